Context: an optimization exercise on an open-source flow, tuned for small area, a short achievable clock period and few clock cycles per item. The choices shown serve that exercise and are no tape-out recipe. RTL that was checked went through simulation tests only; none was proved equivalent to the original. The runs stand in the order in which they began. Some may have run side by side, so a run need not build on the results above it, and the first need not be the original design. The series may have gaps, and a smaller design here may also do less where the tests do not look. No functional check of the RTL was part of runs 4, 5, 10 and 12 to 15. Power and IR drop assume default switching activity.

[design/flow/config.mk]
export PLATFORM = sky130hd
export DESIGN_NAME = matmul_adder_tree_pipe
export DESIGN_NICKNAME = matmul_adder_tree_pipe
export VERILOG_FILES = /design/flow/design.v
export SDC_FILE = /design/flow/constraint.sdc
export NUM_CORES = 4
export LEC_CHECK = 0
export CAP_MARGIN = 20
export CORE_MARGIN = 2
export CORE_UTILIZATION = 40
export SLEW_MARGIN = 20
[design/flow/constraint.sdc]
create_clock -name core_clock -period 4.5 [get_ports {clk}]
set_input_delay 0.9000 -clock core_clock [delete_from_list [all_inputs] [get_ports {clk}]]
set_output_delay 0.9000 -clock core_clock [all_outputs]
set_load 0.01 [all_outputs]
[design/flow/design.v]
`default_nettype none
module matmul_adder_tree_pipe #(
  parameter int DIM_M     = 3,
  parameter int DIM_K     = 3,
  parameter int DIM_N     = 3,
  parameter int ACC_WIDTH = 16,
  parameter int OUT_WIDTH = 24,
  parameter bit SAT_EN    = 1'b1
) (
  input  logic                                          clk,
  input  logic                                          rst_n,
  input  logic                                          in_valid,
  output logic                                          in_ready,
  input  logic [DIM_M*DIM_K*DIM_N*ACC_WIDTH-1:0]        prod,
  input  logic                                          in_last,
  input  logic                                          accum_en,
  output logic                                          out_valid,
  input  logic                                          out_ready,
  output logic [DIM_M*DIM_N*OUT_WIDTH-1:0]              mult,
  output logic [DIM_M*DIM_N-1:0]                        sat_flag,
  output logic [7:0]                                    beat_cnt
);
  localparam int c_dim_mn = DIM_M * DIM_N;
  localparam int c_k_log  = $clog2(DIM_K);
  localparam int c_tree_w = ACC_WIDTH + c_k_log;
  localparam int c_levels = (c_k_log < 1) ? 1 : c_k_log;
  localparam int c_sum_w  = ((OUT_WIDTH > c_tree_w) ? OUT_WIDTH : c_tree_w) + 1;
  function automatic integer f_lvl_cnt(input integer lvl);
    f_lvl_cnt = (DIM_K + (1 << lvl) - 1) >> lvl;
  endfunction
  function automatic integer f_lvl_off(input integer lvl);
    integer off;
    integer l;
    off = 0;
    for (l = 1; l < lvl; l = l + 1) off = off + ((DIM_K + (1 << l) - 1) >> l);
    f_lvl_off = off;
  endfunction
  localparam int c_nodes = f_lvl_off(c_levels + 1);
  localparam int c_root  = f_lvl_off(c_levels);
  localparam logic signed [OUT_WIDTH-1:0] c_out_max = {1'b0, {(OUT_WIDTH-1){1'b1}}};
  localparam logic signed [OUT_WIDTH-1:0] c_out_min = {1'b1, {(OUT_WIDTH-1){1'b0}}};
  localparam logic signed [c_sum_w-1:0]   c_sum_max = c_sum_w'(c_out_max);
  localparam logic signed [c_sum_w-1:0]   c_sum_min = c_sum_w'(c_out_min);
  logic w_en;
  logic w_accept;
  logic r_alive;
  logic [c_levels-1:0] r_vld;
  logic [c_levels-1:0] r_last;
  logic [c_levels-1:0] r_acc_en;
  logic signed [c_tree_w-1:0] w_term [c_dim_mn][DIM_K];
  logic signed [c_tree_w-1:0] r_node [c_dim_mn][c_nodes];
  logic signed [OUT_WIDTH-1:0]             r_acc [c_dim_mn];
  logic [c_dim_mn-1:0]                     r_sat_acc;
  logic [7:0]                              r_cnt;
  logic                                    r_fresh;
  logic                                    r_out_valid;
  logic [c_dim_mn-1:0][OUT_WIDTH-1:0]      r_mult;
  logic [c_dim_mn-1:0]                     r_sat_flag;
  logic [7:0]                              r_beat_cnt;
  logic signed [c_sum_w-1:0]   w_base [c_dim_mn];
  logic signed [c_sum_w-1:0]   w_add  [c_dim_mn];
  logic signed [c_sum_w-1:0]   w_sum  [c_dim_mn];
  logic signed [OUT_WIDTH-1:0] w_next [c_dim_mn];
  logic [c_dim_mn-1:0]         w_ovf;
  logic [c_dim_mn-1:0]         w_sat_next;
  logic [7:0]                  w_cnt_next;
  logic                        w_close;
  logic                        w_fire;
  assign w_en         = ~r_out_valid | out_ready;
  assign in_ready = r_alive & w_en;
  assign w_accept     = in_valid & in_ready;
  generate
    for (genvar i = 0; i < DIM_M; i++) begin : g_row
      for (genvar j = 0; j < DIM_N; j++) begin : g_col
        for (genvar k = 0; k < DIM_K; k++) begin : g_term
          assign w_term[i*DIM_N+j][k] =
            c_tree_w'($signed(prod[((i*DIM_K+k)*DIM_N+j)*ACC_WIDTH +: ACC_WIDTH]));
        end
      end
    end
  endgenerate
  generate
    for (genvar l = 1; l <= c_levels; l++) begin : g_lvl
      localparam int c_cnt  = f_lvl_cnt(l);
      localparam int c_prev = f_lvl_cnt(l - 1);
      localparam int c_off  = f_lvl_off(l);
      for (genvar p = 0; p < c_cnt; p++) begin : g_node
        for (genvar e = 0; e < c_dim_mn; e++) begin : g_elem
          logic signed [c_tree_w-1:0] w_a;
          logic signed [c_tree_w-1:0] w_b;
          if (l == 1) begin : g_src_term
            assign w_a = w_term[e][2*p];
            if (2*p + 1 < c_prev) begin : g_pair
              assign w_b = w_term[e][2*p+1];
            end else begin : g_pass
              assign w_b = '0;
            end
          end else begin : g_src_node
            localparam int c_src = f_lvl_off(l - 1);
            assign w_a = r_node[e][c_src+2*p];
            if (2*p + 1 < c_prev) begin : g_pair
              assign w_b = r_node[e][c_src+2*p+1];
            end else begin : g_pass
              assign w_b = '0;
            end
          end
          always_ff @(posedge clk) begin
            if (w_en) r_node[e][c_off+p] <= w_a + w_b;
          end
        end
      end
    end
  endgenerate
  always_ff @(posedge clk or negedge rst_n) begin
    if (!rst_n) begin
      r_vld    <= '0;
      r_last   <= '0;
      r_acc_en <= '0;
      r_alive  <= 1'b0;
    end else begin
      r_alive <= 1'b1;
      if (w_en) begin
        r_vld[0]    <= w_accept;
        r_last[0]   <= in_last;
        r_acc_en[0] <= accum_en;
        for (int l = 1; l < c_levels; l++) begin
          r_vld[l]    <= r_vld[l-1];
          r_last[l]   <= r_last[l-1];
          r_acc_en[l] <= r_acc_en[l-1];
        end
      end
    end
  end
  assign w_close = r_last[c_levels-1] | ~r_acc_en[c_levels-1];
  assign w_fire  = w_en & r_vld[c_levels-1];
  always_comb begin
    for (int e = 0; e < c_dim_mn; e++) begin
      w_base[e] = '0;
      if (!r_fresh) w_base[e] = c_sum_w'(r_acc[e]);
      w_add[e] = c_sum_w'(r_node[e][c_root]);
      w_sum[e] = w_base[e] + w_add[e];
      w_ovf[e] = (w_sum[e] > c_sum_max) || (w_sum[e] < c_sum_min);
      if (SAT_EN && w_ovf[e])
        w_next[e] = w_sum[e][c_sum_w-1] ? c_out_min : c_out_max;
      else
        w_next[e] = w_sum[e][OUT_WIDTH-1:0];
    end
    w_sat_next = r_fresh ? w_ovf : (r_sat_acc | w_ovf);
    if (r_fresh)
      w_cnt_next = 8'd1;
    else if (r_cnt == 8'hFF)
      w_cnt_next = 8'hFF;
    else
      w_cnt_next = r_cnt + 8'd1;
  end
  always_ff @(posedge clk or negedge rst_n) begin
    if (!rst_n) begin
      for (int e = 0; e < c_dim_mn; e++) r_acc[e] <= '0;
      r_sat_acc   <= '0;
      r_cnt       <= '0;
      r_fresh     <= 1'b1;
      r_out_valid <= 1'b0;
      r_mult      <= '0;
      r_sat_flag  <= '0;
      r_beat_cnt  <= '0;
    end else begin
      if (w_en) r_out_valid <= r_vld[c_levels-1] & w_close;
      if (w_fire) begin
        for (int e = 0; e < c_dim_mn; e++) r_acc[e] <= w_next[e];
        r_sat_acc <= w_sat_next;
        r_cnt     <= w_cnt_next;
        r_fresh   <= w_close;
        if (w_close) begin
          for (int e = 0; e < c_dim_mn; e++) r_mult[e] <= w_next[e];
          r_sat_flag <= w_sat_next;
          r_beat_cnt <= w_cnt_next;
        end
      end
    end
  end
  assign out_valid = r_out_valid;
  assign mult      = r_mult;
  assign sat_flag  = r_sat_flag;
  assign beat_cnt  = r_beat_cnt;
endmodule
`default_nettype wire
[design/flow/run.sh]
#!/bin/bash
# synth_recipe.tcl (not shown) runs the flow's synth.tcl, then flattens the netlist and writes it again
# the make line also repeats each setting of config.mk as NAME=value (left out here)
make -C /OpenROAD-flow-scripts/flow DESIGN_CONFIG=/design/flow/config.mk WORK_HOME=/design/flow/orfs CLKGATE_MAP_FILE= SYNTH_SCRIPT=/design/flow/synth_recipe.tcl finish
==> impl_metrics.yaml, run 1 <==
detailed_routing:
  drtAntennaViolNets: 0
  vias_per_cell: 5.28
  drt-wirelength-per-cell_um: 18.4
  via_count: 43700
  wl_um: 152000
  drt-initial-drc-count: 2237
  dr.pass1.iters: 7
  drc: 0
place:
  port_buffers: 672
  placed_cells: 8069
  hpwl_um: 115000
  place.gp.congestion: 0.882
critical_path:
  crit_required_ns: 5.10
  cp_slowest_cell: "dfstp_4"
  crit_family: "compound AO/OA/AOI/OAI gates"
  worstSetupEndpointType: "flop"
  startpoint: "r_fresh"
  critPathLaunchType: "flop"
  path_cells: "buf_12 -> buf_4 -> nor2b_1 -> ha_1 -> inv_1 -> o21bai_1 -> a211o_1 -> or3b_1 -> a211o_1 -> and3_1 -> o21bai_1 -> nand2_1 -> o21ai_0"
  crit_type: "reg -> reg"
  crit_path_max_fanout: 43
  arrival_ns: 4.84
  path_buf_inv: 3
  r2r_start: "r_fresh"
  max_stage_delay_ns: 0.64
grt:
  grt_antenna_before_repair: 2
  grtUsageMet2_pct: 35.5
  use_met1_pct: 26.5
  grt_overflow: 0
  gr-max-usage-layer: "met2"
  grt_max_degree: 140
  use_met3_pct: 4.32
  grt_use_total_pct: 20.7
  grt_pass1_wl_um: 241000
  grt_pass1_vias: 43700
run_status:
  status: "no timing/DRC/antenna violations"
cts:
  root_buffer: "clkbuf_16"
  clk_path_buf_depth: 3
  cts_tree: "done"
  postCtsSetupRepairBufs: 0
  clock_sinks: 934
  cts_max_level: 3
  numCtsBuffers: 108
  clock_latency_ns: 0.71
  path_clk_slew_ns: 0.06
yosys:
  async_flop_share_pct: 50.9
  synth_area_per_cell_um2: 10.2
  yosysWarnings: 8
  netlist_area_mm2: 0.0567
  synth_flop_cell: "dfrtp_1"
  ys_ff_latch: 934
  synth-edff-count: 459
  syn_nets: 6553
  synthTopCellsByArea: "edfxtp_1 (24%), dfrtp_1 (21%), ha_1 (11%), xnor2_1 (4.2%), a21oi_1 (4.1%)"
  synth.top_cell.area_share_pct: 24.3
  synth_cells: 5574
  yosysSeqAreaShare_pct: 45.3
  synth_cell_types: 106
  synth_area_leader_cell: "edfxtp_1"
die:
  core_mm2: 0.141
  die_w_um: 380
  fp.dieArea_mm2: 0.145
  rows: 138
  die_h_um: 380
  start_util_pct: 40.2
  io_pins: 673
layout:
  drive_above_1_share_pct: 6.89
  fillers: 13000
  layout.cells.non_filler: 8273
  nNetsFinal: 7268
  post-route-util_pct: 49.4
  syn_to_final_growth_pct: 23.0
timing:
  setup_violations: 0
  finalHoldViolCount: 0
  finalSetupTns_ns: 0
  max_slew.worst_pin.slew_ns: 0.940
  fin_skew_ns: 0.0216
  rsz0062_at_grt: "false"
  timing.final.crit_share_pct: 94.1
  fmax_mhz: 236
  fin_crit_ns: 4.24
  maxSlewViolCount: 0
  maxSlewHeadroom_pct: 37.4
pwr:
  p_leak_nw: 29.7
  p_per_area_mw_per_mm2: 834
  vdd_ir_drop_max_mv: 0.451
flow_run:
  maxCapViolations: 0
hold_path:
  min_path_type: "in -> async"
==> per-layer routing <==
metal	routed length, um	share of wire, %
met1	66700	44
met2	73900	48
met3	8530	5.6
met4	3220	2.1
met5	0	0
==> cell usage after synthesis (14+ instances only) <==
cell type	n
xor2_1	113
and3_1	59
a21oi_1	467
buf_2	30
ha_1	514
nor2_1	376
mux2_2	74
a211o_1	25
clkbuf_1	112
nor2b_1	285
a22o_1	22
a211oi_1	71
maj3_1	17
o21bai_1	63
a21o_1	153
nand3b_1	18
o31ai_1	22
a31oi_1	37
o22a_1	14
nor3_1	90
o21ai_1	116
o21ai_0	337
fa_1	27
and2_1	34
nand2b_1	37
nand2_1	536
xnor2_1	270
dfrtp_1	474
a41oi_1	14
o211ai_1	35
nand3_1	120
o21a_1	51
or3_1	56
edfxtp_1	459
inv_1	192
==> area by class of cell <==
cell class                 instances  area (um^2)  area share [%]
antenna                            1         2.50         0.00359
timing repair buffer             758         7600            10.9
clock buffer                     147         3120            4.47
inverter                         192          721            1.03
multi-input combinational       4295        29700            42.7
clock inverter                    56          489           0.702
tap                             1890         2360            3.39
sequential                       934        25700            36.8
==> power by group <==
part	internal, W	switching [W]	total (W)
clock network	0.00516	0.00373	0.00888
registers	0.0131	0.00200	0.0151
logic	0.0146	0.0195	0.0341
==> kinds of logic after synthesis <==
logic type,synth area share (%)
AND/OR/NAND/NOR,14.2
AO/OA/AOI/OAI,17.8
flip-flops,45.3
adder cells (fa/ha/maj),12.7
XOR/XNOR,5.92
buffers and inverters,2.41
multiplexers,1.64
other,0.00662
==> stage by stage <==
step | total power [W] | hold slack [ns] | setup WS, ns | area (um^2)
after floorplan | 0.0386 | 0.441 | 0.197 | 56700
after global placement | 0.0489 | 0.454 | 0.257 | 66000
after detailed placement | 0.0492 | 0.459 | 0.196 | 66000
after CTS | 0.0585 | 0.228 | 0.143 | 69600
after global routing | 0.0629 | 0.283 | 0.00648 | 69700
final | 0.0581 | 0.248 | 0.265 | 69700
==> final timing paths <==
kind                       slack [ns]            to  cells past startpoint
max                              0.26   r_acc[3][3]                     13
min                              0.25   r_mult[179]                      1
max reg2reg                      0.26   r_acc[3][3]                     13
min reg2reg                      0.47  r_acc[5][16]                      2
max in group asynchronous        3.11   r_mult[131]                      2
min in group core_clock          0.47  r_acc[5][16]                      2
==> cell usage in the layout, fill, tap and decap left out, types with 19 or more instances in the layout <==
cell type	count
clkdlybuf4s50_1	671
nand2_1	535
ha_1	514
dfrtp_1	474
a21oi_1	464
edfxtp_1	459
nor2_1	376
o21ai_0	336
nor2b_1	285
xnor2_1	270
inv_1	192
a21o_1	153
nand3_1	118
o21ai_1	116
clkbuf_16	114
xor2_1	113
nor3_1	89
mux2_2	74
a211oi_1	70
buf_4	68
o21bai_1	63
and3_1	58
or3_1	56
o21a_1	51
a31oi_1	37
nand2b_1	36
o211ai_1	35
and2_1	33
fa_1	27
a211o_1	25
clkinv_2	23
o31ai_1	22
a22o_1	22
clkbuf_1	19
==> what timing repair did <==
item	4_1_cts	5_1_grt
setup endpoints to repair	0	55
hold buffers	0	0
endpoints found under the hold margin	0	0
gates resized for setup	0	11
==> sequential cells by signal (all words and copies together) (netlist names) <==
signal       count
r_acc          216
r_acc_en         2
r_alive          1
r_beat_cnt       8
r_cnt            8
r_fresh          1
r_last           2
r_mult         216
r_node         459
r_out_valid      1
r_sat_acc        9
r_sat_flag       9
r_vld            2
==> worst reg2reg max path: stages (launching register included) <==
cell and delay [ns]:
dfstp_4 0.64, buf_12 0.25, buf_4 0.28, nor2b_1 0.07
ha_1 0.30, inv_1 0.12, o21bai_1 0.09, a211o_1 0.30
or3b_1 0.37, a211o_1 0.26, and3_1 0.23, o21bai_1 0.58
nand2_1 0.36, o21ai_0 0.28
Testbench counts, summed over its fixed seeds: cycles 16,032, items 16,000.
==> inputs of run 2 (changes only) <==
==> design/flow/design.v (replaced) <==
`default_nettype none
module matmul_adder_tree_pipe (
  input  logic         clk,
  input  logic         rst_n,
  input  logic         in_valid,
  output logic         in_ready,
  input  logic [431:0] prod,
  input  logic         in_last,
  input  logic         accum_en,
  output logic         out_valid,
  input  logic         out_ready,
  output logic [215:0] mult,
  output logic [8:0]   sat_flag,
  output logic [7:0]   beat_cnt
);
  logic        r_out_valid;
  logic        r_fresh;
  logic [7:0]  r_cnt;
  logic [8:0]  r_sat;
  logic [23:0] r_acc [9];
  logic        w_accept;
  logic        w_close;
  logic [23:0] w_next [9];
  logic [8:0]  w_ovf;
  assign in_ready = ~r_out_valid | out_ready;
  assign w_accept = in_valid & in_ready;
  assign w_close  = in_last | ~accum_en;
  generate
    for (genvar i = 0; i < 3; i++) begin : g_row
      for (genvar j = 0; j < 3; j++) begin : g_col
        localparam int e = i*3 + j;
        logic signed [24:0] w_t;
        logic signed [24:0] w_base;
        logic signed [24:0] w_s;
        assign w_t = 25'($signed(prod[((i*3+0)*3+j)*16 +: 16]))
                   + 25'($signed(prod[((i*3+1)*3+j)*16 +: 16]))
                   + 25'($signed(prod[((i*3+2)*3+j)*16 +: 16]));
        assign w_base = r_fresh ? 25'sd0 : 25'($signed(r_acc[e]));
        assign w_s    = w_base + w_t;
        assign w_ovf[e]  = w_s[24] ^ w_s[23];
        assign w_next[e] = w_ovf[e] ? {w_s[24], {23{~w_s[24]}}} : w_s[23:0];
      end
    end
  endgenerate
  always_ff @(posedge clk or negedge rst_n) begin
    if (!rst_n) begin
      r_out_valid <= 1'b0;
      r_fresh     <= 1'b1;
    end else begin
      r_out_valid <= (w_accept & w_close) | (r_out_valid & ~out_ready);
      if (w_accept) r_fresh <= w_close;
    end
  end
  always_ff @(posedge clk) begin
    if (w_accept) begin
      for (int e = 0; e < 9; e++) r_acc[e] <= w_next[e];
      r_sat <= r_fresh ? w_ovf : (r_sat | w_ovf);
      r_cnt <= r_fresh ? 8'd1 : (r_cnt + {7'd0, ~&r_cnt});
    end
  end
  assign out_valid = r_out_valid;
  for (genvar e = 0; e < 9; e++) begin : g_out
    assign mult[e*24 +: 24] = r_acc[e];
  end
  assign sat_flag = r_sat;
  assign beat_cnt = r_cnt;
endmodule
`default_nettype wire
==> impl_metrics.yaml, run 2 <==
flow_run:
  maxCapViolations: 0
detailed_routing:
  via_count: 27200
  drc: 0
  drt-initial-drc-count: 1540
  drt-wirelength-per-cell_um: 18.0
  wl_um: 100000
  dr.pass1.iters: 5
  vias_per_cell: 4.88
  drtAntennaViolNets: 0
critical_path:
  crit_type: "in -> reg"
  crit_required_ns: 4.78
  crit_path_max_fanout: 5
  critPathLaunchType: "input pin"
  arrival_ns: 4.80
  worstSetupEndpointType: "flop"
die:
  start_util_pct: 40.3
  rows: 100
  fp.dieArea_mm2: 0.0770
  die_h_um: 277
  core_mm2: 0.0742
  io_pins: 673
  die_w_um: 277
layout:
  multi_input_area_mm2: 0.0224
  regArea_mm2: 0.00705
  fillers: 6132
  final_cell_mix: "buf_4 (646), inv_1 (570), clkdlybuf4s50_1 (504), fa_1 (303), edfxtp_1 (233)"
  top_regs: "r_acc x216, r_sat x9, r_cnt x8"
  antennaDiodeCount: 0
  post-route-util_pct: 64.1
  nNetsFinal: 5582
  largest_reg_flops: 216
  largest-register: "r_acc"
  final_common_cell: "buf_4"
  design_area_mm2: 0.0475
  drive_above_1_share_pct: 30.5
  syn_to_final_growth_pct: 58.9
pwr:
  p_per_area_mw_per_mm2: 784
  vdd_ir_drop_max_mv: 0.425
  p_leak_nw: 22.7
grt:
  grt_antenna_before_repair: 1
  grt_overflow: 0
  grt_use_total_pct: 24.9
  grt_max_degree: 45
  grt_pass1_wl_um: 151000
  grt_pass1_vias: 28100
yosys:
  synthTopCellsByArea: "fa_1 (24%), edfxtp_1 (23%), inv_1 (9.3%), ha_1 (9.1%), a21oi_1 (5.2%)"
  synth_cell_types: 77
  synth.top_cell.area_share_pct: 24.1
  synth_top_cells_by_count: "inv_1 (738), fa_1 (360), a21oi_1 (309)"
  async_flop_share_pct: 0.851
  synth_flop_cell: "edfxtp_1"
  netlist_area_mm2: 0.0299
  synth-edff-count: 233
  ys_ff_latch: 235
  yosysWarnings: 3
  synth_area_per_cell_um2: 9.35
  yosysMostFrequentCell: "inv_1"
  syn_nets: 4215
  synth_cells: 3199
  yosysSeqAreaShare_pct: 23.6
  synth_area_leader_cell: "fa_1"
run_status:
  violatedChecks: "negative setup slack"
  status: "complete, but fails checks"
cts:
  clk_path_buf_depth: 3
  cts_max_level: 2
  hold_buffers: 0
  cts_tree: "done"
  path_clk_slew_ns: 0.05
  root_buffer: "clkbuf_16"
  clock_sinks: 235
  clock_latency_ns: 0.55
  numCtsBuffers: 35
timing:
  rsz0062_at_grt: "true"
  fin_crit_ns: 4.52
  setup_violations: 10
  max_slew.worst_pin.slew_ns: 0.844
  fmax_mhz: 221
  fin_skew_ns: 0.0155
  maxSlewHeadroom_pct: 43.8
  fin_ws_ns: -0.0221
  maxSlewViolCount: 0
  finalHoldViolCount: 0
  timing.final.crit_share_pct: 100
hold_path:
  min_path_type: "in -> async"
place:
  place.gp.congestion: 0.876
  port_buffers: 672
  place_area_mm2: 0.0428
  hpwl_um: 79400
## run 2: path summary, 6_finish.rpt
kind / startpoint / to / slack [ns] / cells after the start
max: prod[209] / r_acc[4][20] / -0.02 / 17
min: rst_n / r_out_valid / 0.51 / 1
max reg2reg: r_fresh / r_acc[4][20] / 0.02 / 16
min reg2reg: r_out_valid / r_out_valid / 0.55 / 2
max in group asynchronous: rst_n / r_fresh / 3.79 / 1
min in group core_clock: r_out_valid / r_out_valid / 0.55 / 2
## run 2: repair_timing
action,CTS,global route
setup buffers,42,51
endpoints found under the setup margin,213,219
gates cloned,5,14
pin swaps,158,287
gates resized for setup,292,604
## run 2: cell families after synthesis
logic type | synth area share [%]
XOR/XNOR | 5.78
flip-flops | 23.6
AND/OR/NAND/NOR | 11.2
AO/OA/AOI/OAI | 15.1
multiplexers | 0.0711
buffers and inverters | 10.2
adder cells (fa/ha/maj) | 34.1
## run 2: per-layer routing
metal / part of all wire (%) / GRT usage (%)
met2: 50 / 43.3
met1: 41 / 31.1
met3: 5.3 / 4.43
met4: 3.7 / 8.39
met5: 0 / 0
## run 2: critical path, stage by stage
cell and delay (ns):
buf_6 0.07, inv_4 0.04, fa_1 0.49, fa_1 0.55
inv_2 0.06, ha_4 0.16, fa_2 0.39, a21oi_2 0.18
o21ai_2 0.10, a2111oi_4 0.34, o211ai_2 0.17, a311o_1 0.33
a311oi_2 0.32, xnor2_2 0.16, nor2_4 0.28, clkbuf_16 0.22
a21oi_4 0.03
## run 2: through the flow
| stage | setup WS [ns] | cells | hold WS [ns] | setup TNS (ns) | total power (W) |
|---|---|---|---|---|---|
| 4_1_cts | -0.0266 | 5499 | 0.486 | -0.0310 | 0.0340 |
| 2_1_floorplan | -0.246 | 3199 | 0.604 | -5.69 | 0.0185 |
| 3_3_place_gp | -0.929 | 5389 | 0.547 | -166.39 | 0.0292 |
| 5_1_grt | -0.124 | 5562 | 0.496 | -3.29 | 0.0400 |
| 3_5_place_dp | -1.04 | 5389 | 0.543 | -174.86 | 0.0294 |
| 6_report | -0.0221 | 5562 | 0.512 | -0.114 | 0.0373 |
## run 2: power by group
| part | switching, W | internal [W] | total (W) |
|---|---|---|---|
| Combinational | 0.0140 | 0.0150 | 0.0290 |
| Sequential | 0.000768 | 0.00480 | 0.00557 |
| Clock | 0.00113 | 0.00157 | 0.00270 |
| Total | 0.0159 | 0.0214 | 0.0373 |
## run 2: cell type report
class / instances / area share, %
multi-input combinational: 2158 / 47.0
timing repair buffer: 1398 / 27.4
tap: 969 / 2.55
inverter: 738 / 5.90
sequential: 235 / 14.8
clock inverter: 18 / 0.316
clock buffer: 46 / 1.95
Testbench counts for the RTL of run 2, summed over its fixed seeds: cycles 16,008, items 16,000.
==> inputs of run 3 (changes only) <==
==> design/flow/flow/run.sh (new file) <==
#!/bin/bash
set -euo pipefail
export BUFFER_PORTS_ARGS="-buffer_cell sky130_fd_sc_hd__buf_1"
bash standard.sh > standard_flow.log 2>&1
==> design/flow/standard.sh (new file) <==
#!/bin/bash
# synth_recipe.tcl (not shown) runs the flow's synth.tcl, then flattens the netlist and writes it again
# the make line also repeats each setting of config.mk as NAME=value (left out here)
make -C /OpenROAD-flow-scripts/flow DESIGN_CONFIG=/design/flow/config.mk WORK_HOME=/design/flow/orfs CLKGATE_MAP_FILE= SYNTH_SCRIPT=/design/flow/synth_recipe.tcl "${@:-finish}"
removed: design/flow/run.sh
==> impl_metrics.yaml, run 3 <==
critical_path:
  timing.rr.end: "r_acc[4][3]"
  crit_type: "in -> reg"
  rrSetupSlack_ns: 0.11
  r2r_cells: 17
  worstSetupEndpointType: "flop"
  r2r_start: "r_fresh"
  arrival_ns: 4.84
  endpoint: "r_acc[4][3]"
  crit_required_ns: 4.89
  startpoint: "prod[257]"
  crit_path_max_fanout: 6
  critPathLaunchType: "input pin"
layout:
  largest_reg_flops: 216
  top_regs: "r_acc x216, r_sat x9, r_cnt x8"
  final_cell_mix: "inv_1 (726), buf_1 (667), buf_4 (471), fa_1 (348), a21oi_1 (275)"
  syn_to_final_growth_pct: 30.7
  fillers: 6976
  drive_above_1_share_pct: 16.4
  final_common_cell: "inv_1"
  nNetsFinal: 5353
  largest-register: "r_acc"
  antennaDiodeCount: 0
grt:
  grt_pass1_vias: 26600
  grt_use_total_pct: 22.6
  grt_antenna_before_repair: 0
  grt_max_degree: 111
  grt_pass1_wl_um: 139000
  grt_overflow: 0
timing:
  fin_crit_ns: 4.45
  maxSlewViolCount: 0
  timing.final.crit_share_pct: 98.8
  finalHoldWorstSlack_ns: 0.141
  maxSlewHeadroom_pct: 52.0
  finalHoldViolCount: 0
  rsz0062_at_grt: "true"
  setup_violations: 0
  fin_ws_ns: 0.0546
  fin_skew_ns: 0.0147
  max_slew.worst_pin.slew_ns: 0.719
  fmax_mhz: 225
cts:
  clock_latency_ns: 0.54
  clock_sinks: 235
  cts_tree: "done"
  path_clk_slew_ns: 0.06
  cts_max_level: 2
  clk_path_buf_depth: 3
  numCtsBuffers: 35
  hold_buffers: 0
  root_buffer: "clkbuf_16"
die:
  core_mm2: 0.0742
  rows: 100
  die_w_um: 277
  io_pins: 673
  die_h_um: 277
  fp.dieArea_mm2: 0.0770
  start_util_pct: 40.3
yosys:
  synthTopCellsByArea: "fa_1 (24%), edfxtp_1 (23%), inv_1 (9.3%), ha_1 (9.1%), a21oi_1 (5.2%)"
  synth.top_cell.area_share_pct: 24.1
  synth_cell_types: 77
  ys_ff_latch: 235
  yosysSeqAreaShare_pct: 23.6
  synth_flop_cell: "edfxtp_1"
  netlist_area_mm2: 0.0299
  synth_area_leader_cell: "fa_1"
  syn_nets: 4215
  synth_area_per_cell_um2: 9.35
  synth-edff-count: 233
  synth_cells: 3199
  yosysWarnings: 3
  synth_top_cells_by_count: "inv_1 (738), fa_1 (360), a21oi_1 (309)"
  async_flop_share_pct: 0.851
  yosysMostFrequentCell: "inv_1"
detailed_routing:
  drt-initial-drc-count: 1290
  via_count: 25800
  vias_per_cell: 4.85
  drt-wirelength-per-cell_um: 16.6
  dr.pass1.iters: 5
  wl_um: 88400
  drtAntennaViolNets: 0
  drc: 0
hold_path:
  min_path_type: "in -> async"
pwr:
  p_leak_nw: 18.6
  p_per_area_mw_per_mm2: 778
  vdd_ir_drop_max_mv: 0.388
place:
  dpl_worst_slack_ns: -0.658
  hpwl_um: 73800
  port_buffers: 672
  place.gp.congestion: 0.901
flow_run:
  maxCapViolations: 0
run_status:
  status: "no timing/DRC/antenna violations"
-- run 3: cell counts after synthesis --
Identical to the previous run, type by type.
-- run 3: worst min path at each step --
stage                      from  depth (start not counted)           to
floorplan                 rst_n                          0  r_out_valid
global placement    r_out_valid                          2  r_out_valid
detailed placement     r_sat[5]                          2     r_sat[5]
CTS                       rst_n                          1  r_out_valid
global route              rst_n                          1  r_out_valid
finish                    rst_n                          1  r_out_valid
-- run 3: power by group --
group	internal (W)	leakage, nW	switching, W
clock network	0.00155	0.517	0.00109
logic	0.0104	15.8	0.0117
registers	0.00481	2.26	0.000892
-- run 3: routing by layer --
layer	global-route usage [%]	wire (um)	vias to the layer above	share of wire, %
met5	0	0	-	0
met4	6.33	2590	0	2.9
met3	3.34	4380	115	5.0
met2	39.5	43500	633	49
met1	29.1	37900	12400	43
li1	-	-	12700	-
-- run 3: cell type report --
type,instances,area [um^2],share of cell area [%]
clock buffers,44,952,2.44
clock inverters,16,98.8,0.253
inverters,738,2810,7.18
multi-input cells,2158,20400,52.1
flip-flops and latches,235,7050,18.0
well taps,969,1210,3.10
repair buffers,1169,6600,16.9
-- run 3: per-stage QoR --
| stage | cells | instance area [um^2] | setup TNS, ns | total power [W] | util, % |
|---|---|---|---|---|---|
| 2_1_floorplan | 3199 | 30300 | -5.69 | 0.0185 | - |
| 3_3_place_gp | 5262 | 37600 | -72.19 | 0.0269 | 50.7 |
| 3_5_place_dp | 5262 | 37600 | -82.52 | 0.0271 | 50.7 |
| 4_1_cts | 5323 | 38700 | 0 | 0.0300 | 52.2 |
| 5_1_grt | 5329 | 39100 | -1.29 | 0.0330 | 52.7 |
| 6_report | 5329 | 39100 | 0 | 0.0304 | 52.7 |
-- run 3: cell families after synthesis --
logic type      share of synthesized area (%)
flops                                    23.6
simple gates                             11.2
buf+inv                                  10.2
xor+xnor                                 5.78
fa+ha+maj                                34.1
mux                                    0.0711
compound gates                           15.1
-- run 3: what timing repair did --
action,CTS,global route
cloned,0,2
pin swaps,0,25
setup endpoints to repair,19,195
gates resized for setup,3,78
setup buffers,1,4
-- run 3: critical path: stages --
cell       delay (ns)
buf_8            0.07
inv_4            0.03
fa_1             0.49
fa_1             0.54
inv_2            0.05
ha_4             0.16
fa_2             0.37
a21oi_2          0.17
o21ai_2          0.10
a2111oi_4        0.34
o211ai_2         0.17
a311o_1          0.41
a311oi_2         0.33
xnor2_2          0.18
buf_6            0.17
nand2_8          0.07
clkbuf_16        0.17
a21oi_2          0.13
==> inputs of run 4 (changes only) <==
--- a/design/flow/design.v
+++ b/design/flow/design.v
@@ -13,6 +13,7 @@
   output logic [8:0]   sat_flag,
   output logic [7:0]   beat_cnt
 );
+  localparam logic [24:0] c_k = 25'h17E8000;
   logic        r_out_valid;
   logic        r_fresh;
   logic [7:0]  r_cnt;
@@ -29,14 +30,21 @@
     for (genvar i = 0; i < 3; i++) begin : g_row
       for (genvar j = 0; j < 3; j++) begin : g_col
         localparam int e = i*3 + j;
-        logic signed [24:0] w_t;
-        logic signed [24:0] w_base;
-        logic signed [24:0] w_s;
-        assign w_t = 25'($signed(prod[((i*3+0)*3+j)*16 +: 16]))
-                   + 25'($signed(prod[((i*3+1)*3+j)*16 +: 16]))
-                   + 25'($signed(prod[((i*3+2)*3+j)*16 +: 16]));
-        assign w_base = r_fresh ? 25'sd0 : 25'($signed(r_acc[e]));
-        assign w_s    = w_base + w_t;
+        logic [15:0] w_p0, w_p1, w_p2;
+        logic [24:0] w_x, w_y, w_z;
+        logic [24:0] w_s2, w_c2, w_s3, w_c3;
+        logic [24:0] w_s;
+        assign w_p0 = prod[((i*3+0)*3+j)*16 +: 16] ^ 16'h8000;
+        assign w_p1 = prod[((i*3+1)*3+j)*16 +: 16] ^ 16'h8000;
+        assign w_p2 = prod[((i*3+2)*3+j)*16 +: 16] ^ 16'h8000;
+        assign w_x = {9'd0, w_p0 ^ w_p1 ^ w_p2};
+        assign w_y = {8'd0, (w_p0 & w_p1) | (w_p0 & w_p2) | (w_p1 & w_p2), 1'b0};
+        assign w_z = r_fresh ? 25'h0800000 : {1'b0, r_acc[e] ^ 24'h800000};
+        assign w_s2 = w_x ^ w_y ^ w_z;
+        assign w_c2 = {(w_x[23:0] & w_y[23:0]) | (w_x[23:0] & w_z[23:0]) | (w_y[23:0] & w_z[23:0]), 1'b0};
+        assign w_s3 = w_s2 ^ w_c2 ^ c_k;
+        assign w_c3 = {(w_s2[23:0] & w_c2[23:0]) | (w_s2[23:0] & c_k[23:0]) | (w_c2[23:0] & c_k[23:0]), 1'b0};
+        assign w_s  = w_s3 + w_c3;
         assign w_ovf[e]  = w_s[24] ^ w_s[23];
         assign w_next[e] = w_ovf[e] ? {w_s[24], {23{~w_s[24]}}} : w_s[23:0];
       end
==> impl_metrics.yaml, run 4 <==
yosys:
  synthTopCellsByArea: "edfxtp_1 (25%), fa_1 (21%), ha_1 (17%), a21oi_1 (4.8%), inv_1 (4.2%)"
  synth-edff-count: 233
  netlist_area_mm2: 0.0281
  synth_area_leader_cell: "edfxtp_1"
  synth.top_cell.area_share_pct: 24.9
  syn_nets: 3884
  ys_ff_latch: 235
  synth_cells: 2787
  yosysMostFrequentCell: "ha_1"
  yosysWarnings: 3
  synth_flop_cell: "edfxtp_1"
  async_flop_share_pct: 0.851
  yosysSeqAreaShare_pct: 25.1
  synth_area_per_cell_um2: 10.1
  synth_top_cells_by_count: "ha_1 (371), inv_1 (315), fa_1 (288)"
  synth_cell_types: 87
die:
  core_mm2: 0.0698
  fp.dieArea_mm2: 0.0724
  rows: 97
  die_h_um: 269
  die_w_um: 269
  io_pins: 673
  start_util_pct: 40.3
detailed_routing:
  via_count: 24600
  drt-wirelength-per-cell_um: 17.3
  dr.pass1.iters: 5
  drc: 0
  drt-initial-drc-count: 977
  vias_per_cell: 5.01
  drtAntennaViolNets: 0
  wl_um: 85000
layout:
  largest-register: "r_acc"
  drive_above_1_share_pct: 22.9
  final_common_cell: "buf_1"
  syn_to_final_growth_pct: 38.2
  nNetsFinal: 5035
  top_regs: "r_acc x216, r_sat x9, r_cnt x8"
  layout.cells.non_filler: 4903
  largest_reg_flops: 216
  final_cell_mix: "buf_1 (671), buf_4 (454), ha_1 (309), inv_1 (300), fa_1 (278)"
timing:
  timing.final.crit_share_pct: 102
  setup_violations: 27
  fin_ws_ns: -0.0978
  fmax_mhz: 217
  finalHoldWorstSlack_ns: 0.0890
  max_slew.worst_pin.slew_ns: 0.835
  finalSetupTns_ns: -1.88
  fin_crit_ns: 4.60
  finalHoldViolCount: 0
  maxSlewViolCount: 0
  rsz0062_at_grt: "true"
  fin_skew_ns: 0.0103
  maxSlewHeadroom_pct: 44.3
grt:
  grt_use_total_pct: 22.7
  grt_pass1_vias: 25300
  grt_max_degree: 54
  grt_antenna_before_repair: 2
  grt_pass1_wl_um: 133000
  grt_overflow: 0
pwr:
  p_per_area_mw_per_mm2: 1000
  p_leak_nw: 17.1
  vdd_ir_drop_max_mv: 0.599
cts:
  clock_latency_ns: 0.58
  cts_tree: "done"
  clk_path_buf_depth: 3
  root_buffer: "clkbuf_16"
  clock_sinks: 235
  path_clk_slew_ns: 0.06
  cts_max_level: 1
  numCtsBuffers: 30
critical_path:
  crit_required_ns: 4.81
  max_stage_delay_ns: 0.54
  crit_type: "in -> reg"
  crit_path_max_fanout: 5
  rrSetupSlack_ns: -0.09
  worstSetupEndpointType: "flop"
  critPathLaunchType: "input pin"
  path_buf_inv: 5
  arrival_ns: 4.91
  cp_slowest_cell: "fa_1"
  path_cells: "buf_2 -> inv_8 -> fa_1 -> inv_1 -> fa_1 -> ha_4 -> ha_4 -> a21o_2 -> a221o_1 -> a21o_1 -> a311o_2 -> a211oi_2 -> o31ai_2 -> and2_4 -> o41ai_4 -> buf_4 -> buf_6 -> o21ai_1"
  crit_family: "compound AO/OA/AOI/OAI gates"
place:
  placed_cells: 4781
  place.gp.congestion: 0.911
  port_buffers: 672
  hpwl_um: 69400
  dpl_worst_slack_ns: -0.732
run_status:
  status: "complete, but fails checks"
  violatedChecks: "negative setup slack"
hold_path:
  min_path_type: "in -> async"
flow_run:
  maxCapViolations: 0
## run 4: path summary, 6_finish.rpt
path | startpoint | end | cells after the start
max | prod[333] | r_acc[8][15] | 18
min | rst_n | r_out_valid | 1
max reg2reg | r_fresh | r_acc[8][15] | 16
min reg2reg | r_out_valid | r_out_valid | 2
max in group asynchronous | rst_n | r_fresh | 1
min in group core_clock | in_valid | r_out_valid | 3
## run 4: power breakdown
group          switching, W  internal [W]  leakage, nW  total (W)
combinational        0.0157        0.0151         14.3     0.0308
clock               0.00103       0.00147        0.469    0.00250
sequential         0.000818       0.00491         2.27    0.00573
## run 4: worst reg2reg max path: stages, from the launching register on
cell	delay (ns)
dfstp_4	0.70
buf_12	0.18
nor2b_1	0.11
fa_1	0.60
ha_4	0.22
ha_4	0.25
a21o_2	0.18
a221o_1	0.34
a21o_1	0.19
a311o_2	0.37
a211oi_2	0.24
o31ai_2	0.10
and2_4	0.17
o41ai_4	0.27
buf_4	0.20
buf_6	0.13
o21ai_1	0.07
## run 4: what timing repair did
action / in CTS / in global routing
endpoints found under the setup margin: 200 / 220
cloned: 3 / 5
hold buffers: 0 / 0
gates resized for setup: 68 / 206
pin swaps: 43 / 82
setup buffers: 24 / 33
## run 4: layer usage
metal,vias to the layer above,GRT usage [%],part of all wire (%)
met5,-,0,0
met4,0,6.57,3.1
met3,121,2.85,4.5
met2,606,40.0,50
met1,11900,29.2,42
li1,12000,-,-
## run 4: cells by family after synthesis
| logic type | synth area share, % |
|---|---|
| xor gates and xnor gates | 5.36 |
| adders and majority gates | 37.7 |
| DFF | 25.1 |
| buffers and inverters | 5.33 |
| and+or+nand+nor | 10.9 |
| AOI/OAI and AO/OA | 15.6 |
## run 4: layout make-up
class / instances / area (um^2)
clock inverters: 18 / 188
repair buffers: 1190 / 6970
multi-input cells: 2165 / 21500
inverters: 316 / 1220
flip-flops and latches: 235 / 7050
fillers: 6276 / 30900
well taps: 940 / 1180
diodes: 3 / 7.51
clock buffers: 36 / 795
## run 4: metrics by stage
| step | instance area (um^2) | utilization (%) | power, W |
|---|---|---|---|
| after floorplan | 29100 | - | 0.0233 |
| after global placement | 35900 | 51.5 | 0.0333 |
| after detailed placement | 35900 | 51.5 | 0.0335 |
| after CTS | 37500 | 53.7 | 0.0370 |
| after global routing | 38900 | 55.7 | 0.0425 |
| final | 38900 | 55.7 | 0.0390 |
==> inputs of run 5 (changes only) <==
--- a/design/flow/config.mk
+++ b/design/flow/config.mk
@@ -7,5 +7,6 @@
 export LEC_CHECK = 0
 export CAP_MARGIN = 20
 export CORE_MARGIN = 2
-export CORE_UTILIZATION = 40
+export CORE_UTILIZATION = 65
+export CTS_BUF_LIST = sky130_fd_sc_hd__clkbuf_2 sky130_fd_sc_hd__clkbuf_4 sky130_fd_sc_hd__clkbuf_8
 export SLEW_MARGIN = 20
==> impl_metrics.yaml, run 5 <==
run_status:
  status: "aborted with a tool error"
  lastStage: "5_1_grt"
  error: "[ERROR GRT-0232] Routing congestion too high. Check the congestion heatmap in the GUI."
yosys:
  synth_area_leader_cell: "edfxtp_1"
  synthTopCellsByArea: "edfxtp_1 (25%), fa_1 (21%), ha_1 (17%), a21oi_1 (4.8%), inv_1 (4.2%)"
  syn_nets: 3884
  netlist_area_mm2: 0.0281
  synth_top_cells_by_count: "ha_1 (371), inv_1 (315), fa_1 (288)"
  yosysMostFrequentCell: "ha_1"
  synth_cell_types: 87
  synth.top_cell.area_share_pct: 24.9
  synth_cells: 2787
  yosysSeqAreaShare_pct: 25.1
  yosysWarnings: 3
  synth_flop_cell: "edfxtp_1"
  synth-edff-count: 233
  async_flop_share_pct: 0.851
  synth_area_per_cell_um2: 10.1
  ys_ff_latch: 235
timing:
  postGrtWorstEndpoint: "r_sat[8]$_DFFE_PP_/D"
  worst_endpoint_kind: "register data pin"
cts:
  numCtsBuffers: 46
  clk_path_buf_depth: 3
  root_buffer: "clkbuf_8"
  clock_sinks: 235
  hold_buffers: 0
  cts_max_level: 2
grt:
  grt_overflow: 29
  grt_max_degree: 62
  grt_use_total_pct: 54.6
place:
  place.gp.congestion: 1.01
  hpwl_um: 71700
  placed_cells: 4367
  port_buffers: 672
die:
  die_h_um: 212
  io_pins: 673
  die_w_um: 212
  rows: 76
  start_util_pct: 65.6
## run 5: cell counts after synthesis
No cell type changed its count.
## run 5: logic make-up after synthesis
kind of cell / after synthesis / share of synthesized area [%]
AO/OA/AOI/OAI: 699 / 15.6
adder cells (fa/ha/maj): 679 / 37.7
AND/OR/NAND/NOR: 614 / 10.9
buffers and inverters: 388 / 5.33
flip-flops: 235 / 25.1
XOR/XNOR: 172 / 5.36
## run 5: worst max-delay path by stage
stage,startpoint,end,cells after the start
global placement,prod[322],r_sat[8],17
detailed placement,prod[322],r_sat[8],17
CTS,r_fresh,r_acc[8][17],17
floorplan,prod[333],r_acc[8][0],16
## run 5: repair_timing
| action | in CTS |
|---|---|
| setup buffers | 40 |
| cloned | 7 |
| resized for setup | 93 |
| pin swaps | 62 |
| setup endpoints to repair | 219 |
## run 5: power groups by stage
stage               clock, W  sequential [W]  combinational [W]
floorplan                  0         0.00596             0.0174
global placement           0         0.00570             0.0264
detailed placement         0         0.00572             0.0275
CTS                  0.00228         0.00569             0.0295
## run 5: metrics by stage
stage                     TNS, ns  instance area [um^2]  setup WS (ns)  utilization (%)  total power (W)
after floorplan            -20.20                 29100         -0.341                -           0.0233
after global placement     -85.84                 35100         -0.727             81.7           0.0321
after detailed placement  -104.61                 35100         -0.817             81.7           0.0332
after CTS                   -5.91                 36900         -0.110             86.1           0.0374
## run 5: metal layers
metal | overflow | track usage (%)
met4 | 18 | 51.1
met3 | 0 | 26.5
met5 | 0 | 6.01
met2 | 11 | 81.3
met1 | 0 | 55.7
==> inputs of run 6 (changes only) <==
==> design/flow/design.v (replaced) <==
`default_nettype none
module matmul_adder_tree_pipe (
  input  logic         clk,
  input  logic         rst_n,
  input  logic         in_valid,
  output logic         in_ready,
  input  logic [431:0] prod,
  input  logic         in_last,
  input  logic         accum_en,
  output logic         out_valid,
  input  logic         out_ready,
  output logic [215:0] mult,
  output logic [8:0]   sat_flag,
  output logic [7:0]   beat_cnt
);
  logic        w_en;
  logic        w_fire;
  logic        r_vld;
  logic        r_close;
  logic [17:0] r_tree [9];
  logic        r_out_valid;
  logic        r_fresh;
  logic [7:0]  r_cnt;
  logic [8:0]  r_sat;
  logic [23:0] r_acc [9];
  logic [23:0] w_next [9];
  logic [8:0]  w_ovf;
  assign w_en     = ~r_out_valid | out_ready;
  assign in_ready = w_en;
  assign w_fire   = w_en & r_vld;
  generate
    for (genvar i = 0; i < 3; i++) begin : g_row
      for (genvar j = 0; j < 3; j++) begin : g_col
        localparam int e = i*3 + j;
        logic signed [17:0] w_t;
        logic signed [24:0] w_s;
        assign w_t = 18'($signed(prod[((i*3+0)*3+j)*16 +: 16]))
                   + 18'($signed(prod[((i*3+1)*3+j)*16 +: 16]))
                   + 18'($signed(prod[((i*3+2)*3+j)*16 +: 16]));
        always_ff @(posedge clk) begin
          if (w_en) r_tree[e] <= w_t;
        end
        assign w_s    = 25'($signed(r_acc[e])) + 25'($signed(r_tree[e]));
        assign w_ovf[e]  = ~r_fresh & (w_s[24] ^ w_s[23]);
        assign w_next[e] = r_fresh ? 24'($signed(r_tree[e])) :
                           (w_s[24] ^ w_s[23]) ? {w_s[24], {23{~w_s[24]}}} : w_s[23:0];
      end
    end
  endgenerate
  always_ff @(posedge clk) begin
    if (w_en) r_close <= in_last | ~accum_en;
  end
  always_ff @(posedge clk or negedge rst_n) begin
    if (!rst_n) begin
      r_vld       <= 1'b0;
      r_out_valid <= 1'b0;
      r_fresh     <= 1'b1;
    end else if (w_en) begin
      r_vld       <= in_valid;
      r_out_valid <= r_vld & r_close;
      if (r_vld) r_fresh <= r_close;
    end
  end
  always_ff @(posedge clk) begin
    if (w_fire) begin
      for (int e = 0; e < 9; e++) r_acc[e] <= w_next[e];
      r_sat <= r_fresh ? w_ovf : (r_sat | w_ovf);
      r_cnt <= r_fresh ? 8'd1 : (r_cnt + {7'd0, ~&r_cnt});
    end
  end
  assign out_valid = r_out_valid;
  for (genvar e = 0; e < 9; e++) begin : g_out
    assign mult[e*24 +: 24] = r_acc[e];
  end
  assign sat_flag = r_sat;
  assign beat_cnt = r_cnt;
endmodule
`default_nettype wire
--- a/design/flow/config.mk
+++ b/design/flow/config.mk
@@ -5,8 +5,10 @@
 export SDC_FILE = /design/flow/constraint.sdc
 export NUM_CORES = 4
 export LEC_CHECK = 0
+export ABC_AREA = 1
 export CAP_MARGIN = 20
 export CORE_MARGIN = 2
-export CORE_UTILIZATION = 65
+export CORE_UTILIZATION = 50
 export CTS_BUF_LIST = sky130_fd_sc_hd__clkbuf_2 sky130_fd_sc_hd__clkbuf_4 sky130_fd_sc_hd__clkbuf_8
+export GPL_TIMING_DRIVEN = 0
 export SLEW_MARGIN = 20
==> impl_metrics.yaml, run 6 <==
yosys:
  yosysSeqAreaShare_pct: 31.0
  synth_cell_types: 46
  synth_area_per_cell_um2: 7.85
  yosysMostFrequentCell: "nand2_1"
  synth_area_leader_cell: "edfxtp_1"
  synth_cells: 4919
  netlist_area_mm2: 0.0386
  synth.top_cell.area_share_pct: 30.8
  synthTopCellsByArea: "edfxtp_1 (31%), nand2_1 (13%), ha_1 (12%), fa_1 (8.4%), inv_1 (5.6%)"
  async_flop_share_pct: 0.752
  yosysWarnings: 4
  syn_nets: 5881
  synth_top_cells_by_count: "nand2_1 (1386), inv_1 (575), nor2_1 (472)"
  ys_ff_latch: 399
  synth_flop_cell: "edfxtp_1"
  synth-edff-count: 396
timing:
  maxSlewViolCount: 0
  fin_ws_ns: 1.18
  maxSlewHeadroom_pct: 20.7
  setup_violations: 0
  rsz0062_at_grt: "false"
  fmax_mhz: 301
  max_slew.worst_pin.slew_ns: 1.19
  finalHoldViolCount: 0
  finalHoldWorstSlack_ns: 0.0779
  timing.final.crit_share_pct: 73.7
  fin_skew_ns: 0.0226
  finalSetupTns_ns: 0
  fin_crit_ns: 3.32
cts:
  cts_max_level: 3
  cts-resized-gates: 0
  path_clk_slew_ns: 0.06
  root_buffer: "clkbuf_8"
  clk_path_buf_depth: 3
  numCtsBuffers: 74
  postCtsSetupRepairBufs: 0
  clock_sinks: 399
  cts_tree: "done"
  hold_buffers: 0
  clock_latency_ns: 0.66
flow_run:
  maxCapViolations: 0
critical_path:
  crit_path_max_fanout: 28
  arrival_ns: 2.42
  rrSetupSlack_ns: 1.19
  crit_required_ns: 3.60
  critPathLaunchType: "flop"
  r2r_start: "r_fresh"
  worstSetupEndpointType: "output port"
  crit_type: "reg -> out"
  r2r_cells: 5
  timing.rr.end: "r_acc[0][21]"
die:
  start_util_pct: 50.7
  core_mm2: 0.0762
  io_pins: 673
  die_w_um: 282
  fp.dieArea_mm2: 0.0795
  die_h_um: 282
  rows: 101
layout:
  post-route-util_pct: 58.2
  drive_above_1_share_pct: 5.12
  nNetsFinal: 6645
  largest-register: "r_acc"
  final_common_cell: "nand2_1"
  largest_reg_flops: 216
  syn_to_final_growth_pct: 14.8
  final_cell_mix: "nand2_1 (1386), buf_1 (677), inv_1 (574), nor2_1 (470), a21oi_1 (421)"
  top_regs: "r_acc x216, r_tree x162, r_sat x9"
detailed_routing:
  dr.pass1.iters: 8
  via_count: 35100
  wl_um: 116000
  drt-wirelength-per-cell_um: 17.1
  vias_per_cell: 5.18
  drtAntennaViolNets: 0
  drt-initial-drc-count: 1841
  drc: 0
pwr:
  vdd_ir_drop_max_mv: 0.271
  switching_share_pct: 52.2
  clkPwrFrac_pct: 9.6
  power_w: 0.0388
  p_leak_nw: 20.5
  p_per_area_mw_per_mm2: 876
  p_seq_share_pct: 21.0
  p_comb_share_pct: 69.3
  p_int_w: 0.0186
  netSwitchingPower_w: 0.0203
place:
  place.gp.congestion: 0.958
  hpwl_um: 95700
  dpl_worst_slack_ns: 0.876
  port_buffers: 672
grt:
  grt_use_total_pct: 28.5
  grt_max_degree: 36
  grt_overflow: 0
  grt_antenna_before_repair: 2
  grt_pass1_wl_um: 178000
  grt_pass1_vias: 33800
run_status:
  status: "no timing/DRC/antenna violations"
hold_path:
  min_path_type: "in -> async"
-- run 6: cell count changes after synthesis, sizes merged, moves of 28 or more --
| cell | change |
|---|---|
| a21o | -72 |
| a21oi | +216 |
| clkbuf | -28 |
| edfxtp | +163 |
| fa | -126 |
| inv | +260 |
| nand2 | +1214 |
| nand3 | +277 |
| nand4 | +74 |
| nor2 | +374 |
| nor2b | -160 |
| nor3 | +33 |
| xnor2 | -37 |
| xor2 | +127 |
-- run 6: routing by layer --
metal / global-route usage [%] / wire, um
met1: 37.2 / 51100
met2: 47.9 / 54400
met3: 5.01 / 6890
met4: 8.93 / 3380
met5: 0 / 0
-- run 6: cell type report --
cell class	count	area, um^2
Inverter	576	2170
Clock buffer	93	1170
Multi-Input combinational cell	3886	24100
Sequential cell	399	12000
Antenna cell	1	2.50
Timing Repair Buffer	688	2870
Tap cell	1030	1290
Buffer	58	399
Clock inverter	38	359
Fill cell	7368	31900
-- run 6: cell families (layout without fill, tap and decap cells) --
family | after synthesis | count (layout) | share of synthesized area [%]
AOI/OAI and AO/OA | 711 | 711 | 10.6
buffers and inverters | 634 | 1453 | 6.62
DFF | 399 | 399 | 31.0
and+or+nand+nor | 2389 | 2389 | 25.7
xor gates and xnor gates | 262 | 262 | 5.94
other | 0 | 1 | 0
adders and majority gates | 524 | 524 | 20.1
-- run 6: power groups by stage --
stage | logic (W) | registers (W) | clock network [W]
floorplan | 0.0193 | 0.00837 | 0
CTS | 0.0269 | 0.00819 | 0.00383
global placement | 0.0264 | 0.00829 | 0
finish | 0.0269 | 0.00818 | 0.00374
global route | 0.0304 | 0.00838 | 0.00398
detailed placement | 0.0267 | 0.00824 | 0
-- run 6: metrics by stage --
stage                     instances  area (um^2)
final                          6769        44300
after global routing           6769        44300
after CTS                      6768        44300
after detailed placement       6637        42800
after global placement         6621        42400
after floorplan                4919        38600
-- run 6: worst max path at each step --
stage                            from            end
after global placement      out_ready        r_fresh
after CTS                 r_out_valid       in_ready
after detailed placement    prod[161]  r_tree[4][17]
final                     r_out_valid       in_ready
after global routing      r_out_valid       in_ready
after floorplan             out_ready    r_acc[0][0]
-- run 6: worst max-delay path: stages (launching register included) --
cell,delay (ns)
dfrtp_1,0.37
inv_1,0.08
nor2_4,0.17
clkinvlp_4,0.57
buf_12,0.42
buf_1,0.15
Testbench counts for the RTL of run 6, summed over its fixed seeds: cycles 16,016, items 16,000.
==> inputs of run 7 (changes only) <==
--- a/design/flow/config.mk
+++ b/design/flow/config.mk
@@ -10,5 +10,4 @@
 export CORE_MARGIN = 2
 export CORE_UTILIZATION = 50
 export CTS_BUF_LIST = sky130_fd_sc_hd__clkbuf_2 sky130_fd_sc_hd__clkbuf_4 sky130_fd_sc_hd__clkbuf_8
-export GPL_TIMING_DRIVEN = 0
 export SLEW_MARGIN = 20
==> impl_metrics.yaml, run 7 <==
timing:
  rsz0062_at_grt: "false"
  setup_violations: 0
  maxSlewViolCount: 0
  max_slew.worst_pin.slew_ns: 1.00
  fmax_mhz: 322
  finalHoldViolCount: 0
  timing.final.crit_share_pct: 69.1
  fin_crit_ns: 3.11
  maxSlewHeadroom_pct: 33.4
  fin_skew_ns: 0.0256
grt:
  grt_antenna_before_repair: 1
  gr-max-usage-layer: "met2"
  grt_pass1_wl_um: 174000
  grt_overflow: 0
  grt_max_degree: 127
  grt_pass1_vias: 33500
  use_met1_pct: 35.9
  use_met3_pct: 4.80
  grtUsageMet2_pct: 46.5
  grt_use_total_pct: 27.5
detailed_routing:
  vias_per_cell: 5.19
  wl_um: 112000
  drt-initial-drc-count: 1775
  via_count: 34800
  drt-wirelength-per-cell_um: 16.7
  drtAntennaViolNets: 0
  dr.pass1.iters: 7
  drc: 0
critical_path:
  r2r_start: "r_tree[8][17]"
  critPathLaunchType: "flop"
  timing.rr.end: "r_acc[8][17]"
  startpoint: "r_tree[8][17]"
  worstSetupEndpointType: "flop"
  arrival_ns: 3.50
  crit_type: "reg -> reg"
  r2r_cells: 14
  crit_required_ns: 4.89
  rrSetupSlack_ns: 1.39
  crit_path_max_fanout: 23
yosys:
  yosysWarnings: 4
  ys_ff_latch: 399
  yosysMostFrequentCell: "nand2_1"
  yosysSeqAreaShare_pct: 31.0
  netlist_area_mm2: 0.0386
  synth-edff-count: 396
  synth_area_per_cell_um2: 7.85
  async_flop_share_pct: 0.752
  synth_cell_types: 46
  synth_flop_cell: "edfxtp_1"
  synth_cells: 4919
  synthTopCellsByArea: "edfxtp_1 (31%), nand2_1 (13%), ha_1 (12%), fa_1 (8.4%), inv_1 (5.6%)"
  syn_nets: 5881
  synth_area_leader_cell: "edfxtp_1"
  synth.top_cell.area_share_pct: 30.8
  synth_top_cells_by_count: "nand2_1 (1386), inv_1 (575), nor2_1 (472)"
cts:
  cts_tree: "done"
  cts_max_level: 3
  postCtsSetupRepairBufs: 0
  clock_latency_ns: 0.66
  clock_sinks: 399
  clk_path_buf_depth: 3
  hold_buffers: 0
  numCtsBuffers: 77
  path_clk_slew_ns: 0.06
  root_buffer: "clkbuf_8"
  cts-resized-gates: 0
layout:
  layout.cells.non_filler: 6705
  final_common_cell: "nand2_1"
  drive_above_1_share_pct: 4.44
  top_regs: "r_acc x216, r_tree x162, r_sat x9"
  largest-register: "r_acc"
  fillers: 7479
  final_cell_mix: "nand2_1 (1386), buf_1 (672), inv_1 (574), nor2_1 (470), a21oi_1 (421)"
  nNetsFinal: 6583
  syn_to_final_growth_pct: 13.0
  largest_reg_flops: 216
place:
  port_buffers: 672
  hpwl_um: 90200
  place.gp.congestion: 0.938
  placed_cells: 6572
pwr:
  vdd_ir_drop_max_mv: 0.306
  netSwitchingPower_w: 0.0200
  p_int_w: 0.0180
  p_comb_share_pct: 68.7
  clkPwrFrac_pct: 9.3
  p_per_area_mw_per_mm2: 869
  p_seq_share_pct: 22.0
  switching_share_pct: 52.7
  power_w: 0.0379
  p_leak_nw: 20.1
die:
  start_util_pct: 50.7
  core_mm2: 0.0762
  fp.dieArea_mm2: 0.0795
  io_pins: 673
  rows: 101
  die_w_um: 282
  die_h_um: 282
run_status:
  status: "no timing/DRC/antenna violations"
hold_path:
  min_path_type: "in -> async"
flow_run:
  maxCapViolations: 0
[run 7: cells by family (layout without fill, tap and decap cells)]
logic type | count (synthesis) | after routing | share of synthesized area [%]
compound gates | 711 | 711 | 10.6
xor+xnor | 262 | 262 | 5.94
fa+ha+maj | 524 | 524 | 20.1
buf+inv | 634 | 1389 | 6.62
flops | 399 | 399 | 31.0
other cells | 0 | 1 | 0
simple gates | 2389 | 2389 | 25.7
[run 7: layout make-up]
class,instances,area (um^2),share of cell area [%]
clock buffers,99,1220,2.81
inverters,576,2170,4.98
flip-flops and latches,399,12000,27.4
well taps,1030,1290,2.95
diodes,1,2.50,0.00574
repair buffers,681,2640,6.05
clock inverters,33,228,0.522
multi-input cells,3886,24100,55.2
[run 7: per-stage QoR]
| stage | hold WS [ns] | cell area, um^2 | utilization, % | setup slack [ns] | setup TNS, ns |
|---|---|---|---|---|---|
| 4_1_cts | 0.00865 | 43600 | 57.2 | 1.33 | 0 |
| 3_5_place_dp | 0.453 | 42200 | 55.3 | 0.991 | 0 |
| 6_report | 0.0567 | 43600 | 57.3 | 1.39 | 0 |
| 5_1_grt | 0.0342 | 43600 | 57.3 | 1.04 | 0 |
| 3_3_place_gp | 0.451 | 42200 | 55.3 | 1.02 | 0 |
| 2_1_floorplan | 0.432 | 38600 | - | -0.313 | -73.61 |
[run 7: worst max-delay path, cell delays in order, from the launching register on]
cell and delay [ns]:
edfxtp_1 0.58, ha_1 0.48, nand2_1 0.10, nor2_1 0.19
nand2_1 0.13, nor2_1 0.11, nand2_1 0.09, nand3_1 0.12
nand2_1 0.06, nand2_1 0.07, nand3_2 0.48, nand2_1 0.28
inv_1 0.07, nand2_1 0.06, nand2_1 0.04
[run 7: worst max path at each step]
stage | cells past startpoint | slack [ns] | to
after floorplan | 2 | -0.31 | r_acc[0][0]
after global placement | 11 | 1.02 | r_tree[6][11]
after detailed placement | 11 | 0.99 | r_tree[6][11]
after CTS | 13 | 1.33 | r_acc[5][0]
after global routing | 13 | 1.04 | r_sat[6]
final | 14 | 1.39 | r_acc[8][17]
[run 7: power by group through the flow]
stage	Combinational [W]	Sequential (W)	Clock [W]
CTS	0.0260	0.00836	0.00366
detailed placement	0.0259	0.00840	0
global placement	0.0258	0.00839	0
finish	0.0261	0.00834	0.00354
global route	0.0296	0.00853	0.00379
floorplan	0.0193	0.00837	0
[run 7: layer usage]
metal | wire length (um) | vias to the layer above
met1 | 49100 | 16000
met2 | 52700 | 867
met4 | 3180 | 0
met3 | 6780 | 139
li1 | - | 17800
met5 | 0 | -
==> inputs of run 8 (changes only) <==
--- a/design/flow/design.v
+++ b/design/flow/design.v
@@ -40,7 +40,8 @@
         always_ff @(posedge clk) begin
           if (w_en) r_tree[e] <= w_t;
         end
-        assign w_s    = 25'($signed(r_acc[e])) + 25'($signed(r_tree[e]));
+        matmul_adder_tree_pipe_skl #(.N(25)) u_add_s (
+          .a(25'($signed(r_acc[e]))), .b(25'($signed(r_tree[e]))), .sum(w_s));
         assign w_ovf[e]  = ~r_fresh & (w_s[24] ^ w_s[23]);
         assign w_next[e] = r_fresh ? 24'($signed(r_tree[e])) :
                            (w_s[24] ^ w_s[23]) ? {w_s[24], {23{~w_s[24]}}} : w_s[23:0];
@@ -75,4 +76,30 @@
   assign sat_flag = r_sat;
   assign beat_cnt = r_cnt;
 endmodule
+module matmul_adder_tree_pipe_skl #(
+  parameter int N = 8
+) (
+  input  logic [N-1:0] a,
+  input  logic [N-1:0] b,
+  output logic [N-1:0] sum
+);
+  localparam int L = $clog2(N);
+  logic [N-1:0] g [L+1];
+  logic [N-1:0] p [L+1];
+  assign g[0] = a & b;
+  assign p[0] = a ^ b;
+  for (genvar l = 0; l < L; l++) begin : g_lvl
+    for (genvar i = 0; i < N; i++) begin : g_bit
+      if ((i >> l) & 1) begin : g_op
+        localparam int j = ((i >> l) << l) - 1;
+        assign g[l+1][i] = g[l][i] | (p[l][i] & g[l][j]);
+        assign p[l+1][i] = p[l][i] & p[l][j];
+      end else begin : g_pass
+        assign g[l+1][i] = g[l][i];
+        assign p[l+1][i] = p[l][i];
+      end
+    end
+  end
+  assign sum = p[0] ^ {g[L][N-2:0], 1'b0};
+endmodule
 `default_nettype wire
--- a/design/flow/config.mk
+++ b/design/flow/config.mk
@@ -10,4 +10,7 @@
 export CORE_MARGIN = 2
 export CORE_UTILIZATION = 50
 export CTS_BUF_LIST = sky130_fd_sc_hd__clkbuf_2 sky130_fd_sc_hd__clkbuf_4 sky130_fd_sc_hd__clkbuf_8
+export CTS_CLUSTER_DIAMETER = 80
+export CTS_CLUSTER_SIZE = 20
+export SETUP_SLACK_MARGIN = 1.9
 export SLEW_MARGIN = 20
==> impl_metrics.yaml, run 8 <==
run_status:
  status: "no timing/DRC/antenna violations"
layout:
  largest_reg_flops: 216
  syn_to_final_growth_pct: 19.0
  largest-register: "r_acc"
  fillers: 6031
  top_regs: "r_acc x216, r_tree x162, r_sat x9"
  drive_above_1_share_pct: 11.9
  layout.cells.non_filler: 5398
  regArea_mm2: 0.0120
  multi_input_area_mm2: 0.0219
  final_common_cell: "nand2_1"
  nNetsFinal: 5487
  final_cell_mix: "nand2_1 (961), buf_1 (668), edfxtp_1 (396), inv_1 (381), ha_1 (313)"
  design_area_mm2: 0.0407
cts:
  hold_buffers: 0
  cts_max_level: 2
  clock_sinks: 399
  clk_path_buf_depth: 3
  cts_tree: "done"
  numCtsBuffers: 36
  clock_latency_ns: 0.65
  path_clk_slew_ns: 0.11
  root_buffer: "clkbuf_8"
timing:
  fin_skew_ns: 0.0440
  timing.final.crit_share_pct: 57.1
  maxSlewHeadroom_pct: 18.0
  finalHoldWorstSlack_ns: 0.0719
  max_slew.worst_pin.slew_ns: 1.23
  rsz0062_at_grt: "true"
  fmax_mhz: 389
  fin_crit_ns: 2.57
  finalSetupTns_ns: 0
  maxSlewViolCount: 0
  finalHoldViolCount: 0
  setup_violations: 0
die:
  core_mm2: 0.0675
  fp.dieArea_mm2: 0.0705
  die_h_um: 266
  start_util_pct: 50.7
  io_pins: 673
  rows: 95
  die_w_um: 266
critical_path:
  crit_family: "adder cells"
  path_buf_inv: 1
  crit_required_ns: 4.89
  crit_path_max_fanout: 3
  arrival_ns: 2.96
  worstSetupEndpointType: "flop"
  path_cells: "buf_1 -> fa_1 -> ha_2 -> fa_2 -> nand3_2 -> nand3_2 -> a21o_1 -> nand2_1 -> nand2_2 -> nand3_2 -> nand2_2 -> nand2_1 -> nand2_1 -> xor2_1"
  max_stage_delay_ns: 0.50
  critPathLaunchType: "input pin"
  crit_type: "in -> reg"
  cp_slowest_cell: "fa_1"
pwr:
  p_leak_nw: 18.2
  p_per_area_mw_per_mm2: 774
  vdd_ir_drop_max_mv: 0.736
yosys:
  synth-edff-count: 396
  synthTopCellsByArea: "edfxtp_1 (35%), ha_1 (13%), fa_1 (12%), nand2_1 (11%), nand3_1 (4.3%)"
  synth_top_cells_by_count: "nand2_1 (1004), edfxtp_1 (396), inv_1 (389)"
  synth_cell_types: 51
  synth_flop_cell: "edfxtp_1"
  synth_compound_area_share_pct: 8.51
  yosysSeqAreaShare_pct: 35.0
  synth.top_cell.area_share_pct: 34.8
  ys_ff_latch: 399
  synth_comb_area_leader: "adder cells"
  syn_nets: 4734
  yosysWarnings: 7
  synth_cells: 3745
  async_flop_share_pct: 0.752
  synth-xor-area-share_pct: 5.61
  synthSimpleGateAreaFrac_pct: 21.0
  yosysMostFrequentCell: "nand2_1"
  muxShareOfSynthArea_pct: 0
  synth_area_leader_cell: "edfxtp_1"
  synth_area_per_cell_um2: 9.14
  netlist_area_mm2: 0.0342
  synthAdderAreaFrac_pct: 24.5
place:
  hpwl_um: 72600
  port_buffers: 672
  placed_cells: 5256
  place.gp.congestion: 0.883
  place_area_mm2: 0.0384
detailed_routing:
  via_count: 28200
  vias_per_cell: 5.22
  wl_um: 93200
  drt-initial-drc-count: 1372
  drtAntennaViolNets: 0
  drc: 0
  drt-wirelength-per-cell_um: 17.3
  dr.pass1.iters: 5
grt:
  grt_antenna_before_repair: 1
  grt_overflow: 0
  grt_max_degree: 186
  grt_use_total_pct: 25.6
  grt_pass1_wl_um: 143000
  grt_pass1_vias: 26700
hold_path:
  min_path_type: "in -> async"
flow_run:
  maxCapViolations: 0
[run 8: cell types whose count changed after synthesis, sizes merged, moves of 21 or more]
cell,previous run,this run
fa,162,198
nor2,483,142
xor2,197,149
nand2,1421,1041
or2,4,39
nor3,41,20
o211ai,1,40
inv,576,403
o21bai,43,13
o21ai,133,92
a21oi,490,266
nand4,90,24
[run 8: routing by layer]
| metal | GRT usage, % | routed length [um] | vias to the layer above |
|---|---|---|---|
| met3 | 4.90 | 5720 | 130 |
| li1 | - | - | 14200 |
| met2 | 42.7 | 44500 | 676 |
| met5 | 0 | 0 | - |
| met4 | 8.37 | 2890 | 0 |
| met1 | 33.5 | 40000 | 13200 |
[run 8: metrics by stage]
step	worst slack [ns]	utilization, %	power [W]
5_1_grt	1.85	60.3	0.0346
3_3_place_gp	1.14	56.8	0.0270
3_5_place_dp	1.15	56.8	0.0273
2_1_floorplan	-0.313	-	0.0224
4_1_cts	1.81	58.8	0.0305
6_report	1.93	60.3	0.0315
[run 8: layout make-up]
type	instances	share of cell area, %
inverters	403	3.82
well taps	873	2.68
diodes	1	0.00614
clock buffers	40	1.31
multi-input cells	2898	53.7
flip-flops and latches	399	29.4
repair buffers	760	8.35
clock inverters	24	0.759
[run 8: final timing paths]
check	cells past startpoint	endpoint	startpoint	slack [ns]
max in group asynchronous	1	r_fresh	rst_n	4.20
min in group core_clock	2	r_out_valid	r_close	0.48
hold / removal	1	r_vld	rst_n	0.07
hold reg to reg	2	r_out_valid	r_close	0.48
setup / recovery	14	r_tree[5][13]	prod[225]	1.93
setup reg to reg	12	r_acc[2][16]	r_acc[2][0]	1.99
[run 8: cell families (layout without fill, tap and decap cells)]
family	count (synthesis)	in the layout
AOI/OAI and AO/OA	497	497
adders and majority gates	551	551
other	0	1
buffers and inverters	452	1227
DFF	399	399
xor gates and xnor gates	219	219
and+or+nand+nor	1627	1631
[run 8: repair_timing]
item / CTS / global route
setup buffers: 30 / 41
resized for setup: 40 / 144
hold endpoints to repair: 0 / 0
endpoints found under the setup margin: 205 / 225
pin swaps: 5 / 27
cloned: 1 / 5
[run 8: where the power goes]
group | internal, W | leakage (nW) | total, W | switching, W
Sequential | 0.00690 | 3.94 | 0.00831 | 0.00141
Clock | 0.00110 | 0.426 | 0.00259 | 0.00149
Combinational | 0.00816 | 13.9 | 0.0206 | 0.0125
Testbench counts for the RTL of run 8, summed over its fixed seeds: cycles 16,016, items 16,000.
==> inputs of run 9 (changes only) <==
--- a/design/flow/design.v
+++ b/design/flow/design.v
@@ -40,8 +40,7 @@
         always_ff @(posedge clk) begin
           if (w_en) r_tree[e] <= w_t;
         end
-        matmul_adder_tree_pipe_skl #(.N(25)) u_add_s (
-          .a(25'($signed(r_acc[e]))), .b(25'($signed(r_tree[e]))), .sum(w_s));
+        assign w_s    = 25'($signed(r_acc[e])) + 25'($signed(r_tree[e]));
         assign w_ovf[e]  = ~r_fresh & (w_s[24] ^ w_s[23]);
         assign w_next[e] = r_fresh ? 24'($signed(r_tree[e])) :
                            (w_s[24] ^ w_s[23]) ? {w_s[24], {23{~w_s[24]}}} : w_s[23:0];
@@ -76,30 +75,4 @@
   assign sat_flag = r_sat;
   assign beat_cnt = r_cnt;
 endmodule
-module matmul_adder_tree_pipe_skl #(
-  parameter int N = 8
-) (
-  input  logic [N-1:0] a,
-  input  logic [N-1:0] b,
-  output logic [N-1:0] sum
-);
-  localparam int L = $clog2(N);
-  logic [N-1:0] g [L+1];
-  logic [N-1:0] p [L+1];
-  assign g[0] = a & b;
-  assign p[0] = a ^ b;
-  for (genvar l = 0; l < L; l++) begin : g_lvl
-    for (genvar i = 0; i < N; i++) begin : g_bit
-      if ((i >> l) & 1) begin : g_op
-        localparam int j = ((i >> l) << l) - 1;
-        assign g[l+1][i] = g[l][i] | (p[l][i] & g[l][j]);
-        assign p[l+1][i] = p[l][i] & p[l][j];
-      end else begin : g_pass
-        assign g[l+1][i] = g[l][i];
-        assign p[l+1][i] = p[l][i];
-      end
-    end
-  end
-  assign sum = p[0] ^ {g[L][N-2:0], 1'b0};
-endmodule
 `default_nettype wire
--- a/design/flow/config.mk
+++ b/design/flow/config.mk
@@ -10,7 +10,5 @@
 export CORE_MARGIN = 2
 export CORE_UTILIZATION = 50
 export CTS_BUF_LIST = sky130_fd_sc_hd__clkbuf_2 sky130_fd_sc_hd__clkbuf_4 sky130_fd_sc_hd__clkbuf_8
-export CTS_CLUSTER_DIAMETER = 80
-export CTS_CLUSTER_SIZE = 20
-export SETUP_SLACK_MARGIN = 1.9
+export SETUP_SLACK_MARGIN = 1.7
 export SLEW_MARGIN = 20
==> impl_metrics.yaml, run 9 <==
run_status:
  status: "no timing/DRC/antenna violations"
critical_path:
  timing.rr.end: "r_acc[2][15]"
  crit_family: "simple AND/OR/NAND/NOR gates"
  arrival_ns: 3.08
  path_buf_inv: 3
  path_cells: "buf_4 -> ha_1 -> nand2_1 -> nor2_1 -> nand2_1 -> nor2_1 -> nand2_1 -> nand4_1 -> buf_4 -> nand3_4 -> buf_4 -> nand2_1 -> a21oi_2"
  crit_path_max_fanout: 8
  startpoint: "r_tree[2][17]"
  crit_type: "reg -> reg"
  cp.depth: 13
  r2r_cells: 13
  r2r_start: "r_tree[2][17]"
  crit_required_ns: 4.90
  path_common_cell: "nand2_1"
  max_stage_delay_ns: 0.41
  worstSetupEndpointType: "flop"
  cp_slowest_cell: "ha_1"
  rrSetupSlack_ns: 1.82
  critPathLaunchType: "flop"
cts:
  clock_sinks: 399
  clk_path_buf_depth: 3
  root_buffer: "clkbuf_8"
  clock_latency_ns: 0.67
  path_clk_slew_ns: 0.06
  cts_tree: "done"
  cts_max_level: 3
  numCtsBuffers: 75
place:
  place_area_mm2: 0.0424
  hpwl_um: 90000
  place.gp.congestion: 0.933
  port_buffers: 672
grt:
  grt_pass1_wl_um: 175000
  grt_antenna_before_repair: 1
  grt_overflow: 0
  grt_max_degree: 133
  grt_pass1_vias: 33600
  grt_use_total_pct: 27.7
yosys:
  netlist_area_mm2: 0.0386
  synth_top_cells_by_count: "nand2_1 (1386), inv_1 (575), nor2_1 (472)"
  synthTopCellsByArea: "edfxtp_1 (31%), nand2_1 (13%), ha_1 (12%), fa_1 (8.4%), inv_1 (5.6%)"
  syn_nets: 5881
  async_flop_share_pct: 0.752
  yosysWarnings: 4
  synth_area_leader_cell: "edfxtp_1"
  synth-edff-count: 396
  synth_flop_cell: "edfxtp_1"
  yosysSeqAreaShare_pct: 31.0
  synth.top_cell.area_share_pct: 30.8
  synth_area_per_cell_um2: 7.85
  yosysMostFrequentCell: "nand2_1"
  synth_cells: 4919
  synth_cell_types: 46
  ys_ff_latch: 399
layout:
  top_regs: "r_acc x216, r_tree x162, r_sat x9"
  nNetsFinal: 6645
  drive_above_1_share_pct: 7.43
  largest_reg_flops: 216
  syn_to_final_growth_pct: 16.1
  final_cell_mix: "nand2_1 (1354), buf_1 (672), inv_1 (571), nor2_1 (467), a21oi_1 (409)"
  design_area_mm2: 0.0448
  fillers: 7339
  final_common_cell: "nand2_1"
  largest-register: "r_acc"
die:
  rows: 101
  core_mm2: 0.0762
  fp.dieArea_mm2: 0.0795
  die_h_um: 282
  die_w_um: 282
  io_pins: 673
  start_util_pct: 50.7
timing:
  setup_violations: 0
  finalHoldWorstSlack_ns: 0.0616
  fin_crit_ns: 2.68
  rsz0062_at_grt: "true"
  finalHoldViolCount: 0
  fin_skew_ns: 0.0374
  timing.final.crit_share_pct: 59.5
  maxSlewHeadroom_pct: 42.1
  maxSlewViolCount: 0
  fmax_mhz: 373
  max_slew.worst_pin.slew_ns: 0.869
  finalSetupTns_ns: 0
flow_run:
  maxCapViolations: 0
detailed_routing:
  drt-initial-drc-count: 2198
  vias_per_cell: 5.20
  drc: 0
  drtAntennaViolNets: 0
  wl_um: 115000
  dr.pass1.iters: 8
  drt-wirelength-per-cell_um: 17.0
  via_count: 35200
pwr:
  p_leak_nw: 20.5
  power_w: 0.0398
  p_per_area_mw_per_mm2: 887
  vdd_ir_drop_max_mv: 0.315
hold_path:
  min_path_type: "in -> async"
## run 9: cell count changes in the layout (fill, tap and decap cells not counted), moves of 30 or more
cell	delta
a21oi_1	+194
clkbuf_8	+42
fa_1	-33
inv_1	+190
nand2_1	+393
nand3_2	-33
nand4_1	+65
nor2_1	+331
o211ai_1	-31
o21ai_0	+51
o21bai_1	+30
or2_2	-34
xor2_1	+48
## run 9: metal layers
layer,GRT usage (%),wire (um),vias to the layer above
met5,0,0,-
met4,10.1,4410,0
met3,5.29,7210,192
met2,46.2,53400,912
met1,35.9,49800,16200
li1,-,-,17900
## run 9: cell type report
type                       instances  area, um^2  share of cell area (%)
antenna                            1        2.50                 0.00558
clock buffer                     101        1250                    2.79
clock inverter                    26         193                   0.430
inverter                         576        2170                    4.85
multi-input combinational       3896       24800                    55.2
sequential                       399       12000                    26.7
tap                             1030        1290                    2.87
timing repair buffer             735        3190                    7.12
## run 9: timing repair
item	CTS	global route
gates cloned	2	9
setup buffers	17	35
endpoints found under the setup margin	198	216
pin swaps	10	19
hold buffers	0	0
endpoints found under the hold margin	0	0
gates resized for setup	15	76
## run 9: worst max path at each step
stage | end | slack (ns)
floorplan | r_acc[0][0] | -0.31
global placement | r_tree[6][10] | 1.24
detailed placement | r_tree[6][10] | 1.21
CTS | r_acc[7][19] | 1.70
global route | r_sat[3] | 1.67
finish | r_acc[2][15] | 1.82
## run 9: kinds of logic (layout without fill, tap and decap cells)
| family | after synthesis | count (layout) | share of synthesized area [%] |
|---|---|---|---|
| compound gates | 711 | 712 | 10.6 |
| xor+xnor | 262 | 262 | 5.94 |
| fa+ha+maj | 524 | 524 | 20.1 |
| buf+inv | 634 | 1438 | 6.62 |
| flops | 399 | 399 | 31.0 |
| other cells | 0 | 1 | 0 |
| simple gates | 2389 | 2398 | 25.7 |
## run 9: power by group
group / internal (W) / switching (W) / leakage [nW]
sequential: 0.00694 / 0.00132 / 3.93
combinational: 0.00998 / 0.0180 / 15.8
clock: 0.00196 / 0.00158 / 0.761
total: 0.0189 / 0.0209 / 20.5
## run 9: stage by stage
stage               util (%)  setup slack (ns)  instances
CTS                     58.0              1.70       6719
global placement        55.6              1.24       6573
floorplan                  -            -0.313       4919
finish                  58.8              1.82       6764
global route            58.8              1.67       6764
detailed placement      55.6              1.21       6573
Testbench counts for the RTL of run 9, summed over its fixed seeds: cycles 16,016, items 16,000.
==> inputs of run 10 (changes only) <==
--- a/design/flow/design.v
+++ b/design/flow/design.v
@@ -33,17 +33,37 @@
       for (genvar j = 0; j < 3; j++) begin : g_col
         localparam int e = i*3 + j;
         logic signed [17:0] w_t;
-        logic signed [24:0] w_s;
         assign w_t = 18'($signed(prod[((i*3+0)*3+j)*16 +: 16]))
                    + 18'($signed(prod[((i*3+1)*3+j)*16 +: 16]))
                    + 18'($signed(prod[((i*3+2)*3+j)*16 +: 16]));
         always_ff @(posedge clk) begin
           if (w_en) r_tree[e] <= w_t;
         end
-        assign w_s    = 25'($signed(r_acc[e])) + 25'($signed(r_tree[e]));
-        assign w_ovf[e]  = ~r_fresh & (w_s[24] ^ w_s[23]);
+        logic [18:0] w_lo;
+        logic [5:0]  w_hi, w_hi_inc, w_hi_dec, w_hi_next;
+        logic        w_t_neg, w_up, w_dn, w_pos, w_neg;
+        matmul_adder_tree_pipe_skl #(.N(19)) u_add_lo (
+          .a({1'b0, r_acc[e][17:0]}), .b({1'b0, r_tree[e]}), .sum(w_lo));
+        assign w_hi     = r_acc[e][23:18];
+        for (genvar b = 0; b < 6; b++) begin : g_step
+          if (b == 0) begin : g_lsb
+            assign w_hi_inc[b] = ~w_hi[b];
+            assign w_hi_dec[b] = ~w_hi[b];
+          end else begin : g_bit
+            assign w_hi_inc[b] = w_hi[b] ^ (&w_hi[b-1:0]);
+            assign w_hi_dec[b] = w_hi[b] ^ ~(|w_hi[b-1:0]);
+          end
+        end
+        assign w_t_neg  = r_tree[e][17];
+        assign w_up     = w_lo[18] & ~w_t_neg;
+        assign w_dn     = ~w_lo[18] & w_t_neg;
+        assign w_pos    = w_up & (w_hi == 6'h1F);
+        assign w_neg    = w_dn & (w_hi == 6'h20);
+        assign w_hi_next = w_up ? w_hi_inc : (w_dn ? w_hi_dec : w_hi);
+        assign w_ovf[e]  = ~r_fresh & (w_pos | w_neg);
         assign w_next[e] = r_fresh ? 24'($signed(r_tree[e])) :
-                           (w_s[24] ^ w_s[23]) ? {w_s[24], {23{~w_s[24]}}} : w_s[23:0];
+                           w_pos ? 24'h7FFFFF : w_neg ? 24'h800000 :
+                           {w_hi_next, w_lo[17:0]};
       end
     end
   endgenerate
@@ -75,4 +95,30 @@
   assign sat_flag = r_sat;
   assign beat_cnt = r_cnt;
 endmodule
+module matmul_adder_tree_pipe_skl #(
+  parameter int N = 8
+) (
+  input  logic [N-1:0] a,
+  input  logic [N-1:0] b,
+  output logic [N-1:0] sum
+);
+  localparam int L = $clog2(N);
+  logic [N-1:0] g [L+1];
+  logic [N-1:0] p [L+1];
+  assign g[0] = a & b;
+  assign p[0] = a ^ b;
+  for (genvar l = 0; l < L; l++) begin : g_lvl
+    for (genvar i = 0; i < N; i++) begin : g_bit
+      if ((i >> l) & 1) begin : g_op
+        localparam int j = ((i >> l) << l) - 1;
+        assign g[l+1][i] = g[l][i] | (p[l][i] & g[l][j]);
+        assign p[l+1][i] = p[l][i] & p[l][j];
+      end else begin : g_pass
+        assign g[l+1][i] = g[l][i];
+        assign p[l+1][i] = p[l][i];
+      end
+    end
+  end
+  assign sum = p[0] ^ {g[L][N-2:0], 1'b0};
+endmodule
 `default_nettype wire
--- a/design/flow/config.mk
+++ b/design/flow/config.mk
@@ -10,5 +10,7 @@
 export CORE_MARGIN = 2
 export CORE_UTILIZATION = 50
 export CTS_BUF_LIST = sky130_fd_sc_hd__clkbuf_2 sky130_fd_sc_hd__clkbuf_4 sky130_fd_sc_hd__clkbuf_8
-export SETUP_SLACK_MARGIN = 1.7
+export CTS_CLUSTER_DIAMETER = 60
+export CTS_CLUSTER_SIZE = 14
+export SETUP_SLACK_MARGIN = 1.9
 export SLEW_MARGIN = 20
==> impl_metrics.yaml, run 10 <==
timing:
  rsz0062_at_grt: "true"
  maxSlewViolCount: 0
  max_slew.worst_pin.slew_ns: 0.960
  maxSlewHeadroom_pct: 36.0
  timing.final.crit_share_pct: 59.0
  fin_crit_ns: 2.65
  finalSetupTns_ns: 0
  fin_skew_ns: 0.0571
  fmax_mhz: 377
  finalHoldWorstSlack_ns: 0.0694
  setup_violations: 0
  finalHoldViolCount: 0
detailed_routing:
  drt-initial-drc-count: 1864
  wl_um: 97500
  drtAntennaViolNets: 0
  dr.pass1.iters: 8
  vias_per_cell: 5.24
  via_count: 28700
  drt-wirelength-per-cell_um: 17.8
  drc: 0
die:
  die_h_um: 264
  die_w_um: 264
  rows: 95
  start_util_pct: 50.4
  core_mm2: 0.0669
  fp.dieArea_mm2: 0.0696
  io_pins: 673
yosys:
  yosysMostFrequentCell: "nand2_1"
  synth.top_cell.area_share_pct: 35.3
  netlist_area_mm2: 0.0337
  yosysWarnings: 7
  synthTopCellsByArea: "edfxtp_1 (35%), fa_1 (12%), ha_1 (11%), nand2_1 (7.9%), inv_1 (6.0%)"
  synth_flop_cell: "edfxtp_1"
  synth-edff-count: 396
  synth_area_leader_cell: "edfxtp_1"
  yosysSeqAreaShare_pct: 35.5
  synth_cell_types: 58
  synth_area_per_cell_um2: 8.98
  synth_cells: 3758
  synth_top_cells_by_count: "nand2_1 (709), inv_1 (538), a21oi_1 (402)"
  syn_nets: 4693
  ys_ff_latch: 399
  async_flop_share_pct: 0.752
layout:
  nNetsFinal: 5501
  largest-register: "r_acc"
  syn_to_final_growth_pct: 23.1
  final_common_cell: "buf_1"
  layout.cells.non_filler: 5475
  top_regs: "r_acc x216, r_tree x162, r_sat x9"
  final_cell_mix: "buf_1 (668), nand2_1 (630), inv_1 (503), edfxtp_1 (396), a21oi_1 (309)"
  largest_reg_flops: 216
  design_area_mm2: 0.0415
  drive_above_1_share_pct: 16.8
cts:
  clock_sinks: 399
  clock_latency_ns: 0.68
  cts_max_level: 2
  root_buffer: "clkbuf_8"
  hold_buffers: 0
  numCtsBuffers: 45
  clk_path_buf_depth: 3
  cts_tree: "done"
  path_clk_slew_ns: 0.08
grt:
  grt_use_total_pct: 26.6
  grt_antenna_before_repair: 2
  grt_max_degree: 87
  grt_pass1_vias: 27000
  grt_overflow: 0
  grt_pass1_wl_um: 147000
place:
  port_buffers: 672
  place_area_mm2: 0.0378
  hpwl_um: 71100
  place.gp.congestion: 0.927
  placed_cells: 5266
hold_path:
  min_path_type: "in -> async"
pwr:
  vdd_ir_drop_max_mv: 0.277
  p_leak_nw: 18.0
  p_per_area_mw_per_mm2: 712
critical_path:
  crit_required_ns: 3.60
  arrival_ns: 1.75
  worstSetupEndpointType: "output port"
  critPathLaunchType: "flop"
  crit_path_max_fanout: 2
  crit_type: "reg -> out"
run_status:
  status: "no timing/DRC/antenna violations"
flow_run:
  maxCapViolations: 0
run 10: cell type report:
| cell class | count | area, um^2 |
|---|---|---|
| Multi-Input combinational cell | 2767 | 21600 |
| Clock inverter | 31 | 373 |
| Fill cell | 5931 | 25400 |
| Antenna cell | 2 | 5.00 |
| Timing Repair Buffer | 785 | 3590 |
| Timing Repair inverter | 7 | 68.8 |
| Sequential cell | 399 | 12000 |
| Clock buffer | 50 | 669 |
| Inverter | 561 | 2180 |
| Tap cell | 873 | 1090 |
run 10: worst max-delay path, cell delays in order (launching register included):
cell and delay, ns:
dfrtp_1 0.36, inv_2 0.05, nor2_4 0.20, clkinvlp_4 0.29, buf_6 0.21
run 10: repair_timing:
| item | 4_1_cts | 5_1_grt |
|---|---|---|
| pin swaps | 6 | 105 |
| gates resized for setup | 54 | 312 |
| cloned | 13 | 18 |
| endpoints found under the setup margin | 261 | 291 |
| setup buffers | 3 | 92 |
run 10: cell families (layout without fill, tap and decap cells):
kind of cell             after synthesis  count (layout)  synth area share [%]
AND/OR/NAND/NOR                     1461            1485                  19.3
flip-flops                           399             399                  35.5
adder cells (fa/ha/maj)              497             497                  22.8
AO/OA/AOI/OAI                        597             597                  9.93
XOR/XNOR                             188             188                  4.88
buffers and inverters                616            1434                  7.52
other                                  0               2                     0
run 10: final timing paths:
check / startpoint / end / slack [ns] / cells after the start
min in group core_clock: r_close / r_out_valid / 0.48 / 2
hold / removal: rst_n / r_out_valid / 0.07 / 1
max in group asynchronous: rst_n / r_fresh / 4.19 / 1
setup / recovery: r_out_valid / in_ready / 1.85 / 4
hold reg to reg: r_close / r_out_valid / 0.48 / 2
setup reg to reg: r_tree[6][0] / r_acc[6][4] / 1.87 / 17
run 10: power by group:
group / internal [W] / leakage, nW / total [W] / switching [W]
Clock: 0.00140 / 0.508 / 0.00295 / 0.00155
Combinational: 0.00768 / 13.6 / 0.0188 / 0.0111
Sequential: 0.00652 / 3.91 / 0.00779 / 0.00127
run 10: metrics by stage:
| step | power [W] | utilization [%] | setup slack (ns) |
|---|---|---|---|
| after detailed placement | 0.0237 | 56.4 | 1.11 |
| final | 0.0296 | 62.1 | 1.85 |
| after global placement | 0.0235 | 56.4 | 1.14 |
| after global routing | 0.0323 | 62.0 | 1.75 |
| after floorplan | 0.0197 | - | 0.617 |
| after CTS | 0.0271 | 58.6 | 1.76 |
run 10: routing by layer:
layer  vias up  routed length (um)  GRT usage [%]  share of wire (%)
li1      14200                   -              -                  -
met1     13600               42100           35.9                 43
met2       771               46700           44.0                 48
met3       128                6100           5.07                6.3
met4         2                2630           7.31                2.7
met5         -                  13              0              0.013
==> inputs of run 11 (changes only) <==
--- a/design/flow/design.v
+++ b/design/flow/design.v
@@ -33,37 +33,18 @@
       for (genvar j = 0; j < 3; j++) begin : g_col
         localparam int e = i*3 + j;
         logic signed [17:0] w_t;
+        logic signed [24:0] w_s;
         assign w_t = 18'($signed(prod[((i*3+0)*3+j)*16 +: 16]))
                    + 18'($signed(prod[((i*3+1)*3+j)*16 +: 16]))
                    + 18'($signed(prod[((i*3+2)*3+j)*16 +: 16]));
         always_ff @(posedge clk) begin
           if (w_en) r_tree[e] <= w_t;
         end
-        logic [18:0] w_lo;
-        logic [5:0]  w_hi, w_hi_inc, w_hi_dec, w_hi_next;
-        logic        w_t_neg, w_up, w_dn, w_pos, w_neg;
-        matmul_adder_tree_pipe_skl #(.N(19)) u_add_lo (
-          .a({1'b0, r_acc[e][17:0]}), .b({1'b0, r_tree[e]}), .sum(w_lo));
-        assign w_hi     = r_acc[e][23:18];
-        for (genvar b = 0; b < 6; b++) begin : g_step
-          if (b == 0) begin : g_lsb
-            assign w_hi_inc[b] = ~w_hi[b];
-            assign w_hi_dec[b] = ~w_hi[b];
-          end else begin : g_bit
-            assign w_hi_inc[b] = w_hi[b] ^ (&w_hi[b-1:0]);
-            assign w_hi_dec[b] = w_hi[b] ^ ~(|w_hi[b-1:0]);
-          end
-        end
-        assign w_t_neg  = r_tree[e][17];
-        assign w_up     = w_lo[18] & ~w_t_neg;
-        assign w_dn     = ~w_lo[18] & w_t_neg;
-        assign w_pos    = w_up & (w_hi == 6'h1F);
-        assign w_neg    = w_dn & (w_hi == 6'h20);
-        assign w_hi_next = w_up ? w_hi_inc : (w_dn ? w_hi_dec : w_hi);
-        assign w_ovf[e]  = ~r_fresh & (w_pos | w_neg);
+        matmul_adder_tree_pipe_skl #(.N(25)) u_add_s (
+          .a(25'($signed(r_acc[e]))), .b(25'($signed(r_tree[e]))), .sum(w_s));
+        assign w_ovf[e]  = ~r_fresh & (w_s[24] ^ w_s[23]);
         assign w_next[e] = r_fresh ? 24'($signed(r_tree[e])) :
-                           w_pos ? 24'h7FFFFF : w_neg ? 24'h800000 :
-                           {w_hi_next, w_lo[17:0]};
+                           (w_s[24] ^ w_s[23]) ? {w_s[24], {23{~w_s[24]}}} : w_s[23:0];
       end
     end
   endgenerate
==> impl_metrics.yaml, run 11 <==
layout:
  drive_above_1_share_pct: 12.0
  final_common_cell: "nand2_1"
  fillers: 6003
  multi_input_area_mm2: 0.0218
  regArea_mm2: 0.0120
  syn_to_final_growth_pct: 19.6
  largest_reg_flops: 216
  post-route-util_pct: 60.6
  nNetsFinal: 5502
  largest-register: "r_acc"
  final_cell_mix: "nand2_1 (961), buf_1 (670), edfxtp_1 (396), inv_1 (382), ha_1 (315)"
  top_regs: "r_acc x216, r_tree x162, r_sat x9"
timing:
  max_slew.worst_pin.slew_ns: 1.07
  maxSlewHeadroom_pct: 28.6
  rsz0062_at_grt: "true"
  fmax_mhz: 385
  maxSlewViolCount: 0
  setup_violations: 0
  timing.final.crit_share_pct: 57.8
  finalHoldViolCount: 0
  fin_crit_ns: 2.60
  finalSetupTns_ns: 0
  fin_skew_ns: 0.0253
cts:
  cts_tree: "done"
  clock_sinks: 399
  clock_latency_ns: 0.65
  clk_path_buf_depth: 3
  path_clk_slew_ns: 0.08
  numCtsBuffers: 44
  cts_max_level: 2
  root_buffer: "clkbuf_8"
  hold_buffers: 0
yosys:
  synth-edff-count: 396
  synth_comb_area_leader: "adder cells"
  synthAdderAreaFrac_pct: 24.5
  yosysWarnings: 7
  synth-xor-area-share_pct: 5.61
  synth.top_cell.area_share_pct: 34.8
  synth_compound_area_share_pct: 8.51
  yosysSeqAreaShare_pct: 35.0
  synthTopCellsByArea: "edfxtp_1 (35%), ha_1 (13%), fa_1 (12%), nand2_1 (11%), nand3_1 (4.3%)"
  synthSimpleGateAreaFrac_pct: 21.0
  async_flop_share_pct: 0.752
  synth_cells: 3745
  synth_area_leader_cell: "edfxtp_1"
  synth_cell_types: 51
  synth_flop_cell: "edfxtp_1"
  netlist_area_mm2: 0.0342
  ys_ff_latch: 399
  syn_nets: 4734
  muxShareOfSynthArea_pct: 0
  synth_top_cells_by_count: "nand2_1 (1004), edfxtp_1 (396), inv_1 (389)"
  synth_area_per_cell_um2: 9.14
  yosysMostFrequentCell: "nand2_1"
grt:
  grt_use_total_pct: 25.7
  grt_pass1_vias: 26800
  grt_overflow: 0
  grt_pass1_wl_um: 144000
  grt_max_degree: 186
  grt_antenna_before_repair: 1
detailed_routing:
  drc: 0
  via_count: 28300
  drt-wirelength-per-cell_um: 17.4
  dr.pass1.iters: 5
  vias_per_cell: 5.23
  drtAntennaViolNets: 0
  drt-initial-drc-count: 1458
  wl_um: 94100
die:
  die_h_um: 266
  die_w_um: 266
  rows: 95
  core_mm2: 0.0675
  fp.dieArea_mm2: 0.0705
  start_util_pct: 50.7
  io_pins: 673
critical_path:
  r2r_start: "r_tree[4][17]"
  crit_family: "adder cells"
  critPathLaunchType: "input pin"
  crit_required_ns: 4.89
  path_buf_inv: 1
  max_stage_delay_ns: 0.50
  worstSetupEndpointType: "flop"
  crit_type: "in -> reg"
  crit_path_max_fanout: 3
  startpoint: "prod[225]"
  r2r_cells: 8
  arrival_ns: 2.99
  cp_slowest_cell: "fa_1"
  cp.depth: 14
  rrSetupSlack_ns: 1.94
  path_cells: "buf_6 -> fa_1 -> ha_2 -> fa_2 -> nand3_2 -> nand3_2 -> a21o_1 -> nand2_1 -> nand2_2 -> nand3_2 -> nand2_2 -> nand2_1 -> nand2_1 -> xor2_1"
place:
  port_buffers: 672
  hpwl_um: 72600
  place.gp.congestion: 0.883
pwr:
  p_leak_nw: 18.3
  power_w: 0.0319
  p_per_area_mw_per_mm2: 781
  vdd_ir_drop_max_mv: 0.748
flow_run:
  maxCapViolations: 0
run_status:
  status: "no timing/DRC/antenna violations"
hold_path:
  min_path_type: "in -> async"
==> run 11: changes by cell type after synthesis, moves of 18 or more <==
| cell | before | now |
|---|---|---|
| nand2_1 | 709 | 1004 |
| inv_1 | 538 | 389 |
| a21oi_1 | 402 | 255 |
| nor2_1 | 283 | 138 |
| ha_1 | 299 | 353 |
| o211ai_1 | 0 | 32 |
| xor2_1 | 119 | 149 |
| a21o_1 | 13 | 35 |
| nand3_2 | 10 | 28 |
==> run 11: metal layers <==
metal / up-vias / GRT usage [%] / part of all wire (%)
met5: - / 0 / 0
met4: 0 / 7.00 / 2.6
met3: 123 / 4.63 / 5.5
met2: 617 / 43.5 / 48
met1: 13300 / 34.0 / 44
li1: 14300 / - / -
==> run 11: cells by family after synthesis <==
| group | after synthesis |
|---|---|
| AO/OA/AOI/OAI | 497 |
| XOR/XNOR | 219 |
| flip-flops | 399 |
| adder cells (fa/ha/maj) | 551 |
| buffers and inverters | 452 |
| AND/OR/NAND/NOR | 1627 |
==> run 11: worst paths after layout <==
kind,endpoint
max reg2reg,r_acc[4][6]
max,r_tree[5][13]
max in group asynchronous,r_fresh
min in group core_clock,r_out_valid
min,r_out_valid
min reg2reg,r_out_valid
==> run 11: metrics by stage <==
step	instances	instance area, um^2	setup WS [ns]	hold WS (ns)
2_1_floorplan	3745	34900	-0.313	0.432
3_3_place_gp	5256	38400	1.14	0.440
3_5_place_dp	5256	38400	1.15	0.459
4_1_cts	5370	40000	1.87	0.00861
5_1_grt	5415	40900	1.84	0.0274
6_report	5415	40900	1.90	0.0567
==> run 11: repair_timing <==
action	4_1_cts	5_1_grt
gates resized for setup	48	126
pin swaps	4	22
cloned	1	7
setup endpoints to repair	204	224
setup buffers	39	37
==> run 11: report_power, final <==
| part | leakage (nW) | switching (W) | internal, W |
|---|---|---|---|
| Combinational | 13.9 | 0.0125 | 0.00816 |
| Sequential | 3.94 | 0.00139 | 0.00691 |
| Clock | 0.506 | 0.00151 | 0.00145 |
| Total | 18.3 | 0.0154 | 0.0165 |
==> run 11: cell type report <==
type	instances	area share [%]
multi-input combinational	2899	53.3
sequential	399	29.3
timing repair buffer	766	8.47
inverter	403	3.81
tap	873	2.67
clock buffer	47	1.55
clock inverter	27	0.970
antenna	1	0.00612
Testbench counts for the RTL of run 11, summed over its fixed seeds: cycles 16,016, items 16,000.
==> inputs of run 12 (changes only) <==
--- a/design/flow/design.v
+++ b/design/flow/design.v
@@ -18,14 +18,14 @@
   logic        r_vld;
   logic        r_close;
   logic [17:0] r_tree [9];
-  logic        r_out_valid;
+  logic        r_idle;        
   logic        r_fresh;
   logic [7:0]  r_cnt;
   logic [8:0]  r_sat;
   logic [23:0] r_acc [9];
   logic [23:0] w_next [9];
   logic [8:0]  w_ovf;
-  assign w_en     = ~r_out_valid | out_ready;
+  assign w_en     = r_idle | out_ready;
   assign in_ready = w_en;
   assign w_fire   = w_en & r_vld;
   generate
@@ -54,11 +54,11 @@
   always_ff @(posedge clk or negedge rst_n) begin
     if (!rst_n) begin
       r_vld       <= 1'b0;
-      r_out_valid <= 1'b0;
+      r_idle      <= 1'b1;
       r_fresh     <= 1'b1;
     end else if (w_en) begin
       r_vld       <= in_valid;
-      r_out_valid <= r_vld & r_close;
+      r_idle      <= ~(r_vld & r_close);
       if (r_vld) r_fresh <= r_close;
     end
   end
@@ -69,7 +69,7 @@
       r_cnt <= r_fresh ? 8'd1 : (r_cnt + {7'd0, ~&r_cnt});
     end
   end
-  assign out_valid = r_out_valid;
+  assign out_valid = ~r_idle;
   for (genvar e = 0; e < 9; e++) begin : g_out
     assign mult[e*24 +: 24] = r_acc[e];
   end
--- a/design/flow/config.mk
+++ b/design/flow/config.mk
@@ -12,5 +12,5 @@
 export CTS_BUF_LIST = sky130_fd_sc_hd__clkbuf_2 sky130_fd_sc_hd__clkbuf_4 sky130_fd_sc_hd__clkbuf_8
 export CTS_CLUSTER_DIAMETER = 60
 export CTS_CLUSTER_SIZE = 14
-export SETUP_SLACK_MARGIN = 1.9
+export SETUP_SLACK_MARGIN = 2.1
 export SLEW_MARGIN = 20
==> impl_metrics.yaml, run 12 <==
critical_path:
  path_cells: "ha_2 -> fa_2 -> nand2_2 -> nand2_2 -> nand3_2 -> nand2_2 -> nand2_2 -> nand2_4 -> nand2_4 -> buf_6 -> nand3_4 -> nand2_8 -> clkinv_8 -> nand3_2 -> nand3_2"
  rrSetupSlack_ns: 2.02
  crit_required_ns: 4.90
  cp_slowest_cell: "edfxtp_1"
  crit_family: "simple AND/OR/NAND/NOR gates"
  worstSetupEndpointType: "flop"
  max_stage_delay_ns: 0.43
  path_common_cell: "nand2_2"
  arrival_ns: 2.88
  critPathLaunchType: "flop"
  crit_path_max_fanout: 7
  crit_type: "reg -> reg"
  path_buf_inv: 2
place:
  hpwl_um: 73600
  port_buffers: 672
  place.gp.congestion: 0.876
  dpl_worst_slack_ns: 1.20
die:
  start_util_pct: 50.3
  io_pins: 673
  core_mm2: 0.0682
  die_h_um: 266
  rows: 96
  fp.dieArea_mm2: 0.0707
  die_w_um: 266
timing:
  rsz0062_at_grt: "true"
  timing.final.crit_share_pct: 55.1
  fin_crit_ns: 2.48
  setup_violations: 0
  fin_skew_ns: 0.0492
  fin_ws_ns: 2.02
  fmax_mhz: 403
  finalHoldWorstSlack_ns: 0.425
  finalHoldViolCount: 0
  maxSlewViolCount: 0
  maxSlewHeadroom_pct: 39.8
  max_slew.worst_pin.slew_ns: 0.903
yosys:
  synth_area_leader_cell: "edfxtp_1"
  synth.top_cell.area_share_pct: 34.7
  synth_cells: 3722
  synthTopCellsByArea: "edfxtp_1 (35%), ha_1 (13%), fa_1 (12%), nand2_1 (11%), inv_1 (4.2%)"
  yosysWarnings: 7
  synth_cell_types: 50
  netlist_area_mm2: 0.0343
  synth-edff-count: 396
  async_flop_share_pct: 0.752
  yosysMostFrequentCell: "nand2_1"
  synth_top_cells_by_count: "nand2_1 (965), edfxtp_1 (396), inv_1 (388)"
  synth_area_per_cell_um2: 9.22
  synth_flop_cell: "edfxtp_1"
  yosysSeqAreaShare_pct: 34.9
  syn_nets: 4711
  ys_ff_latch: 399
detailed_routing:
  dr.pass1.iters: 7
  wl_um: 103000
  via_count: 29600
  drt-initial-drc-count: 1532
  vias_per_cell: 5.32
  drt-wirelength-per-cell_um: 18.5
  drtAntennaViolNets: 0
  drc: 0
cts:
  numCtsBuffers: 47
  root_buffer: "clkbuf_8"
  cts_max_level: 2
  clk_path_buf_depth: 3
  clock_latency_ns: 0.69
  path_clk_slew_ns: 0.09
  cts_tree: "done"
  clock_sinks: 399
layout:
  drive_above_1_share_pct: 23.9
  syn_to_final_growth_pct: 31.8
  nNetsFinal: 5636
  largest-register: "r_acc"
  final_common_cell: "nand2_1"
  final_cell_mix: "nand2_1 (799), buf_1 (659), edfxtp_1 (396), inv_1 (363), ha_1 (236)"
  top_regs: "r_acc x216, r_tree x162, r_sat x9"
  largest_reg_flops: 216
pwr:
  p_per_area_mw_per_mm2: 780
  vdd_ir_drop_max_mv: 0.316
  p_leak_nw: 19.7
grt:
  grt_max_degree: 133
  grt_antenna_before_repair: 1
  grt_pass1_wl_um: 151000
  grt_pass1_vias: 27900
  grt_overflow: 0
  grt_use_total_pct: 27.1
hold_path:
  min_path_type: "reg -> reg"
run_status:
  status: "no timing/DRC/antenna violations"
flow_run:
  maxCapViolations: 0
-- run 12: cell types whose count changed after synthesis, moves of 9 or more --
| cell | before | now |
|---|---|---|
| nand3_1 | 295 | 261 |
| o211ai_1 | 32 | 47 |
| nand3_2 | 28 | 37 |
| nand2_2 | 31 | 42 |
| nand2_1 | 1004 | 965 |
| or2_2 | 35 | 26 |
-- run 12: repair_timing --
action / CTS / global route
hold buffers: 1 / 0
cloned: 13 / 7
hold endpoints to repair: 1 / 0
setup endpoints to repair: 227 / 261
resized for setup: 196 / 542
pin swaps: 52 / 213
setup buffers: 106 / 110
-- run 12: through the flow --
stage          util [%]  total power, W  instances  cell area (um^2)  setup TNS, ns
5_1_grt            66.3          0.0382       5564             45200              0
2_1_floorplan         -          0.0214       3722             35000         -73.72
6_report           66.3          0.0353       5564             45200              0
3_5_place_dp       56.5          0.0260       5243             38500              0
3_3_place_gp       56.5          0.0258       5243             38500              0
4_1_cts            61.2          0.0313       5446             41700              0
-- run 12: layout make-up --
type | count | area, um^2
multi-input cells | 2881 | 24500
fillers | 5632 | 23000
flip-flops and latches | 399 | 12000
repair buffers | 909 | 4910
inverters | 402 | 1610
well taps | 882 | 1100
clock buffers | 49 | 662
clock inverters | 34 | 389
repair inverters | 7 | 71.3
diodes | 1 | 2.50
-- run 12: routing by layer --
layer	vias to the layer above	track usage (%)	part of all wire (%)	wire [um]
met4	0	6.42	2.8	2900
met1	14200	35.5	43	44000
li1	14500	-	-	-
met3	151	4.88	5.6	5730
met2	769	46.5	49	50500
met5	-	0	0	0
-- run 12: cells by family (layout without fill, tap and decap cells) --
family / after synthesis / after routing / synth area share, %
fa+ha+maj: 551 / 551 / 24.4
flops: 399 / 399 / 34.9
buf+inv: 448 / 1401 / 5.33
xor+xnor: 224 / 224 / 5.72
other cells: 0 / 1 / 0
simple gates: 1572 / 1578 / 20.5
compound gates: 528 / 528 / 9.17
-- run 12: path summary, 6_finish.rpt --
path / from / to / depth (start not counted)
setup / recovery: r_acc[8][0] / r_acc[8][10] / 15
hold / removal: r_vld / r_idle / 1
setup reg to reg: r_acc[8][0] / r_acc[8][10] / 15
hold reg to reg: r_vld / r_idle / 1
max in group asynchronous: rst_n / r_idle / 2
min in group asynchronous: rst_n / r_vld / 2
-- run 12: where the power goes --
part           total (W)  leakage, nW  switching, W  internal [W]
combinational     0.0242         15.2        0.0139        0.0102
clock            0.00295        0.501       0.00160       0.00135
sequential       0.00816         3.92       0.00143       0.00673
total             0.0353         19.7        0.0170        0.0183
-- run 12: worst reg2reg max path: cells and delay by family, from the launching register on --
family | cells | cell delay, ns
adder cells (fa/ha/maj) | 2 | 0.59
buffers and inverters | 2 | 0.22
flip-flops | 1 | 0.43
AND/OR/NAND/NOR | 11 | 0.99
==> inputs of run 13 (changes only) <==
--- a/design/flow/config.mk
+++ b/design/flow/config.mk
@@ -12,5 +12,5 @@
 export CTS_BUF_LIST = sky130_fd_sc_hd__clkbuf_2 sky130_fd_sc_hd__clkbuf_4 sky130_fd_sc_hd__clkbuf_8
 export CTS_CLUSTER_DIAMETER = 60
 export CTS_CLUSTER_SIZE = 14
-export SETUP_SLACK_MARGIN = 2.1
+export SETUP_SLACK_MARGIN = 1.8
 export SLEW_MARGIN = 20
==> impl_metrics.yaml, run 13 <==
layout:
  largest-register: "r_acc"
  final_common_cell: "nand2_1"
  largest_reg_flops: 216
  drive_above_1_share_pct: 10.4
  final_cell_mix: "nand2_1 (940), buf_1 (671), edfxtp_1 (396), inv_1 (380), ha_1 (324)"
  nNetsFinal: 5455
  top_regs: "r_acc x216, r_tree x162, r_sat x9"
  syn_to_final_growth_pct: 17.5
  post-route-util_pct: 59.1
  layout.cells.non_filler: 5385
yosys:
  synth_area_leader_cell: "edfxtp_1"
  synth_cells: 3722
  synth_area_per_cell_um2: 9.22
  ys_ff_latch: 399
  yosysSeqAreaShare_pct: 34.9
  yosysWarnings: 7
  yosysMostFrequentCell: "nand2_1"
  netlist_area_mm2: 0.0343
  synth_cell_types: 50
  synth_top_cells_by_count: "nand2_1 (965), edfxtp_1 (396), inv_1 (388)"
  synth_flop_cell: "edfxtp_1"
  synth.top_cell.area_share_pct: 34.7
  syn_nets: 4711
  async_flop_share_pct: 0.752
  synth-edff-count: 396
  synthTopCellsByArea: "edfxtp_1 (35%), ha_1 (13%), fa_1 (12%), nand2_1 (11%), inv_1 (4.2%)"
grt:
  grt_max_degree: 150
  grt_antenna_before_repair: 2
  use_met1_pct: 35.3
  gr-max-usage-layer: "met2"
  use_met3_pct: 4.74
  grt_use_total_pct: 26.1
  grt_pass1_vias: 26900
  grt_pass1_wl_um: 146000
  grt_overflow: 0
  grtUsageMet2_pct: 43.5
timing:
  maxSlewViolCount: 0
  setup_violations: 0
  fin_skew_ns: 0.0321
  rsz0062_at_grt: "false"
  finalHoldWorstSlack_ns: 0.0748
  timing.final.crit_share_pct: 57.5
  fin_crit_ns: 2.59
  maxSlewHeadroom_pct: 32.5
  finalHoldViolCount: 0
  max_slew.worst_pin.slew_ns: 1.01
  fmax_mhz: 386
place:
  port_buffers: 672
  placed_cells: 5238
  hpwl_um: 72700
  place.gp.congestion: 0.934
die:
  die_h_um: 266
  die_w_um: 266
  start_util_pct: 50.3
  core_mm2: 0.0682
  rows: 96
  io_pins: 673
  fp.dieArea_mm2: 0.0707
detailed_routing:
  drc: 0
  drtAntennaViolNets: 0
  via_count: 28000
  vias_per_cell: 5.21
  drt-initial-drc-count: 1579
  drt-wirelength-per-cell_um: 17.5
  wl_um: 94200
  dr.pass1.iters: 5
pwr:
  p_leak_nw: 18.0
  vdd_ir_drop_max_mv: 0.272
  p_per_area_mw_per_mm2: 736
critical_path:
  crit_path_max_fanout: 16
  arrival_ns: 2.99
  crit_required_ns: 4.91
  critPathLaunchType: "flop"
  worstSetupEndpointType: "flop"
  crit_type: "reg -> reg"
cts:
  clock_latency_ns: 0.68
  numCtsBuffers: 46
  path_clk_slew_ns: 0.09
  clk_path_buf_depth: 3
  cts_max_level: 2
  cts_tree: "done"
  root_buffer: "clkbuf_8"
  clock_sinks: 399
flow_run:
  maxCapViolations: 0
hold_path:
  min_path_type: "in -> async"
run_status:
  status: "no timing/DRC/antenna violations"
[run 13: cell type report]
| cell class | instances | area (um^2) |
|---|---|---|
| fill | 6237 | 27900 |
| multi-input combinational | 2880 | 21500 |
| sequential | 399 | 12000 |
| timing repair buffer | 734 | 3190 |
| inverter | 402 | 1540 |
| tap | 882 | 1100 |
| clock buffer | 50 | 663 |
| clock inverter | 33 | 325 |
| timing repair inverter | 3 | 22.5 |
| antenna | 2 | 5.00 |
[run 13: cell families after synthesis]
family	synth area share, %
xor gates and xnor gates	5.72
adders and majority gates	24.4
DFF	34.9
buffers and inverters	5.33
and+or+nand+nor	20.5
AOI/OAI and AO/OA	9.17
[run 13: what timing repair did]
action / 4_1_cts / 5_1_grt
cloned: 5 / 4
resized for setup: 29 / 63
pin swaps: 1 / 7
setup endpoints to repair: 121 / 201
hold buffers: 0 / 0
setup buffers: 24 / 29
[run 13: worst paths after layout]
check / slack (ns) / from / to / cells after the start
worst max-delay path: 1.91 / r_acc[4][0] / r_acc[4][9] / 15
worst min-delay path: 0.07 / rst_n / r_vld / 1
worst max register to register: 1.91 / r_acc[4][0] / r_acc[4][9] / 15
worst min register to register: 0.42 / r_vld / r_idle / 1
max in group asynchronous: 4.16 / rst_n / r_idle / 1
min in group core_clock: 0.42 / r_vld / r_idle / 1
[run 13: through the flow]
stage | TNS (ns) | total power [W] | cell area, um^2 | worst slack, ns
floorplan | -73.72 | 0.0214 | 34900 | -0.315
global placement | 0 | 0.0258 | 38300 | 1.12
detailed placement | 0 | 0.0259 | 38300 | 1.10
CTS | 0 | 0.0293 | 39800 | 1.79
global route | 0 | 0.0327 | 40300 | 1.78
finish | 0 | 0.0297 | 40300 | 1.91
[run 13: layer usage]
layer / up-vias / wire length (um) / share of wire, %
met3: 102 / 5290 / 5.6
li1: 14100 / - / -
met2: 636 / 44500 / 47
met1: 13200 / 42300 / 45
met4: 2 / 2080 / 2.2
met5: - / 13 / 0.014
[run 13: report_power, final]
part	switching, W	internal, W
clock	0.00158	0.00124
sequential	0.00122	0.00672
combinational	0.0115	0.00741
total	0.0143	0.0154
[run 13: critical path, stage by stage, from the launching register on]
cell and delay (ns):
edfxtp_1 0.42, ha_1 0.23, fa_1 0.40, nand2_1 0.08, nand2_1 0.07, nand3_1 0.10
nand2_2 0.11, nand2_1 0.09, nand2_2 0.12, nand2_4 0.12, nand2_1 0.05, nand2_1 0.08
nand2_2 0.08, nand3_4 0.08, buf_12 0.16, o211ai_1 0.11
==> inputs of run 14 (changes only) <==
--- a/design/flow/config.mk
+++ b/design/flow/config.mk
@@ -14,3 +14,4 @@
 export CTS_CLUSTER_SIZE = 14
 export SETUP_SLACK_MARGIN = 1.8
 export SLEW_MARGIN = 20
+export TNS_END_PERCENT = 10
==> impl_metrics.yaml, run 14 <==
place:
  place.gp.congestion: 0.890
  dpl_worst_slack_ns: 1.02
  placed_cells: 5239
  port_buffers: 672
  hpwl_um: 70300
pwr:
  switching_share_pct: 47.8
  vdd_ir_drop_max_mv: 0.304
  p_per_area_mw_per_mm2: 737
  p_seq_share_pct: 27.5
  p_comb_share_pct: 62.8
  p_int_w: 0.0151
  netSwitchingPower_w: 0.0139
  p_leak_nw: 17.8
  clkPwrFrac_pct: 9.6
grt:
  grt_pass1_wl_um: 140000
  grt_overflow: 0
  grt_use_total_pct: 24.9
  grt_antenna_before_repair: 1
  grt_pass1_vias: 26800
  grt_max_degree: 111
yosys:
  synthTopCellsByArea: "edfxtp_1 (35%), ha_1 (13%), fa_1 (12%), nand2_1 (11%), inv_1 (4.2%)"
  yosysSeqAreaShare_pct: 34.9
  async_flop_share_pct: 0.752
  synth_area_per_cell_um2: 9.22
  syn_nets: 4711
  synth-edff-count: 396
  synth_area_leader_cell: "edfxtp_1"
  yosysWarnings: 7
  netlist_area_mm2: 0.0343
  synth_top_cells_by_count: "nand2_1 (965), edfxtp_1 (396), inv_1 (388)"
  synth_flop_cell: "edfxtp_1"
  synth_cell_types: 50
  synth_cells: 3722
  yosysMostFrequentCell: "nand2_1"
  synth.top_cell.area_share_pct: 34.7
  ys_ff_latch: 399
layout:
  largest-register: "r_acc"
  largest_reg_flops: 216
  final_cell_mix: "nand2_1 (955), buf_1 (672), edfxtp_1 (396), inv_1 (382), ha_1 (351)"
  regArea_mm2: 0.0120
  post-route-util_pct: 57.7
  fillers: 6270
  layout.cells.non_filler: 5362
  nNetsFinal: 5434
  syn_to_final_growth_pct: 14.8
  final_common_cell: "nand2_1"
  top_regs: "r_acc x216, r_tree x162, r_sat x9"
  multi_input_area_mm2: 0.0208
  drive_above_1_share_pct: 7.41
detailed_routing:
  via_count: 27900
  drt-wirelength-per-cell_um: 16.8
  drtAntennaViolNets: 0
  vias_per_cell: 5.20
  drt-met1-wl_um: 38600
  wl_um: 89900
  wl_met3_um: 5160
  routed-wl-met2_um: 43000
  dr.pass1.iters: 8
  drc: 0
  routed.top_layer: "met4"
  drt-initial-drc-count: 1466
cts:
  numCtsBuffers: 45
  clock_sinks: 399
  root_buffer: "clkbuf_8"
  hold_buffers: 0
  cts_max_level: 2
  cts_tree: "done"
  clk_path_buf_depth: 3
  path_clk_slew_ns: 0.09
  clock_latency_ns: 0.67
critical_path:
  crit_path_max_fanout: 3
  crit_family: "adder cells"
  r2r_cells: 15
  cp_slowest_cell: "fa_1"
  arrival_ns: 3.14
  cp.depth: 11
  worstSetupEndpointType: "flop"
  max_stage_delay_ns: 0.48
  path_cells: "buf_1 -> fa_1 -> ha_1 -> fa_1 -> nand2_1 -> nand2_1 -> o21a_1 -> a21boi_0 -> o21ai_0 -> a21oi_1 -> xor2_1"
  critPathLaunchType: "input pin"
  crit_type: "in -> reg"
  path_buf_inv: 1
  crit_required_ns: 4.91
timing:
  fin_ws_ns: 1.76
  timing.final.crit_share_pct: 60.8
  fin_skew_ns: 0.0370
  finalHoldWorstSlack_ns: 0.0696
  rsz0062_at_grt: "true"
  maxSlewHeadroom_pct: 22.5
  fin_crit_ns: 2.74
  setup_violations: 0
  maxSlewViolCount: 0
  finalHoldViolCount: 0
  max_slew.worst_pin.slew_ns: 1.16
  fmax_mhz: 365
run_status:
  status: "no timing/DRC/antenna violations"
die:
  core_mm2: 0.0682
  rows: 96
  start_util_pct: 50.3
  die_h_um: 266
  die_w_um: 266
  fp.dieArea_mm2: 0.0707
  io_pins: 673
hold_path:
  min_path_type: "in -> async"
flow_run:
  maxCapViolations: 0
## run 14: cell count changes in the layout (fill, tap and decap cells not counted), sizes merged
cell	previous run	this run
clkinv	10	13
clkinvlp	13	12
diode	2	1
inv	412	405
nand3	310	307
clkbuf	51	50
buf	733	719
bufinv	3	4
## run 14: layout make-up
class / count / area share (%)
Antenna cell: 1 / 0.00635
Clock buffer: 50 / 1.70
Clock inverter: 31 / 0.797
Inverter: 402 / 3.91
Multi-Input combinational cell: 2877 / 52.7
Sequential cell: 399 / 30.4
Tap cell: 882 / 2.80
Timing Repair Buffer: 719 / 7.62
Timing Repair inverter: 1 / 0.0191
## run 14: metrics by stage
| stage | TNS (ns) | power, W | cell area, um^2 |
|---|---|---|---|
| CTS | 0 | 0.0287 | 38900 |
| finish | 0 | 0.0290 | 39400 |
| floorplan | -73.72 | 0.0212 | 34300 |
| global placement | 0 | 0.0254 | 37800 |
| global route | 0 | 0.0320 | 39400 |
| detailed placement | 0 | 0.0256 | 37800 |
## run 14: power by group through the flow
stage | Clock (W) | Sequential (W) | Combinational, W
after global routing | 0.00301 | 0.00821 | 0.0207
after global placement | 0 | 0.00809 | 0.0173
after floorplan | 0 | 0.00817 | 0.0130
final | 0.00280 | 0.00798 | 0.0182
after CTS | 0.00290 | 0.00803 | 0.0177
after detailed placement | 0 | 0.00809 | 0.0175
## run 14: what timing repair did
item,in CTS,in global routing
setup buffers,7,31
resized for setup,17,45
endpoints found under the setup margin,123,246
pin swaps,2,5
cloned,1,2
## run 14: cell families after synthesis
group	Yosys count	share of synthesized area, %
and+or+nand+nor	1572	20.5
adders and majority gates	551	24.4
AOI/OAI and AO/OA	528	9.17
buffers and inverters	448	5.33
DFF	399	34.9
xor gates and xnor gates	224	5.72
## run 14: path summary, 6_finish.rpt
kind	start	end	slack, ns
setup reg to reg	r_tree[5][0]	r_acc[5][14]	1.81
min in group core_clock	r_vld	r_idle	0.42
max in group asynchronous	rst_n	r_idle	4.19
setup / recovery	prod[17]	r_tree[1][11]	1.76
hold / removal	rst_n	r_vld	0.07
hold reg to reg	r_vld	r_idle	0.42
## run 14: metal layers
metal,vias to the layer above,GRT usage [%]
met3,123,4.46
met5,-,0
li1,14100,-
met2,669,42.3
met4,0,8.31
met1,13000,32.3
==> inputs of run 15 (changes only) <==
--- a/design/flow/config.mk
+++ b/design/flow/config.mk
@@ -8,10 +8,9 @@
 export ABC_AREA = 1
 export CAP_MARGIN = 20
 export CORE_MARGIN = 2
-export CORE_UTILIZATION = 50
+export CORE_UTILIZATION = 58
 export CTS_BUF_LIST = sky130_fd_sc_hd__clkbuf_2 sky130_fd_sc_hd__clkbuf_4 sky130_fd_sc_hd__clkbuf_8
 export CTS_CLUSTER_DIAMETER = 60
 export CTS_CLUSTER_SIZE = 14
-export SETUP_SLACK_MARGIN = 1.8
+export SETUP_SLACK_MARGIN = 1.9
 export SLEW_MARGIN = 20
-export TNS_END_PERCENT = 10
==> impl_metrics.yaml, run 15 <==
detailed_routing:
  drt-initial-drc-count: 1493
  via_count: 28500
  drtAntennaViolNets: 0
  vias_per_cell: 5.37
  drt-wirelength-per-cell_um: 17.1
  wl_um: 90900
  drc: 0
  dr.pass1.iters: 6
yosys:
  synth-edff-count: 396
  synth_top_cells_by_count: "nand2_1 (965), edfxtp_1 (396), inv_1 (388)"
  yosysWarnings: 7
  yosysMostFrequentCell: "nand2_1"
  synth_cells: 3722
  synth-xor-area-share_pct: 5.72
  synth_flop_cell: "edfxtp_1"
  synth_cell_types: 50
  synth_compound_area_share_pct: 9.17
  synth_area_per_cell_um2: 9.22
  netlist_area_mm2: 0.0343
  async_flop_share_pct: 0.752
  synthTopCellsByArea: "edfxtp_1 (35%), ha_1 (13%), fa_1 (12%), nand2_1 (11%), inv_1 (4.2%)"
  muxShareOfSynthArea_pct: 0
  yosysSeqAreaShare_pct: 34.9
  synth.top_cell.area_share_pct: 34.7
  synthAdderAreaFrac_pct: 24.4
  synthSimpleGateAreaFrac_pct: 20.5
  synth_comb_area_leader: "adder cells"
  synth_area_leader_cell: "edfxtp_1"
  ys_ff_latch: 399
  syn_nets: 4711
layout:
  post-route-util_pct: 69.2
  fillers: 4933
  final_common_cell: "nand2_1"
  top_regs: "r_acc x216, r_tree x162, r_sat x9"
  drive_above_1_share_pct: 12.2
  largest-register: "r_acc"
  design_area_mm2: 0.0407
  syn_to_final_growth_pct: 18.6
  largest_reg_flops: 216
  final_cell_mix: "nand2_1 (931), buf_1 (669), edfxtp_1 (396), inv_1 (379), ha_1 (317)"
  nNetsFinal: 5481
grt:
  grt_use_total_pct: 28.7
  grt_pass1_vias: 26800
  grt_max_degree: 182
  grt_pass1_wl_um: 138000
  grt_antenna_before_repair: 5
  grt_overflow: 0
die:
  core_mm2: 0.0588
  fp.dieArea_mm2: 0.0611
  die_w_um: 247
  rows: 89
  die_h_um: 247
  io_pins: 673
  start_util_pct: 58.4
timing:
  finalHoldViolCount: 0
  maxSlewHeadroom_pct: 33.3
  fin_skew_ns: 0.0285
  finalHoldWorstSlack_ns: 0.426
  timing.final.crit_share_pct: 56.0
  maxSlewViolCount: 0
  rsz0062_at_grt: "true"
  fmax_mhz: 397
  max_slew.worst_pin.slew_ns: 1.00
  setup_violations: 0
  fin_crit_ns: 2.52
place:
  port_buffers: 672
  place.gp.congestion: 0.900
  place_area_mm2: 0.0383
  hpwl_um: 68700
hold_path:
  hold_start: "r_vld"
  hold_depth: 1
  whs_endpoint: "r_idle"
  min_path_type: "reg -> reg"
cts:
  cts_tree: "done"
  numCtsBuffers: 45
  cts_max_level: 2
  root_buffer: "clkbuf_8"
  clock_sinks: 399
  clk_path_buf_depth: 3
  clock_latency_ns: 0.64
  path_clk_slew_ns: 0.08
critical_path:
  timing.rr.end: "r_acc[5][17]"
  crit_path_max_fanout: 3
  worstSetupEndpointType: "flop"
  crit_type: "in -> reg"
  crit_required_ns: 4.90
  critPathLaunchType: "input pin"
  rrSetupSlack_ns: 1.98
  arrival_ns: 2.92
  r2r_cells: 10
  r2r_start: "r_tree[5][17]"
run_status:
  status: "no timing/DRC/antenna violations"
flow_run:
  maxCapViolations: 0
pwr:
  p_leak_nw: 18.1
  vdd_ir_drop_max_mv: 0.426
  power_w: 0.0301
  p_per_area_mw_per_mm2: 739
run 15: per-layer routing:
layer  part of all wire (%)  up-vias  wire (um)  GRT usage, %
met4                    3.1        0       2820          9.23
met3                    7.1      136       6430          5.38
met2                     48      760      43700          48.6
li1                       -    14200          -             -
met1                     42    13300      37900          37.3
met5                      0        -          0             0
run 15: cells by family (layout without fill, tap and decap cells):
kind of cell	count (synthesis)	in the layout
other	0	5
flip-flops	399	399
XOR/XNOR	224	224
AO/OA/AOI/OAI	528	528
buffers and inverters	448	1245
AND/OR/NAND/NOR	1572	1576
adder cells (fa/ha/maj)	551	551
run 15: cell type report:
type                            instances  area, um^2  share of cell area, %
Antenna cell                            5        12.5                 0.0308
Sequential cell                       399       12000                   29.4
Multi-Input combinational cell       2879       21800                   53.6
Timing Repair Buffer                  762        3480                   8.56
Clock buffer                           48         642                   1.58
Clock inverter                         30         249                  0.612
Tap cell                              773         967                   2.38
Inverter                              402        1540                   3.78
Timing Repair inverter                  3        22.5                 0.0554
run 15: worst max path at each step:
stage	from	to	slack, ns	cells after the start
2_1_floorplan	out_ready	r_acc[0][0]	-0.32	2
4_1_cts	r_acc[0][0]	r_acc[0][9]	1.89	15
5_1_grt	r_acc[4][0]	r_acc[4][18]	1.86	16
3_3_place_gp	prod[33]	r_tree[2][17]	1.26	13
6_report	prod[129]	r_tree[2][17]	1.98	13
3_5_place_dp	prod[33]	r_tree[2][17]	1.22	13
run 15: where the power goes:
part	switching [W]	internal (W)
clock network	0.00152	0.00108
logic	0.0117	0.00776
registers	0.00125	0.00672
run 15: through the flow:
stage	setup TNS, ns	setup WS (ns)	instances
2_1_floorplan	-73.72	-0.315	3722
3_3_place_gp	0	1.26	5131
3_5_place_dp	0	1.22	5131
4_1_cts	0	1.89	5256
5_1_grt	0	1.86	5301
6_report	0	1.98	5301
run 15: repair_timing:
action / CTS / global route
pin swaps: 2 / 33
hold buffers: 1 / 0
hold endpoints to repair: 1 / 0
setup buffers: 41 / 34
endpoints found under the setup margin: 173 / 219
resized for setup: 40 / 108
cloned: 5 / 6
run 15: critical path, stage by stage:
cell      delay (ns)
buf_6           0.09
fa_1            0.54
ha_2            0.20
fa_2            0.21
nand3_2         0.06
nand2_2         0.09
inv_2           0.03
o211ai_1        0.32
a21oi_2         0.13
o21ai_2         0.16
nand2_1         0.07
nand2_1         0.05
nand2_1         0.05
==> inputs of run 16 (changes only) <==
--- a/design/flow/design.v
+++ b/design/flow/design.v
@@ -18,14 +18,14 @@
   logic        r_vld;
   logic        r_close;
   logic [17:0] r_tree [9];
-  logic        r_idle;        
+  logic        r_out_valid;
   logic        r_fresh;
   logic [7:0]  r_cnt;
   logic [8:0]  r_sat;
   logic [23:0] r_acc [9];
   logic [23:0] w_next [9];
   logic [8:0]  w_ovf;
-  assign w_en     = r_idle | out_ready;
+  assign w_en     = ~r_out_valid | out_ready;
   assign in_ready = w_en;
   assign w_fire   = w_en & r_vld;
   generate
@@ -54,11 +54,11 @@
   always_ff @(posedge clk or negedge rst_n) begin
     if (!rst_n) begin
       r_vld       <= 1'b0;
-      r_idle      <= 1'b1;
+      r_out_valid <= 1'b0;
       r_fresh     <= 1'b1;
     end else if (w_en) begin
       r_vld       <= in_valid;
-      r_idle      <= ~(r_vld & r_close);
+      r_out_valid <= r_vld & r_close;
       if (r_vld) r_fresh <= r_close;
     end
   end
@@ -69,7 +69,7 @@
       r_cnt <= r_fresh ? 8'd1 : (r_cnt + {7'd0, ~&r_cnt});
     end
   end
-  assign out_valid = ~r_idle;
+  assign out_valid = r_out_valid;
   for (genvar e = 0; e < 9; e++) begin : g_out
     assign mult[e*24 +: 24] = r_acc[e];
   end
==> impl_metrics.yaml, run 16 <==
timing:
  finalHoldWorstSlack_ns: 0.0366
  rsz0062_at_grt: "true"
  fin_crit_ns: 2.52
  setup_violations: 0
  timing.final.crit_share_pct: 56.0
  maxSlewHeadroom_pct: 40.9
  max_slew.worst_pin.slew_ns: 0.887
  fmax_mhz: 397
  finalHoldViolCount: 0
  fin_skew_ns: 0.0319
  maxSlewViolCount: 0
layout:
  nNetsFinal: 5492
  fillers: 4861
  final_common_cell: "nand2_1"
  syn_to_final_growth_pct: 18.8
  multi_input_area_mm2: 0.0219
  top_regs: "r_acc x216, r_tree x162, r_sat x9"
  layout.cells.non_filler: 5311
  regArea_mm2: 0.0120
  largest-register: "r_acc"
  final_cell_mix: "nand2_1 (963), buf_1 (671), edfxtp_1 (396), inv_1 (380), ha_1 (314)"
  largest_reg_flops: 216
  drive_above_1_share_pct: 12.1
detailed_routing:
  wl_um: 92500
  via_count: 28800
  drtAntennaViolNets: 0
  drc: 0
  drt-wirelength-per-cell_um: 17.4
  drt-initial-drc-count: 1814
  vias_per_cell: 5.42
  dr.pass1.iters: 7
yosys:
  syn_nets: 4734
  synth_cells: 3745
  synthTopCellsByArea: "edfxtp_1 (35%), ha_1 (13%), fa_1 (12%), nand2_1 (11%), nand3_1 (4.3%)"
  yosysSeqAreaShare_pct: 35.0
  synth_area_leader_cell: "edfxtp_1"
  async_flop_share_pct: 0.752
  synth_top_cells_by_count: "nand2_1 (1004), edfxtp_1 (396), inv_1 (389)"
  synth.top_cell.area_share_pct: 34.8
  synth_cell_types: 51
  ys_ff_latch: 399
  yosysWarnings: 7
  synth-edff-count: 396
  synth_flop_cell: "edfxtp_1"
  netlist_area_mm2: 0.0342
  synth_area_per_cell_um2: 9.14
  yosysMostFrequentCell: "nand2_1"
grt:
  grt_antenna_before_repair: 4
  grt_max_degree: 163
  grt_pass1_wl_um: 140000
  grt_overflow: 0
  grt_use_total_pct: 29.2
  grt_pass1_vias: 26700
cts:
  path_clk_slew_ns: 0.09
  numCtsBuffers: 43
  hold_buffers: 0
  clk_path_buf_depth: 3
  clock_sinks: 399
  root_buffer: "clkbuf_8"
  cts_max_level: 2
  cts_tree: "done"
  clock_latency_ns: 0.65
place:
  hpwl_um: 70800
  port_buffers: 672
  place.gp.congestion: 0.932
  placed_cells: 5151
die:
  die_h_um: 247
  core_mm2: 0.0587
  fp.dieArea_mm2: 0.0609
  die_w_um: 247
  start_util_pct: 58.3
  rows: 89
  io_pins: 673
pwr:
  p_per_area_mw_per_mm2: 782
  power_w: 0.0318
  p_leak_nw: 18.2
  vdd_ir_drop_max_mv: 0.455
critical_path:
  crit_type: "reg -> reg"
  crit_family: "adder cells"
  worstSetupEndpointType: "flop"
  r2r_cells: 12
  critPathLaunchType: "flop"
  r2r_start: "r_acc[2][0]"
  cp_slowest_cell: "fa_1"
  max_stage_delay_ns: 0.41
  crit_required_ns: 5.01
  rrSetupSlack_ns: 1.98
  arrival_ns: 3.03
  path_buf_inv: 1
  timing.rr.end: "r_acc[2][16]"
  path_common_cell: "nand2_1"
  path_cells: "ha_1 -> fa_2 -> nand2_1 -> nand2_1 -> nand3_1 -> nand2_2 -> nand2_1 -> nand2_2 -> inv_1 -> fa_1 -> or2_2 -> nand3_1"
  crit_path_max_fanout: 7
flow_run:
  maxCapViolations: 0
run_status:
  status: "no timing/DRC/antenna violations"
hold_path:
  min_path_type: "in -> async"
[run 16: per-layer routing]
metal  up-vias  GRT usage [%]  routed length [um]
met5         -              0                   0
met4         0           9.05                2760
met3       123           5.47                6880
met2       877           47.8               43700
met1     13500           39.3               39200
li1      14200              -                   -
[run 16: repair_timing]
item,in CTS,in global routing
setup endpoints to repair,185,223
setup buffers,25,46
gates cloned,0,9
gates resized for setup,23,144
pin swaps,1,18
[run 16: worst max-delay path by stage]
stage                            start             to  depth (start not counted)
after floorplan              out_ready    r_acc[0][0]                          2
after detailed placement      prod[33]  r_tree[2][17]                         13
after global placement        prod[17]  r_tree[1][15]                         13
after global routing       r_acc[3][0]    r_acc[3][1]                         15
after CTS                 r_tree[3][0]    r_acc[3][1]                         15
final                      r_acc[2][0]   r_acc[2][16]                         12
[run 16: per-stage QoR]
| stage | utilization, % | setup TNS (ns) | cell area (um^2) | setup slack (ns) |
|---|---|---|---|---|
| after global routing | 69.3 | 0 | 40600 | 1.87 |
| final | 69.3 | 0 | 40600 | 1.98 |
| after CTS | 67.4 | 0 | 39500 | 1.77 |
| after detailed placement | 65.1 | 0 | 38200 | 1.23 |
| after global placement | 65.1 | 0 | 38200 | 1.26 |
| after floorplan | - | -73.61 | 34900 | -0.313 |
[run 16: layout make-up]
cell class              count  area share, %
multi-input cells        2902           53.8
flip-flops and latches    399           29.5
repair buffers            754           8.20
inverters                 403           3.80
well taps                 773           2.38
clock buffers              52           1.67
clock inverters            24          0.659
diodes                      4         0.0246
[run 16: worst register-to-register path, delay by kind of cell, from the launching register on]
kind	cells	cell delay, ns
fa+ha+maj	3	0.99
buf+inv	1	0.10
simple gates	8	0.89
flops	1	0.40
[run 16: where the power goes]
part           leakage [nW]  switching, W  internal [W]
Combinational          13.8        0.0126       0.00816
Clock                 0.476       0.00148       0.00126
Sequential             3.94       0.00140       0.00691
Total                  18.2        0.0155        0.0163
[run 16: logic make-up (layout without fill, tap and decap cells)]
| family | Yosys count | after routing | share of synthesized area, % |
|---|---|---|---|
| flip-flops | 399 | 399 | 35.0 |
| AO/OA/AOI/OAI | 497 | 497 | 8.51 |
| other | 0 | 4 | 0 |
| AND/OR/NAND/NOR | 1627 | 1635 | 21.0 |
| adder cells (fa/ha/maj) | 551 | 551 | 24.5 |
| XOR/XNOR | 219 | 219 | 5.61 |
| buffers and inverters | 452 | 1233 | 5.37 |
Testbench counts for the RTL of run 16, summed over its fixed seeds: cycles 16,016, items 16,000.
==> inputs of run 17 (changes only) <==
--- a/design/flow/config.mk
+++ b/design/flow/config.mk
@@ -8,7 +8,7 @@
 export ABC_AREA = 1
 export CAP_MARGIN = 20
 export CORE_MARGIN = 2
-export CORE_UTILIZATION = 58
+export CORE_UTILIZATION = 62
 export CTS_BUF_LIST = sky130_fd_sc_hd__clkbuf_2 sky130_fd_sc_hd__clkbuf_4 sky130_fd_sc_hd__clkbuf_8
 export CTS_CLUSTER_DIAMETER = 60
 export CTS_CLUSTER_SIZE = 14
==> impl_metrics.yaml, run 17 <==
yosys:
  synth_cell_types: 51
  synth-edff-count: 396
  syn_nets: 4734
  synth_cells: 3745
  synth_top_cells_by_count: "nand2_1 (1004), edfxtp_1 (396), inv_1 (389)"
  netlist_area_mm2: 0.0342
  synthTopCellsByArea: "edfxtp_1 (35%), ha_1 (13%), fa_1 (12%), nand2_1 (11%), nand3_1 (4.3%)"
  synth_area_per_cell_um2: 9.14
  synth.top_cell.area_share_pct: 34.8
  yosysSeqAreaShare_pct: 35.0
  async_flop_share_pct: 0.752
  ys_ff_latch: 399
  yosysMostFrequentCell: "nand2_1"
  synth_area_leader_cell: "edfxtp_1"
  yosysWarnings: 7
  synth_flop_cell: "edfxtp_1"
timing:
  fin_crit_ns: 2.55
  finalHoldViolCount: 0
  rsz0062_at_grt: "true"
  maxSlewViolCount: 0
  fin_skew_ns: 0.0323
  max_slew.worst_pin.slew_ns: 0.876
  fmax_mhz: 391
  setup_violations: 0
  finalSetupTns_ns: 0
  finalHoldWorstSlack_ns: 0.0531
  maxSlewHeadroom_pct: 41.5
  timing.final.crit_share_pct: 56.8
die:
  die_h_um: 239
  io_pins: 673
  die_w_um: 239
  core_mm2: 0.0549
  start_util_pct: 62.3
  rows: 86
  fp.dieArea_mm2: 0.0571
grt:
  grt_use_total_pct: 31.6
  grt_overflow: 0
  grt_antenna_before_repair: 1
  grt_pass1_wl_um: 142000
  grt_max_degree: 95
  grt_pass1_vias: 27600
cts:
  numCtsBuffers: 41
  hold_buffers: 0
  cts_max_level: 2
  root_buffer: "clkbuf_8"
  clk_path_buf_depth: 3
  clock_latency_ns: 0.66
  clock_sinks: 399
  path_clk_slew_ns: 0.09
  cts_tree: "done"
layout:
  drive_above_1_share_pct: 11.6
  fillers: 4267
  final_common_cell: "nand2_1"
  largest_reg_flops: 216
  nNetsFinal: 5488
  post-route-util_pct: 73.5
  design_area_mm2: 0.0403
  top_regs: "r_acc x216, r_tree x162, r_sat x9"
  syn_to_final_growth_pct: 17.8
  largest-register: "r_acc"
  final_cell_mix: "nand2_1 (961), buf_1 (672), edfxtp_1 (396), inv_1 (382), ha_1 (317)"
pwr:
  p_leak_nw: 18.1
  p_per_area_mw_per_mm2: 776
  vdd_ir_drop_max_mv: 0.301
  power_w: 0.0313
flow_run:
  maxCapViolations: 0
place:
  port_buffers: 672
  place.gp.congestion: 0.952
  place_area_mm2: 0.0381
  hpwl_um: 71800
critical_path:
  critPathLaunchType: "flop"
  worstSetupEndpointType: "flop"
  startpoint: "r_acc[4][0]"
  crit_path_max_fanout: 6
  crit_type: "reg -> reg"
  rrSetupSlack_ns: 1.95
  arrival_ns: 3.06
  r2r_start: "r_acc[4][0]"
  crit_required_ns: 5.01
detailed_routing:
  via_count: 29000
  drt-wirelength-per-cell_um: 17.7
  drt-initial-drc-count: 1531
  wl_um: 92400
  vias_per_cell: 5.54
  drtAntennaViolNets: 0
  drc: 0
  dr.pass1.iters: 5
run_status:
  status: "no timing/DRC/antenna violations"
hold_path:
  min_path_type: "in -> async"
run 17: cell families after synthesis:
group / Yosys count / synth area share (%)
AOI/OAI and AO/OA: 497 / 8.51
xor gates and xnor gates: 219 / 5.61
adders and majority gates: 551 / 24.5
and+or+nand+nor: 1627 / 21.0
buffers and inverters: 452 / 5.37
DFF: 399 / 35.0
run 17: per-stage QoR:
step	cells	worst slack (ns)
2_1_floorplan	3745	-0.313
5_1_grt	5229	1.79
3_5_place_dp	5086	1.21
3_3_place_gp	5086	1.27
6_report	5229	1.95
4_1_cts	5186	1.86
run 17: worst paths after layout:
kind | to | depth (start not counted)
max | r_acc[4][16] | 12
min | r_out_valid | 1
max reg2reg | r_acc[4][16] | 12
min reg2reg | r_out_valid | 2
max in group asynchronous | r_fresh | 1
min in group core_clock | r_vld | 3
run 17: area by class of cell:
class	count	area, um^2	area share (%)
Clock buffer	45	594	1.47
Sequential cell	399	12000	29.7
Inverter	403	1560	3.86
Tap cell	704	881	2.18
Antenna cell	1	2.50	0.00621
Clock inverter	23	168	0.416
Multi-Input combinational cell	2898	21700	53.9
Timing Repair inverter	2	13.8	0.0341
Timing Repair Buffer	754	3400	8.43
run 17: layer usage:
layer / GRT usage, % / wire length [um] / share of wire [%] / vias to the layer above
li1: - / - / - / 14200
met1: 40.9 / 37500 / 41 / 13600
met2: 52.5 / 43600 / 47 / 946
met3: 5.73 / 6890 / 7.5 / 168
met4: 13.7 / 4320 / 4.7 / 0
met5: 0 / 0 / 0 / -
run 17: what timing repair did:
item / CTS / global route
resized for setup: 44 / 114
setup buffers: 27 / 39
setup endpoints to repair: 184 / 224
cloned: 5 / 3
pin swaps: 2 / 21
hold endpoints to repair: 0 / 0
run 17: where the power goes:
group / switching [W] / leakage [nW] / total [W] / internal (W)
logic: 0.0125 / 13.8 / 0.0206 / 0.00812
registers: 0.00136 / 3.94 / 0.00827 / 0.00691
clock network: 0.00144 / 0.388 / 0.00236 / 0.000927
total: 0.0153 / 18.1 / 0.0313 / 0.0160
run 17: critical path, stage by stage, from the launching register on:
cell and delay (ns):
edfxtp_1 0.41, ha_1 0.23, fa_1 0.38, nand2_1 0.07, nand2_1 0.07, nand3_2 0.10, nand2_4 0.08, nand2_1 0.09
nand2_2 0.11, inv_1 0.09, fa_1 0.42, or2_2 0.30, nand3_1 0.06

[re-timing with driven ports]
No port has a modelled driver above. Below, the same layouts with a new extraction and two added sets of constraints. Step 1: set_driving_cell puts a clkbuf_16 on clk and a buf_2 on each other input, an assumption about the parent block. Step 2 adds t to the input delays and takes it off the output delays; t is the mean of the earliest and latest rising clock arrival at the registers after step 1. Input paths then give back, and output paths get back, about the clock's delay inside the block. Slacks: ideal ports / drivers / drivers and shift; pairs: ideal ports / drivers.
run | t (ns) | setup WS [ns] | hold WS [ns] | worst setup path at the end | pins driven straight from the clock port
run 1 | 0.775 | 0.265 / 0.265 / 0.265 | 0.248 / 0.248 / 0.471 | register to register | 1
run 2 | 0.605 | -0.022 / -0.008 / -0.612 | 0.512 / 0.478 / 0.547 | input to register | 1
run 3 | 0.591 | 0.055 / 0.058 / -0.533 | 0.141 / 0.104 / 0.567 | input to register | 1
run 4 | 0.635 | -0.098 / -0.089 / -0.698 | 0.089 / 0.064 / 0.534 | input to register | 1
run 6 | 0.714 | 1.183 / 1.116 / 0.883 | 0.078 / 0.044 / 0.506 | input to register | 1
run 7 | 0.708 | 1.391 / 1.391 / 0.967 | 0.057 / 0.038 / 0.466 | input to register | 1
run 8 | 0.691 | 1.929 / 1.938 / 1.279 | 0.072 / 0.042 / 0.483 | input to register | 1
run 9 | 0.720 | 1.821 / 1.821 / 1.207 | 0.062 / 0.026 / 0.471 | input to register | 1
run 10 | 0.715 | 1.847 / 1.785 / 1.192 | 0.069 / 0.032 / 0.481 | input to register | 1
run 11 | 0.697 | 1.901 / 1.919 / 1.227 | 0.057 / 0.034 / 0.479 | input to register | 1
run 12 | 0.720 | 2.019 / 2.012 / 1.326 | 0.425 / 0.425 / 0.425 | input to register | 1
run 13 | 0.730 | 1.912 / 1.902 / 1.224 | 0.075 / 0.033 / 0.420 | input to register | 1
run 14 | 0.716 | 1.762 / 1.807 / 1.092 | 0.070 / 0.029 / 0.423 | input to register | 1
run 15 | 0.693 | 1.979 / 1.931 / 1.310 | 0.426 / 0.426 / 0.426 | input to register | 1
run 16 | 0.695 | 1.980 / 1.938 / 1.327 | 0.037 / 0.007 / 0.466 | input to register | 1
run 17 | 0.699 | 1.945 / 1.945 / 1.302 | 0.053 / 0.021 / 0.539 | input to register | 1
Met with ideal ports but missed after step 2: setup timing in run 3. The setup slack of run 12, which loses most, moves by -0.007 ns with the drivers and by -0.693 ns with both steps.
